This design comes from an exercise in tuning for small area, a short achievable clock period and few clock cycles per item on the open sky130 flow, not from production work. Where RTL was checked, it was by simulation tests only, not by an equivalence proof against the original. Runs are listed by start time; runs that overlapped did not see each other's results, and the first one shown may already differ from the original design. Not every run is shown, and edits may drop behaviour that the tests do not exercise. The RTL of runs 2, 3, 6 to 12, 16, 17, 22, 23 and 30 was laid out without a check of its function.

`flow/run.sh`:
```
#!/bin/bash
# synth_recipe.tcl (not shown) runs the flow's synth.tcl, then flattens the netlist and writes it again
# the make line also repeats each setting of config.mk as NAME=value (left out here)
make -C /OpenROAD-flow-scripts/flow DESIGN_CONFIG=/design/flow/config.mk WORK_HOME=/design/flow/orfs CLKGATE_MAP_FILE= SYNTH_SCRIPT=/design/flow/synth_recipe.tcl finish
```
`flow/config.mk`:
```
export PLATFORM = sky130hd
export DESIGN_NAME = t2_header_top
export DESIGN_NICKNAME = t2_header_top
export VERILOG_FILES = /design/flow/design.v
export SDC_FILE = /design/flow/constraint.sdc
export NUM_CORES = 4
export LEC_CHECK = 0
export CAP_MARGIN = 20
export CORE_MARGIN = 2
export CORE_UTILIZATION = 40
export SLEW_MARGIN = 20
```
`flow/constraint.sdc`:
```
create_clock -name core_clock -period 5.5 [get_ports {clk}]
set_input_delay 1.1000 -clock core_clock [delete_from_list [all_inputs] [get_ports {clk}]]
set_output_delay 1.1000 -clock core_clock [all_outputs]
set_load 0.01 [all_outputs]
```
`flow/design.v`:
```
`default_nettype none
`default_nettype wire
`default_nettype none
package t2_pkg;
    typedef logic [6-1:0]              zb_t;
    typedef logic [9-1:0]            pass_t;
    typedef logic [32-1:0]           field_t;
    typedef logic [6-1:0]          bit_cnt_t;
    typedef logic [$clog2(8)-1:0]      cb_coord_t;
    typedef logic [16-1:0]         pkt_index_t;
    typedef enum logic [2:0] {
        HDR_IDLE,
        HDR_SOP,
        HDR_INDEX,
        HDR_TAG,
        HDR_PASS,
        HDR_LAST_WAIT
    } hdr_state_t;
endpackage
`default_nettype wire
`timescale 1ns/1ps
`default_nettype none
module t2_header_top (
    input  logic                clk,
    input  logic                rst_n,
    input  logic                zb_valid_i,
    input  t2_pkg::zb_t         zb_data_i,
    output logic                zb_ready_o,
    input  logic                pass_valid_i,
    input  t2_pkg::pass_t       pass_data_i,
    output logic                pass_ready_o,
    output logic                hdr_valid_o,
    output logic                hdr_last_o,
    output t2_pkg::field_t      hdr_data_o,
    output t2_pkg::bit_cnt_t    hdr_bit_cnt_o,
    output logic                hdr_insert_zero_o,
    input  logic                hdr_ready_i
);
    localparam logic [2:0] F_SOP  = 3'd0;
    localparam logic [2:0] F_IDX  = 3'd1;
    localparam logic [2:0] F_ROOT = 3'd2;
    localparam logic [2:0] F_M4   = 3'd3;
    localparam logic [2:0] F_M2   = 3'd4;
    localparam logic [2:0] F_LEAF = 3'd5;
    localparam logic [2:0] F_CODE = 3'd6;
    logic        in_v;
    logic [5:0]  in_d;
    logic        rdy_q;
    logic        acc;
    logic [6:0]  wcnt;       
    logic [6:0]  rcnt;       
    logic [6:0]  occ;
    logic [5:0]  rf   [64];
    logic [5:0]  m2   [16];
    logic [5:0]  m4   [4];
    logic [5:0]  root;
    assign zb_ready_o = rdy_q;
    assign acc        = zb_valid_i && rdy_q;
    assign occ        = wcnt - rcnt;
    always_ff @(posedge clk or negedge rst_n) begin
        if (!rst_n) begin
            in_v  <= 1'b0;
            rdy_q <= 1'b1;
            wcnt  <= '0;
        end else begin
            in_v <= acc;
            if (in_v) wcnt <= wcnt + 7'd1;
            case (occ)
                7'd62:   rdy_q <= !(in_v && acc);
                7'd63:   rdy_q <= !(in_v || acc);
                7'd64:   rdy_q <= 1'b0;
                default: rdy_q <= 1'b1;
            endcase
        end
    end
    always_ff @(posedge clk) begin
        if (acc) in_d <= zb_data_i;
    end
    logic [5:0] wp;
    logic [3:0] g_w;
    logic [1:0] q_w;
    logic [5:0] m2_old, m4_old;
    assign wp  = wcnt[5:0];
    assign g_w = {wp[5:4], wp[2:1]};
    assign q_w = {wp[5], wp[2]};
    assign m2_old = m2[g_w];
    assign m4_old = m4[q_w];
    always_ff @(posedge clk) begin
        if (in_v) begin
            rf[wp] <= in_d;
            if (wp == 6'd0 || in_d < root) root <= in_d;
            if ((wp[4:3] == 2'b00 && wp[1:0] == 2'b00) || in_d < m4_old) m4[q_w] <= in_d;
            if ((!wp[3] && !wp[0]) || in_d < m2_old) m2[g_w] <= in_d;
        end
    end
    logic        pb_v;
    logic [8:0]  pb_d;
    assign pass_ready_o = !pb_v;
    logic [2:0]  ft;          
    logic [15:0] pkt_idx;
    logic        is_sop;
    logic [15:0] dat_q;
    logic        ld_en, avail, ld;
    logic [5:0]  blk;
    logic        full;
    assign blk  = rcnt[5:0];
    assign full = (occ == 7'd64);
    always_comb begin
        case (ft)
            F_SOP:   avail = (occ != 7'd0);    
            F_ROOT:  avail = full;
            F_CODE:  avail = pb_v;
            default: avail = 1'b1;
        endcase
    end
    assign ld_en = !hdr_valid_o || hdr_ready_i;
    assign ld    = ld_en && avail;
    logic [8:0]  d3, d6, d37;
    logic [15:0] code_d;
    logic [5:0]  code_b;
    assign d3  = pb_d - 9'd3;
    assign d6  = pb_d - 9'd6;
    assign d37 = pb_d - 9'd37;
    always_comb begin
        if (pb_d == 9'd1) begin
            code_d = 16'd0;                   code_b = 6'd1;
        end else if (pb_d == 9'd2) begin
            code_d = 16'd2;                   code_b = 6'd2;
        end else if (pb_d <= 9'd5) begin
            code_d = {12'd0, 2'b11, d3[1:0]}; code_b = 6'd4;
        end else if (pb_d <= 9'd36) begin
            code_d = {7'd0, 4'hf, d6[4:0]};   code_b = 6'd9;
        end else begin
            code_d = {9'h1ff, d37[6:0]};      code_b = 6'd16;
        end
    end
    logic [5:0] tag;
    always_comb begin
        case (ft)
            F_ROOT:  tag = root;
            F_M4:    tag = m4[{blk[5], blk[2]}];
            F_M2:    tag = m2[{blk[5:4], blk[2:1]}];
            default: tag = rf[blk];
        endcase
    end
    logic [2:0] ft_blk;
    always_comb begin
        if (blk == 6'd0)                          ft_blk = F_SOP;
        else if (blk[4:3] == 2'b00 && blk[1:0] == 2'b00) ft_blk = F_M4;
        else if (!blk[3] && !blk[0])              ft_blk = F_M2;
        else                                      ft_blk = F_LEAF;
    end
    always_ff @(posedge clk or negedge rst_n) begin
        if (!rst_n) begin
            hdr_valid_o <= 1'b0;
            ft          <= F_SOP;
            rcnt        <= '0;
            pkt_idx     <= '0;
            pb_v        <= 1'b0;
        end else begin
            if (ld_en) hdr_valid_o <= avail;
            if (pass_valid_i && !pb_v) pb_v <= 1'b1;
            else if (ld && ft == F_CODE) pb_v <= 1'b0;
            if (ld) begin
                case (ft)
                    F_SOP:  ft <= F_IDX;
                    F_IDX: begin
                        ft      <= F_ROOT;
                        pkt_idx <= pkt_idx + 16'd1;
                    end
                    F_ROOT: ft <= F_M4;
                    F_M4:   ft <= F_M2;
                    F_M2:   ft <= F_LEAF;
                    F_LEAF: begin
                        ft   <= F_CODE;
                        rcnt <= rcnt + 7'd1;
                    end
                    default: ft <= ft_blk;
                endcase
            end
        end
    end
    always_ff @(posedge clk) begin
        if (pass_valid_i && !pb_v) pb_d <= pass_data_i;
        if (ld) begin
            is_sop <= (ft == F_SOP);
            case (ft)
                F_SOP: begin
                    dat_q             <= 16'h0004;
                    hdr_bit_cnt_o     <= 6'd32;
                    hdr_insert_zero_o <= 1'b0;
                    hdr_last_o        <= 1'b0;
                end
                F_IDX: begin
                    dat_q             <= pkt_idx;
                    hdr_bit_cnt_o     <= 6'd16;
                    hdr_insert_zero_o <= 1'b0;
                    hdr_last_o        <= 1'b0;
                end
                F_CODE: begin
                    dat_q             <= code_d;
                    hdr_bit_cnt_o     <= code_b;
                    hdr_insert_zero_o <= 1'b0;
                    hdr_last_o        <= (blk == 6'd0);
                end
                default: begin
                    dat_q             <= {10'd0, tag};
                    hdr_bit_cnt_o     <= tag + 6'd1;
                    hdr_insert_zero_o <= 1'b1;
                    hdr_last_o        <= 1'b0;
                end
            endcase
        end
    end
    assign hdr_data_o = {{8{is_sop}}, is_sop, 2'b00, is_sop, 3'b000, is_sop, dat_q};
endmodule
`default_nettype wire
```
==> results of run 1 <==
-- final timing paths --
path,start,to,slack [ps],cells past startpoint
max in group asynchronous,rst_n,rcnt[1]$_DFFE_PN0P_,4180,1
setup reg to reg,wcnt[1]$_DFFE_PN0P_,m2[13][1]$_DFFE_PP_,1040,10
hold / removal,pkt_idx[15]$_DFFE_PN0P_,pkt_idx[15]$_DFFE_PN0P_,490,1
min in group asynchronous,rst_n,ft[2]$_DFFE_PN0N_,600,1
hold reg to reg,pkt_idx[15]$_DFFE_PN0P_,pkt_idx[15]$_DFFE_PN0P_,490,1
setup / recovery,wcnt[1]$_DFFE_PN0P_,m2[13][1]$_DFFE_PP_,1040,10
-- metrics by stage --
stage	util [%]	instance area, µm²	setup WS, ps	hold slack [ps]	instances
floorplan	-	25400	1360	446	1453
global placement	42.4	26700	1180	470	2294
detailed placement	42.4	26700	1010	468	2294
CTS	45.7	28800	1000	483	2405
global route	45.8	28800	768	498	2406
finish	45.8	28800	1040	488	2406
-- cells in the final DEF, fill, tap and decap left out, types with 10 or more instances in the layout --
cell,Yosys,routed
edfxtp_1,550,550
mux4_2,159,159
nand2_1,104,104
nor2_1,97,96
clkbuf_16,0,60
clkdlybuf4s50_1,0,56
ha_1,33,33
a21oi_1,32,32
dfrtp_1,36,31
inv_1,30,30
nand3_1,29,29
o21ai_0,28,28
xnor2_1,28,28
buf_4,28,27
mux2i_1,21,21
nor3_1,26,21
o22ai_1,15,15
xor2_1,14,14
clkinv_1,2,12
clkinv_2,0,12
nor2b_1,11,11
a31oi_1,11,11
clkbuf_1,29,10
-- per-layer routing --
metal | up-vias | GRT usage [%] | part of all wire, %
li1 | 5898 | - | -
met1 | 7147 | 25.9 | 42
met2 | 495 | 29.9 | 48
met3 | 79 | 4.61 | 7.5
met4 | 2 | 5.43 | 2.4
met5 | - | 0 | 0.029
-- state kept, by name, indices dropped and copies added, names as in the netlist --
signal,count
dat_q,16
ft,3
hdr_bit_cnt_o,6
hdr_insert_zero_o,1
hdr_last_o,1
hdr_valid_o,1
in_d,6
in_v,1
is_sop,1
m2,96
m4,24
pb_d,9
pb_v,1
pkt_idx,16
rcnt,7
rdy_q,1
rf,384
root,6
wcnt,7
-- cell families after synthesis --
| family | after synthesis | synth area share (%) |
|---|---|---|
| adder cells (fa/ha/maj) | 34 | 1.70 |
| multiplexers | 192 | 15.9 |
| flip-flops | 587 | 68.6 |
| AND/OR/NAND/NOR | 323 | 5.81 |
| AO/OA/AOI/OAI | 144 | 3.69 |
| buffers and inverters | 126 | 2.84 |
| other | 1 | 0.0148 |
| XOR/XNOR | 42 | 1.45 |
-- cell type report --
type / instances / area [µm²] / share of cell area (%)
repair buffers: 87 / 813 / 2.82
clock inverters: 36 / 428 / 1.48
multi-input cells: 740 / 7330 / 25.4
flip-flops and latches: 587 / 17500 / 60.6
well taps: 846 / 1060 / 3.67
clock buffers: 75 / 1610 / 5.58
inverters: 35 / 131 / 0.456
-- worst reg2reg max path, stage by stage (launching register included) --
cell and delay, ps:
dfrtp_2 1020, buf_4 340, mux4_2 510, mux4_2 470, inv_1 80, ha_1 230, o21a_1 110, nor2_1 180
o31ai_4 170, or3_1 520, nor2_1 450
==> key figures, run 1 <==
Outcome
  – Status: no timing/DRC/antenna violations

Route
  – Final WL: 61,700 µm
  – Detailed Route Iter0 Violations: 1,284
  – Wire length per cell: 25.6 µm
  – TritonRoute pass-1 iters: 6
  – Vias per cell: 5.66
  – ANT nets after route: 0
  – Via Count: 13,600
  – Residual DRC: 0

Synth
  – Async set or reset register ratio after synthesis: 6.30%
  – Synth top area cells: edfxtp_1, mux4_2, dfrtp_1
  – Most used DFF post-synth: edfxtp_1
  – Synth Instances: 1,449
  – Post-synth cell types: 72
  – Seq cells post-synth: 587
  – Synth warnings: 1
  – Sequential fraction of the synthesis area: 68.6%
  – Top cells by instance count after synthesis: edfxtp_1, mux4_2, nand2_1
  – Top cell type by total area after synthesis: edfxtp_1
  – Synth top area share: 65.0%
  – Mapped Avg Cell Area: 17.5 µm²
  – Post-Syn Area: 25,400 µm²
  – Post-synth EDFFs: 550
  – Most common cell in the netlist: edfxtp_1

Floorplanning
  – I/O pins: 63
  – Core area: 63,000 µm²
  – Initial Util: 40.4%
  – Horiz. Die Dim: 256 µm
  – Num rows: 92
  – Die Y-Extent: 256 µm
  – Die area: 65,600 µm²

Min path
  – Hold Crit Class: reg2reg

Timing
  – RSZ-0062 raised after global routing: no
  – Worst slew pin tran: 1050 ps
  – Tcrit/Tclk final: 81.1%
  – Final setup viols: 0
  – Count of final hold-check violations: 0
  – Fin. max-slew vios: 0
  – Fmax achieved: 224 MHz
  – Max_slew headroom: 29.6%
  – Minimum clock period: 4460 ps
  – Final TNS setup: 0 ps
  – Skew final: 45.0 ps

Setup path
  – Worst setup EP type: flop
  – CP Class: reg2reg
  – CP required: 5730 ps
  – Slowest cell delay on critical path: 1020 ps
  – Crit path DAT: 4690 ps
  – CP max FO: 34
  – Startpoint Class: flop
  – Crit-path slowest cell: dfrtp_2
  – CP Buf/Inv Count: 2
  – Critical path's top delay family: simple AND/OR/NAND/NOR gates
  – Critical Path, Cell by Cell: buf_4, mux4_2, mux4_2, inv_1, ha_1, o21a_1, nor2_1, o31ai_4, or3_1, nor2_1

CTS
  – Post-CTS resize count: 0
  – Sink Count: 587
  – Htree depth: 2
  – Clk buf depth: 3
  – Worst-path clk slew: 60 ps
  – Later-pin clock latency in the skew report: 630 ps
  – Number of post-CTS setup repair buffers: 0
  – CTS tree: done
  – CTS Hold Bufs: 0
  – CTS Root Cell: clkbuf_16
  – CTS buffer count: 59

Global route
  – Grt total ovfl: 0
  – Initial antenna violation count: 1
  – Vias in the first global route: 13,800
  – Largest net degree at the start of global routing: 93
  – Global-route wire length before repair: 91,900 µm
  – GRT Total Usage: 18.8%

Layout
  – Area Overhead vs Synth: 13.4%
  – Nets: 1,564
  – Share of cells above drive strength 1: 20.2%
  – Antenna Cells: 0
  – Final-layout fill cell count: 5,384

Placement
  – GPL Wtd Cong: 0.869
  – DP HPWL: 39,700 µm
  – Port Buffer Count: 57

Flow run
  – Maxcap violations: 0
Testbench counts, summed over its fixed seeds: cycles 10,176, packets 64.
Power of run 1 is not shown: the default activity estimate is doubtful for this run.
==> inputs of run 2 (changes only) <==
--- a/flow/design.v
+++ b/flow/design.v
@@ -52,4 +52,3 @@
     logic [6:0]  occ;
-    logic [5:0]  rf   [64];
-    logic [5:0]  m2   [16];
+    logic [5:0]  rf   [16][4];
     logic [5:0]  m4   [4];
@@ -79,9 +78,6 @@
     logic [5:0] wp;
-    logic [3:0] g_w;
     logic [1:0] q_w;
-    logic [5:0] m2_old, m4_old;
+    logic [5:0] m4_old;
     assign wp  = wcnt[5:0];
-    assign g_w = {wp[5:4], wp[2:1]};
     assign q_w = {wp[5], wp[2]};
-    assign m2_old = m2[g_w];
     assign m4_old = m4[q_w];
@@ -89,6 +85,5 @@
         if (in_v) begin
-            rf[wp] <= in_d;
+            rf[{wp[5:4], wp[2:1]}][{wp[3], wp[0]}] <= in_d;
             if (wp == 6'd0 || in_d < root) root <= in_d;
             if ((wp[4:3] == 2'b00 && wp[1:0] == 2'b00) || in_d < m4_old) m4[q_w] <= in_d;
-            if ((!wp[3] && !wp[0]) || in_d < m2_old) m2[g_w] <= in_d;
         end
@@ -136,2 +131,13 @@
     end
+    function automatic logic [5:0] min2(input logic [5:0] a, input logic [5:0] b);
+        min2 = (a < b) ? a : b;
+    endfunction
+    logic [5:0] grp [4];
+    logic [5:0] m2_nx;
+    always_comb begin
+        for (int w = 0; w < 4; w++) grp[w] = rf[{blk[5:4], blk[2:1]}][w];
+    end
+    always_ff @(posedge clk) begin
+        m2_nx <= min2(min2(grp[0], grp[1]), min2(grp[2], grp[3]));
+    end
     logic [5:0] tag;
@@ -141,4 +147,4 @@
             F_M4:    tag = m4[{blk[5], blk[2]}];
-            F_M2:    tag = m2[{blk[5:4], blk[2:1]}];
-            default: tag = rf[blk];
+            F_M2:    tag = m2_nx;
+            default: tag = grp[{blk[3], blk[0]}];
         endcase
--- a/flow/config.mk
+++ b/flow/config.mk
@@ -10,2 +10,3 @@
 export CORE_UTILIZATION = 40
+export SETUP_SLACK_MARGIN = 2.5
 export SLEW_MARGIN = 20
==> run 2 against run 1 <==
Maximum frequency is 1.4% lower; non-clock buffer count is 96 higher; synthesized area is 14% lower; utilization is 3.0 points higher; highest routed layer is now met4; clock-buffer cell count is 18 lower; final cell count is 5.4% lower; die area is 14% lower; cell area is 8.8% lower; largest cell class unchanged; critical endpoint is now m2_nx[5]$_DFF_P_; synthesized cell count is 5.1% lower; clock skew is 24 ps lower.
==> key figures, run 2 <==
Outcome
  – Status: no timing/DRC/antenna violations

Setup path
  – Setup crit end: m2_nx[5]$_DFF_P_
  – R2r setup slk: 980 ps
  – CP required: 5970 ps
  – Crit path DAT: 4990 ps
  – Critical Path Start: rcnt[2]$_DFFE_PN0P_
  – Endpoint of the worst register-to-register path: m2_nx[5]$_DFF_P_
  – Most frequent CP cell: a21o_1
  – CP max FO: 7
  – Slowest cell delay on critical path: 520 ps
  – Worst setup EP type: flop
  – Critical Path, Cell by Cell: buf_8, buf_4, buf_4, mux4_2, a22oi_1, nand2_2, ha_1, a21o_1, a21o_1, a21oi_4, nand2b_4, mux2i_2, inv_1, ha_4, a21o_1, a21o_1, a21oi_2, nand2_1, a31oi_4, mux2_4
  – Startpoint Class: flop
  – CP Class: reg2reg
  – Worst r2r src: rcnt[2]$_DFFE_PN0P_
  – Crit-path slowest cell: mux4_2
  – R2r worst-path depth: 20

Floorplanning
  – Initial Util: 40.6%
  – Num rows: 85
  – Core area: 53,900 µm²
  – I/O pins: 63
  – Horiz. Die Dim: 238 µm
  – Die area: 56,600 µm²
  – Die Y-Extent: 238 µm

Timing
  – RSZ-0062 raised after global routing: yes
  – Final setup viols: 0
  – Minimum clock period: 4520 ps
  – Worst slew pin tran: 1070 ps
  – Fin. max-slew vios: 0
  – Skew final: 21.0 ps
  – Fmax achieved: 221 MHz
  – Tcrit/Tclk final: 82.2%
  – Count of final hold-check violations: 0
  – Hold WS: 480 ps
  – Max_slew headroom: 28.5%
  – Final TNS setup: 0 ps

Synth
  – Synth top area cells: edfxtp_1, mux4_2, dfrtp_1
  – Most common cell in the netlist: edfxtp_1
  – Most used DFF post-synth: edfxtp_1
  – Mapped Avg Cell Area: 15.9 µm²
  – Post-Syn Area: 21,900 µm²
  – Post-synth cell types: 73
  – Synth Instances: 1,375
  – Top cells by instance count after synthesis: edfxtp_1, nor2_1, nand2_1
  – Seq cells post-synth: 497
  – Post-synth EDFFs: 454
  – Synth warnings: 2
  – Top cell type by total area after synthesis: edfxtp_1
  – Async set or reset register ratio after synthesis: 7.44%
  – Synth top area share: 62.3%
  – Sequential fraction of the synthesis area: 67.1%

Route
  – Final WL: 55,500 µm
  – ANT nets after route: 0
  – Via Count: 12,900
  – Detailed Route Iter0 Violations: 1,137
  – Vias per cell: 5.67
  – Residual DRC: 0
  – TritonRoute pass-1 iters: 7
  – Wire length per cell: 24.4 µm

Placement
  – GPL Wtd Cong: 0.948
  – Port Buffer Count: 57
  – DP HPWL: 35,600 µm
  – Placed insts: 2,098

Global route
  – Largest net degree at the start of global routing: 72
  – Vias in the first global route: 12,800
  – Global-route wire length before repair: 83,000 µm
  – GRT Total Usage: 19.8%
  – Grt total ovfl: 0
  – Initial antenna violation count: 0

CTS
  – Later-pin clock latency in the skew report: 600 ps
  – Sink Count: 497
  – CTS tree: done
  – CTS Root Cell: clkbuf_16
  – Htree depth: 2
  – Clk buf depth: 3
  – Worst-path clk slew: 60 ps
  – CTS buffer count: 50

Layout
  – Area Overhead vs Synth: 20.1%
  – Largest register FFs: 384
  – Most common cell after layout, fill and taps aside: edfxtp_1
  – Final Non-Filler Cells: 2,275
  – Nets: 1,602
  – Share of cells above drive strength 1: 26.2%
  – Most frequent cells in the layout: edfxtp_1, nor2_1, buf_4
  – Antenna Cells: 0

Min path
  – Hold Crit Class: reg2reg

Flow run
  – Maxcap violations: 0
==> run 2: cell type report <==
class | instances | area (µm²)
sequential | 497 | 14700
fill | 4493 | 27600
clock buffer | 57 | 1290
timing repair buffer | 183 | 1790
inverter | 46 | 178
tap | 696 | 871
clock inverter | 35 | 459
multi-input combinational | 761 | 7000
==> run 2: through the flow <==
step	utilization, %	cell area [µm²]	setup WS [ps]
after floorplan	-	22100	1300
after global placement	43.2	23300	372
after detailed placement	43.2	23300	385
after CTS	48.2	26000	1040
after global routing	48.8	26300	812
final	48.8	26300	978
==> run 2: kinds of logic (layout without fill, tap and decap cells) <==
kind of cell	after synthesis	in the layout	share of synthesized area, %
AO/OA/AOI/OAI	193	193	5.82
XOR/XNOR	42	42	1.68
adder cells (fa/ha/maj)	44	44	2.54
buffers and inverters	122	321	3.24
flip-flops	497	497	67.1
multiplexers	165	165	13.1
other	1	5	0.0171
AND/OR/NAND/NOR	311	312	6.52
==> run 2: how the worst min path moves through the flow <==
| stage | from | endpoint | slack [ps] | cells after the start |
|---|---|---|---|---|
| finish | pkt_idx[15]$_DFFE_PN0P_ | pkt_idx[15]$_DFFE_PN0P_ | 480 | 1 |
| global route | wcnt[6]$_DFFE_PN0P_ | wcnt[6]$_DFFE_PN0P_ | 510 | 1 |
| CTS | pkt_idx[15]$_DFFE_PN0P_ | pkt_idx[15]$_DFFE_PN0P_ | 480 | 1 |
| detailed placement | pkt_idx[15]$_DFFE_PN0P_ | pkt_idx[15]$_DFFE_PN0P_ | 470 | 1 |
| global placement | pkt_idx[15]$_DFFE_PN0P_ | pkt_idx[15]$_DFFE_PN0P_ | 460 | 1 |
| floorplan | pkt_idx[15]$_DFFE_PN0P_ | pkt_idx[15]$_DFFE_PN0P_ | 450 | 1 |
==> run 2: layer usage <==
layer / wire, µm / GRT usage, % / vias up / part of all wire [%]
met5: 0 / 0 / - / 0
met1: 24100 / 27.8 / 6678 / 43
met4: 1370 / 5.83 / 0 / 2.5
met2: 26700 / 32.1 / 475 / 48
li1: - / - / 5656 / -
met3: 3350 / 2.95 / 87 / 6.0
==> run 2: what timing repair did <==
action	in CTS	in global routing
setup endpoints to repair	71	74
endpoints found under the hold margin	0	0
gates cloned	2	0
pin swaps	24	13
hold buffers	0	0
resized for setup	86	38
setup buffers	66	16
==> run 2: worst max-delay path: cells and delay by family, from the launching register on <==
kind,cells,cell delay [ps]
AO/OA/AOI/OAI,8,1480
multiplexers,3,1050
buffers and inverters,4,550
flip-flops,1,510
adder cells (fa/ha/maj),2,430
AND/OR/NAND/NOR,3,340
Power of run 2 is not shown: the default activity estimate is doubtful for this run.
==> inputs of run 3 (changes only) <==
--- a/flow/config.mk
+++ b/flow/config.mk
@@ -10,3 +10,3 @@
 export CORE_UTILIZATION = 40
-export SETUP_SLACK_MARGIN = 2.5
+export SETUP_SLACK_MARGIN = 3.5
 export SLEW_MARGIN = 20
==> run 3 against run 2 <==
Synthesized area is the same; utilization grew 3.3 points; wire length grew 11%; highest routed layer unchanged; sequential share of layout area shrank 3.5 points; final cell count grew 4.1%; non-clock buffer count grew 88; largest cell class unchanged; clock-buffer cell count grew 1; still clean; via count grew 3.8%; first-iteration DRC count grew 11%.
==> key figures, run 3 <==
Layout
  – Util after Layout: 52.0%
  – Area Overhead vs Synth: 28.1%
  – Antenna Cells: 0
  – Share of cells above drive strength 1: 40.7%
  – Most frequent cells in the layout: edfxtp_1, buf_4, mux4_2
  – Final-layout fill cell count: 4,313
  – Largest register FFs: 384
  – Nets: 1,692
  – Most common cell after layout, fill and taps aside: edfxtp_1

Route
  – Via Count: 13,400
  – Final WL: 61,600 µm
  – Residual DRC: 0
  – Detailed Route Iter0 Violations: 1,260
  – Vias per cell: 5.65
  – TritonRoute pass-1 iters: 5
  – ANT nets after route: 0
  – Wire length per cell: 26.0 µm

Synth
  – Async set or reset register ratio after synthesis: 7.44%
  – Seq cells post-synth: 497
  – Mapped Avg Cell Area: 15.9 µm²
  – Top cell type by total area after synthesis: edfxtp_1
  – Synth top area share: 62.3%
  – Sequential fraction of the synthesis area: 67.1%
  – Most common cell in the netlist: edfxtp_1
  – Post-synth EDFFs: 454
  – Post-synth cell types: 73
  – Top cells by instance count after synthesis: edfxtp_1, nor2_1, nand2_1
  – Most used DFF post-synth: edfxtp_1
  – Synth Instances: 1,375
  – Synth warnings: 2
  – Post-Syn Area: 21,900 µm²
  – Synth top area cells: edfxtp_1, mux4_2, dfrtp_1

Timing
  – Final setup viols: 0
  – Count of final hold-check violations: 0
  – Minimum clock period: 4510 ps
  – Fmax achieved: 222 MHz
  – Final TNS setup: 0 ps
  – Fin. max-slew vios: 0
  – Tcrit/Tclk final: 82.0%
  – RSZ-0062 raised after global routing: yes
  – Max_slew headroom: 38.7%
  – Setup ws final: 991 ps
  – Skew final: 25.2 ps
  – Worst slew pin tran: 920 ps

Min path
  – Hold Crit Class: reg2reg
  – Hold path start: pkt_idx[13]$_DFFE_PN0P_

CTS
  – CTS Hold Bufs: 0
  – Sink Count: 497
  – Later-pin clock latency in the skew report: 620 ps
  – Worst-path clk slew: 60 ps
  – Clk buf depth: 3
  – CTS buffer count: 51
  – CTS Root Cell: clkbuf_16
  – CTS tree: done
  – Htree depth: 2

Setup path
  – Worst r2r src: rcnt[2]$_DFFE_PN0P_
  – Slowest cell delay on critical path: 560 ps
  – Worst setup EP type: flop
  – Crit-path slowest cell: dfrtp_4
  – Crit path DAT: 5020 ps
  – Startpoint Class: flop
  – Critical Path, Cell by Cell: buf_12, buf_12, mux2i_1, a221oi_1, o21bai_2, and2_1, inv_1, ha_1, a21boi_1, o21ai_2, buf_4, a21oi_1, a31oi_2, ha_1, and4_2, nand2_1, nand2_1, a31oi_4, mux2_4
  – Critical Path Start: rcnt[2]$_DFFE_PN0P_
  – CP max FO: 14
  – CP required: 6010 ps
  – CP Class: reg2reg
  – CP Buf/Inv Count: 4
  – Critical path's top delay family: compound AO/OA/AOI/OAI gates

Floorplanning
  – Core area: 53,900 µm²
  – Die area: 56,600 µm²
  – I/O pins: 63
  – Horiz. Die Dim: 238 µm
  – Initial Util: 40.6%
  – Num rows: 85
  – Die Y-Extent: 238 µm

Global route
  – Vias in the first global route: 13,300
  – Global-route wire length before repair: 85,800 µm
  – Initial antenna violation count: 1
  – GRT Total Usage: 20.6%
  – Grt total ovfl: 0
  – Largest net degree at the start of global routing: 72

Placement
  – GPL Wtd Cong: 0.914
  – DP HPWL: 35,600 µm
  – Port Buffer Count: 57
  – Post-place setup slack: 578 ps

Outcome
  – Status: no timing/DRC/antenna violations

Flow run
  – Maxcap violations: 0
run 3: worst reg2reg max path, delay by kind of cell (launching register included):
family | cells | cell delay [ps]
and+or+nand+nor | 4 | 650
buffers and inverters | 4 | 520
DFF | 1 | 560
adders and majority gates | 2 | 580
muxes | 2 | 480
AOI/OAI and AO/OA | 7 | 1600
run 3: what timing repair did:
| item | 4_1_cts | 5_1_grt |
|---|---|---|
| cloned | 8 | 7 |
| endpoints found under the setup margin | 536 | 427 |
| setup buffers | 107 | 54 |
| pin swaps | 51 | 41 |
| resized for setup | 425 | 103 |
run 3: final timing paths:
kind                                      endpoint  slack [ps]  cells after the start
max                               m2_nx[5]$_DFF_P_         990                     19
min                        pkt_idx[13]$_DFFE_PN0P_         480                      1
max reg2reg                       m2_nx[5]$_DFF_P_         990                     19
min reg2reg                pkt_idx[13]$_DFFE_PN0P_         480                      1
max in group asynchronous      rcnt[2]$_DFFE_PN0P_        4200                      1
min in group asynchronous   pkt_idx[6]$_DFFE_PN0P_         620                      1
run 3: layout make-up:
class                   instances  area [µm²]  share of cell area [%]
clock buffers                  58        1300                    4.64
well taps                     696         871                    3.11
clock inverters                38         394                    1.41
repair buffers                271        2700                    9.64
flip-flops and latches        497       14700                    52.5
multi-input cells             762        7880                    28.1
inverters                      46         180                   0.642
run 3: kinds of logic (layout without fill, tap and decap cells):
group	count (synthesis)	in the layout	share of synthesized area, %
simple gates	311	313	6.52
mux	165	165	13.1
xor+xnor	42	42	1.68
flops	497	497	67.1
buf+inv	122	413	3.24
fa+ha+maj	44	44	2.54
other cells	1	5	0.0171
compound gates	193	193	5.82
run 3: layer usage:
metal / up-vias / track usage [%] / wire, µm
met5: - / 0 / 0
met3: 124 / 3.76 / 4400
met4: 0 / 7.19 / 2450
li1: 5863 / - / -
met2: 500 / 34.1 / 29600
met1: 6899 / 27.5 / 25100
run 3: stage by stage:
step	area (µm²)	instances	hold WS, ps
6_report	28000	2368	484
5_1_grt	28000	2368	510
4_1_cts	27100	2307	486
3_5_place_dp	23400	2096	473
3_3_place_gp	23400	2096	463
2_1_floorplan	22200	1379	446
Power of run 3 is not shown: the default activity estimate is doubtful for this run.
==> inputs of run 4 (changes only) <==
--- a/flow/design.v
+++ b/flow/design.v
@@ -49,5 +49,6 @@
     logic        acc;
+    logic [6:0]  acnt;       
     logic [6:0]  wcnt;       
     logic [6:0]  rcnt;       
-    logic [6:0]  occ;
+    logic [6:0]  rcnt_f;     
     logic [5:0]  rf   [16][4];
@@ -57,3 +58,8 @@
     assign acc        = zb_valid_i && rdy_q;
-    assign occ        = wcnt - rcnt;
+    assign rcnt_f     = {~rcnt[6], rcnt[5:0]};
+    logic [6:0] acnt_p1;
+    logic       lim0, lim1;
+    assign acnt_p1 = acnt + 7'd1;
+    assign lim0    = (acnt == rcnt_f);
+    assign lim1    = (acnt_p1 == rcnt_f);
     always_ff @(posedge clk or negedge rst_n) begin
@@ -62,2 +68,3 @@
             rdy_q <= 1'b1;
+            acnt  <= '0;
             wcnt  <= '0;
@@ -65,9 +72,5 @@
             in_v <= acc;
+            if (acc)  acnt <= acnt_p1;
             if (in_v) wcnt <= wcnt + 7'd1;
-            case (occ)
-                7'd62:   rdy_q <= !(in_v && acc);
-                7'd63:   rdy_q <= !(in_v || acc);
-                7'd64:   rdy_q <= 1'b0;
-                default: rdy_q <= 1'b1;
-            endcase
+            rdy_q <= acc ? !lim1 : !lim0;
         end
@@ -93,2 +96,30 @@
     assign pass_ready_o = !pb_v;
+    logic [4:0]  vc;
+    logic [5:0]  grp_q [4];
+    logic [5:0]  leaf_b;
+    logic [5:0]  m2_nx;
+    always_ff @(posedge clk) begin
+        for (int w = 0; w < 4; w++) grp_q[w] <= rf[{vc[4:3], vc[1:0]}][w];
+    end
+    logic ab, ac, ad, bc, bd, cd;
+    logic sa, sb, sc;
+    logic [5:0] min4;
+    assign ab = grp_q[0] <= grp_q[1];
+    assign ac = grp_q[0] <= grp_q[2];
+    assign ad = grp_q[0] <= grp_q[3];
+    assign bc = grp_q[1] <= grp_q[2];
+    assign bd = grp_q[1] <= grp_q[3];
+    assign cd = grp_q[2] <= grp_q[3];
+    assign sa = ab && ac && ad;
+    assign sb = !ab && bc && bd;
+    assign sc = !ac && !bc && cd;
+    always_comb begin
+        if (sa)      min4 = grp_q[0];
+        else if (sb) min4 = grp_q[1];
+        else if (sc) min4 = grp_q[2];
+        else         min4 = grp_q[3];
+    end
+    always_ff @(posedge clk) begin
+        m2_nx <= min4;
+    end
     logic [2:0]  ft;          
@@ -99,8 +130,9 @@
     logic [5:0]  blk;
-    logic        full;
-    assign blk  = rcnt[5:0];
-    assign full = (occ == 7'd64);
+    logic        full, begun;
+    assign blk   = rcnt[5:0];
+    assign full  = (wcnt == rcnt_f);
+    assign begun = (wcnt != rcnt);
     always_comb begin
         case (ft)
-            F_SOP:   avail = (occ != 7'd0);    
+            F_SOP:   avail = begun;    
             F_ROOT:  avail = full;
@@ -131,13 +163,2 @@
     end
-    function automatic logic [5:0] min2(input logic [5:0] a, input logic [5:0] b);
-        min2 = (a < b) ? a : b;
-    endfunction
-    logic [5:0] grp [4];
-    logic [5:0] m2_nx;
-    always_comb begin
-        for (int w = 0; w < 4; w++) grp[w] = rf[{blk[5:4], blk[2:1]}][w];
-    end
-    always_ff @(posedge clk) begin
-        m2_nx <= min2(min2(grp[0], grp[1]), min2(grp[2], grp[3]));
-    end
     logic [5:0] tag;
@@ -148,3 +169,3 @@
             F_M2:    tag = m2_nx;
-            default: tag = grp[{blk[3], blk[0]}];
+            default: tag = blk[0] ? leaf_b : grp_q[{blk[3], 1'b0}];
         endcase
@@ -153,6 +174,6 @@
     always_comb begin
-        if (blk == 6'd0)                          ft_blk = F_SOP;
+        if (blk == 6'd0)                                  ft_blk = F_SOP;
         else if (blk[4:3] == 2'b00 && blk[1:0] == 2'b00) ft_blk = F_M4;
-        else if (!blk[3] && !blk[0])              ft_blk = F_M2;
-        else                                      ft_blk = F_LEAF;
+        else if (!blk[3] && !blk[0])                      ft_blk = F_M2;
+        else                                              ft_blk = F_LEAF;
     end
@@ -163,2 +184,3 @@
             rcnt        <= '0;
+            vc          <= '0;
             pkt_idx     <= '0;
@@ -182,2 +204,3 @@
                         rcnt <= rcnt + 7'd1;
+                        if (!blk[0]) vc <= vc + 5'd1;
                     end
@@ -190,2 +213,3 @@
         if (pass_valid_i && !pb_v) pb_d <= pass_data_i;
+        if (ld && ft == F_LEAF && !blk[0]) leaf_b <= grp_q[{blk[3], 1'b1}];
         if (ld) begin
==> run 4 against run 3 <==
Still clean on timing, DRC and antenna; via count decreased by 4.7%; flip-flop and latch count is 42 higher; hold slack got worse by 8.9 ps; global-route usage decreased by 1.5 points; first-iteration DRC count fell by 15%; register-to-register slack gained 1900 ps; critical path type unchanged; largest cell class unchanged; highest routed layer unchanged.
==> key figures, run 4 <==
Route
  – Vias per cell: 5.47
  – Wire length per cell: 24.1 µm
  – Via Count: 12,800
  – ANT nets after route: 0
  – Detailed Route Iter0 Violations: 1,073
  – TritonRoute pass-1 iters: 5
  – Residual DRC: 0
  – Final WL: 56,300 µm

Synth
  – Sequential fraction of the synthesis area: 67.9%
  – Xor and xnor area share after synthesis: 2.40%
  – Simple-Gate Fraction of Synth Area: 5.48%
  – Synth top area share: 60.0%
  – Post-synthesis mux area share: 13.8%
  – Top cells by instance count after synthesis: edfxtp_1, mux4_2, nor2_1
  – Mapped Avg Cell Area: 17.1 µm²
  – Top cell type by total area after synthesis: edfxtp_1
  – Post-Syn Area: 23,000 µm²
  – Synth top area cells: edfxtp_1, mux4_2, dfrtp_1
  – Post-synth EDFFs: 460
  – Most common cell in the netlist: edfxtp_1
  – Seq cells post-synth: 539
  – Area share of fa/ha/maj cells after synthesis: 3.26%
  – Largest family of logic cells by synthesized area: multiplexers
  – Async set or reset register ratio after synthesis: 9.09%
  – Most used DFF post-synth: edfxtp_1
  – Compound-Gate Fraction of Synth Area: 4.50%
  – Synth warnings: 2
  – Post-synth cell types: 73
  – Synth Instances: 1,348

Timing
  – Minimum clock period: 2650 ps
  – Final setup viols: 0
  – RSZ-0062 raised after global routing: yes
  – Worst slew pin tran: 882 ps
  – Setup ws final: 2850 ps
  – Fin. max-slew vios: 0
  – Fmax achieved: 377 MHz
  – Count of final hold-check violations: 0
  – Max_slew headroom: 41.2%
  – Final TNS setup: 0 ps
  – Tcrit/Tclk final: 48.2%
  – Skew final: 15.4 ps

Setup path
  – Most frequent CP cell: a21oi_4
  – CP Depth: 9
  – Worst setup EP type: flop
  – Critical path's top delay family: compound AO/OA/AOI/OAI gates
  – R2r setup slk: 2850 ps
  – Slowest cell delay on critical path: 530 ps
  – Startpoint Class: flop
  – Crit path DAT: 2970 ps
  – CP required: 5820 ps
  – R2r worst-path depth: 9
  – CP Class: reg2reg
  – Worst r2r src: wcnt[2]$_DFFE_PN0P_
  – CP Buf/Inv Count: 2
  – Crit-path slowest cell: mux4_2
  – Endpoint of the worst register-to-register path: m4[1][2]$_DFFE_PP_
  – CP max FO: 6
  – Critical Path, Cell by Cell: mux4_2, inv_2, ha_4, a21oi_4, o21ai_4, a2111oi_4, a21oi_4, nor3b_4, buf_6

Global route
  – Grt total ovfl: 0
  – Vias in the first global route: 13,300
  – Global-route wire length before repair: 85,100 µm
  – Initial antenna violation count: 0
  – GRT Total Usage: 19.1%
  – Largest net degree at the start of global routing: 72

Placement
  – DP HPWL: 31,100 µm
  – Port Buffer Count: 57
  – GPL Wtd Cong: 0.820
  – Post-place setup slack: 2330 ps

Layout
  – Most frequent cells in the layout: edfxtp_1, mux4_2, buf_4
  – Largest register FFs: 384
  – Share of cells above drive strength 1: 41.9%
  – Util after Layout: 50.9%
  – Nets: 1,610
  – Most common cell after layout, fill and taps aside: edfxtp_1
  – Final-layout fill cell count: 4,484
  – Multi-input gate area in the final layout: 8050 µm²
  – Register Area: 15,700 µm²
  – Area Overhead vs Synth: 25.3%
  – Antenna Cells: 0

Min path
  – Min-Delay Endpoint: pkt_idx[15]$_DFFE_PN0P_
  – Hold path cells: 1
  – Hold path start: pkt_idx[15]$_DFFE_PN0P_
  – Hold Crit Class: reg2reg

CTS
  – Clk buf depth: 3
  – Htree depth: 2
  – Worst-path clk slew: 60 ps
  – CTS Root Cell: clkbuf_16
  – Later-pin clock latency in the skew report: 610 ps
  – CTS tree: done
  – Sink Count: 539
  – CTS buffer count: 56
  – CTS Hold Bufs: 0

Floorplanning
  – Initial Util: 40.6%
  – Core area: 56,700 µm²
  – Horiz. Die Dim: 244 µm
  – Die Y-Extent: 244 µm
  – I/O pins: 63
  – Die area: 59,500 µm²
  – Num rows: 87

Flow run
  – Maxcap violations: 0

Outcome
  – Status: no timing/DRC/antenna violations
run 4: changes by cell type in the layout (fill, tap and decap cells not counted), moves of 12 or more:
cell	before	now
mux4_2	84	132
buf_4	143	84
buf_6	49	33
dfxtp_2	0	12
mux2i_1	39	13
o22ai_1	20	4
ha_1	30	47
mux2_2	19	2
nand2_1	76	45
run 4: worst max-delay path by stage:
stage                        start                 end  slack, ps
2_1_floorplan    in_d[3]$_DFFE_PP_  m4[1][0]$_DFFE_PP_       2560
3_3_place_gp   wcnt[5]$_DFFE_PN0P_  m4[1][0]$_DFFE_PP_       2450
3_5_place_dp   wcnt[5]$_DFFE_PN0P_  m4[1][0]$_DFFE_PP_       2330
4_1_cts        wcnt[2]$_DFFE_PN0P_  m4[2][2]$_DFFE_PP_       2850
5_1_grt        wcnt[2]$_DFFE_PN0P_  m4[0][0]$_DFFE_PP_       2780
6_report       wcnt[2]$_DFFE_PN0P_  m4[1][2]$_DFFE_PP_       2850
run 4: kinds of logic (layout without fill, tap and decap cells):
kind of cell             after synthesis  count (layout)
AO/OA/AOI/OAI                        145             145
XOR/XNOR                              63              63
adder cells (fa/ha/maj)               60              60
buffers and inverters                129             351
flip-flops                           539             539
multiplexers                         152             152
other                                  1               5
AND/OR/NAND/NOR                      259             261
run 4: cell type report:
cell class                 count  area share [%]
timing repair buffer         200            7.61
multi-input combinational    686            27.9
inverter                      47           0.637
tap                          756            3.28
sequential                   539            54.5
clock inverter                36            1.04
clock buffer                  68            5.01
run 4: per-layer routing:
layer	vias up	global-route usage, %	wire length, µm
met5	-	0	0
met4	0	6.38	1800
met3	90	2.82	2370
met2	320	32.4	28500
met1	6698	25.2	23600
li1	5650	-	-
run 4: stage by stage:
| step | cells | hold WS (ps) | instance area, µm² |
|---|---|---|---|
| 3_5_place_dp | 2093 | 456 | 24400 |
| 5_1_grt | 2332 | 493 | 28900 |
| 3_3_place_gp | 2093 | 458 | 24400 |
| 4_1_cts | 2298 | 476 | 28100 |
| 6_report | 2332 | 475 | 28900 |
| 2_1_floorplan | 1352 | 438 | 23300 |
run 4: timing repair:
item / CTS / global route
cloned: 12 / 3
setup endpoints to repair: 569 / 503
pin swaps: 35 / 23
gates resized for setup: 433 / 90
hold endpoints to repair: 0 / 0
setup buffers: 89 / 31
run 4: worst register-to-register path, cell delays in order, from the launching register on:
cell	delay, ps
dfrtp_2	460
mux4_2	530
inv_2	80
ha_4	220
a21oi_4	140
o21ai_4	80
a2111oi_4	360
a21oi_4	120
nor3b_4	230
buf_6	150
Testbench counts for the RTL of run 4, summed over its fixed seeds: cycles 10,176, packets 64.
Power of run 4 is not shown: the default activity estimate is doubtful for this run.
==> inputs of run 5 (changes only) <==
--- a/flow/config.mk
+++ b/flow/config.mk
@@ -10,3 +10,3 @@
 export CORE_UTILIZATION = 40
-export SETUP_SLACK_MARGIN = 3.5
+export SETUP_SLACK_MARGIN = 3.0
 export SLEW_MARGIN = 20
==> run 5 against run 4 <==
Worst setup slack gained 40 ps; maximum frequency grew 1.5%; critical path depth is the same; largest cell class unchanged.
==> key figures, run 5 <==
Synth
  – Post-synth EDFFs: 460
  – Synth Instances: 1,348
  – Most used DFF post-synth: edfxtp_1
  – Most common cell in the netlist: edfxtp_1
  – Post-Syn Area: 23,000 µm²
  – Top cell type by total area after synthesis: edfxtp_1
  – Synth top area share: 60.0%
  – Async set or reset register ratio after synthesis: 9.09%
  – Synth warnings: 2
  – Sequential fraction of the synthesis area: 67.9%
  – Seq cells post-synth: 539
  – Synth top area cells: edfxtp_1, mux4_2, dfrtp_1
  – Post-synth cell types: 73
  – Top cells by instance count after synthesis: edfxtp_1, mux4_2, nor2_1
  – Mapped Avg Cell Area: 17.1 µm²

Setup path
  – R2r setup slk: 2890 ps
  – R2r worst-path depth: 9
  – Crit path DAT: 2940 ps
  – CP required: 5830 ps
  – Slowest cell delay on critical path: 520 ps
  – Endpoint of the worst register-to-register path: m4[0][4]$_DFFE_PP_
  – Most frequent CP cell: buf_4
  – Critical Path, Cell by Cell: buf_4, buf_4, mux4_2, inv_1, ha_1, o22ai_1, a21oi_4, nor3_4, buf_6
  – CP max FO: 6
  – Worst setup EP type: flop
  – CP Class: reg2reg
  – Worst r2r src: wcnt[2]$_DFFE_PN0P_
  – Crit-path slowest cell: dfrtp_4
  – Startpoint Class: flop

Global route
  – GRT Total Usage: 17.4%
  – Vias in the first global route: 12,500
  – Global-route wire length before repair: 78,100 µm
  – Initial antenna violation count: 0
  – Grt total ovfl: 0
  – Largest net degree at the start of global routing: 100

Timing
  – Fin. max-slew vios: 0
  – Count of final hold-check violations: 0
  – Hold WS: 491 ps
  – Worst slew pin tran: 852 ps
  – Minimum clock period: 2610 ps
  – RSZ-0062 raised after global routing: yes
  – Final TNS setup: 0 ps
  – Max_slew headroom: 43.0%
  – Skew final: 16.9 ps
  – Final setup viols: 0
  – Fmax achieved: 383 MHz
  – Tcrit/Tclk final: 47.5%

Layout
  – Most frequent cells in the layout: edfxtp_1, mux4_2, clkbuf_16
  – Nets: 1,517
  – Largest register FFs: 384
  – Area Overhead vs Synth: 17.2%
  – Most common cell after layout, fill and taps aside: edfxtp_1
  – Antenna Cells: 0
  – Share of cells above drive strength 1: 27.2%

Min path
  – Hold path start: pkt_idx[12]$_DFFE_PN0P_
  – Hold Crit Class: reg2reg
  – Min-Delay Endpoint: pkt_idx[12]$_DFFE_PN0P_
  – Hold path cells: 1

Floorplanning
  – Horiz. Die Dim: 244 µm
  – Die Y-Extent: 244 µm
  – Die area: 59,500 µm²
  – Core area: 56,700 µm²
  – I/O pins: 63
  – Initial Util: 40.6%
  – Num rows: 87

CTS
  – Htree depth: 2
  – CTS tree: done
  – CTS buffer count: 57
  – CTS Hold Bufs: 0
  – Sink Count: 539
  – CTS Root Cell: clkbuf_16
  – Clk buf depth: 3
  – Later-pin clock latency in the skew report: 620 ps
  – Worst-path clk slew: 60 ps

Route
  – Final WL: 52,300 µm
  – Residual DRC: 0
  – Via Count: 12,200
  – DRT met1 WL: 22,700 µm
  – Vias per cell: 5.43
  – Wire length per cell: 23.3 µm
  – Top Layer Used: met4
  – Metal2 WL: 26,300 µm
  – Detailed Route Iter0 Violations: 843
  – ANT nets after route: 0
  – TritonRoute pass-1 iters: 5
  – WL met3: 2220 µm

Flow run
  – Maxcap violations: 0

Placement
  – GPL Wtd Cong: 0.831
  – DP HPWL: 30,900 µm
  – Port Buffer Count: 57

Outcome
  – Status: no timing/DRC/antenna violations
[run 5: changes by cell type in the layout (fill, tap and decap cells not counted), moves of 12 or more]
cell / previous run / this run
buf_12: 21 / 5
buf_2: 26 / 2
buf_4: 84 / 29
buf_6: 33 / 21
dfxtp_1: 7 / 26
dlygate4sd2_1: 1 / 25
nand2_1: 45 / 59
nor2_1: 19 / 45
nor2_2: 18 / 44
nor2_4: 56 / 4
[run 5: logic make-up (layout without fill, tap and decap cells)]
kind of cell	Yosys count	count (layout)	share of synthesized area, %
adder cells (fa/ha/maj)	60	60	3.26
flip-flops	539	539	67.9
AO/OA/AOI/OAI	145	145	4.50
AND/OR/NAND/NOR	259	260	5.48
XOR/XNOR	63	63	2.40
other	1	5	0.0163
buffers and inverters	129	262	2.64
multiplexers	152	152	13.8
[run 5: worst max path at each step]
stage | startpoint | endpoint | slack, ps
3_5_place_dp | wcnt[2]$_DFFE_PN0P_ | m4[1][5]$_DFFE_PP_ | 1930
4_1_cts | wcnt[2]$_DFFE_PN0P_ | rf[52][3]$_DFFE_PP_ | 2820
5_1_grt | wcnt[2]$_DFFE_PN0P_ | m4[1][5]$_DFFE_PP_ | 2820
6_report | wcnt[2]$_DFFE_PN0P_ | m4[0][4]$_DFFE_PP_ | 2890
2_1_floorplan | in_d[3]$_DFFE_PP_ | m4[1][0]$_DFFE_PP_ | 2560
3_3_place_gp | wcnt[2]$_DFFE_PN0P_ | m4[1][0]$_DFFE_PP_ | 2050
[run 5: cell type report]
type / instances / area [µm²]
timing repair buffer: 107 / 1120
tap: 756 / 946
clock buffer: 74 / 1550
fill: 4730 / 29700
inverter: 47 / 176
sequential: 539 / 15700
multi-input combinational: 685 / 7130
clock inverter: 34 / 400
[run 5: stage by stage]
step / instance area, µm² / cells / util (%) / setup slack, ps
after floorplan: 23100 / 1352 / - / 2560
after global placement: 24300 / 2097 / 42.8 / 2050
after detailed placement: 24300 / 2097 / 42.8 / 1930
after CTS: 26500 / 2220 / 46.8 / 2820
after global routing: 27000 / 2242 / 47.6 / 2820
final: 27000 / 2242 / 47.6 / 2890
[run 5: per-layer routing]
layer | global-route usage, % | vias to the layer above
li1 | - | 5446
met2 | 29.5 | 303
met3 | 2.50 | 75
met4 | 5.13 | 0
met1 | 23.6 | 6353
met5 | 0 | -
[run 5: worst max-delay path: cells and delay by family (launching register included)]
family          cells  cell delay [ps]
mux                 1              420
compound gates      2              450
simple gates        1              210
buf+inv             4              510
fa+ha+maj           1              220
flops               1              520
[run 5: what timing repair did]
item	CTS	global route
resized for setup	136	76
setup buffers	13	18
endpoints found under the hold margin	0	0
setup endpoints to repair	385	381
gates cloned	2	4
pin swaps	5	13
Power of run 5 is not shown: the default activity estimate is doubtful for this run.
==> inputs of run 6 (changes only) <==
--- a/flow/design.v
+++ b/flow/design.v
@@ -40,9 +40,13 @@
     localparam logic [2:0] F_IDX  = 3'd1;
-    localparam logic [2:0] F_ROOT = 3'd2;
-    localparam logic [2:0] F_M4   = 3'd3;
-    localparam logic [2:0] F_M2   = 3'd4;
-    localparam logic [2:0] F_LEAF = 3'd5;
-    localparam logic [2:0] F_CODE = 3'd6;
+    localparam logic [2:0] F_CODE = 3'd2;
+    localparam logic [2:0] F_ROOT = 3'd4;
+    localparam logic [2:0] F_M4   = 3'd5;
+    localparam logic [2:0] F_M2   = 3'd6;
+    localparam logic [2:0] F_LEAF = 3'd7;
     logic        in_v;
     logic [5:0]  in_d;
+    logic [7:0]  in_row;     
+    logic [7:0]  in_col;     
+    logic [1:0]  in_q;       
+    logic        in_first_root, in_first_m4;
     logic        rdy_q;
@@ -50,6 +54,5 @@
     logic [6:0]  acnt;       
-    logic [6:0]  wcnt;       
     logic [6:0]  rcnt;       
     logic [6:0]  rcnt_f;     
-    logic [5:0]  rf   [16][4];
+    logic [5:0]  rf   [8][8];
     logic [5:0]  m4   [4];
@@ -66,10 +69,10 @@
         if (!rst_n) begin
-            in_v  <= 1'b0;
-            rdy_q <= 1'b1;
-            acnt  <= '0;
-            wcnt  <= '0;
+            in_v   <= 1'b0;
+            in_row <= '0;
+            rdy_q  <= 1'b1;
+            acnt   <= '0;
         end else begin
-            in_v <= acc;
-            if (acc)  acnt <= acnt_p1;
-            if (in_v) wcnt <= wcnt + 7'd1;
+            in_v   <= acc;
+            in_row <= acc ? (8'd1 << acnt[5:3]) : 8'd0;
+            if (acc) acnt <= acnt_p1;
             rdy_q <= acc ? !lim1 : !lim0;
@@ -78,15 +81,21 @@
     always_ff @(posedge clk) begin
-        if (acc) in_d <= zb_data_i;
-    end
-    logic [5:0] wp;
-    logic [1:0] q_w;
-    logic [5:0] m4_old;
-    assign wp  = wcnt[5:0];
-    assign q_w = {wp[5], wp[2]};
-    assign m4_old = m4[q_w];
-    always_ff @(posedge clk) begin
-        if (in_v) begin
-            rf[{wp[5:4], wp[2:1]}][{wp[3], wp[0]}] <= in_d;
-            if (wp == 6'd0 || in_d < root) root <= in_d;
-            if ((wp[4:3] == 2'b00 && wp[1:0] == 2'b00) || in_d < m4_old) m4[q_w] <= in_d;
+        if (acc) begin
+            in_d          <= zb_data_i;
+            in_col        <= 8'd1 << acnt[2:0];
+            in_q          <= {acnt[5], acnt[2]};
+            in_first_root <= (acnt[5:0] == 6'd0);
+            in_first_m4   <= (acnt[4:3] == 2'b00 && acnt[1:0] == 2'b00);
+        end
+    end
+    always_ff @(posedge clk) begin
+        for (int y = 0; y < 8; y++) begin
+            for (int x = 0; x < 8; x++) begin
+                if (in_row[y] && in_col[x]) rf[y][x] <= in_d;
+            end
+        end
+    end
+    always_ff @(posedge clk) begin
+        if (in_v && (in_first_root || in_d < root)) root <= in_d;
+        for (int q = 0; q < 4; q++) begin
+            if (in_v && in_q == q && (in_first_m4 || in_d < m4[q])) m4[q] <= in_d;
         end
@@ -94,4 +103,34 @@
     logic        pb_v;
-    logic [8:0]  pb_d;
+    logic [4:0]  pb_cls;     
+    logic [6:0]  pb_off;     
+    logic        pb_take;
+    logic [8:0]  pd3, pd6, pd37;
     assign pass_ready_o = !pb_v;
+    assign pb_take      = pass_valid_i && !pb_v;
+    assign pd3  = pass_data_i - 9'd3;
+    assign pd6  = pass_data_i - 9'd6;
+    assign pd37 = pass_data_i - 9'd37;
+    always_ff @(posedge clk) begin
+        if (pb_take) begin
+            if (pass_data_i == 9'd1) begin
+                pb_cls <= 5'b00001; pb_off <= 7'd0;
+            end else if (pass_data_i == 9'd2) begin
+                pb_cls <= 5'b00010; pb_off <= 7'd0;
+            end else if (pass_data_i <= 9'd5) begin
+                pb_cls <= 5'b00100; pb_off <= {5'd0, pd3[1:0]};
+            end else if (pass_data_i <= 9'd36) begin
+                pb_cls <= 5'b01000; pb_off <= {2'd0, pd6[4:0]};
+            end else begin
+                pb_cls <= 5'b10000; pb_off <= pd37[6:0];
+            end
+        end
+    end
+    logic [15:0] code_d;
+    logic [5:0]  code_b;
+    assign code_d = ({16{pb_cls[4]}} & 16'hff80) | ({16{pb_cls[3]}} & 16'h01e0) |
+                    ({16{pb_cls[2]}} & 16'h000c) | ({16{pb_cls[1]}} & 16'h0002) |
+                    {9'd0, pb_off};
+    assign code_b = ({6{pb_cls[0]}} & 6'd1) | ({6{pb_cls[1]}} & 6'd2) |
+                    ({6{pb_cls[2]}} & 6'd4) | ({6{pb_cls[3]}} & 6'd9) |
+                    ({6{pb_cls[4]}} & 6'd16);
     logic [4:0]  vc;
@@ -99,5 +138,10 @@
     logic [5:0]  leaf_b;
-    logic [5:0]  m2_nx;
-    always_ff @(posedge clk) begin
-        for (int w = 0; w < 4; w++) grp_q[w] <= rf[{vc[4:3], vc[1:0]}][w];
+    logic [5:0]  m2_nx, m4_nx, leaf_nx;
+    logic [5:0]  blk;
+    assign blk = rcnt[5:0];
+    always_ff @(posedge clk) begin
+        grp_q[0] <= rf[{vc[4:3], 1'b0}][{vc[1:0], 1'b0}];
+        grp_q[1] <= rf[{vc[4:3], 1'b0}][{vc[1:0], 1'b1}];
+        grp_q[2] <= rf[{vc[4:3], 1'b1}][{vc[1:0], 1'b0}];
+        grp_q[3] <= rf[{vc[4:3], 1'b1}][{vc[1:0], 1'b1}];
     end
@@ -122,3 +166,5 @@
     always_ff @(posedge clk) begin
-        m2_nx <= min4;
+        m2_nx   <= min4;
+        m4_nx   <= m4[{blk[5], blk[2]}];
+        leaf_nx <= blk[0] ? leaf_b : grp_q[{blk[3], 1'b0}];
     end
@@ -126,10 +172,8 @@
     logic [15:0] pkt_idx;
-    logic        is_sop;
+    logic        sop_a, sop_b;
     logic [15:0] dat_q;
     logic        ld_en, avail, ld;
-    logic [5:0]  blk;
     logic        full, begun;
-    assign blk   = rcnt[5:0];
-    assign full  = (wcnt == rcnt_f);
-    assign begun = (wcnt != rcnt);
+    assign full  = (acnt == rcnt_f) && !in_v;
+    assign begun = (acnt != rcnt);
     always_comb begin
@@ -144,28 +188,9 @@
     assign ld    = ld_en && avail;
-    logic [8:0]  d3, d6, d37;
-    logic [15:0] code_d;
-    logic [5:0]  code_b;
-    assign d3  = pb_d - 9'd3;
-    assign d6  = pb_d - 9'd6;
-    assign d37 = pb_d - 9'd37;
-    always_comb begin
-        if (pb_d == 9'd1) begin
-            code_d = 16'd0;                   code_b = 6'd1;
-        end else if (pb_d == 9'd2) begin
-            code_d = 16'd2;                   code_b = 6'd2;
-        end else if (pb_d <= 9'd5) begin
-            code_d = {12'd0, 2'b11, d3[1:0]}; code_b = 6'd4;
-        end else if (pb_d <= 9'd36) begin
-            code_d = {7'd0, 4'hf, d6[4:0]};   code_b = 6'd9;
-        end else begin
-            code_d = {9'h1ff, d37[6:0]};      code_b = 6'd16;
-        end
-    end
     logic [5:0] tag;
     always_comb begin
-        case (ft)
-            F_ROOT:  tag = root;
-            F_M4:    tag = m4[{blk[5], blk[2]}];
-            F_M2:    tag = m2_nx;
-            default: tag = blk[0] ? leaf_b : grp_q[{blk[3], 1'b0}];
+        case (ft[1:0])
+            2'd0:    tag = root;
+            2'd1:    tag = m4_nx;
+            2'd2:    tag = m2_nx;
+            default: tag = leaf_nx;
         endcase
@@ -189,3 +214,3 @@
             if (ld_en) hdr_valid_o <= avail;
-            if (pass_valid_i && !pb_v) pb_v <= 1'b1;
+            if (pb_take) pb_v <= 1'b1;
             else if (ld && ft == F_CODE) pb_v <= 1'b0;
@@ -212,6 +237,6 @@
     always_ff @(posedge clk) begin
-        if (pass_valid_i && !pb_v) pb_d <= pass_data_i;
         if (ld && ft == F_LEAF && !blk[0]) leaf_b <= grp_q[{blk[3], 1'b1}];
+        if (ld)    sop_a <= (ft == F_SOP);
+        if (ld_en) sop_b <= avail && (ft == F_SOP);
         if (ld) begin
-            is_sop <= (ft == F_SOP);
             case (ft)
@@ -244,3 +269,3 @@
     end
-    assign hdr_data_o = {{8{is_sop}}, is_sop, 2'b00, is_sop, 3'b000, is_sop, dat_q};
+    assign hdr_data_o = {{4{sop_a}}, {4{sop_b}}, sop_a, 2'b00, sop_b, 3'b000, sop_a, dat_q};
 endmodule
--- a/flow/config.mk
+++ b/flow/config.mk
@@ -10,3 +10,3 @@
 export CORE_UTILIZATION = 40
-export SETUP_SLACK_MARGIN = 3.0
+export SETUP_SLACK_MARGIN = 3.2
 export SLEW_MARGIN = 20
==> run 6 against run 5 <==
Still clean on timing, DRC and antenna; register-to-register slack better by 200 ps; wire length rose by 31%; cell area increased by 6.2%; utilization up 0.91 points; die area up 3.9%; hold slack worse by 39 ps; via count is 26% higher; synthesized area up 3.9%; non-clock buffer count is 62 higher; sequential share of layout area down 0.72 points; flip-flop and latch count rose by 29; largest cell class unchanged.
==> key figures, run 6 <==
Synth
  – Mapped Avg Cell Area: 14.5 µm²
  – Most common cell in the netlist: edfxtp_1
  – Synth top area cells: edfxtp_1, dfrtp_1, ha_1
  – Post-Syn Area: 23,900 µm²
  – Async set or reset register ratio after synthesis: 8.80%
  – Sequential fraction of the synthesis area: 68.4%
  – Synth warnings: 4
  – Seq cells post-synth: 568
  – Post-synth cell types: 76
  – Most used DFF post-synth: edfxtp_1
  – Top cell type by total area after synthesis: edfxtp_1
  – Synth top area share: 59.7%
  – Post-synth EDFFs: 476
  – Synth Instances: 1,654
  – Top cells by instance count after synthesis: edfxtp_1, nand2_1, and2_1

Layout
  – Largest register FFs: 384
  – Area Overhead vs Synth: 19.8%
  – Most frequent cells in the layout: edfxtp_1, nand2_1, buf_4
  – Final Non-Filler Cells: 2,621
  – Share of cells above drive strength 1: 23.3%
  – Design Area, Final: 28,700 µm²
  – Most common cell after layout, fill and taps aside: edfxtp_1
  – Nets: 1,895

Placement
  – Port Buffer Count: 57
  – Dpl cell area: 25,400 µm²
  – DP HPWL: 42,700 µm
  – Placed insts: 2,425
  – GPL Wtd Cong: 0.896

Route
  – Wire length per cell: 26.2 µm
  – Detailed Route Iter0 Violations: 2,247
  – TritonRoute pass-1 iters: 25
  – ANT nets after route: 0
  – Vias per cell: 5.86
  – Residual DRC: 0
  – Via Count: 15,400
  – Final WL: 68,800 µm

Timing
  – Count of final hold-check violations: 0
  – Final setup viols: 0
  – Skew final: 11.1 ps
  – Tcrit/Tclk final: 43.9%
  – RSZ-0062 raised after global routing: yes
  – Worst slew pin tran: 1010 ps
  – Fin. max-slew vios: 0
  – Max_slew headroom: 32.6%
  – Final TNS setup: 0 ps
  – Fmax achieved: 414 MHz
  – Minimum clock period: 2410 ps

Setup path
  – Startpoint Class: flop
  – Critical Path Start: sop_b$_DFFE_PN_
  – CP max FO: 4
  – R2r worst-path depth: 8
  – Setup crit end: hdr_data_o[26]
  – Worst setup EP type: output pin
  – R2r setup slk: 3090 ps
  – Critical Path, Cell by Cell: buf_6, buf_6
  – Crit-path slowest cell: edfxtp_1
  – CP Class: reg2out
  – Slowest cell delay on critical path: 440 ps
  – Crit path DAT: 1310 ps
  – CP required: 4400 ps
  – Worst r2r src: rcnt[5]$_DFFE_PN0P_
  – Most frequent CP cell: buf_6
  – Endpoint of the worst register-to-register path: hdr_bit_cnt_o[1]$_DFFE_PP_

CTS
  – Htree depth: 2
  – Later-pin clock latency in the skew report: 620 ps
  – Clk buf depth: 3
  – Sink Count: 568
  – Worst-path clk slew: 60 ps
  – CTS tree: done
  – CTS Hold Bufs: 0
  – CTS buffer count: 58
  – CTS Root Cell: clkbuf_16

Floorplanning
  – Core area: 59,100 µm²
  – Num rows: 89
  – I/O pins: 63
  – Initial Util: 40.5%
  – Horiz. Die Dim: 249 µm
  – Die area: 61,800 µm²
  – Die Y-Extent: 249 µm

Flow run
  – Maxcap violations: 0

Global route
  – Grt total ovfl: 0
  – Vias in the first global route: 15,000
  – GRT Total Usage: 21.4%
  – Initial antenna violation count: 0
  – Largest net degree at the start of global routing: 75
  – Global-route wire length before repair: 98,700 µm

Outcome
  – Status: no timing/DRC/antenna violations

Min path
  – Hold Crit Class: reg2reg
run 6: cell count changes after synthesis, sizes merged, moves of 20 or more:
cell	delta
and2	+77
o21ai	+25
a21oi	+23
mux2	+20
a22oi	+58
inv	+25
nand2	+47
a22o	+37
nor2	-46
mux4	-118
a222oi	+26
run 6: critical path: cells and delay by family (launching register included):
kind     cells  cell delay (ps)
flops        1              440
buf+inv      2              260
run 6: how the worst min path moves through the flow:
stage / depth (start not counted) / startpoint / slack, ps / to
after floorplan: 2 / leaf_b[0]$_DFFE_PP_ / 420 / leaf_nx[0]$_DFF_P_
after global placement: 2 / leaf_b[0]$_DFFE_PP_ / 440 / leaf_nx[0]$_DFF_P_
after detailed placement: 2 / leaf_b[0]$_DFFE_PP_ / 450 / leaf_nx[0]$_DFF_P_
after CTS: 2 / leaf_b[0]$_DFFE_PP_ / 460 / leaf_nx[0]$_DFF_P_
after global routing: 2 / leaf_b[0]$_DFFE_PP_ / 470 / leaf_nx[0]$_DFF_P_
final: 2 / leaf_b[0]$_DFFE_PP_ / 450 / leaf_nx[0]$_DFF_P_
run 6: cell families after synthesis:
| logic type | count (synthesis) | synth area share, % |
|---|---|---|
| XOR/XNOR | 52 | 1.93 |
| AO/OA/AOI/OAI | 350 | 10.7 |
| AND/OR/NAND/NOR | 374 | 8.21 |
| buffers and inverters | 164 | 2.99 |
| flip-flops | 568 | 68.4 |
| other | 1 | 0.0157 |
| multiplexers | 67 | 3.67 |
| adder cells (fa/ha/maj) | 78 | 4.08 |
run 6: metrics by stage:
step / util [%] / setup WS [ps] / hold WS, ps
2_1_floorplan: - / 2630 / 422
3_3_place_gp: 42.9 / 2320 / 445
3_5_place_dp: 42.9 / 2340 / 445
4_1_cts: 47.1 / 3020 / 460
5_1_grt: 48.5 / 3010 / 473
6_report: 48.5 / 3090 / 452
run 6: area by class of cell:
type	count	area, µm²
clock inverters	36	528
fillers	4955	30400
repair buffers	169	1530
clock buffers	74	1600
flip-flops and latches	568	16500
multi-input cells	927	7320
well taps	773	967
diodes	1	2.50
inverters	73	292
run 6: routing by layer:
metal | vias to the layer above | global-route usage (%) | routed length, µm
li1 | 6639 | - | -
met5 | - | 0 | 0
met4 | 0 | 9.09 | 3080
met1 | 7635 | 29.0 | 27600
met2 | 929 | 34.0 | 31800
met3 | 164 | 3.74 | 6280
run 6: repair_timing:
item                       4_1_cts  5_1_grt
gates cloned                     1        6
resized for setup              261       78
setup endpoints to repair      153      137
setup buffers                   29       49
pin swaps                       12       32
Power of run 6 is not shown: the default activity estimate is doubtful for this run.
==> inputs of run 7 (changes only) <==
--- a/flow/design.v
+++ b/flow/design.v
@@ -45,2 +45,8 @@
     localparam logic [2:0] F_LEAF = 3'd7;
+    function automatic logic lt6(input logic [5:0] a, input logic [5:0] b);
+        logic r;
+        r = 1'b0;
+        for (int i = 0; i < 6; i++) r = (!a[i] && b[i]) || (!(a[i] ^ b[i]) && r);
+        lt6 = r;
+    endfunction
     logic        in_v;
@@ -97,5 +103,5 @@
     always_ff @(posedge clk) begin
-        if (in_v && (in_first_root || in_d < root)) root <= in_d;
+        if (in_v && (in_first_root || lt6(in_d, root))) root <= in_d;
         for (int q = 0; q < 4; q++) begin
-            if (in_v && in_q == q && (in_first_m4 || in_d < m4[q])) m4[q] <= in_d;
+            if (in_v && in_q == q && (in_first_m4 || lt6(in_d, m4[q]))) m4[q] <= in_d;
         end
@@ -150,8 +156,8 @@
     logic [5:0] min4;
-    assign ab = grp_q[0] <= grp_q[1];
-    assign ac = grp_q[0] <= grp_q[2];
-    assign ad = grp_q[0] <= grp_q[3];
-    assign bc = grp_q[1] <= grp_q[2];
-    assign bd = grp_q[1] <= grp_q[3];
-    assign cd = grp_q[2] <= grp_q[3];
+    assign ab = !lt6(grp_q[1], grp_q[0]);
+    assign ac = !lt6(grp_q[2], grp_q[0]);
+    assign ad = !lt6(grp_q[3], grp_q[0]);
+    assign bc = !lt6(grp_q[2], grp_q[1]);
+    assign bd = !lt6(grp_q[3], grp_q[1]);
+    assign cd = !lt6(grp_q[3], grp_q[2]);
     assign sa = ab && ac && ad;
--- a/flow/config.mk
+++ b/flow/config.mk
@@ -9,3 +9,3 @@
 export CORE_MARGIN = 2
-export CORE_UTILIZATION = 40
+export CORE_UTILIZATION = 55
 export SETUP_SLACK_MARGIN = 3.2
==> run 7 against run 6 <==
Final cell count down 12%; via count is 4.5% lower; clock-buffer cell count increased by 7; die area decreased by 28%; maximum frequency grew 1.9%; worst setup slack improved by 44 ps; non-clock buffer count decreased by 4; hold slack lost 1.5 ps; critical path depth is 1 lower; first-iteration DRC count shrank 18%; utilization rose by 17 points; global-route usage increased by 8.0 points; largest cell class unchanged.
==> key figures, run 7 <==
Setup path
  – CP Buf/Inv Count: 1
  – Slowest cell delay on critical path: 550 ps
  – CP required: 4400 ps
  – Endpoint of the worst register-to-register path: grp_q[0][3]$_DFF_P_
  – Worst setup EP type: output pin
  – Crit-path slowest cell: dfstp_2
  – CP max FO: 2
  – Crit path DAT: 1270 ps
  – Startpoint Class: flop
  – R2r worst-path depth: 10
  – Worst r2r src: vc[1]$_DFFE_PN0P_
  – R2r setup slk: 3150 ps
  – CP Class: reg2out
  – Critical Path, Cell by Cell: buf_6
  – Critical path's top delay family: flip-flops

Route
  – Wire length per cell: 28.1 µm
  – Detailed Route Iter0 Violations: 1,840
  – Residual DRC: 0
  – Final WL: 64,900 µm
  – TritonRoute pass-1 iters: 6
  – Via Count: 14,700
  – ANT nets after route: 0
  – Vias per cell: 6.36

Synth
  – Mapped Avg Cell Area: 14.8 µm²
  – Seq cells post-synth: 568
  – Most used DFF post-synth: edfxtp_1
  – Sequential fraction of the synthesis area: 70.0%
  – Post-synth cell types: 73
  – Top cells by instance count after synthesis: edfxtp_1, nand2_1, and2_1
  – Post-synth EDFFs: 476
  – Synth top area cells: edfxtp_1, dfrtp_1, ha_1
  – Synth top area share: 61.0%
  – Most common cell in the netlist: edfxtp_1
  – Synth Instances: 1,578
  – Async set or reset register ratio after synthesis: 8.80%
  – Top cell type by total area after synthesis: edfxtp_1
  – Synth warnings: 4
  – Post-Syn Area: 23,400 µm²

Timing
  – Final TNS setup: 0 ps
  – Skew final: 23.8 ps
  – RSZ-0062 raised after global routing: yes
  – Minimum clock period: 2370 ps
  – Final setup viols: 0
  – Fin. max-slew vios: 0
  – Fmax achieved: 422 MHz
  – Max_slew headroom: 30.2%
  – Count of final hold-check violations: 0
  – Worst slew pin tran: 1040 ps
  – Tcrit/Tclk final: 43.1%

Global route
  – GRT Total Usage: 29.3%
  – Global-route wire length before repair: 94,200 µm
  – Grt total ovfl: 0
  – Largest net degree at the start of global routing: 70
  – Initial antenna violation count: 4
  – Vias in the first global route: 14,200

Flow run
  – Maxcap violations: 0

Min path
  – Hold path cells: 2
  – Hold path start: leaf_b[3]$_DFFE_PP_
  – Hold Crit Class: reg2reg
  – Min-Delay Endpoint: leaf_nx[3]$_DFF_P_

CTS
  – CTS tree: done
  – Clk buf depth: 3
  – Later-pin clock latency in the skew report: 620 ps
  – CTS Root Cell: clkbuf_16
  – Worst-path clk slew: 60 ps
  – Htree depth: 2
  – Sink Count: 568
  – CTS buffer count: 57

Floorplanning
  – Num rows: 75
  – Initial Util: 55.8%
  – Die area: 44,300 µm²
  – Horiz. Die Dim: 210 µm
  – Core area: 41,900 µm²
  – I/O pins: 63
  – Die Y-Extent: 210 µm

Layout
  – Share of cells above drive strength 1: 22.2%
  – Most common cell after layout, fill and taps aside: edfxtp_1
  – Final-layout fill cell count: 2,977
  – Nets: 1,814
  – Final Non-Filler Cells: 2,308
  – Area Overhead vs Synth: 18.0%
  – Most frequent cells in the layout: edfxtp_1, nand2_1, buf_4
  – Largest register FFs: 384

Placement
  – Port Buffer Count: 57
  – Placed insts: 2,121
  – DP HPWL: 41,100 µm
  – GPL Wtd Cong: 0.827

Outcome
  – Status: no timing/DRC/antenna violations
==> run 7: final cells by class <==
type	instances	area [µm²]	area share [%]
clock inverters	24	228	0.824
well taps	539	674	2.44
flip-flops and latches	568	16500	59.6
repair inverters	1	7.51	0.0272
clock buffers	81	1650	5.97
repair buffers	165	1410	5.12
inverters	40	186	0.674
diodes	1	2.50	0.00905
multi-input cells	889	7010	25.4
==> run 7: logic make-up (layout without fill, tap and decap cells) <==
group                      Yosys count  count (layout)  share of synthesized area, %
DFF                                568             568                          70.0
and+or+nand+nor                    382             384                          8.73
muxes                               46              46                          2.65
buffers and inverters              127             311                          2.41
other                                1               6                        0.0160
AOI/OAI and AO/OA                  332             332                          10.4
adders and majority gates           72              72                          3.85
xor gates and xnor gates            50              50                          1.95
==> run 7: timing repair <==
item | CTS | global route
gates cloned | 2 | 2
hold endpoints to repair | 0 | 0
gates resized for setup | 253 | 62
setup buffers | 35 | 42
endpoints found under the setup margin | 121 | 107
pin swaps | 21 | 32
hold buffers | 0 | 0
==> run 7: stage by stage <==
step                setup WS (ps)  utilization [%]  cell area [µm²]  hold WS (ps)
finish                       3130             65.9            27600           450
global route                 3090             65.9            27600           476
CTS                          3110             64.3            27000           458
detailed placement           2160             58.8            24600           449
global placement             2180             58.8            24600           443
floorplan                    2580                -            23600           420
==> run 7: how the worst max path moves through the flow <==
stage	startpoint	to	slack, ps	cells past startpoint
6_report	rdy_q$_DFF_PN1_	zb_ready_o	3130	1
5_1_grt	vc[1]$_DFFE_PN0P_	grp_q[0][3]$_DFF_P_	3090	10
4_1_cts	rdy_q$_DFF_PN1_	zb_ready_o	3110	1
3_5_place_dp	pass_data_i[1]	pb_off[3]$_SDFFCE_PP0P_	2160	9
3_3_place_gp	pass_data_i[1]	pb_off[3]$_SDFFCE_PP0P_	2180	9
2_1_floorplan	in_d[1]$_DFFE_PP_	m4[0][0]$_DFFE_PP_	2580	8
==> run 7: per-layer routing <==
layer / vias up / GRT usage, % / wire [µm]
met5: - / 0 / 0
met4: 0 / 7.75 / 1200
met3: 85 / 4.59 / 5800
met2: 673 / 43.8 / 29200
met1: 7505 / 45.2 / 28700
li1: 6410 / - / -
Power of run 7 is not shown: the default activity estimate is doubtful for this run.
==> inputs of run 8 (changes only) <==
--- a/flow/design.v
+++ b/flow/design.v
@@ -53,4 +53,4 @@
     logic [5:0]  in_d;
-    logic [7:0]  in_row;     
-    logic [7:0]  in_col;     
+    logic [7:0]  in_row_n;   
+    logic [7:0]  in_col_n;   
     logic [1:0]  in_q;       
@@ -75,4 +75,4 @@
         if (!rst_n) begin
-            in_v   <= 1'b0;
-            in_row <= '0;
+            in_v     <= 1'b0;
+            in_row_n <= '1;
             rdy_q  <= 1'b1;
@@ -81,3 +81,3 @@
             in_v   <= acc;
-            in_row <= acc ? (8'd1 << acnt[5:3]) : 8'd0;
+            in_row_n <= acc ? ~(8'd1 << acnt[5:3]) : 8'hff;
             if (acc) acnt <= acnt_p1;
@@ -87,9 +87,7 @@
     always_ff @(posedge clk) begin
-        if (acc) begin
-            in_d          <= zb_data_i;
-            in_col        <= 8'd1 << acnt[2:0];
-            in_q          <= {acnt[5], acnt[2]};
-            in_first_root <= (acnt[5:0] == 6'd0);
-            in_first_m4   <= (acnt[4:3] == 2'b00 && acnt[1:0] == 2'b00);
-        end
+        in_d          <= zb_data_i;
+        in_col_n      <= ~(8'd1 << acnt[2:0]);
+        in_q          <= {acnt[5], acnt[2]};
+        in_first_root <= (acnt[5:0] == 6'd0);
+        in_first_m4   <= (acnt[4:3] == 2'b00 && acnt[1:0] == 2'b00);
     end
@@ -98,3 +96,3 @@
             for (int x = 0; x < 8; x++) begin
-                if (in_row[y] && in_col[x]) rf[y][x] <= in_d;
+                if (!(in_row_n[y] || in_col_n[x])) rf[y][x] <= in_d;
             end
@@ -181,9 +179,8 @@
     logic        ld_en, avail, ld;
-    logic        full, begun;
-    assign full  = (acnt == rcnt_f) && !in_v;
-    assign begun = (acnt != rcnt);
+    logic        full_q, begun_q;
+    logic [2:0]  ft_nb;       
     always_comb begin
         case (ft)
-            F_SOP:   avail = begun;    
-            F_ROOT:  avail = full;
+            F_SOP:   avail = begun_q;    
+            F_ROOT:  avail = full_q;
             F_CODE:  avail = pb_v;
@@ -203,8 +200,12 @@
     end
+    logic [6:0] rcnt_p1;
+    logic [5:0] nb;
     logic [2:0] ft_blk;
-    always_comb begin
-        if (blk == 6'd0)                                  ft_blk = F_SOP;
-        else if (blk[4:3] == 2'b00 && blk[1:0] == 2'b00) ft_blk = F_M4;
-        else if (!blk[3] && !blk[0])                      ft_blk = F_M2;
-        else                                              ft_blk = F_LEAF;
+    assign rcnt_p1 = rcnt + 7'd1;
+    assign nb      = rcnt_p1[5:0];
+    always_comb begin
+        if (nb == 6'd0)                                 ft_blk = F_SOP;
+        else if (nb[4:3] == 2'b00 && nb[1:0] == 2'b00) ft_blk = F_M4;
+        else if (!nb[3] && !nb[0])                      ft_blk = F_M2;
+        else                                            ft_blk = F_LEAF;
     end
@@ -218,3 +219,8 @@
             pb_v        <= 1'b0;
+            full_q      <= 1'b0;
+            begun_q     <= 1'b0;
+            ft_nb       <= F_SOP;
         end else begin
+            full_q  <= (acnt == rcnt_f) && !acc;
+            begun_q <= (acnt != rcnt) || acc;
             if (ld_en) hdr_valid_o <= avail;
@@ -233,7 +239,8 @@
                     F_LEAF: begin
-                        ft   <= F_CODE;
-                        rcnt <= rcnt + 7'd1;
+                        ft    <= F_CODE;
+                        rcnt  <= rcnt_p1;
+                        ft_nb <= ft_blk;
                         if (!blk[0]) vc <= vc + 5'd1;
                     end
-                    default: ft <= ft_blk;
+                    default: ft <= ft_nb;
                 endcase
@@ -264,3 +271,3 @@
                     hdr_insert_zero_o <= 1'b0;
-                    hdr_last_o        <= (blk == 6'd0);
+                    hdr_last_o        <= (ft_nb == F_SOP);
                 end
--- a/flow/config.mk
+++ b/flow/config.mk
@@ -10,3 +10,4 @@
 export CORE_UTILIZATION = 55
-export SETUP_SLACK_MARGIN = 3.2
+export CTS_BUF_LIST = sky130_fd_sc_hd__clkbuf_8
+export SETUP_SLACK_MARGIN = 3.3
 export SLEW_MARGIN = 20
==> run 8 against run 7 <==
Wire length grew 5.9%; first-iteration DRC count grew 17%; hold slack gained 6.4 ps; global-route usage grew 1.4 points; via count grew 4.2%; critical path depth grew 1; flip-flop and latch count grew 5; largest cell class unchanged; highest routed layer unchanged.
==> key figures, run 8 <==
Floorplanning
  – Die area: 44,400 µm²
  – Die Y-Extent: 211 µm
  – Initial Util: 55.9%
  – Core area: 42,000 µm²
  – Horiz. Die Dim: 211 µm
  – I/O pins: 63
  – Num rows: 75

Placement
  – DP HPWL: 41,800 µm
  – GPL Wtd Cong: 0.899
  – Port Buffer Count: 57
  – Post-place setup slack: 2220 ps

Synth
  – Synth Instances: 1,647
  – Post-synth EDFFs: 458
  – Synth top area cells: edfxtp_1, dfxtp_1, dfrtp_1
  – Mapped Avg Cell Area: 14.3 µm²
  – Async set or reset register ratio after synthesis: 9.60%
  – Most common cell in the netlist: edfxtp_1
  – Top cell type by total area after synthesis: edfxtp_1
  – Post-Syn Area: 23,500 µm²
  – Sequential fraction of the synthesis area: 69.5%
  – Post-synth cell types: 66
  – Synth warnings: 4
  – Seq cells post-synth: 573
  – Synth top area share: 58.5%
  – Most used DFF post-synth: edfxtp_1
  – Top cells by instance count after synthesis: edfxtp_1, nor2_1, nand2_1

Setup path
  – Worst r2r src: vc[0]$_DFFE_PN0P_
  – Endpoint of the worst register-to-register path: grp_q[2][1]$_DFF_P_
  – CP Class: reg2out
  – R2r worst-path depth: 9
  – CP max FO: 6
  – CP required: 4400 ps
  – R2r setup slk: 3260 ps
  – Critical Path, Cell by Cell: buf_6, buf_6
  – Slowest cell delay on critical path: 450 ps
  – Startpoint Class: flop
  – Worst setup EP type: output pin
  – Crit path DAT: 1360 ps
  – Most frequent CP cell: buf_6
  – Crit-path slowest cell: edfxtp_1

Layout
  – Nets: 1,913
  – Area Overhead vs Synth: 19.0%
  – Antenna Cells: 0
  – Final-layout fill cell count: 3,034
  – Most frequent cells in the layout: edfxtp_1, nor2_1, nand2_1
  – Most common cell after layout, fill and taps aside: edfxtp_1
  – Share of cells above drive strength 1: 24.7%
  – Largest register FFs: 384

Route
  – Wire length per cell: 28.2 µm
  – Via Count: 15,300
  – TritonRoute pass-1 iters: 12
  – Vias per cell: 6.28
  – Detailed Route Iter0 Violations: 2,146
  – ANT nets after route: 0
  – Final WL: 68,800 µm
  – Residual DRC: 0

Global route
  – Grt total ovfl: 0
  – Initial antenna violation count: 1
  – Global-route wire length before repair: 97,800 µm
  – GRT Total Usage: 30.7%
  – Largest net degree at the start of global routing: 68
  – Vias in the first global route: 14,700

CTS
  – CTS Hold Bufs: 0
  – Worst-path clk slew: 60 ps
  – CTS Root Cell: clkbuf_8
  – CTS buffer count: 92
  – CTS tree: done
  – Clk buf depth: 3
  – Htree depth: 3
  – Later-pin clock latency in the skew report: 690 ps
  – Sink Count: 573

Min path
  – Hold path start: leaf_b[1]$_DFFE_PP_
  – Hold path cells: 2
  – Hold Crit Class: reg2reg
  – Min-Delay Endpoint: leaf_nx[1]$_DFF_P_

Timing
  – Final TNS setup: 0 ps
  – Fmax achieved: 406 MHz
  – RSZ-0062 raised after global routing: yes
  – Max_slew headroom: 38.6%
  – Setup ws final: 3040 ps
  – Minimum clock period: 2460 ps
  – Skew final: 34.2 ps
  – Tcrit/Tclk final: 44.7%
  – Count of final hold-check violations: 0
  – Final setup viols: 0
  – Worst slew pin tran: 917 ps
  – Fin. max-slew vios: 0

Outcome
  – Status: no timing/DRC/antenna violations

Flow run
  – Maxcap violations: 0
-- run 8: changes by cell type in the layout (fill, tap and decap cells not counted), sizes merged, moves of 13 or more --
cell / before / now
nor2: 63 / 130
and2: 80 / 20
inv: 41 / 86
clkbuf: 83 / 113
nand2: 91 / 119
dfxtp: 42 / 60
edfxtp: 476 / 458
buf: 146 / 159
-- run 8: critical path: cells and delay by family, from the launching register on --
kind                   cells  cell delay [ps]
DFF                        1              450
buffers and inverters      2              260
-- run 8: final cells by class --
| cell class | instances | area, µm² | share of cell area [%] |
|---|---|---|---|
| well taps | 539 | 674 | 2.41 |
| multi-input cells | 927 | 7140 | 25.5 |
| clock buffers | 108 | 1490 | 5.31 |
| repair buffers | 182 | 1720 | 6.16 |
| flip-flops and latches | 573 | 16400 | 58.8 |
| clock inverters | 63 | 294 | 1.05 |
| inverters | 43 | 208 | 0.743 |
-- run 8: how the worst max path moves through the flow --
| stage | start | to | slack, ps | cells past startpoint |
|---|---|---|---|---|
| floorplan | pass_data_i[1] | pb_off[3]$_SDFFCE_PP0P_ | 3130 | 8 |
| global placement | vc[4]$_DFFE_PN0P_ | grp_q[0][5]$_DFF_P_ | 2120 | 5 |
| detailed placement | pass_data_i[1] | pb_off[3]$_SDFFCE_PP0P_ | 2220 | 9 |
| CTS | sop_a$_DFFE_PP_ | hdr_data_o[30] | 2980 | 2 |
| global route | sop_a$_DFFE_PP_ | hdr_data_o[30] | 2960 | 2 |
| finish | sop_a$_DFFE_PP_ | hdr_data_o[30] | 3040 | 2 |
-- run 8: repair_timing --
action / CTS / global route
cloned: 2 / 6
setup buffers: 51 / 45
gates resized for setup: 286 / 82
pin swaps: 25 / 37
endpoints found under the setup margin: 164 / 105
-- run 8: through the flow --
stage	area, µm²	utilization (%)	hold WS, ps	cells
floorplan	23700	-	372	1651
detailed placement	24600	58.5	443	2160
global placement	24600	58.5	438	2160
finish	28000	66.5	456	2435
global route	28000	66.5	491	2435
CTS	27200	64.6	458	2384
-- run 8: cell families (layout without fill, tap and decap cells) --
family                   Yosys count  after routing  synth area share (%)
adder cells (fa/ha/maj)           74             74                  3.94
flip-flops                       573            573                  69.5
AO/OA/AOI/OAI                    335            335                  10.3
buffers and inverters            153            396                  2.82
other                              1              5                0.0160
XOR/XNOR                          53             53                  1.98
multiplexers                      56             56                  3.24
AND/OR/NAND/NOR                  402            404                  8.15
-- run 8: metal layers --
metal / up-vias / GRT usage [%] / wire length (µm)
met5: - / 0 / 0
met2: 847 / 49.0 / 32500
met3: 162 / 5.74 / 6640
met4: 0 / 13.4 / 2910
li1: 6645 / - / -
met1: 7640 / 41.7 / 26700
Power of run 8 is not shown: the default activity estimate is doubtful for this run.
==> inputs of run 9 (changes only) <==
--- a/flow/config.mk
+++ b/flow/config.mk
@@ -10,3 +10,2 @@
 export CORE_UTILIZATION = 55
-export CTS_BUF_LIST = sky130_fd_sc_hd__clkbuf_8
 export SETUP_SLACK_MARGIN = 3.3
==> run 9 against run 8 <==
Register-to-register slack worse by 20 ps; via count down 0.78%; die area unchanged; maximum frequency up 1.7%; synthesized cell count unchanged; non-clock buffer count up 1; final cell count down 2.5%; worst setup slack better by 41 ps; flip-flop and latch count unchanged; first-iteration DRC count down 7.4%; critical path depth unchanged; hold slack better by 6.5 ps.
==> key figures, run 9 <==
Global route
  – Grt total ovfl: 0
  – Largest net degree at the start of global routing: 68
  – Global-route wire length before repair: 97,000 µm
  – Initial antenna violation count: 2
  – Vias in the first global route: 14,400
  – GRT Total Usage: 30.4%

Floorplanning
  – Core area: 42,000 µm²
  – Die Y-Extent: 211 µm
  – Initial Util: 55.9%
  – I/O pins: 63
  – Horiz. Die Dim: 211 µm
  – Die area: 44,400 µm²
  – Num rows: 75

Synth
  – Seq cells post-synth: 573
  – Async set or reset register ratio after synthesis: 9.60%
  – Post-Syn Area: 23,500 µm²
  – Post-synth cell types: 66
  – Mapped Avg Cell Area: 14.3 µm²
  – Most used DFF post-synth: edfxtp_1
  – Top cell type by total area after synthesis: edfxtp_1
  – Synth warnings: 4
  – Most common cell in the netlist: edfxtp_1
  – Sequential fraction of the synthesis area: 69.5%
  – Synth Instances: 1,647
  – Synth top area share: 58.5%
  – Top cells by instance count after synthesis: edfxtp_1, nor2_1, nand2_1
  – Synth top area cells: edfxtp_1, dfxtp_1, dfrtp_1
  – Post-synth EDFFs: 458

Timing
  – RSZ-0062 raised after global routing: yes
  – Fmax achieved: 413 MHz
  – Final TNS setup: 0 ps
  – Setup ws final: 3080 ps
  – Skew final: 13.6 ps
  – Count of final hold-check violations: 0
  – Tcrit/Tclk final: 44.0%
  – Hold WS: 463 ps
  – Fin. max-slew vios: 0
  – Minimum clock period: 2420 ps
  – Worst slew pin tran: 894 ps
  – Max_slew headroom: 40.2%
  – Final setup viols: 0

CTS
  – Sink Count: 573
  – Htree depth: 2
  – Later-pin clock latency in the skew report: 630 ps
  – Clk buf depth: 3
  – CTS buffer count: 57
  – Worst-path clk slew: 60 ps
  – CTS Root Cell: clkbuf_16
  – CTS tree: done
  – CTS Hold Bufs: 0

Min path
  – Hold Crit Class: reg2reg

Setup path
  – Endpoint of the worst register-to-register path: grp_q[2][1]$_DFF_P_
  – R2r worst-path depth: 11
  – CP required: 4400 ps
  – Startpoint Class: flop
  – CP Class: reg2out
  – Worst setup EP type: output pin
  – Critical path's top delay family: flip-flops
  – Crit path DAT: 1320 ps
  – Setup crit end: hdr_data_o[30]
  – Critical Path Start: sop_a$_DFFE_PP_
  – CP max FO: 6
  – Slowest cell delay on critical path: 450 ps
  – R2r setup slk: 3240 ps
  – Critical Path, Cell by Cell: buf_6, buf_6
  – CP Depth: 2
  – CP Buf/Inv Count: 2
  – Most frequent CP cell: buf_6
  – Worst r2r src: vc[0]$_DFFE_PN0P_
  – Crit-path slowest cell: edfxtp_1

Route
  – Via Count: 15,200
  – Residual DRC: 0
  – ANT nets after route: 0
  – Detailed Route Iter0 Violations: 1,988
  – Final WL: 69,000 µm
  – Vias per cell: 6.39
  – TritonRoute pass-1 iters: 6
  – Wire length per cell: 29.1 µm

Layout
  – Most common cell after layout, fill and taps aside: edfxtp_1
  – Antenna Cells: 0
  – Share of cells above drive strength 1: 24.5%
  – Area Overhead vs Synth: 19.9%
  – Nets: 1,881
  – Most frequent cells in the layout: edfxtp_1, nor2_1, nand2_1
  – Largest register FFs: 384

Placement
  – Post-place setup slack: 2220 ps
  – GPL Wtd Cong: 0.899
  – Port Buffer Count: 57
  – DP HPWL: 41,800 µm

Outcome
  – Status: no timing/DRC/antenna violations

Flow run
  – Maxcap violations: 0
run 9: cell counts after synthesis:
Identical to the previous run, type by type.
run 9: final cells by class:
| cell class | instances | area, µm² |
|---|---|---|
| Clock buffer | 74 | 1530 |
| Clock inverter | 34 | 318 |
| Fill cell | 3028 | 13900 |
| Inverter | 43 | 205 |
| Multi-Input combinational cell | 929 | 7220 |
| Sequential cell | 573 | 16400 |
| Tap cell | 539 | 674 |
| Timing Repair Buffer | 183 | 1790 |
run 9: worst min-delay path by stage:
| stage | slack (ps) | from | cells after the start | endpoint |
|---|---|---|---|---|
| after floorplan | 370 | acnt[2]$_DFFE_PN0P_ | 0 | in_q[0]$_DFF_P_ |
| after global placement | 440 | leaf_b[3]$_DFFE_PP_ | 2 | leaf_nx[3]$_DFF_P_ |
| after detailed placement | 440 | leaf_b[1]$_DFFE_PP_ | 2 | leaf_nx[1]$_DFF_P_ |
| after CTS | 460 | leaf_b[1]$_DFFE_PP_ | 2 | leaf_nx[1]$_DFF_P_ |
| after global routing | 480 | leaf_b[1]$_DFFE_PP_ | 2 | leaf_nx[1]$_DFF_P_ |
| final | 460 | leaf_b[1]$_DFFE_PP_ | 2 | leaf_nx[1]$_DFF_P_ |
run 9: cell families after synthesis:
kind of cell	share of synthesized area (%)
and+or+nand+nor	8.15
AOI/OAI and AO/OA	10.3
other	0.0160
muxes	3.24
buffers and inverters	2.82
adders and majority gates	3.94
DFF	69.5
xor gates and xnor gates	1.98
run 9: worst min-delay path: cells and delay by family, from the launching register on:
family          cells  cell delay [ps]
flops               1              320
compound gates      1               60
simple gates        1               50
run 9: repair_timing:
action | CTS | global route
setup buffers | 62 | 34
resized for setup | 288 | 103
cloned | 2 | 9
endpoints found under the setup margin | 167 | 119
pin swaps | 27 | 52
run 9: metrics by stage:
step	std cells	instance area [µm²]	util, %
after detailed placement	2160	24600	58.5
after global placement	2160	24600	58.5
final	2375	28200	67.0
after CTS	2332	27300	65.0
after floorplan	1651	23700	-
after global routing	2375	28200	67.0
run 9: per-layer routing:
| layer | track usage, % | wire length, µm | part of all wire, % |
|---|---|---|---|
| met5 | 0 | 0 | 0 |
| met1 | 41.5 | 26900 | 39 |
| met4 | 11.2 | 2960 | 4.3 |
| met2 | 50.2 | 32900 | 48 |
| met3 | 4.37 | 6290 | 9.1 |
Power of run 9 is not shown: the default activity estimate is doubtful for this run.
==> inputs of run 10 (changes only) <==
--- a/flow/design.v
+++ b/flow/design.v
@@ -51,8 +51,2 @@
     endfunction
-    logic        in_v;
-    logic [5:0]  in_d;
-    logic [7:0]  in_row_n;   
-    logic [7:0]  in_col_n;   
-    logic [1:0]  in_q;       
-    logic        in_first_root, in_first_m4;
     logic        rdy_q;
@@ -75,9 +69,5 @@
         if (!rst_n) begin
-            in_v     <= 1'b0;
-            in_row_n <= '1;
-            rdy_q  <= 1'b1;
-            acnt   <= '0;
+            rdy_q <= 1'b1;
+            acnt  <= '0;
         end else begin
-            in_v   <= acc;
-            in_row_n <= acc ? ~(8'd1 << acnt[5:3]) : 8'hff;
             if (acc) acnt <= acnt_p1;
@@ -86,9 +76,10 @@
     end
-    always_ff @(posedge clk) begin
-        in_d          <= zb_data_i;
-        in_col_n      <= ~(8'd1 << acnt[2:0]);
-        in_q          <= {acnt[5], acnt[2]};
-        in_first_root <= (acnt[5:0] == 6'd0);
-        in_first_m4   <= (acnt[4:3] == 2'b00 && acnt[1:0] == 2'b00);
-    end
+    logic [7:0] row_sel, col_sel;
+    logic [1:0] q_w;
+    logic       first_root, first_m4;
+    assign row_sel    = 8'd1 << acnt[5:3];
+    assign col_sel    = 8'd1 << acnt[2:0];
+    assign q_w        = {acnt[5], acnt[2]};
+    assign first_root = (acnt[5:0] == 6'd0);
+    assign first_m4   = (acnt[4:3] == 2'b00 && acnt[1:0] == 2'b00);
     always_ff @(posedge clk) begin
@@ -96,3 +87,3 @@
             for (int x = 0; x < 8; x++) begin
-                if (!(in_row_n[y] || in_col_n[x])) rf[y][x] <= in_d;
+                if (acc && row_sel[y] && col_sel[x]) rf[y][x] <= zb_data_i;
             end
@@ -101,5 +92,5 @@
     always_ff @(posedge clk) begin
-        if (in_v && (in_first_root || lt6(in_d, root))) root <= in_d;
+        if (acc && (first_root || lt6(zb_data_i, root))) root <= zb_data_i;
         for (int q = 0; q < 4; q++) begin
-            if (in_v && in_q == q && (in_first_m4 || lt6(in_d, m4[q]))) m4[q] <= in_d;
+            if (acc && q_w == q && (first_m4 || lt6(zb_data_i, m4[q]))) m4[q] <= zb_data_i;
         end
@@ -179,3 +170,3 @@
     logic        ld_en, avail, ld;
-    logic        full_q, begun_q;
+    logic        begun_q;
     logic [2:0]  ft_nb;       
@@ -184,3 +175,3 @@
             F_SOP:   avail = begun_q;    
-            F_ROOT:  avail = full_q;
+            F_ROOT:  avail = !rdy_q;     
             F_CODE:  avail = pb_v;
@@ -219,3 +210,2 @@
             pb_v        <= 1'b0;
-            full_q      <= 1'b0;
             begun_q     <= 1'b0;
@@ -223,3 +213,2 @@
         end else begin
-            full_q  <= (acnt == rcnt_f) && !acc;
             begun_q <= (acnt != rcnt) || acc;
--- a/flow/config.mk
+++ b/flow/config.mk
@@ -10,3 +10,5 @@
 export CORE_UTILIZATION = 55
-export SETUP_SLACK_MARGIN = 3.3
+export CTS_CLUSTER_DIAMETER = 80
+export CTS_CLUSTER_SIZE = 25
+export SETUP_SLACK_MARGIN = 3.1
 export SLEW_MARGIN = 20
==> run 10 against run 9 <==
Clock-buffer cell count decreased by 31; hold slack got worse by 19 ps; flip-flop and latch count decreased by 28.
==> key figures, run 10 <==
Outcome
  – Status: no timing/DRC/antenna violations

Synth
  – Synth Instances: 1,593
  – Synth top area cells: edfxtp_1, dfrtp_1, ha_1
  – Area share of fa/ha/maj cells after synthesis: 4.07%
  – Simple-Gate Fraction of Synth Area: 8.38%
  – Synth warnings: 4
  – Compound-Gate Fraction of Synth Area: 10.7%
  – Xor and xnor area share after synthesis: 2.08%
  – Async set or reset register ratio after synthesis: 8.26%
  – Largest family of logic cells by synthesized area: compound AO/OA/AOI/OAI gates
  – Post-synthesis mux area share: 2.94%
  – Most common cell in the netlist: edfxtp_1
  – Seq cells post-synth: 545
  – Top cell type by total area after synthesis: edfxtp_1
  – Post-synth cell types: 69
  – Mapped Avg Cell Area: 14.3 µm²
  – Post-synth EDFFs: 458
  – Top cells by instance count after synthesis: edfxtp_1, nor2_1, nand2_1
  – Most used DFF post-synth: edfxtp_1
  – Sequential fraction of the synthesis area: 69.2%
  – Post-Syn Area: 22,700 µm²
  – Synth top area share: 60.5%

Min path
  – Hold path start: leaf_b[5]$_DFFE_PP_
  – Hold path cells: 2
  – Hold Crit Class: reg2reg
  – Min-Delay Endpoint: leaf_nx[5]$_DFF_P_

Setup path
  – CP required: 4400 ps
  – CP Class: reg2out
  – R2r setup slk: 3030 ps
  – Crit path DAT: 1400 ps
  – R2r worst-path depth: 8
  – Endpoint of the worst register-to-register path: grp_q[3][1]$_DFF_P_
  – CP max FO: 5
  – Worst setup EP type: output pin
  – Startpoint Class: flop
  – Worst r2r src: vc[3]$_DFFE_PN0P_

Layout
  – Most common cell after layout, fill and taps aside: edfxtp_1
  – Area Overhead vs Synth: 16.1%
  – Design Area, Final: 26,400 µm²
  – Share of cells above drive strength 1: 21.5%
  – Largest register FFs: 384
  – Nets: 1,790
  – Antenna Cells: 0
  – Most frequent cells in the layout: edfxtp_1, nand2_1, buf_4

Placement
  – Dpl cell area: 23,900 µm²
  – Post-place setup slack: 1790 ps
  – Port Buffer Count: 57
  – GPL Wtd Cong: 0.891
  – DP HPWL: 43,500 µm

Timing
  – Hold WS: 444 ps
  – Setup ws final: 3000 ps
  – Worst slew pin tran: 986 ps
  – Final setup viols: 0
  – Max_slew headroom: 34.1%
  – Tcrit/Tclk final: 45.5%
  – Count of final hold-check violations: 0
  – Skew final: 45.5 ps
  – Minimum clock period: 2500 ps
  – Fmax achieved: 399 MHz
  – Final TNS setup: 0 ps
  – RSZ-0062 raised after global routing: yes
  – Fin. max-slew vios: 0

Flow run
  – Maxcap violations: 0

Global route
  – GRT Total Usage: 30.4%
  – Global-route wire length before repair: 96,500 µm
  – Grt total ovfl: 0
  – Largest net degree at the start of global routing: 68
  – Vias in the first global route: 14,400
  – Initial antenna violation count: 1

CTS
  – CTS tree: done
  – CTS Hold Bufs: 0
  – Clk buf depth: 3
  – Htree depth: 1
  – CTS Root Cell: clkbuf_16
  – CTS buffer count: 29
  – Later-pin clock latency in the skew report: 630 ps
  – Worst-path clk slew: 100 ps
  – Sink Count: 545

Floorplanning
  – Num rows: 74
  – Initial Util: 55.7%
  – Die area: 43,000 µm²
  – I/O pins: 63
  – Horiz. Die Dim: 207 µm
  – Die Y-Extent: 207 µm
  – Core area: 40,800 µm²

Route
  – Detailed Route Iter0 Violations: 1,922
  – TritonRoute pass-1 iters: 8
  – Via Count: 14,600
  – ANT nets after route: 0
  – Final WL: 66,300 µm
  – Vias per cell: 6.50
  – Wire length per cell: 29.5 µm
  – Residual DRC: 0
[run 10: kinds of logic (layout without fill, tap and decap cells)]
family	Yosys count	after routing
DFF	545	545
other	1	5
AOI/OAI and AO/OA	339	339
adders and majority gates	74	74
muxes	50	50
and+or+nand+nor	393	393
xor gates and xnor gates	54	54
buffers and inverters	137	259
[run 10: metrics by stage]
stage | utilization (%) | cells
6_report | 64.6 | 2251
5_1_grt | 64.6 | 2251
4_1_cts | 63.3 | 2223
3_5_place_dp | 58.6 | 2122
3_3_place_gp | 58.6 | 2122
2_1_floorplan | - | 1597
[run 10: what timing repair did]
action | CTS | global route
pin swaps | 21 | 26
endpoints found under the setup margin | 520 | 291
setup buffers | 46 | 27
gates resized for setup | 266 | 83
endpoints found under the hold margin | 0 | 0
cloned | 1 | 1
[run 10: worst max-delay path, stage by stage, from the launching register on]
cell and delay, ps:
edfxtp_1 450, buf_6 150, buf_6 100, buf_6 110
[run 10: final cells by class]
class	count	area, µm²
inverter	43	191
fill	2989	14400
timing repair buffer	162	1540
clock inverter	11	148
clock buffer	43	798
tap	532	666
multi-input combinational	915	7280
sequential	545	15800
[run 10: metal layers]
metal,track usage [%],part of all wire [%],vias up
li1,-,-,6337
met1,40.2,38,7355
met2,51.7,49,792
met3,4.55,8.3,157
met4,10.8,4.3,0
met5,0,0,-
[run 10: worst max-delay path by stage]
stage / from / to / depth (start not counted)
floorplan: zb_data_i[1] / m4[0][0]$_DFFE_PP_ / 8
global placement: zb_valid_i / rf[15][5]$_DFFE_PP_ / 5
detailed placement: zb_valid_i / rf[31][1]$_DFFE_PP_ / 5
CTS: sop_a$_DFFE_PP_ / hdr_data_o[23] / 3
global route: sop_a$_DFFE_PP_ / hdr_data_o[23] / 3
finish: sop_a$_DFFE_PP_ / hdr_data_o[23] / 3
Power of run 10 is not shown: the default activity estimate is doubtful for this run.
==> inputs of run 11 (changes only) <==
--- a/flow/config.mk
+++ b/flow/config.mk
@@ -10,4 +10,2 @@
 export CORE_UTILIZATION = 55
-export CTS_CLUSTER_DIAMETER = 80
-export CTS_CLUSTER_SIZE = 25
 export SETUP_SLACK_MARGIN = 3.1
==> run 11 against run 10 <==
Still clean on timing, DRC and antenna; non-clock buffer count is 1 higher; worst setup slack better by 6.0 ps; synthesized cell count stayed put; utilization is 2.5 points higher; final cell count is 2.2% higher; synthesized area stayed put; sequential share of layout area is 2.2 points lower; first-iteration DRC count is 5.6% lower; clock-buffer cell count is 30 higher; hold slack better by 10 ps; critical path depth stayed put; register-to-register slack worse by 30 ps; largest cell class unchanged.
==> key figures, run 11 <==
Outcome
  – Status: no timing/DRC/antenna violations

Timing
  – Max_slew headroom: 36.6%
  – Count of final hold-check violations: 0
  – Fmax achieved: 400 MHz
  – Final TNS setup: 0 ps
  – Skew final: 45.4 ps
  – Minimum clock period: 2500 ps
  – Fin. max-slew vios: 0
  – Final setup viols: 0
  – Worst slew pin tran: 950 ps
  – RSZ-0062 raised after global routing: yes
  – Tcrit/Tclk final: 45.4%
  – Hold WS: 454 ps

Route
  – Final WL: 67,200 µm
  – Via Count: 14,800
  – Detailed Route Iter0 Violations: 1,814
  – Wire length per cell: 29.2 µm
  – Residual DRC: 0
  – ANT nets after route: 0
  – TritonRoute pass-1 iters: 6
  – Vias per cell: 6.45

Layout
  – Nets: 1,818
  – Util after Layout: 67.1%
  – Final Non-Filler Cells: 2,301
  – Antenna Cells: 0
  – Share of cells above drive strength 1: 23.8%
  – Final-layout fill cell count: 2,907
  – Most common cell after layout, fill and taps aside: edfxtp_1
  – Most frequent cells in the layout: edfxtp_1, nand2_1, buf_4
  – Largest register FFs: 384
  – Area Overhead vs Synth: 20.5%

Setup path
  – CP max FO: 10
  – Worst setup EP type: flop
  – Startpoint Class: flop
  – Crit path DAT: 2800 ps
  – CP required: 5800 ps
  – Slowest cell delay on critical path: 700 ps
  – CP Class: reg2reg
  – Critical Path, Cell by Cell: nor2b_1, nand2_2, nor2_2
  – Crit-path slowest cell: nor2b_1

CTS
  – Clk buf depth: 3
  – CTS tree: done
  – CTS Root Cell: clkbuf_16
  – CTS Hold Bufs: 0
  – CTS buffer count: 55
  – Htree depth: 2
  – Sink Count: 545
  – Worst-path clk slew: 60 ps
  – Later-pin clock latency in the skew report: 630 ps

Synth
  – Seq cells post-synth: 545
  – Top cells by instance count after synthesis: edfxtp_1, nor2_1, nand2_1
  – Sequential fraction of the synthesis area: 69.2%
  – Synth top area cells: edfxtp_1, dfrtp_1, ha_1
  – Synth top area share: 60.5%
  – Synth Instances: 1,593
  – Async set or reset register ratio after synthesis: 8.26%
  – Post-synth EDFFs: 458
  – Mapped Avg Cell Area: 14.3 µm²
  – Post-synth cell types: 69
  – Synth warnings: 4
  – Post-Syn Area: 22,700 µm²
  – Top cell type by total area after synthesis: edfxtp_1
  – Most used DFF post-synth: edfxtp_1
  – Most common cell in the netlist: edfxtp_1

Floorplanning
  – Core area: 40,800 µm²
  – Die Y-Extent: 207 µm
  – Initial Util: 55.7%
  – Horiz. Die Dim: 207 µm
  – I/O pins: 63
  – Die area: 43,000 µm²
  – Num rows: 74

Placement
  – Placed insts: 2,122
  – DP HPWL: 43,500 µm
  – Port Buffer Count: 57
  – GPL Wtd Cong: 0.891

Flow run
  – Maxcap violations: 0

Global route
  – Global-route wire length before repair: 98,300 µm
  – Initial antenna violation count: 2
  – Routing usage on met2: 51.3%
  – Vias in the first global route: 14,800
  – Grt peak-use layer: met2
  – Met1 track demand over resource: 40.3%
  – Largest net degree at the start of global routing: 68
  – Grt total ovfl: 0
  – GRT Total Usage: 31.1%
  – Met3 Use GR: 5.28%

Min path
  – Hold Crit Class: reg2reg
[run 11: cell counts after synthesis]
Identical to the previous run, type by type.
[run 11: layout make-up]
cell class,instances,area (µm²),area share (%)
multi-input combinational,916,7430,27.1
clock inverter,29,393,1.43
clock buffer,73,1470,5.38
timing repair buffer,163,1480,5.39
sequential,545,15800,57.5
tap,532,666,2.43
inverter,43,195,0.713
[run 11: cell families (layout without fill, tap and decap cells)]
logic type,count (synthesis),in the layout,synth area share (%)
AOI/OAI and AO/OA,339,339,10.7
xor gates and xnor gates,54,54,2.08
adders and majority gates,74,74,4.07
buffers and inverters,137,308,2.61
DFF,545,545,69.2
muxes,50,50,2.94
other,1,5,0.0165
and+or+nand+nor,393,394,8.38
[run 11: through the flow]
stage               setup WS [ps]  instance area [µm²]
finish                       3000                27400
global route                 2910                27400
floorplan                    2850                22900
detailed placement           1790                23900
global placement             1800                23900
CTS                          2970                26600
[run 11: what timing repair did]
action / 4_1_cts / 5_1_grt
cloned: 2 / 1
setup buffers: 39 / 35
gates resized for setup: 257 / 107
endpoints found under the setup margin: 520 / 298
pin swaps: 21 / 37
[run 11: critical path: cells and delay by family, from the launching register on]
family        cells  cell delay, ps
flops             1             550
simple gates      3            1640
[run 11: worst paths after layout]
| kind | startpoint | endpoint | slack (ps) | cells after the start |
|---|---|---|---|---|
| setup / recovery | acnt[3]$_DFFE_PN0P_ | rf[44][0]$_DFFE_PP_ | 3000 | 3 |
| hold / removal | leaf_b[5]$_DFFE_PP_ | leaf_nx[5]$_DFF_P_ | 450 | 2 |
| setup reg to reg | acnt[3]$_DFFE_PN0P_ | rf[44][0]$_DFFE_PP_ | 3000 | 3 |
| hold reg to reg | leaf_b[5]$_DFFE_PP_ | leaf_nx[5]$_DFF_P_ | 450 | 2 |
| max in group asynchronous | rst_n | pb_v$_DFFE_PN0P_ | 4260 | 2 |
| min in group asynchronous | rst_n | pkt_idx[15]$_DFFE_PN0P_ | 470 | 1 |
[run 11: routing by layer]
layer / share of wire [%] / vias to the layer above
met5: 0.025 / -
li1: - / 6414
met3: 8.9 / 196
met4: 4.8 / 2
met1: 37 / 7400
met2: 49 / 835
Power of run 11 is not shown: the default activity estimate is doubtful for this run.
==> inputs of run 12 (changes only) <==
--- a/flow/design.v
+++ b/flow/design.v
@@ -51,3 +51,3 @@
     endfunction
-    logic        rdy_q;
+    logic        full_q;     
     logic        acc;
@@ -59,4 +59,4 @@
     logic [5:0]  root;
-    assign zb_ready_o = rdy_q;
-    assign acc        = zb_valid_i && rdy_q;
+    assign zb_ready_o = !full_q;
+    assign acc        = zb_valid_i && !full_q;
     assign rcnt_f     = {~rcnt[6], rcnt[5:0]};
@@ -69,3 +69,3 @@
         if (!rst_n) begin
-            rdy_q <= 1'b1;
+            full_q <= 1'b0;
             acnt  <= '0;
@@ -73,3 +73,3 @@
             if (acc) acnt <= acnt_p1;
-            rdy_q <= acc ? !lim1 : !lim0;
+            full_q <= acc ? lim1 : lim0;
         end
@@ -101,5 +101,7 @@
     logic        pb_take;
+    logic        pb_v_n;
+    logic        pr_q;       
     logic [8:0]  pd3, pd6, pd37;
-    assign pass_ready_o = !pb_v;
-    assign pb_take      = pass_valid_i && !pb_v;
+    assign pass_ready_o = pr_q;
+    assign pb_take      = pass_valid_i && pr_q;
     assign pd3  = pass_data_i - 9'd3;
@@ -167,3 +169,3 @@
     logic [15:0] pkt_idx;
-    logic        sop_a, sop_b;
+    logic        sop_a, sop_b, sop_c;
     logic [15:0] dat_q;
@@ -175,3 +177,3 @@
             F_SOP:   avail = begun_q;    
-            F_ROOT:  avail = !rdy_q;     
+            F_ROOT:  avail = full_q;     
             F_CODE:  avail = pb_v;
@@ -182,2 +184,7 @@
     assign ld    = ld_en && avail;
+    always_comb begin
+        pb_v_n = pb_v;
+        if (pb_take) pb_v_n = 1'b1;
+        else if (ld && ft == F_CODE) pb_v_n = 1'b0;
+    end
     logic [5:0] tag;
@@ -210,2 +217,3 @@
             pb_v        <= 1'b0;
+            pr_q        <= 1'b0;
             begun_q     <= 1'b0;
@@ -215,4 +223,4 @@
             if (ld_en) hdr_valid_o <= avail;
-            if (pb_take) pb_v <= 1'b1;
-            else if (ld && ft == F_CODE) pb_v <= 1'b0;
+            pb_v <= pb_v_n;
+            pr_q <= !pb_v_n;
             if (ld) begin
@@ -242,2 +250,3 @@
         if (ld_en) sop_b <= avail && (ft == F_SOP);
+        sop_c <= ld ? (ft == F_SOP) : (sop_c && hdr_valid_o);
         if (ld) begin
@@ -271,3 +280,3 @@
     end
-    assign hdr_data_o = {{4{sop_a}}, {4{sop_b}}, sop_a, 2'b00, sop_b, 3'b000, sop_a, dat_q};
+    assign hdr_data_o = {{4{sop_a}}, {4{sop_b}}, sop_c, 2'b00, sop_c, 3'b000, sop_c, dat_q};
 endmodule
--- a/flow/config.mk
+++ b/flow/config.mk
@@ -10,3 +10,5 @@
 export CORE_UTILIZATION = 55
-export SETUP_SLACK_MARGIN = 3.1
+export CTS_CLUSTER_DIAMETER = 80
+export CTS_CLUSTER_SIZE = 25
+export SETUP_SLACK_MARGIN = 3.2
 export SLEW_MARGIN = 20
==> run 12 against run 11 <==
Final cell count fell by 2.9%; worst setup slack gained 110 ps; still clean on timing, DRC and antenna; critical endpoint is now grp_q[0][1]$_DFF_P_; cell area fell by 3.5%; first-iteration DRC count up 27%; clock skew is 30 ps lower; maximum frequency rose by 4.6%; die area hardly changed; global-route usage is 0.55 points lower; highest routed layer unchanged; sequential share of layout area up 2.3 points; synthesized cell count shrank 2.0%; non-clock buffer count up 11; synthesized area is essentially flat.
==> key figures, run 12 <==
Layout
  – Nets: 1,777
  – Util after Layout: 64.7%
  – Most common cell after layout, fill and taps aside: edfxtp_1
  – Antenna Cells: 0
  – Largest register FFs: 384
  – Most frequent cells in the layout: edfxtp_1, buf_4, nand2_1
  – Area Overhead vs Synth: 16.4%
  – Share of cells above drive strength 1: 25.2%

Timing
  – Fin. max-slew vios: 0
  – Tcrit/Tclk final: 43.4%
  – Minimum clock period: 2390 ps
  – Final TNS setup: 0 ps
  – Fmax achieved: 419 MHz
  – Final setup viols: 0
  – Skew final: 15.0 ps
  – RSZ-0062 raised after global routing: yes
  – Worst slew pin tran: 1120 ps
  – Max_slew headroom: 25.0%
  – Count of final hold-check violations: 0

Floorplanning
  – I/O pins: 63
  – Horiz. Die Dim: 207 µm
  – Num rows: 74
  – Die Y-Extent: 207 µm
  – Core area: 40,800 µm²
  – Initial Util: 55.6%
  – Die area: 43,000 µm²

Synth
  – Most common cell in the netlist: edfxtp_1
  – Largest family of logic cells by synthesized area: compound AO/OA/AOI/OAI gates
  – Mapped Avg Cell Area: 14.6 µm²
  – Top cells by instance count after synthesis: edfxtp_1, nor2_1, nand2_1
  – Simple-Gate Fraction of Synth Area: 8.08%
  – Xor and xnor area share after synthesis: 2.04%
  – Most used DFF post-synth: edfxtp_1
  – Post-synth cell types: 66
  – Synth Instances: 1,561
  – Post-synth EDFFs: 458
  – Async set or reset register ratio after synthesis: 8.41%
  – Seq cells post-synth: 547
  – Post-synthesis mux area share: 3.39%
  – Synth top area cells: edfxtp_1, dfrtp_1, ha_1
  – Compound-Gate Fraction of Synth Area: 10.4%
  – Area share of fa/ha/maj cells after synthesis: 4.08%
  – Synth warnings: 4
  – Synth top area share: 60.5%
  – Post-Syn Area: 22,700 µm²
  – Top cell type by total area after synthesis: edfxtp_1
  – Sequential fraction of the synthesis area: 69.4%

Route
  – Residual DRC: 0
  – ANT nets after route: 0
  – Detailed Route Iter0 Violations: 2,304
  – Vias per cell: 6.56
  – Final WL: 67,000 µm
  – Wire length per cell: 30.0 µm
  – TritonRoute pass-1 iters: 8
  – Via Count: 14,700

Setup path
  – Crit path DAT: 2890 ps
  – R2r setup slk: 3110 ps
  – Crit-path slowest cell: a222oi_1
  – Critical Path, Cell by Cell: inv_1, ha_1, buf_6, nor2b_2, a32o_1, a222oi_1, nand4_1, a21o_1
  – Slowest cell delay on critical path: 460 ps
  – CP Class: reg2reg
  – CP max FO: 21
  – CP required: 6000 ps
  – Startpoint Class: flop
  – Worst setup EP type: flop

Global route
  – Grt peak-use layer: met2
  – Initial antenna violation count: 2
  – Grt total ovfl: 0
  – Met1 track demand over resource: 42.5%
  – Vias in the first global route: 14,200
  – Met3 Use GR: 4.80%
  – GRT Total Usage: 30.6%
  – Largest net degree at the start of global routing: 55
  – Global-route wire length before repair: 96,600 µm
  – Routing usage on met2: 49.1%

Min path
  – Hold Crit Class: in2async

CTS
  – Htree depth: 1
  – CTS buffer count: 27
  – CTS Hold Bufs: 0
  – CTS Root Cell: clkbuf_16
  – Worst-path clk slew: 100 ps
  – Sink Count: 547
  – CTS tree: done
  – Later-pin clock latency in the skew report: 600 ps
  – Clk buf depth: 3

Placement
  – DP HPWL: 41,700 µm
  – Port Buffer Count: 57
  – GPL Wtd Cong: 0.850

Outcome
  – Status: no timing/DRC/antenna violations

Flow run
  – Maxcap violations: 0
[run 12: cell types whose count changed in the layout (fill, tap and decap cells not counted), sizes merged, moves of 16 or more]
cell	delta
a22oi	-19
clkbuf	-29
nand2	-19
o21ai	-16
dlygate4sd2	-22
a22o	+21
buf	+33
[run 12: worst max-delay path: cells and delay by family, from the launching register on]
family | cells | cell delay, ps
simple gates | 2 | 460
buf+inv | 2 | 300
fa+ha+maj | 1 | 220
flops | 1 | 410
compound gates | 3 | 870
[run 12: metal layers]
layer | vias up | wire [µm] | part of all wire (%)
met5 | - | 10 | 0.015
met4 | 2 | 3120 | 4.7
met3 | 180 | 6350 | 9.5
met2 | 889 | 31300 | 47
met1 | 7325 | 26300 | 39
li1 | 6270 | - | -
[run 12: cell families (layout without fill, tap and decap cells)]
kind of cell               Yosys count  after routing
DFF                                547            547
and+or+nand+nor                    375            380
AOI/OAI and AO/OA                  318            318
xor gates and xnor gates            53             53
buffers and inverters              137            270
muxes                               56             56
other                                1              5
adders and majority gates           74             74
[run 12: stage by stage]
step | worst slack [ps] | cell area, µm² | instances | hold slack (ps)
floorplan | 2700 | 23100 | 1565 | 422
global placement | 1600 | 24100 | 2091 | 436
detailed placement | 1600 | 24100 | 2091 | 442
CTS | 3130 | 25800 | 2199 | 418
global route | 3110 | 26400 | 2235 | 442
finish | 3110 | 26400 | 2235 | 426
[run 12: worst paths after layout]
path                                        to  cells after the start           startpoint
max reg2reg                grp_q[0][1]$_DFF_P_                      8    vc[0]$_DFFE_PN0P_
max                        grp_q[0][1]$_DFF_P_                      8    vc[0]$_DFFE_PN0P_
min                        acnt[0]$_DFFE_PN0P_                      1                rst_n
min reg2reg                 leaf_nx[5]$_DFF_P_                      2  leaf_b[5]$_DFFE_PP_
min in group core_clock     leaf_nx[5]$_DFF_P_                      2  leaf_b[5]$_DFFE_PP_
max in group asynchronous    vc[4]$_DFFE_PN0P_                      2                rst_n
[run 12: repair_timing]
action / CTS / global route
gates resized for setup: 327 / 58
setup endpoints to repair: 530 / 254
setup buffers: 53 / 32
hold endpoints to repair: 0 / 0
gates cloned: 6 / 4
pin swaps: 34 / 26
[run 12: layout make-up]
type                       count  area, µm²
clock buffer                  43        756
clock inverter                 6       65.1
fill                        2996      14400
inverter                      47        209
multi-input combinational    886       7380
sequential                   547      15800
tap                          532        666
timing repair buffer         174       1560
Power of run 12 is not shown: the default activity estimate is doubtful for this run.
==> inputs of run 13 (changes only) <==
--- a/flow/design.v
+++ b/flow/design.v
@@ -76,10 +76,20 @@
     end
-    logic [7:0] row_sel, col_sel;
-    logic [1:0] q_w;
+    logic [7:0] row_oh, col_oh;
+    logic [3:0] q_sel;
     logic       first_root, first_m4;
-    assign row_sel    = 8'd1 << acnt[5:3];
-    assign col_sel    = 8'd1 << acnt[2:0];
-    assign q_w        = {acnt[5], acnt[2]};
-    assign first_root = (acnt[5:0] == 6'd0);
-    assign first_m4   = (acnt[4:3] == 2'b00 && acnt[1:0] == 2'b00);
+    always_ff @(posedge clk or negedge rst_n) begin
+        if (!rst_n) begin
+            row_oh <= 8'd1;
+            col_oh <= 8'd1;
+        end else if (acc) begin
+            col_oh <= {col_oh[6:0], col_oh[7]};
+            if (col_oh[7]) row_oh <= {row_oh[6:0], row_oh[7]};
+        end
+    end
+    for (genvar q = 0; q < 4; q++) begin : g_qsel
+        assign q_sel[q] = (q[1] ? |row_oh[7:4] : |row_oh[3:0]) &&
+                          (q[0] ? |col_oh[7:4] : |col_oh[3:0]);
+    end
+    assign first_root = row_oh[0] && col_oh[0];
+    assign first_m4   = (row_oh[0] || row_oh[4]) && (col_oh[0] || col_oh[4]);
     always_ff @(posedge clk) begin
@@ -87,3 +97,3 @@
             for (int x = 0; x < 8; x++) begin
-                if (acc && row_sel[y] && col_sel[x]) rf[y][x] <= zb_data_i;
+                if (acc && row_oh[y] && col_oh[x]) rf[y][x] <= zb_data_i;
             end
@@ -94,3 +104,3 @@
         for (int q = 0; q < 4; q++) begin
-            if (acc && q_w == q && (first_m4 || lt6(zb_data_i, m4[q]))) m4[q] <= zb_data_i;
+            if (acc && q_sel[q] && (first_m4 || lt6(zb_data_i, m4[q]))) m4[q] <= zb_data_i;
         end
@@ -132,3 +142,5 @@
                     ({6{pb_cls[4]}} & 6'd16);
-    logic [4:0]  vc;
+    logic [15:0] g_oh;        
+    logic        yb;          
+    logic        g_last;      
     logic [5:0]  grp_q [4];
@@ -138,7 +150,12 @@
     assign blk = rcnt[5:0];
-    always_ff @(posedge clk) begin
-        grp_q[0] <= rf[{vc[4:3], 1'b0}][{vc[1:0], 1'b0}];
-        grp_q[1] <= rf[{vc[4:3], 1'b0}][{vc[1:0], 1'b1}];
-        grp_q[2] <= rf[{vc[4:3], 1'b1}][{vc[1:0], 1'b0}];
-        grp_q[3] <= rf[{vc[4:3], 1'b1}][{vc[1:0], 1'b1}];
+    assign g_last = g_oh[3] || g_oh[7] || g_oh[11] || g_oh[15];
+    always_ff @(posedge clk) begin
+        for (int w = 0; w < 4; w++) begin
+            logic [5:0] v;
+            v = '0;
+            for (int g = 0; g < 16; g++) begin
+                v = v | ({6{g_oh[g]}} & rf[2 * (g / 4) + w / 2][2 * (g % 4) + w % 2]);
+            end
+            grp_q[w] <= v;
+        end
     end
@@ -214,3 +231,4 @@
             rcnt        <= '0;
-            vc          <= '0;
+            g_oh        <= 16'd1;
+            yb          <= 1'b0;
             pkt_idx     <= '0;
@@ -239,3 +257,7 @@
                         ft_nb <= ft_blk;
-                        if (!blk[0]) vc <= vc + 5'd1;
+                        if (!blk[0]) begin
+                            if (g_last && !yb) g_oh <= {g_oh[2:0], g_oh[15:3]};
+                            else               g_oh <= {g_oh[14:0], g_oh[15]};
+                            if (g_last) yb <= !yb;
+                        end
                     end
==> run 13 against run 12 <==
Maximum frequency is 2.5% higher; still clean; final cell count is 3.8% lower; largest cell class unchanged; sequential share of layout area up 4.7 points.
==> key figures, run 13 <==
Setup path
  – Crit-path slowest cell: dfrtp_1
  – Slowest cell delay on critical path: 610 ps
  – Critical Path, Cell by Cell: buf_4, a22o_1, a221oi_1, nand4_1
  – CP required: 5910 ps
  – Crit path DAT: 2740 ps
  – Startpoint Class: flop
  – CP Class: reg2reg
  – Worst setup EP type: flop
  – CP max FO: 20

Layout
  – Antenna Cells: 0
  – Multi-input gate area in the final layout: 6540 µm²
  – Most common cell after layout, fill and taps aside: edfxtp_1
  – Largest register FFs: 384
  – Register Area: 16,500 µm²
  – Nets: 1,673
  – Area Overhead vs Synth: 10.1%
  – Most frequent cells in the layout: edfxtp_1, a22o_1, a221oi_1
  – Final-layout fill cell count: 3,212
  – Share of cells above drive strength 1: 15.3%

Synth
  – Top cells by instance count after synthesis: edfxtp_1, a221oi_1, a22o_1
  – Mapped Avg Cell Area: 15.0 µm²
  – Synth Instances: 1,547
  – Sequential fraction of the synthesis area: 70.7%
  – Post-Syn Area: 23,300 µm²
  – Most used DFF post-synth: edfxtp_1
  – Post-synth EDFFs: 458
  – Synth top area share: 59.1%
  – Synth warnings: 4
  – Async set or reset register ratio after synthesis: 12.9%
  – Top cell type by total area after synthesis: edfxtp_1
  – Seq cells post-synth: 575
  – Most common cell in the netlist: edfxtp_1
  – Synth top area cells: edfxtp_1, dfrtp_1, a221oi_1
  – Post-synth cell types: 58

Outcome
  – Status: no timing/DRC/antenna violations

Route
  – Via Count: 14,100
  – Residual DRC: 0
  – Detailed Route Iter0 Violations: 1,735
  – Final WL: 61,200 µm
  – ANT nets after route: 0
  – Wire length per cell: 28.5 µm
  – Vias per cell: 6.57
  – TritonRoute pass-1 iters: 7

Floorplanning
  – Num rows: 75
  – Die area: 44,000 µm²
  – Core area: 41,900 µm²
  – Die Y-Extent: 210 µm
  – Horiz. Die Dim: 210 µm
  – I/O pins: 63
  – Initial Util: 55.6%

Global route
  – GRT Total Usage: 27.9%
  – Grt total ovfl: 0
  – Initial antenna violation count: 2
  – Largest net degree at the start of global routing: 75
  – Global-route wire length before repair: 90,100 µm
  – Vias in the first global route: 13,700

CTS
  – Worst-path clk slew: 100 ps
  – CTS Hold Bufs: 0
  – Htree depth: 1
  – Later-pin clock latency in the skew report: 610 ps
  – Sink Count: 575
  – Clk buf depth: 3
  – CTS Root Cell: clkbuf_16
  – CTS tree: done
  – CTS buffer count: 29

Timing
  – Max_slew headroom: 38.5%
  – RSZ-0062 raised after global routing: yes
  – Fmax achieved: 429 MHz
  – Final TNS setup: 0 ps
  – Skew final: 25.6 ps
  – Tcrit/Tclk final: 42.4%
  – Count of final hold-check violations: 0
  – Worst slew pin tran: 922 ps
  – Final setup viols: 0
  – Fin. max-slew vios: 0
  – Minimum clock period: 2330 ps

Placement
  – GPL Wtd Cong: 0.908
  – Port Buffer Count: 57
  – DP HPWL: 38,600 µm

Min path
  – Hold Crit Class: reg2reg

Flow run
  – Maxcap violations: 0
==> run 13: cell types whose count changed after synthesis, sizes merged, moves of 19 or more <==
| cell | before | now |
|---|---|---|
| a221oi | 35 | 103 |
| a222oi | 28 | 2 |
| a22o | 43 | 102 |
| a22oi | 56 | 0 |
| and3 | 11 | 70 |
| clkbuf | 53 | 72 |
| dfrtp | 46 | 71 |
| nand3 | 40 | 18 |
| nor2 | 116 | 57 |
==> run 13: routing by layer <==
layer,GRT usage (%),share of wire (%),up-vias,wire length (µm)
li1,-,-,6145,-
met1,39.9,42,7206,25500
met2,44.8,47,686,29000
met3,5.16,8.8,90,5380
met4,7.02,2.2,2,1340
met5,0,0.021,-,13
==> run 13: cell families after synthesis <==
kind of cell             count (synthesis)  share of synthesized area (%)
flip-flops                             575                           70.7
AO/OA/AOI/OAI                          350                           11.5
AND/OR/NAND/NOR                        317                           7.12
buffers and inverters                  144                           2.64
adder cells (fa/ha/maj)                 65                           3.49
XOR/XNOR                                52                           1.96
multiplexers                            43                           2.50
other                                    1                         0.0161
==> run 13: worst paths after layout <==
| kind | startpoint | endpoint | slack, ps | cells past startpoint |
|---|---|---|---|---|
| max | g_oh[2]$_DFFE_PN0P_ | grp_q[1][5]$_DFF_P_ | 3170 | 4 |
| min | leaf_b[4]$_DFFE_PP_ | leaf_nx[4]$_DFF_P_ | 460 | 2 |
| max reg2reg | g_oh[2]$_DFFE_PN0P_ | grp_q[1][5]$_DFF_P_ | 3170 | 4 |
| min reg2reg | leaf_b[4]$_DFFE_PP_ | leaf_nx[4]$_DFF_P_ | 460 | 2 |
| max in group asynchronous | rst_n | ft[0]$_DFFE_PN0P_ | 4420 | 1 |
| min in group asynchronous | rst_n | acnt[3]$_DFFE_PN0P_ | 520 | 1 |
==> run 13: critical path, delay by kind of cell (launching register included) <==
kind / cells / cell delay, ps
buffers and inverters: 1 / 370
AND/OR/NAND/NOR: 1 / 300
AO/OA/AOI/OAI: 2 / 840
flip-flops: 1 / 610
==> run 13: stage by stage <==
step / instance area [µm²] / cells / util, % / hold WS (ps) / setup WS (ps)
3_5_place_dp: 24400 / 2063 / 58.3 / 442 / 2030
2_1_floorplan: 23500 / 1551 / - / 428 / 3000
3_3_place_gp: 24400 / 2063 / 58.3 / 436 / 2090
6_report: 25600 / 2149 / 61.2 / 464 / 3170
4_1_cts: 25400 / 2135 / 60.7 / 467 / 3160
5_1_grt: 25600 / 2149 / 61.2 / 497 / 3150
==> run 13: final cells by class <==
class,count,area share [%]
Timing Repair Buffer,111,3.25
Timing Repair inverter,1,0.0293
Sequential cell,575,64.5
Tap cell,539,2.63
Clock buffer,40,2.99
Multi-Input combinational cell,836,25.5
Inverter,34,0.684
Clock inverter,13,0.425
==> run 13: timing repair <==
action	CTS	global route
gates resized for setup	198	39
gates cloned	5	0
hold endpoints to repair	0	0
endpoints found under the setup margin	549	113
setup buffers	14	14
pin swaps	8	11
Testbench counts for the RTL of run 13, summed over its fixed seeds: cycles 10,168, packets 64.
Power of run 13 is not shown: the default activity estimate is doubtful for this run.
==> inputs of run 14 (changes only) <==
--- a/flow/config.mk
+++ b/flow/config.mk
@@ -9,3 +9,3 @@
 export CORE_MARGIN = 2
-export CORE_UTILIZATION = 55
+export CORE_UTILIZATION = 65
 export CTS_CLUSTER_DIAMETER = 80
==> run 14 against run 13 <==
Highest routed layer is now met4; clock skew grew 6.2 ps; cell area is essentially flat; global-route usage grew 3.5 points; die area shrank 15%; still clean on timing, DRC and antenna; wire length shrank 3.8%; final cell count shrank 3.6%.
==> key figures, run 14 <==
Synth
  – Post-synth cell types: 58
  – Synth top area share: 59.1%
  – Synth top area cells: edfxtp_1, dfrtp_1, a221oi_1
  – Most used DFF post-synth: edfxtp_1
  – Post-synth EDFFs: 458
  – Top cell type by total area after synthesis: edfxtp_1
  – Async set or reset register ratio after synthesis: 12.9%
  – Seq cells post-synth: 575
  – Mapped Avg Cell Area: 15.0 µm²
  – Synth Instances: 1,547
  – Synth warnings: 4
  – Most common cell in the netlist: edfxtp_1
  – Sequential fraction of the synthesis area: 70.7%
  – Top cells by instance count after synthesis: edfxtp_1, a221oi_1, a22o_1
  – Post-Syn Area: 23,300 µm²

CTS
  – CTS Hold Bufs: 0
  – Htree depth: 1
  – CTS buffer count: 27
  – CTS Root Cell: clkbuf_16
  – Sink Count: 575
  – CTS tree: done
  – Later-pin clock latency in the skew report: 610 ps
  – Clk buf depth: 3
  – Worst-path clk slew: 90 ps

Placement
  – Port Buffer Count: 57
  – GPL Wtd Cong: 0.892
  – DP HPWL: 36,000 µm

Floorplanning
  – Die Y-Extent: 193 µm
  – Horiz. Die Dim: 193 µm
  – Die area: 37,300 µm²
  – Num rows: 69
  – Core area: 35,400 µm²
  – Initial Util: 65.8%
  – I/O pins: 63

Layout
  – Nets: 1,675
  – Register Area: 16,500 µm²
  – Multi-input gate area in the final layout: 6610 µm²
  – Largest register FFs: 384
  – Area Overhead vs Synth: 9.97%
  – Most common cell after layout, fill and taps aside: edfxtp_1
  – Final-layout fill cell count: 2,305
  – Most frequent cells in the layout: edfxtp_1, a22o_1, a221oi_1
  – Share of cells above drive strength 1: 15.7%
  – Antenna Cells: 0

Min path
  – Hold Crit Class: in2async

Setup path
  – Worst r2r src: grp_q[2][1]$_DFF_P_
  – Worst setup EP type: output pin
  – Slowest cell delay on critical path: 430 ps
  – Endpoint of the worst register-to-register path: m2_nx[4]$_DFF_P_
  – Crit path DAT: 1280 ps
  – R2r setup slk: 3230 ps
  – R2r worst-path depth: 8
  – Crit-path slowest cell: edfxtp_1
  – CP required: 4400 ps
  – CP Class: reg2out
  – Startpoint Class: flop
  – Critical Path, Cell by Cell: buf_4, buf_6
  – CP max FO: 3

Route
  – Residual DRC: 0
  – Detailed Route Iter0 Violations: 1,909
  – Via Count: 14,400
  – Vias per cell: 6.97
  – Final WL: 58,900 µm
  – TritonRoute pass-1 iters: 5
  – Wire length per cell: 28.4 µm
  – ANT nets after route: 0

Global route
  – Global-route wire length before repair: 88,300 µm
  – Largest net degree at the start of global routing: 70
  – Vias in the first global route: 14,000
  – Grt total ovfl: 0
  – GRT Total Usage: 31.4%
  – Initial antenna violation count: 0

Timing
  – Worst slew pin tran: 937 ps
  – Count of final hold-check violations: 0
  – Minimum clock period: 2380 ps
  – Final TNS setup: 0 ps
  – Fmax achieved: 420 MHz
  – Final setup viols: 0
  – RSZ-0062 raised after global routing: yes
  – Tcrit/Tclk final: 43.3%
  – Max_slew headroom: 37.6%
  – Fin. max-slew vios: 0
  – Skew final: 31.9 ps

Flow run
  – Maxcap violations: 0

Outcome
  – Status: no timing/DRC/antenna violations
==> run 14: cell counts after synthesis <==
Identical to the previous run, type by type.
==> run 14: critical path, delay by kind of cell (launching register included) <==
kind | cells | cell delay [ps]
flip-flops | 1 | 430
buffers and inverters | 2 | 270
==> run 14: what timing repair did <==
item / 4_1_cts / 5_1_grt
setup buffers: 18 / 15
cloned: 5 / 1
endpoints found under the setup margin: 544 / 116
resized for setup: 181 / 72
pin swaps: 12 / 12
==> run 14: cell families after synthesis <==
family	synth area share, %
flip-flops	70.7
AO/OA/AOI/OAI	11.5
AND/OR/NAND/NOR	7.12
buffers and inverters	2.64
adder cells (fa/ha/maj)	3.49
XOR/XNOR	1.96
multiplexers	2.50
other	0.0161
==> run 14: area by class of cell <==
| type | instances | area share, % |
|---|---|---|
| sequential | 575 | 64.6 |
| multi-input combinational | 836 | 25.8 |
| timing repair buffer | 114 | 3.35 |
| clock buffer | 46 | 3.00 |
| tap | 461 | 2.25 |
| inverter | 34 | 0.670 |
| clock inverter | 4 | 0.293 |
| timing repair inverter | 2 | 0.0586 |
==> run 14: how the worst max path moves through the flow <==
stage / startpoint / to / slack (ps) / cells past startpoint
after floorplan: zb_data_i[1] / m4[0][0]$_DFFE_PP_ / 3000 / 8
after global placement: zb_valid_i / root[0]$_DFFE_PP_ / 1940 / 5
after detailed placement: zb_valid_i / root[3]$_DFFE_PP_ / 1900 / 5
after CTS: sop_b$_DFFE_PN_ / hdr_data_o[25] / 3060 / 1
after global routing: sop_b$_DFFE_PN_ / hdr_data_o[26] / 3070 / 2
final: sop_b$_DFFE_PN_ / hdr_data_o[26] / 3120 / 2
==> run 14: per-stage QoR <==
stage | hold WS [ps] | util (%) | std cells | instance area, µm² | worst slack, ps
2_1_floorplan | 428 | - | 1551 | 23500 | 3000
3_3_place_gp | 433 | 68.6 | 1983 | 24300 | 1940
3_5_place_dp | 441 | 68.6 | 1983 | 24300 | 1900
4_1_cts | 407 | 71.6 | 2056 | 25300 | 3060
5_1_grt | 428 | 72.3 | 2072 | 25600 | 3070
6_report | 411 | 72.3 | 2072 | 25600 | 3120
==> run 14: layer usage <==
layer | wire, µm | track usage, %
met1 | 23300 | 47.0
met2 | 27300 | 47.9
met3 | 6260 | 4.92
met4 | 2030 | 10.6
met5 | 0 | 0
Power of run 14 is not shown: the default activity estimate is doubtful for this run.
==> inputs of run 15 (changes only) <==
--- a/flow/config.mk
+++ b/flow/config.mk
@@ -9,6 +9,6 @@
 export CORE_MARGIN = 2
-export CORE_UTILIZATION = 65
+export CORE_UTILIZATION = 55
 export CTS_CLUSTER_DIAMETER = 80
 export CTS_CLUSTER_SIZE = 25
-export SETUP_SLACK_MARGIN = 3.2
+export SETUP_SLACK_MARGIN = 3.4
 export SLEW_MARGIN = 20
==> run 15 against run 14 <==
Largest cell class unchanged; still clean; synthesized area did not move; worst setup slack improved by 17 ps; non-clock buffer count rose by 28; first-iteration DRC count fell by 23%; die area rose by 18%; cell area rose by 4.3%.
==> key figures, run 15 <==
CTS
  – CTS buffer count: 30
  – Htree depth: 1
  – Sink Count: 575
  – Worst-path clk slew: 90 ps
  – CTS tree: done
  – Clk buf depth: 3
  – CTS Root Cell: clkbuf_16
  – Later-pin clock latency in the skew report: 640 ps

Synth
  – Sequential fraction of the synthesis area: 70.7%
  – Most used DFF post-synth: edfxtp_1
  – Mapped Avg Cell Area: 15.0 µm²
  – Most common cell in the netlist: edfxtp_1
  – Async set or reset register ratio after synthesis: 12.9%
  – Synth top area share: 59.1%
  – Top cell type by total area after synthesis: edfxtp_1
  – Top cells by instance count after synthesis: edfxtp_1, a221oi_1, a22o_1
  – Synth top area cells: edfxtp_1, dfrtp_1, a221oi_1
  – Post-synth cell types: 58
  – Seq cells post-synth: 575
  – Synth Instances: 1,547
  – Synth warnings: 4
  – Post-synth EDFFs: 458
  – Post-Syn Area: 23,300 µm²

Layout
  – Most common cell after layout, fill and taps aside: edfxtp_1
  – Most frequent cells in the layout: edfxtp_1, a22o_1, a221oi_1
  – Antenna Cells: 0
  – Nets: 1,703
  – Util after Layout: 63.8%
  – Share of cells above drive strength 1: 23.7%
  – Area Overhead vs Synth: 14.7%
  – Final-layout fill cell count: 3,034
  – Largest register FFs: 384

Timing
  – RSZ-0062 raised after global routing: yes
  – Fin. max-slew vios: 0
  – Skew final: 38.6 ps
  – Worst slew pin tran: 888 ps
  – Final TNS setup: 0 ps
  – Setup ws final: 3130 ps
  – Fmax achieved: 423 MHz
  – Max_slew headroom: 40.8%
  – Count of final hold-check violations: 0
  – Tcrit/Tclk final: 43.0%
  – Minimum clock period: 2370 ps
  – Hold WS: 400 ps
  – Final setup viols: 0

Setup path
  – CP required: 4400 ps
  – Startpoint Class: flop
  – Most frequent CP cell: buf_6
  – CP max FO: 3
  – Critical path's top delay family: flip-flops
  – CP Buf/Inv Count: 2
  – Slowest cell delay on critical path: 410 ps
  – Worst setup EP type: output pin
  – Critical Path, Cell by Cell: buf_6, buf_6
  – Crit path DAT: 1270 ps
  – CP Class: reg2out
  – Crit-path slowest cell: edfxtp_1

Global route
  – Vias in the first global route: 14,100
  – Largest net degree at the start of global routing: 75
  – Initial antenna violation count: 1
  – GRT Total Usage: 28.7%
  – Grt total ovfl: 0
  – Global-route wire length before repair: 92,600 µm

Floorplanning
  – Die Y-Extent: 210 µm
  – Horiz. Die Dim: 210 µm
  – Die area: 44,000 µm²
  – Num rows: 75
  – Initial Util: 55.6%
  – Core area: 41,900 µm²
  – I/O pins: 63

Placement
  – DP HPWL: 39,200 µm
  – GPL Wtd Cong: 0.865
  – Port Buffer Count: 57
  – Post-place setup slack: 2030 ps

Route
  – Residual DRC: 0
  – Detailed Route Iter0 Violations: 1,464
  – TritonRoute pass-1 iters: 6
  – Via Count: 14,200
  – Wire length per cell: 29.1 µm
  – Vias per cell: 6.53
  – Final WL: 63,500 µm
  – ANT nets after route: 0

Min path
  – Hold Crit Class: in2async

Flow run
  – Maxcap violations: 0

Outcome
  – Status: no timing/DRC/antenna violations
[run 15: cell counts after synthesis]
Identical to the previous run, type by type.
[run 15: worst paths after layout]
check	start	endpoint	slack, ps	cells after the start
worst max-delay path	sop_a$_DFFE_PP_	hdr_data_o[30]	3130	2
worst min-delay path	rst_n	pkt_idx[13]$_DFFE_PN0P_	400	1
worst max register to register	grp_q[2][4]$_DFF_P_	m2_nx[2]$_DFF_P_	3250	7
worst min register to register	leaf_b[3]$_DFFE_PP_	leaf_nx[3]$_DFF_P_	460	2
max in group asynchronous	rst_n	g_oh[0]$_DFFE_PN1P_	4450	2
min in group core_clock	leaf_b[3]$_DFFE_PP_	leaf_nx[3]$_DFF_P_	460	2
[run 15: repair_timing]
action / CTS / global route
hold endpoints to repair: 0 / 0
hold buffers: 0 / 0
pin swaps: 26 / 29
setup buffers: 42 / 14
gates cloned: 4 / 1
resized for setup: 253 / 46
setup endpoints to repair: 569 / 141
[run 15: area by class of cell]
cell class | count | area [µm²] | area share, %
well taps | 539 | 674 | 2.53
clock inverters | 12 | 140 | 0.525
inverters | 34 | 186 | 0.698
multi-input cells | 834 | 7060 | 26.5
repair inverters | 1 | 7.51 | 0.0281
repair buffers | 142 | 1250 | 4.70
clock buffers | 44 | 836 | 3.13
flip-flops and latches | 575 | 16500 | 61.9
[run 15: per-stage QoR]
| stage | instances | instance area [µm²] |
|---|---|---|
| final | 2181 | 26700 |
| after global routing | 2181 | 26700 |
| after CTS | 2165 | 26300 |
| after detailed placement | 2063 | 24800 |
| after global placement | 2063 | 24800 |
| after floorplan | 1551 | 24000 |
[run 15: metal layers]
metal / track usage [%] / share of wire [%]
met1: 39.5 / 41
met2: 48.6 / 49
met3: 3.28 / 6.8
met4: 8.73 / 3.3
met5: 0 / 0
[run 15: cell families after synthesis]
| kind of cell | synth area share [%] |
|---|---|
| AND/OR/NAND/NOR | 7.12 |
| multiplexers | 2.50 |
| XOR/XNOR | 1.96 |
| adder cells (fa/ha/maj) | 3.49 |
| buffers and inverters | 2.64 |
| flip-flops | 70.7 |
| other | 0.0161 |
| AO/OA/AOI/OAI | 11.5 |
Power of run 15 is not shown: the default activity estimate is doubtful for this run.
==> inputs of run 16 (changes only) <==
--- a/flow/design.v
+++ b/flow/design.v
@@ -101,2 +101,9 @@
     end
+    logic [5:0] m4_cur;     
+    always_comb begin
+        m4_cur = '0;
+        for (int q = 0; q < 4; q++) m4_cur = m4_cur | ({6{q_sel[q]}} & m4[q]);
+    end
+    logic m4_lt;
+    assign m4_lt = lt6(zb_data_i, m4_cur);
     always_ff @(posedge clk) begin
@@ -104,3 +111,3 @@
         for (int q = 0; q < 4; q++) begin
-            if (acc && q_sel[q] && (first_m4 || lt6(zb_data_i, m4[q]))) m4[q] <= zb_data_i;
+            if (acc && q_sel[q] && (first_m4 || m4_lt)) m4[q] <= zb_data_i;
         end
--- a/flow/config.mk
+++ b/flow/config.mk
@@ -12,3 +12,3 @@
 export CTS_CLUSTER_SIZE = 25
-export SETUP_SLACK_MARGIN = 3.4
+export SETUP_SLACK_MARGIN = 3.2
 export SLEW_MARGIN = 20
==> run 16 against run 15 <==
Sequential share of layout area increased by 1.4 points; register-to-register slack got worse by 540 ps; die area decreased by 0.65%; hold slack improved by 13 ps; via count decreased by 0.48%.
==> key figures, run 16 <==
Floorplanning
  – Die area: 43,700 µm²
  – Initial Util: 55.4%
  – Die Y-Extent: 209 µm
  – I/O pins: 63
  – Num rows: 75
  – Core area: 41,800 µm²
  – Horiz. Die Dim: 209 µm

Synth
  – Async set or reset register ratio after synthesis: 12.9%
  – Most common cell in the netlist: edfxtp_1
  – Synth warnings: 4
  – Post-Syn Area: 23,100 µm²
  – Seq cells post-synth: 575
  – Synth Instances: 1,538
  – Most used DFF post-synth: edfxtp_1
  – Top cell type by total area after synthesis: edfxtp_1
  – Post-synth EDFFs: 458
  – Synth top area share: 59.5%
  – Top cells by instance count after synthesis: edfxtp_1, a221oi_1, a22o_1
  – Synth top area cells: edfxtp_1, dfrtp_1, a221oi_1
  – Post-synth cell types: 58
  – Mapped Avg Cell Area: 15.0 µm²
  – Sequential fraction of the synthesis area: 71.2%

Placement
  – Port Buffer Count: 57
  – DP HPWL: 39,400 µm
  – GPL Wtd Cong: 0.860

Route
  – ANT nets after route: 0
  – TritonRoute pass-1 iters: 5
  – Residual DRC: 0
  – Vias per cell: 6.52
  – Final WL: 63,700 µm
  – Via Count: 14,200
  – Detailed Route Iter0 Violations: 1,570
  – Wire length per cell: 29.3 µm

Timing
  – Worst slew pin tran: 935 ps
  – Final setup viols: 0
  – Count of final hold-check violations: 0
  – RSZ-0062 raised after global routing: yes
  – Fmax achieved: 359 MHz
  – Max_slew headroom: 37.6%
  – Tcrit/Tclk final: 50.7%
  – Final TNS setup: 0 ps
  – Fin. max-slew vios: 0
  – Skew final: 40.7 ps
  – Minimum clock period: 2790 ps

CTS
  – CTS tree: done
  – Sink Count: 575
  – CTS Hold Bufs: 0
  – Later-pin clock latency in the skew report: 620 ps
  – CTS Root Cell: clkbuf_16
  – Htree depth: 1
  – CTS buffer count: 29
  – Worst-path clk slew: 100 ps
  – Clk buf depth: 3

Setup path
  – Crit path DAT: 3100 ps
  – CP Buf/Inv Count: 2
  – CP required: 5810 ps
  – Critical Path, Cell by Cell: buf_6, nor4_4, nor2_4, a22oi_1, nand2_1, ha_1, nor2b_1, o21ai_1, a21oi_2, o21ai_4, nor3_4, buf_6
  – Crit-path slowest cell: nor4_4
  – Worst setup EP type: flop
  – Startpoint Class: flop
  – Slowest cell delay on critical path: 460 ps
  – CP Class: reg2reg
  – Critical path's top delay family: simple AND/OR/NAND/NOR gates
  – CP max FO: 6
  – Most frequent CP cell: buf_6

Global route
  – Vias in the first global route: 13,900
  – Largest net degree at the start of global routing: 69
  – Initial antenna violation count: 0
  – Global-route wire length before repair: 92,900 µm
  – Grt total ovfl: 0
  – GRT Total Usage: 29.1%

Layout
  – Antenna Cells: 0
  – Area Overhead vs Synth: 13.2%
  – Most frequent cells in the layout: edfxtp_1, a22o_1, a221oi_1
  – Most common cell after layout, fill and taps aside: edfxtp_1
  – Share of cells above drive strength 1: 23.0%
  – Largest register FFs: 384
  – Nets: 1,681

Min path
  – Hold Crit Class: in2async

Outcome
  – Status: no timing/DRC/antenna violations

Flow run
  – Maxcap violations: 0
run 16: changes by cell type after synthesis, sizes merged, moves of 5 or more:
cell / previous run / this run
xor2: 21 / 15
nor2: 57 / 52
ha: 65 / 50
xnor2: 31 / 38
o21a: 14 / 2
a22oi: 0 / 10
run 16: worst paths after layout:
path | depth (start not counted) | end | slack, ps | start
worst max-delay path | 12 | m4[0][4]$_DFFE_PP_ | 2710 | row_oh[1]$_DFFE_PN0P_
worst min-delay path | 1 | acnt[6]$_DFFE_PN0P_ | 410 | rst_n
worst max register to register | 12 | m4[0][4]$_DFFE_PP_ | 2710 | row_oh[1]$_DFFE_PN0P_
worst min register to register | 2 | leaf_nx[3]$_DFF_P_ | 460 | leaf_b[3]$_DFFE_PP_
max in group asynchronous | 2 | ft[0]$_DFFE_PN0P_ | 4070 | rst_n
min in group core_clock | 2 | leaf_nx[3]$_DFF_P_ | 460 | leaf_b[3]$_DFFE_PP_
run 16: final cells by class:
cell class              count  area (µm²)
fillers                  3097       15600
inverters                  36         155
multi-input cells         819        6670
repair buffers            150        1190
clock inverters             9        92.6
well taps                 539         674
clock buffers              45         821
flip-flops and latches    575       16600
run 16: what timing repair did:
action	in CTS	in global routing
endpoints found under the setup margin	555	74
pin swaps	27	22
setup buffers	47	15
resized for setup	240	59
gates cloned	2	2
run 16: cells by family after synthesis:
group | after synthesis | share of synthesized area, %
xor gates and xnor gates | 53 | 2.01
AOI/OAI and AO/OA | 348 | 11.6
other | 1 | 0.0162
muxes | 45 | 2.61
buffers and inverters | 151 | 2.76
adders and majority gates | 50 | 2.71
DFF | 575 | 71.2
and+or+nand+nor | 315 | 7.12
run 16: metal layers:
metal / vias to the layer above / global-route usage, % / wire (µm)
met5: - / 0 / 0
met2: 672 / 46.4 / 30300
li1: 6174 / - / -
met4: 0 / 9.31 / 2350
met3: 114 / 5.18 / 5390
met1: 7206 / 41.2 / 25600
run 16: worst register-to-register path: stages, from the launching register on:
cell     delay (ps)
dfrtp_1         390
buf_6           140
nor4_4          470
nor2_4           90
a22oi_1         200
nand2_1          70
ha_1            260
nor2b_1         110
o21ai_1          80
a21oi_2         200
o21ai_4         130
nor3_4          190
buf_6           150
run 16: through the flow:
step	cell area, µm²	worst slack [ps]	std cells	hold slack, ps	util [%]
global route	26200	2570	2173	429	62.7
floorplan	23500	2820	1542	422	-
global placement	24400	2000	2053	441	58.5
CTS	25800	2730	2156	407	61.8
finish	26200	2710	2173	413	62.7
detailed placement	24400	2020	2053	441	58.5
Power of run 16 is not shown: the default activity estimate is doubtful for this run.
==> inputs of run 17 (changes only) <==
--- a/flow/config.mk
+++ b/flow/config.mk
@@ -12,3 +12,3 @@
 export CTS_CLUSTER_SIZE = 25
-export SETUP_SLACK_MARGIN = 3.2
+export SETUP_SLACK_MARGIN = 3.0
 export SLEW_MARGIN = 20
==> run 17 against run 16 <==
Still clean; flip-flop and latch count unchanged; clock skew down 6.8 ps; via count is 0.47% lower; critical path depth down 1; largest cell class unchanged.
==> key figures, run 17 <==
Timing
  – Count of final hold-check violations: 0
  – Final setup viols: 0
  – RSZ-0062 raised after global routing: yes
  – Fmax achieved: 367 MHz
  – Skew final: 33.9 ps
  – Fin. max-slew vios: 0
  – Setup ws final: 2780 ps
  – Worst slew pin tran: 948 ps
  – Minimum clock period: 2720 ps
  – Tcrit/Tclk final: 49.5%
  – Final TNS setup: 0 ps
  – Hold WS: 379 ps
  – Max_slew headroom: 36.8%

Layout
  – Most frequent cells in the layout: edfxtp_1, a22o_1, a221oi_1
  – Nets: 1,650
  – Antenna Cells: 0
  – Area Overhead vs Synth: 10.9%
  – Largest register FFs: 384
  – Share of cells above drive strength 1: 13.5%
  – Most common cell after layout, fill and taps aside: edfxtp_1

Synth
  – Synth top area cells: edfxtp_1, dfrtp_1, a221oi_1
  – Post-Syn Area: 23,100 µm²
  – Top cells by instance count after synthesis: edfxtp_1, a221oi_1, a22o_1
  – Sequential fraction of the synthesis area: 71.2%
  – Top cell type by total area after synthesis: edfxtp_1
  – Most common cell in the netlist: edfxtp_1
  – Most used DFF post-synth: edfxtp_1
  – Seq cells post-synth: 575
  – Mapped Avg Cell Area: 15.0 µm²
  – Synth top area share: 59.5%
  – Synth warnings: 4
  – Synth Instances: 1,538
  – Async set or reset register ratio after synthesis: 12.9%
  – Post-synth EDFFs: 458
  – Post-synth cell types: 58

Setup path
  – CP required: 5780 ps
  – Startpoint Class: flop
  – Crit-path slowest cell: dfrtp_4
  – Worst setup EP type: flop
  – Slowest cell delay on critical path: 530 ps
  – Critical Path, Cell by Cell: nor4_4, buf_4, nor2_4, a22oi_2, nand2_1, ha_1, nor2b_1, o21ai_1, a21oi_2, o21ai_4, nor3_4
  – CP Class: reg2reg
  – Crit path DAT: 3000 ps
  – CP max FO: 6

Route
  – Detailed Route Iter0 Violations: 1,785
  – ANT nets after route: 0
  – Residual DRC: 0
  – Wire length per cell: 28.9 µm
  – Final WL: 61,800 µm
  – TritonRoute pass-1 iters: 6
  – Via Count: 14,100
  – Vias per cell: 6.59

Global route
  – Grt total ovfl: 0
  – GRT Total Usage: 28.4%
  – Largest net degree at the start of global routing: 75
  – Global-route wire length before repair: 90,600 µm
  – Initial antenna violation count: 0
  – Vias in the first global route: 13,600

Floorplanning
  – Core area: 41,800 µm²
  – I/O pins: 63
  – Horiz. Die Dim: 209 µm
  – Num rows: 75
  – Die Y-Extent: 209 µm
  – Die area: 43,700 µm²
  – Initial Util: 55.4%

CTS
  – Sink Count: 575
  – CTS Hold Bufs: 0
  – Clk buf depth: 3
  – Worst-path clk slew: 100 ps
  – Later-pin clock latency in the skew report: 620 ps
  – CTS Root Cell: clkbuf_16
  – Htree depth: 1
  – CTS buffer count: 28
  – CTS tree: done

Flow run
  – Maxcap violations: 0

Placement
  – GPL Wtd Cong: 0.886
  – DP HPWL: 39,600 µm
  – Port Buffer Count: 57
  – Post-place setup slack: 2170 ps

Outcome
  – Status: no timing/DRC/antenna violations

Min path
  – Hold Crit Class: in2async
## run 17: cell types whose count changed in the layout (fill, tap and decap cells not counted), sizes merged, moves of 3 or more
| cell | before | now |
|---|---|---|
| buf | 134 | 72 |
| clkdlybuf4s15 | 3 | 0 |
| clkbuf | 50 | 43 |
| clkdlybuf4s50 | 1 | 4 |
| dlymetal6s2s | 1 | 4 |
| dlygate4sd2 | 6 | 42 |
## run 17: cells by family (layout without fill, tap and decap cells)
kind of cell	Yosys count	count (layout)	share of synthesized area, %
buf+inv	151	210	2.76
simple gates	315	316	7.12
compound gates	348	348	11.6
flops	575	575	71.2
xor+xnor	53	53	2.01
fa+ha+maj	50	50	2.71
mux	45	45	2.61
other cells	1	5	0.0162
## run 17: worst paths after layout
kind,start,end,slack (ps),depth (start not counted)
min in group core_clock,leaf_b[2]$_DFFE_PP_,leaf_nx[2]$_DFF_P_,460,2
worst max-delay path,row_oh[3]$_DFFE_PN0P_,m4[2][2]$_DFFE_PP_,2780,11
worst max register to register,row_oh[3]$_DFFE_PN0P_,m4[2][2]$_DFFE_PP_,2780,11
max in group asynchronous,rst_n,col_oh[0]$_DFFE_PN1P_,4500,2
worst min-delay path,rst_n,acnt[0]$_DFFE_PN0P_,380,1
worst min register to register,leaf_b[2]$_DFFE_PP_,leaf_nx[2]$_DFF_P_,460,2
## run 17: critical path, delay by kind of cell (launching register included)
family | cells | cell delay, ps
buffers and inverters | 1 | 180
AO/OA/AOI/OAI | 4 | 530
AND/OR/NAND/NOR | 5 | 870
flip-flops | 1 | 530
adder cells (fa/ha/maj) | 1 | 270
## run 17: timing repair
action                     4_1_cts  5_1_grt
setup buffers                   31        5
gates cloned                     1        0
pin swaps                       20       10
resized for setup               96       22
setup endpoints to repair      440      248
## run 17: area by class of cell
cell class / instances / area, µm²
tap: 539 / 674
inverter: 36 / 135
sequential: 575 / 16500
fill: 3139 / 16100
clock inverter: 9 / 96.3
clock buffer: 43 / 792
multi-input combinational: 817 / 6380
timing repair buffer: 122 / 1050
## run 17: stage by stage
step                      area (µm²)  util [%]  cells
final                          25700      61.4   2141
after global routing           25700      61.4   2141
after floorplan                23300         -   1542
after detailed placement       24200      58.1   2051
after CTS                      25500      61.1   2135
after global placement         24200      58.1   2051
## run 17: metal layers
layer	vias to the layer above	wire [µm]	global-route usage (%)
met5	-	0	0
met4	0	2100	9.01
met3	109	5060	4.61
met2	707	29900	46.7
met1	7187	24800	39.0
li1	6096	-	-
Power of run 17 is not shown: the default activity estimate is doubtful for this run.
==> inputs of run 18 (changes only) <==
--- a/flow/design.v
+++ b/flow/design.v
@@ -101,9 +101,2 @@
     end
-    logic [5:0] m4_cur;     
-    always_comb begin
-        m4_cur = '0;
-        for (int q = 0; q < 4; q++) m4_cur = m4_cur | ({6{q_sel[q]}} & m4[q]);
-    end
-    logic m4_lt;
-    assign m4_lt = lt6(zb_data_i, m4_cur);
     always_ff @(posedge clk) begin
@@ -111,3 +104,3 @@
         for (int q = 0; q < 4; q++) begin
-            if (acc && q_sel[q] && (first_m4 || m4_lt)) m4[q] <= zb_data_i;
+            if (acc && q_sel[q] && (first_m4 || lt6(zb_data_i, m4[q]))) m4[q] <= zb_data_i;
         end
--- a/flow/config.mk
+++ b/flow/config.mk
@@ -7,2 +7,3 @@
 export LEC_CHECK = 0
+export ABC_AREA = 1
 export CAP_MARGIN = 20
@@ -12,3 +13,3 @@
 export CTS_CLUSTER_SIZE = 25
-export SETUP_SLACK_MARGIN = 3.0
+export SETUP_SLACK_MARGIN = 3.2
 export SLEW_MARGIN = 20
==> run 18 against run 17 <==
Worst setup slack better by 430 ps; flip-flop and latch count unchanged; register-to-register slack improved by 530 ps; non-clock buffer count shrank 6; largest cell class unchanged; synthesized cell count increased by 27%; global-route usage fell by 1.1 points; maximum frequency grew 19%; utilization rose by 1.3 points; cell area rose by 3.0%; still clean.
==> key figures, run 18 <==
Timing
  – Setup ws final: 3210 ps
  – Final setup viols: 0
  – Tcrit/Tclk final: 41.6%
  – Fmax achieved: 437 MHz
  – Fin. max-slew vios: 0
  – Count of final hold-check violations: 0
  – Final TNS setup: 0 ps
  – Minimum clock period: 2290 ps
  – RSZ-0062 raised after global routing: yes
  – Max_slew headroom: 35.7%
  – Skew final: 39.6 ps
  – Worst slew pin tran: 965 ps

Min path
  – Hold path start: pkt_idx[5]$_DFFE_PN0P_
  – Min-Delay Endpoint: pkt_idx[5]$_DFFE_PN0P_
  – Hold path cells: 1
  – Hold Crit Class: reg2reg

Synth
  – Sequential fraction of the synthesis area: 69.7%
  – Top cells by instance count after synthesis: nand2_1, edfxtp_1, inv_1
  – Synth Instances: 1,957
  – Post-synth EDFFs: 458
  – Seq cells post-synth: 575
  – Async set or reset register ratio after synthesis: 12.9%
  – Most common cell in the netlist: nand2_1
  – Top cell type by total area after synthesis: edfxtp_1
  – Most used DFF post-synth: edfxtp_1
  – Post-Syn Area: 23,600 µm²
  – Synth top area share: 58.2%
  – Post-synth cell types: 46
  – Synth warnings: 4
  – Synth top area cells: edfxtp_1, nand2_1, dfrtp_1
  – Mapped Avg Cell Area: 12.1 µm²

Global route
  – Grt total ovfl: 0
  – Initial antenna violation count: 2
  – GRT Total Usage: 27.2%
  – Vias in the first global route: 14,600
  – Global-route wire length before repair: 89,200 µm
  – Largest net degree at the start of global routing: 75

Setup path
  – R2r setup slk: 3310 ps
  – CP required: 4400 ps
  – Worst setup EP type: output pin
  – CP max FO: 2
  – R2r worst-path depth: 9
  – Endpoint of the worst register-to-register path: grp_q[2][2]$_DFF_P_
  – Startpoint Class: flop
  – Worst r2r src: g_oh[2]$_DFFE_PN0P_
  – CP Class: reg2out
  – Critical Path Start: full_q$_DFF_PN0_
  – Crit path DAT: 1190 ps

CTS
  – Sink Count: 575
  – Worst-path clk slew: 100 ps
  – CTS buffer count: 30
  – CTS tree: done
  – CTS Hold Bufs: 0
  – Htree depth: 1
  – Later-pin clock latency in the skew report: 630 ps
  – Clk buf depth: 3
  – CTS Root Cell: clkbuf_16

Route
  – Residual DRC: 0
  – TritonRoute pass-1 iters: 7
  – Via Count: 15,200
  – Wire length per cell: 23.1 µm
  – Final WL: 60,000 µm
  – Vias per cell: 5.85
  – Detailed Route Iter0 Violations: 1,488
  – ANT nets after route: 0

Placement
  – DP HPWL: 39,700 µm
  – Post-place setup slack: 1630 ps
  – Port Buffer Count: 57
  – GPL Wtd Cong: 0.934

Floorplanning
  – I/O pins: 63
  – Num rows: 75
  – Core area: 42,100 µm²
  – Die Y-Extent: 211 µm
  – Die area: 44,600 µm²
  – Horiz. Die Dim: 211 µm
  – Initial Util: 56.1%

Layout
  – Area Overhead vs Synth: 11.8%
  – Final-layout fill cell count: 3,310
  – Most frequent cells in the layout: nand2_1, edfxtp_1, inv_1
  – Register Area: 16,500 µm²
  – Largest register FFs: 384
  – Nets: 2,113
  – Multi-input gate area in the final layout: 6730 µm²
  – Most common cell after layout, fill and taps aside: nand2_1
  – Share of cells above drive strength 1: 15.6%

Outcome
  – Status: no timing/DRC/antenna violations

Flow run
  – Maxcap violations: 0
-- run 18: changes by cell type after synthesis, moves of 30 or more --
| cell | previous run | this run |
|---|---|---|
| mux2i_1 | 30 | 0 |
| o21ai_0 | 30 | 76 |
| inv_1 | 33 | 153 |
| a22o_1 | 102 | 11 |
| nand3_1 | 18 | 69 |
| nand2_1 | 88 | 492 |
| nor2_1 | 52 | 98 |
| a221oi_1 | 103 | 51 |
| and3_1 | 70 | 0 |
-- run 18: logic make-up (layout without fill, tap and decap cells) --
logic type                 Yosys count  in the layout  share of synthesized area [%]
AOI/OAI and AO/OA                  263            263                           7.15
DFF                                575            575                           69.7
adders and majority gates           65             65                           3.44
xor gates and xnor gates            46             46                           1.71
other                                1              6                         0.0159
and+or+nand+nor                    756            757                           13.7
buffers and inverters              251            341                           4.32
-- run 18: metrics by stage --
step                      hold WS (ps)  area, µm²  util [%]  std cells
after floorplan                    431      24000         -       1961
after global placement             454      25100      59.5       2501
after detailed placement           458      25100      59.5       2501
after CTS                          480      26200      62.3       2579
after global routing               502      26400      62.7       2591
final                              478      26400      62.7       2592
-- run 18: final cells by class --
| class | instances | area share (%) |
|---|---|---|
| antenna | 1 | 0.00947 |
| clock buffer | 41 | 3.04 |
| clock inverter | 15 | 0.583 |
| inverter | 168 | 2.57 |
| multi-input combinational | 1136 | 25.5 |
| sequential | 575 | 62.4 |
| tap | 539 | 2.55 |
| timing repair buffer | 116 | 3.33 |
| timing repair inverter | 1 | 0.0332 |
-- run 18: critical path, cell delays in order, from the launching register on --
cell and delay (ps):
dfrtp_1 400, inv_2 90, buf_6 100
-- run 18: metal layers --
metal / vias to the layer above / track usage [%] / share of wire [%]
met5: - / 0 / 0
met3: 118 / 4.22 / 7.3
li1: 7016 / - / -
met2: 580 / 45.1 / 48
met1: 7447 / 36.9 / 41
met4: 0 / 9.49 / 3.7
-- run 18: worst max path at each step --
stage,depth (start not counted),end
final,2,zb_ready_o
after global routing,9,m4[0][4]$_DFFE_PP_
after CTS,1,hdr_data_o[25]
after detailed placement,5,rf[58][4]$_DFFE_PP_
after global placement,5,rf[49][1]$_DFFE_PP_
after floorplan,8,root[0]$_DFFE_PP_
-- run 18: timing repair --
action | in CTS | in global routing
pin swaps | 6 | 18
setup endpoints to repair | 508 | 68
setup buffers | 19 | 12
cloned | 3 | 0
gates resized for setup | 199 | 53
Testbench counts for the RTL of run 18, summed over its fixed seeds: cycles 10,168, packets 64.
Power of run 18 is not shown: the default activity estimate is doubtful for this run.
==> inputs of run 19 (changes only) <==
--- a/flow/config.mk
+++ b/flow/config.mk
@@ -7,3 +7,3 @@
 export LEC_CHECK = 0
-export ABC_AREA = 1
+export ABC_CLOCK_PERIOD_IN_PS = 2000
 export CAP_MARGIN = 20
==> run 19 against run 18 <==
Maximum frequency decreased by 1.8%; clock skew down 14 ps; final cell count is 17% lower; critical endpoint is now grp_q[1][5]$_DFF_P_; largest cell class unchanged.
==> key figures, run 19 <==
Outcome
  – Status: no timing/DRC/antenna violations

Min path
  – Hold path cells: 2
  – Hold path start: leaf_b[4]$_DFFE_PP_
  – Hold Crit Class: reg2reg
  – Min-Delay Endpoint: leaf_nx[4]$_DFF_P_

Setup path
  – Critical Path, Cell by Cell: buf_4, a22o_1, a221oi_1, nand4_1
  – CP Buf/Inv Count: 1
  – Startpoint Class: flop
  – R2r setup slk: 3170 ps
  – Crit path DAT: 2740 ps
  – Crit-path slowest cell: dfrtp_1
  – Endpoint of the worst register-to-register path: grp_q[1][5]$_DFF_P_
  – CP Class: reg2reg
  – Critical path's top delay family: compound AO/OA/AOI/OAI gates
  – Worst setup EP type: flop
  – R2r worst-path depth: 4
  – CP required: 5910 ps
  – Worst r2r src: g_oh[2]$_DFFE_PN0P_
  – CP max FO: 20
  – Slowest cell delay on critical path: 610 ps

Global route
  – Global-route wire length before repair: 90,100 µm
  – GRT Total Usage: 27.9%
  – Initial antenna violation count: 2
  – Grt total ovfl: 0
  – Vias in the first global route: 13,700
  – Largest net degree at the start of global routing: 75

Floorplanning
  – Die area: 44,000 µm²
  – Num rows: 75
  – I/O pins: 63
  – Initial Util: 55.6%
  – Die Y-Extent: 210 µm
  – Horiz. Die Dim: 210 µm
  – Core area: 41,900 µm²

CTS
  – Worst-path clk slew: 100 ps
  – CTS Hold Bufs: 0
  – CTS buffer count: 29
  – Htree depth: 1
  – Later-pin clock latency in the skew report: 610 ps
  – Clk buf depth: 3
  – CTS tree: done
  – CTS Root Cell: clkbuf_16
  – Sink Count: 575

Timing
  – Fin. max-slew vios: 0
  – Max_slew headroom: 38.5%
  – RSZ-0062 raised after global routing: yes
  – Minimum clock period: 2330 ps
  – Skew final: 25.6 ps
  – Fmax achieved: 429 MHz
  – Final setup viols: 0
  – Count of final hold-check violations: 0
  – Final TNS setup: 0 ps
  – Tcrit/Tclk final: 42.4%
  – Worst slew pin tran: 922 ps

Synth
  – Post-synth cell types: 58
  – Synth Instances: 1,547
  – Synth top area cells: edfxtp_1, dfrtp_1, a221oi_1
  – Sequential fraction of the synthesis area: 70.7%
  – Synth warnings: 4
  – Post-synth EDFFs: 458
  – Most common cell in the netlist: edfxtp_1
  – Most used DFF post-synth: edfxtp_1
  – Post-Syn Area: 23,300 µm²
  – Mapped Avg Cell Area: 15.0 µm²
  – Seq cells post-synth: 575
  – Async set or reset register ratio after synthesis: 12.9%
  – Synth top area share: 59.1%
  – Top cell type by total area after synthesis: edfxtp_1
  – Top cells by instance count after synthesis: edfxtp_1, a221oi_1, a22o_1

Route
  – Wire length per cell: 28.5 µm
  – Vias per cell: 6.57
  – Via Count: 14,100
  – Detailed Route Iter0 Violations: 1,735
  – ANT nets after route: 0
  – Residual DRC: 0
  – Final WL: 61,200 µm
  – TritonRoute pass-1 iters: 7

Layout
  – Most frequent cells in the layout: edfxtp_1, a22o_1, a221oi_1
  – Area Overhead vs Synth: 10.1%
  – Most common cell after layout, fill and taps aside: edfxtp_1
  – Share of cells above drive strength 1: 15.3%
  – Largest register FFs: 384
  – Nets: 1,673
  – Antenna Cells: 0

Placement
  – DP HPWL: 38,600 µm
  – GPL Wtd Cong: 0.908
  – Port Buffer Count: 57

Flow run
  – Maxcap violations: 0
run 19: cell families after synthesis:
family	Yosys count	share of synthesized area, %
adder cells (fa/ha/maj)	65	3.49
AO/OA/AOI/OAI	350	11.5
AND/OR/NAND/NOR	317	7.12
XOR/XNOR	52	1.96
other	1	0.0161
multiplexers	43	2.50
buffers and inverters	144	2.64
flip-flops	575	70.7
run 19: worst min-delay path, stage by stage, from the launching register on:
cell and delay, ps:
edfxtp_1 330, nand2_1 50, o21ai_1 50
run 19: metal layers:
metal / share of wire (%) / global-route usage, % / routed length (µm)
met1: 42 / 39.9 / 25500
met2: 47 / 44.8 / 29000
met3: 8.8 / 5.16 / 5380
met4: 2.2 / 7.02 / 1340
met5: 0.021 / 0 / 13
run 19: stage by stage:
| step | setup WS [ps] | utilization (%) | instance area, µm² | hold WS [ps] | cells |
|---|---|---|---|---|---|
| detailed placement | 2030 | 58.3 | 24400 | 442 | 2063 |
| finish | 3170 | 61.2 | 25600 | 464 | 2149 |
| floorplan | 3000 | - | 23500 | 428 | 1551 |
| global placement | 2090 | 58.3 | 24400 | 436 | 2063 |
| global route | 3150 | 61.2 | 25600 | 497 | 2149 |
| CTS | 3160 | 60.7 | 25400 | 467 | 2135 |
run 19: final cells by class:
cell class	count	area [µm²]
fillers	3212	16200
clock buffers	40	767
inverters	34	175
flip-flops and latches	575	16500
repair inverters	1	7.51
multi-input cells	836	6540
well taps	539	674
clock inverters	13	109
repair buffers	111	832
run 19: worst max-delay path by stage:
stage	startpoint	end	slack [ps]	cells after the start
finish	g_oh[2]$_DFFE_PN0P_	grp_q[1][5]$_DFF_P_	3170	4
global route	pass_data_i[0]	pb_off[4]$_SDFFCE_PP0P_	3150	10
CTS	rcnt[0]$_DFFE_PN0P_	ft_nb[0]$_DFFE_PN0P_	3160	7
detailed placement	zb_valid_i	root[2]$_DFFE_PP_	2030	5
global placement	zb_valid_i	root[2]$_DFFE_PP_	2090	5
floorplan	zb_data_i[1]	m4[0][0]$_DFFE_PP_	3000	8
run 19: repair_timing:
action | CTS | global route
cloned | 5 | 0
resized for setup | 198 | 39
pin swaps | 8 | 11
setup buffers | 14 | 14
setup endpoints to repair | 549 | 113
Power of run 19 is not shown: the default activity estimate is doubtful for this run.
==> inputs of run 20 (changes only) <==
--- a/flow/config.mk
+++ b/flow/config.mk
@@ -7,3 +7,3 @@
 export LEC_CHECK = 0
-export ABC_CLOCK_PERIOD_IN_PS = 2000
+export ABC_AREA = 1
 export CAP_MARGIN = 20
@@ -11,2 +11,3 @@
 export CORE_UTILIZATION = 55
+export CTS_BUF_LIST = sky130_fd_sc_hd__clkbuf_8 sky130_fd_sc_hd__clkbuf_16
 export CTS_CLUSTER_DIAMETER = 80
==> run 20 against run 19 <==
Still clean; register-to-register slack improved by 120 ps; worst setup slack improved by 41 ps; first-iteration DRC count fell by 14%; non-clock buffer count rose by 5; largest cell class unchanged; wire length fell by 2.2%.
==> key figures, run 20 <==
Timing
  – Final TNS setup: 0 ps
  – Count of final hold-check violations: 0
  – Fmax achieved: 437 MHz
  – RSZ-0062 raised after global routing: yes
  – Max_slew headroom: 36.8%
  – Worst slew pin tran: 947 ps
  – Skew final: 43.3 ps
  – Minimum clock period: 2290 ps
  – Fin. max-slew vios: 0
  – Final setup viols: 0
  – Tcrit/Tclk final: 41.6%

Min path
  – Hold Crit Class: reg2reg

CTS
  – Sink Count: 575
  – Worst-path clk slew: 100 ps
  – Later-pin clock latency in the skew report: 640 ps
  – CTS tree: done
  – CTS Hold Bufs: 0
  – Clk buf depth: 3
  – Htree depth: 1
  – CTS buffer count: 30
  – CTS Root Cell: clkbuf_16

Floorplanning
  – Horiz. Die Dim: 211 µm
  – Die Y-Extent: 211 µm
  – Die area: 44,600 µm²
  – Core area: 42,100 µm²
  – Initial Util: 56.1%
  – Num rows: 75
  – I/O pins: 63

Global route
  – Grt total ovfl: 0
  – Global-route wire length before repair: 89,200 µm
  – Initial antenna violation count: 2
  – Vias in the first global route: 14,600
  – Largest net degree at the start of global routing: 75
  – GRT Total Usage: 27.2%

Placement
  – DP HPWL: 39,700 µm
  – GPL Wtd Cong: 0.934
  – Placed insts: 2,501
  – Port Buffer Count: 57

Synth
  – Most common cell in the netlist: nand2_1
  – Post-Syn Area: 23,600 µm²
  – Synth top area cells: edfxtp_1, nand2_1, dfrtp_1
  – Top cells by instance count after synthesis: nand2_1, edfxtp_1, inv_1
  – Synth top area share: 58.2%
  – Synth Instances: 1,957
  – Post-synth cell types: 46
  – Synth warnings: 4
  – Top cell type by total area after synthesis: edfxtp_1
  – Seq cells post-synth: 575
  – Post-synth EDFFs: 458
  – Mapped Avg Cell Area: 12.1 µm²
  – Async set or reset register ratio after synthesis: 12.9%
  – Sequential fraction of the synthesis area: 69.7%
  – Most used DFF post-synth: edfxtp_1

Layout
  – Final-layout fill cell count: 3,310
  – Register Area: 16,500 µm²
  – Nets: 2,113
  – Area Overhead vs Synth: 11.8%
  – Final Non-Filler Cells: 2,592
  – Largest register FFs: 384
  – Share of cells above drive strength 1: 15.6%
  – Most common cell after layout, fill and taps aside: nand2_1
  – Multi-input gate area in the final layout: 6730 µm²
  – Most frequent cells in the layout: nand2_1, edfxtp_1, inv_1

Flow run
  – Maxcap violations: 0

Route
  – Detailed Route Iter0 Violations: 1,488
  – Residual DRC: 0
  – WL met3: 4180 µm
  – Metal2 WL: 28,600 µm
  – Vias per cell: 5.85
  – Top Layer Used: met4
  – DRT met1 WL: 24,900 µm
  – TritonRoute pass-1 iters: 5
  – ANT nets after route: 0
  – Via Count: 15,200
  – Wire length per cell: 23.1 µm
  – Final WL: 59,800 µm

Setup path
  – CP required: 4400 ps
  – CP max FO: 2
  – CP Class: reg2out
  – R2r setup slk: 3290 ps
  – Startpoint Class: flop
  – Worst setup EP type: output pin
  – Crit path DAT: 1190 ps

Outcome
  – Status: no timing/DRC/antenna violations
## run 20: changes by cell type after synthesis, sizes merged, moves of 22 or more
cell,delta
a221oi,-52
a22o,-91
and3,-70
inv,+121
mux2i,-29
nand2,+413
nand3,+54
nand4,+24
nor2,+48
o21ai,+40
xnor2,-22
## run 20: path summary, 6_finish.rpt
check	from	end	cells past startpoint
worst max register to register	g_oh[2]$_DFFE_PN0P_	grp_q[2][2]$_DFF_P_	9
max in group asynchronous	rst_n	ft[0]$_DFFE_PN0P_	1
worst min-delay path	pkt_idx[5]$_DFFE_PN0P_	pkt_idx[5]$_DFFE_PN0P_	1
min in group asynchronous	rst_n	acnt[5]$_DFFE_PN0P_	1
worst min register to register	pkt_idx[5]$_DFFE_PN0P_	pkt_idx[5]$_DFFE_PN0P_	1
worst max-delay path	full_q$_DFF_PN0_	zb_ready_o	2
## run 20: layout make-up
class | instances | share of cell area, %
flip-flops and latches | 575 | 62.4
inverters | 168 | 2.57
well taps | 539 | 2.55
diodes | 1 | 0.00947
repair inverters | 1 | 0.0332
multi-input cells | 1136 | 25.5
repair buffers | 116 | 3.33
clock inverters | 25 | 0.725
clock buffers | 31 | 2.89
## run 20: per-stage QoR
stage	hold slack [ps]	setup slack, ps	area, µm²	utilization, %
after floorplan	431	3030	24000	-
after CTS	480	3050	26200	62.3
final	479	3210	26400	62.7
after global placement	454	1720	25100	59.5
after detailed placement	458	1630	25100	59.5
after global routing	502	3170	26400	62.7
## run 20: worst max-delay path: stages (launching register included)
cell and delay (ps):
dfrtp_1 400, inv_2 90, buf_6 100
## run 20: logic make-up (layout without fill, tap and decap cells)
logic type,after synthesis,count (layout),synth area share (%)
adders and majority gates,65,65,3.44
and+or+nand+nor,756,757,13.7
xor gates and xnor gates,46,46,1.71
AOI/OAI and AO/OA,263,263,7.15
other,1,6,0.0159
DFF,575,575,69.7
buffers and inverters,251,341,4.32
## run 20: repair_timing
item                       in CTS  in global routing
setup endpoints to repair     508                 68
pin swaps                       6                 18
gates cloned                    3                  0
setup buffers                  19                 12
resized for setup             199                 53
hold endpoints to repair        0                  0
## run 20: routing by layer
| layer | vias up | track usage [%] |
|---|---|---|
| li1 | 7019 | - |
| met1 | 7446 | 36.9 |
| met2 | 570 | 45.1 |
| met3 | 117 | 4.22 |
| met4 | 0 | 9.49 |
| met5 | - | 0 |
Power of run 20 is not shown: the default activity estimate is doubtful for this run.
==> inputs of run 21 (changes only) <==
--- a/flow/config.mk
+++ b/flow/config.mk
@@ -11,5 +11,4 @@
 export CORE_UTILIZATION = 55
-export CTS_BUF_LIST = sky130_fd_sc_hd__clkbuf_8 sky130_fd_sc_hd__clkbuf_16
-export CTS_CLUSTER_DIAMETER = 80
-export CTS_CLUSTER_SIZE = 25
+export CTS_CLUSTER_DIAMETER = 90
+export CTS_CLUSTER_SIZE = 32
 export SETUP_SLACK_MARGIN = 3.2
==> run 21 against run 20 <==
Wire length is essentially flat; still clean on timing, DRC and antenna; non-clock buffer count grew 6; clock-buffer cell count grew 4; first-iteration DRC count shrank 0.67%; sequential share of layout area grew 0.17 points; critical path depth is the same; clock skew shrank 1.1 ps; utilization shrank 0.18 points; synthesized cell count is the same.
==> key figures, run 21 <==
Route
  – Wire length per cell: 23.2 µm
  – TritonRoute pass-1 iters: 8
  – Vias per cell: 5.82
  – Detailed Route Iter0 Violations: 1,478
  – ANT nets after route: 0
  – Final WL: 59,800 µm
  – Via Count: 15,000
  – Residual DRC: 0

Timing
  – Max_slew headroom: 25.7%
  – Final TNS setup: 0 ps
  – Final setup viols: 0
  – Skew final: 42.2 ps
  – Fin. max-slew vios: 0
  – Count of final hold-check violations: 0
  – Fmax achieved: 423 MHz
  – RSZ-0062 raised after global routing: yes
  – Tcrit/Tclk final: 43.0%
  – Minimum clock period: 2360 ps
  – Worst slew pin tran: 1110 ps

Setup path
  – R2r worst-path depth: 9
  – CP Class: reg2out
  – R2r setup slk: 3280 ps
  – CP required: 4400 ps
  – Crit path DAT: 1260 ps
  – Worst r2r src: g_oh[2]$_DFFE_PN0P_
  – Critical Path Start: sop_a$_DFFE_PP_
  – Startpoint Class: flop
  – CP max FO: 3
  – Endpoint of the worst register-to-register path: grp_q[2][2]$_DFF_P_
  – Worst setup EP type: output pin
  – Setup crit end: hdr_data_o[29]

Layout
  – Share of cells above drive strength 1: 15.4%
  – Antenna Cells: 0
  – Largest register FFs: 384
  – Most common cell after layout, fill and taps aside: nand2_1
  – Area Overhead vs Synth: 11.5%
  – Most frequent cells in the layout: nand2_1, edfxtp_1, inv_1
  – Nets: 2,112

Synth
  – Synth warnings: 4
  – Synth top area cells: edfxtp_1, nand2_1, dfrtp_1
  – Synth top area share: 58.2%
  – Most common cell in the netlist: nand2_1
  – Post-synth EDFFs: 458
  – Most used DFF post-synth: edfxtp_1
  – Synth Instances: 1,957
  – Post-synth cell types: 46
  – Top cell type by total area after synthesis: edfxtp_1
  – Top cells by instance count after synthesis: nand2_1, edfxtp_1, inv_1
  – Post-Syn Area: 23,600 µm²
  – Seq cells post-synth: 575
  – Mapped Avg Cell Area: 12.1 µm²
  – Async set or reset register ratio after synthesis: 12.9%
  – Sequential fraction of the synthesis area: 69.7%

Floorplanning
  – Core area: 42,100 µm²
  – Initial Util: 56.1%
  – Die area: 44,600 µm²
  – Horiz. Die Dim: 211 µm
  – Num rows: 75
  – I/O pins: 63
  – Die Y-Extent: 211 µm

Global route
  – Largest net degree at the start of global routing: 75
  – GRT Total Usage: 27.1%
  – Global-route wire length before repair: 88,800 µm
  – Initial antenna violation count: 1
  – Vias in the first global route: 14,600
  – Grt total ovfl: 0

CTS
  – Worst-path clk slew: 120 ps
  – Clk buf depth: 3
  – CTS Hold Bufs: 0
  – Htree depth: 1
  – Sink Count: 575
  – CTS buffer count: 23
  – CTS Root Cell: clkbuf_16
  – Later-pin clock latency in the skew report: 610 ps
  – CTS tree: done

Flow run
  – Maxcap violations: 0

Placement
  – DP HPWL: 39,700 µm
  – GPL Wtd Cong: 0.934
  – Port Buffer Count: 57

Outcome
  – Status: no timing/DRC/antenna violations

Min path
  – Hold Crit Class: in2async
-- run 21: worst min-delay path by stage --
stage,from,endpoint,slack [ps],cells after the start
after floorplan,rf[20][0]$_DFFE_PP_,grp_q[0][0]$_DFF_P_,430,2
after global placement,rf[20][0]$_DFFE_PP_,grp_q[0][0]$_DFF_P_,450,2
after detailed placement,rf[55][0]$_DFFE_PP_,grp_q[1][0]$_DFF_P_,460,2
after CTS,rf[51][3]$_DFFE_PP_,grp_q[1][3]$_DFF_P_,470,2
after global routing,rst_n,pkt_idx[2]$_DFFE_PN0P_,470,1
final,rst_n,pkt_idx[2]$_DFFE_PN0P_,450,1
-- run 21: layout make-up --
| class | count | area [µm²] |
|---|---|---|
| Clock buffer | 35 | 652 |
| Clock inverter | 7 | 93.8 |
| Fill cell | 3326 | 15800 |
| Inverter | 168 | 677 |
| Multi-Input combinational cell | 1136 | 6760 |
| Sequential cell | 575 | 16500 |
| Tap cell | 539 | 674 |
| Timing Repair Buffer | 122 | 993 |
| Timing Repair inverter | 1 | 8.76 |
-- run 21: metrics by stage --
| step | hold WS [ps] | setup slack (ps) | std cells | area, µm² | util [%] |
|---|---|---|---|---|---|
| 2_1_floorplan | 431 | 3030 | 1961 | 24000 | - |
| 3_5_place_dp | 458 | 1630 | 2501 | 25100 | 59.5 |
| 4_1_cts | 471 | 3110 | 2566 | 26000 | 61.8 |
| 5_1_grt | 466 | 3100 | 2583 | 26300 | 62.5 |
| 3_3_place_gp | 454 | 1720 | 2501 | 25100 | 59.5 |
| 6_report | 446 | 3140 | 2583 | 26300 | 62.5 |
-- run 21: routing by layer --
layer	vias up	part of all wire (%)	global-route usage [%]
li1	6998	-	-
met1	7388	42	36.9
met2	539	48	45.1
met3	102	7.0	4.24
met4	0	3.2	8.96
met5	-	0	0
-- run 21: cells by family after synthesis --
kind of cell	share of synthesized area (%)
compound gates	7.15
xor+xnor	1.71
fa+ha+maj	3.44
buf+inv	4.32
flops	69.7
other cells	0.0159
simple gates	13.7
-- run 21: timing repair --
action	in CTS	in global routing
pin swaps	7	22
endpoints found under the setup margin	509	75
cloned	3	0
setup buffers	20	16
resized for setup	215	53
-- run 21: critical path, cell delays in order, from the launching register on --
cell	delay, ps
edfxtp_1	420
buf_6	140
buf_6	110
Power of run 21 is not shown: the default activity estimate is doubtful for this run.
==> inputs of run 22 (changes only) <==
--- a/flow/design.v
+++ b/flow/design.v
@@ -46,5 +46,12 @@
     function automatic logic lt6(input logic [5:0] a, input logic [5:0] b);
-        logic r;
-        r = 1'b0;
-        for (int i = 0; i < 6; i++) r = (!a[i] && b[i]) || (!(a[i] ^ b[i]) && r);
+        logic [5:0] g, e;
+        logic       r, eq;
+        g  = ~a & b;
+        e  = ~(a ^ b);
+        r  = 1'b0;
+        eq = 1'b1;
+        for (int i = 5; i >= 0; i--) begin
+            r  = r | (eq & g[i]);
+            eq = eq & e[i];
+        end
         lt6 = r;
--- a/flow/config.mk
+++ b/flow/config.mk
@@ -7,3 +7,2 @@
 export LEC_CHECK = 0
-export ABC_AREA = 1
 export CAP_MARGIN = 20
@@ -11,4 +10,4 @@
 export CORE_UTILIZATION = 55
-export CTS_CLUSTER_DIAMETER = 90
-export CTS_CLUSTER_SIZE = 32
+export CTS_CLUSTER_DIAMETER = 80
+export CTS_CLUSTER_SIZE = 25
 export SETUP_SLACK_MARGIN = 3.2
==> run 22 against run 21 <==
Die area down 1.2%; cell area shrank 2.2%; final cell count shrank 17%; largest cell class unchanged; hold slack got worse by 28 ps; flip-flop and latch count unchanged.
==> key figures, run 22 <==
Outcome
  – Status: no timing/DRC/antenna violations

Timing
  – Worst slew pin tran: 960 ps
  – Minimum clock period: 2380 ps
  – RSZ-0062 raised after global routing: yes
  – Fmax achieved: 420 MHz
  – Final TNS setup: 0 ps
  – Fin. max-slew vios: 0
  – Tcrit/Tclk final: 43.3%
  – Max_slew headroom: 36.0%
  – Count of final hold-check violations: 0
  – Final setup viols: 0
  – Skew final: 37.7 ps

Synth
  – Synth top area cells: edfxtp_1, dfrtp_1, a22o_1
  – Post-synth cell types: 58
  – Async set or reset register ratio after synthesis: 12.9%
  – Top cells by instance count after synthesis: edfxtp_1, a22o_1, a221oi_1
  – Post-synth EDFFs: 458
  – Synth top area share: 58.9%
  – Top cell type by total area after synthesis: edfxtp_1
  – Seq cells post-synth: 575
  – Post-Syn Area: 23,300 µm²
  – Mapped Avg Cell Area: 15.0 µm²
  – Sequential fraction of the synthesis area: 70.5%
  – Synth warnings: 4
  – Synth Instances: 1,555
  – Most common cell in the netlist: edfxtp_1
  – Most used DFF post-synth: edfxtp_1

Placement
  – GPL Wtd Cong: 0.881
  – Port Buffer Count: 57
  – DP HPWL: 38,900 µm

Global route
  – Global-route wire length before repair: 91,300 µm
  – Largest net degree at the start of global routing: 70
  – Vias in the first global route: 14,100
  – Grt total ovfl: 0
  – GRT Total Usage: 27.9%
  – Initial antenna violation count: 2

Setup path
  – CP Class: reg2out
  – Worst setup EP type: output pin
  – Startpoint Class: flop
  – Crit path DAT: 1280 ps
  – CP max FO: 3
  – CP required: 4400 ps

CTS
  – Worst-path clk slew: 90 ps
  – CTS Root Cell: clkbuf_16
  – Sink Count: 575
  – Clk buf depth: 3
  – Later-pin clock latency in the skew report: 630 ps
  – CTS Hold Bufs: 0
  – Htree depth: 1
  – CTS tree: done
  – CTS buffer count: 31

Route
  – Top Layer Used: met4
  – DRT met1 WL: 25,800 µm
  – Detailed Route Iter0 Violations: 1,678
  – Metal2 WL: 29,000 µm
  – TritonRoute pass-1 iters: 6
  – Residual DRC: 0
  – WL met3: 4410 µm
  – Final WL: 60,900 µm
  – ANT nets after route: 0
  – Wire length per cell: 28.3 µm
  – Via Count: 13,900
  – Vias per cell: 6.47

Floorplanning
  – Num rows: 75
  – Die Y-Extent: 210 µm
  – Initial Util: 55.7%
  – I/O pins: 63
  – Horiz. Die Dim: 210 µm
  – Core area: 41,900 µm²
  – Die area: 44,100 µm²

Min path
  – Hold Crit Class: in2async

Layout
  – Antenna Cells: 0
  – Most frequent cells in the layout: edfxtp_1, a22o_1, a221oi_1
  – Share of cells above drive strength 1: 16.9%
  – Nets: 1,676
  – Most common cell after layout, fill and taps aside: edfxtp_1
  – Largest register FFs: 384
  – Area Overhead vs Synth: 10.4%

Flow run
  – Maxcap violations: 0
==> run 22: cell count changes after synthesis, moves of 47 or more <==
cell,before,now
inv_1,153,42
a221oi_1,51,98
a22o_1,11,102
nor2_1,98,47
and3_1,0,67
nand2_1,492,85
==> run 22: through the flow <==
| step | std cells | util (%) | hold slack [ps] | cell area, µm² | setup slack (ps) |
|---|---|---|---|---|---|
| final | 2155 | 61.4 | 419 | 25800 | 3120 |
| after global routing | 2155 | 61.4 | 428 | 25800 | 3070 |
| after CTS | 2149 | 61.0 | 397 | 25600 | 3080 |
| after detailed placement | 2071 | 58.5 | 445 | 24500 | 2230 |
| after global placement | 2071 | 58.5 | 435 | 24500 | 2300 |
| after floorplan | 1559 | - | 422 | 23600 | 2950 |
==> run 22: worst max-delay path: stages (launching register included) <==
cell,delay (ps)
edfxtp_1,420
buf_6,140
buf_6,110
==> run 22: layout make-up <==
| cell class | instances | area (µm²) |
|---|---|---|
| timing repair inverter | 1 | 7.51 |
| timing repair buffer | 109 | 821 |
| clock inverter | 13 | 184 |
| sequential | 575 | 16500 |
| inverter | 42 | 178 |
| fill | 3222 | 16200 |
| tap | 539 | 674 |
| clock buffer | 45 | 860 |
| multi-input combinational | 831 | 6560 |
==> run 22: worst paths after layout <==
path                                          start                    to  slack [ps]  cells past startpoint
worst max-delay path                sop_b$_DFFE_PN_        hdr_data_o[26]        3120                      2
worst min-delay path                          rst_n   acnt[2]$_DFFE_PN0P_         420                      1
worst max register to register  grp_q[1][2]$_DFF_P_      m2_nx[4]$_DFF_P_        3290                      9
worst min register to register  leaf_b[4]$_DFFE_PP_    leaf_nx[4]$_DFF_P_         460                      2
max in group asynchronous                     rst_n  g_oh[11]$_DFFE_PN0P_        4060                      2
min in group core_clock         leaf_b[4]$_DFFE_PP_    leaf_nx[4]$_DFF_P_         460                      2
==> run 22: layer usage <==
layer	up-vias	global-route usage [%]
met2	630	45.4
met1	7063	40.0
li1	6140	-
met3	101	3.96
met5	-	0
met4	0	7.41
==> run 22: kinds of logic (layout without fill, tap and decap cells) <==
logic type      Yosys count  in the layout  synth area share, %
flops                   575            575                 70.5
compound gates          349            349                 11.5
simple gates            317            317                 7.21
buf+inv                 153            210                 2.77
fa+ha+maj                65             65                 3.48
xor+xnor                 52             52                 1.95
mux                      43             43                 2.50
other cells               1              5               0.0161
==> run 22: what timing repair did <==
action | 4_1_cts | 5_1_grt
pin swaps | 5 | 8
setup buffers | 19 | 6
gates resized for setup | 179 | 51
gates cloned | 1 | 0
endpoints found under the setup margin | 469 | 160
Power of run 22 is not shown: the default activity estimate is doubtful for this run.
==> inputs of run 23 (changes only) <==
--- a/flow/config.mk
+++ b/flow/config.mk
@@ -7,2 +7,3 @@
 export LEC_CHECK = 0
+export ABC_AREA = 1
 export CAP_MARGIN = 20
==> run 23 against run 22 <==
Utilization grew 1.3 points; non-clock buffer count decreased by 1; hold slack worse by 28 ps; global-route usage decreased by 0.18 points; cell area grew 4.9%; final cell count increased by 26%; wire length is 1.7% higher; flip-flop and latch count unchanged; sequential share of layout area down 3.0 points; worst setup slack gained 93 ps; critical endpoint is now hdr_data_o[31]; synthesized cell count up 32%; register-to-register slack better by 30 ps.
==> key figures, run 23 <==
Setup path
  – CP Buf/Inv Count: 1
  – Crit-path slowest cell: edfxtp_1
  – CP max FO: 4
  – Slowest cell delay on critical path: 420 ps
  – CP required: 4400 ps
  – R2r setup slk: 3320 ps
  – Startpoint Class: flop
  – Worst r2r src: grp_q[3][5]$_DFF_P_
  – R2r worst-path depth: 11
  – Crit path DAT: 1190 ps
  – Critical Path, Cell by Cell: buf_2
  – Critical path's top delay family: flip-flops
  – CP Class: reg2out
  – Worst setup EP type: output pin
  – Endpoint of the worst register-to-register path: m2_nx[1]$_DFF_P_

Timing
  – Count of final hold-check violations: 0
  – Final TNS setup: 0 ps
  – Fin. max-slew vios: 0
  – Tcrit/Tclk final: 41.6%
  – Minimum clock period: 2290 ps
  – Max_slew headroom: 29.0%
  – Fmax achieved: 437 MHz
  – Final setup viols: 0
  – RSZ-0062 raised after global routing: yes
  – Worst slew pin tran: 1060 ps
  – Skew final: 29.3 ps

Synth
  – Async set or reset register ratio after synthesis: 12.9%
  – Top cell type by total area after synthesis: edfxtp_1
  – Top cells by instance count after synthesis: nand2_1, edfxtp_1, inv_1
  – Area share of fa/ha/maj cells after synthesis: 3.39%
  – Xor and xnor area share after synthesis: 1.28%
  – Seq cells post-synth: 575
  – Post-synth cell types: 49
  – Post-synth EDFFs: 458
  – Synth top area share: 57.4%
  – Largest family of logic cells by synthesized area: simple AND/OR/NAND/NOR gates
  – Compound-Gate Fraction of Synth Area: 6.58%
  – Mapped Avg Cell Area: 11.7 µm²
  – Synth warnings: 4
  – Most common cell in the netlist: nand2_1
  – Simple-Gate Fraction of Synth Area: 15.7%
  – Post-Syn Area: 24,000 µm²
  – Synth top area cells: edfxtp_1, nand2_1, dfrtp_1
  – Sequential fraction of the synthesis area: 68.8%
  – Synth Instances: 2,046
  – Most used DFF post-synth: edfxtp_1
  – Post-synthesis mux area share: 0%

Layout
  – Design Area, Final: 27,000 µm²
  – Multi-input gate area in the final layout: 7320 µm²
  – Antenna Cells: 0
  – Area Overhead vs Synth: 12.8%
  – Most frequent cells in the layout: nand2_1, edfxtp_1, inv_1
  – Most common cell after layout, fill and taps aside: nand2_1
  – Share of cells above drive strength 1: 13.6%
  – Final-layout fill cell count: 3,389
  – Nets: 2,192
  – Final Non-Filler Cells: 2,716
  – Register Area: 16,500 µm²
  – Largest register FFs: 384

Global route
  – Largest net degree at the start of global routing: 75
  – Grt total ovfl: 0
  – Initial antenna violation count: 0
  – Global-route wire length before repair: 92,900 µm
  – Vias in the first global route: 15,200
  – GRT Total Usage: 27.7%

Placement
  – Placed insts: 2,633
  – Dpl cell area: 25,600 µm²
  – DP HPWL: 40,500 µm
  – Port Buffer Count: 57
  – GPL Wtd Cong: 0.894

CTS
  – Sink Count: 575
  – CTS tree: done
  – Later-pin clock latency in the skew report: 620 ps
  – CTS Root Cell: clkbuf_16
  – Worst-path clk slew: 90 ps
  – CTS Hold Bufs: 0
  – Htree depth: 1
  – Clk buf depth: 3
  – CTS buffer count: 30

Floorplanning
  – Die area: 45,200 µm²
  – I/O pins: 63
  – Num rows: 76
  – Horiz. Die Dim: 213 µm
  – Die Y-Extent: 213 µm
  – Initial Util: 55.6%
  – Core area: 43,100 µm²

Outcome
  – Status: no timing/DRC/antenna violations

Route
  – Via Count: 15,800
  – Final WL: 62,000 µm
  – Wire length per cell: 22.8 µm
  – Vias per cell: 5.83
  – TritonRoute pass-1 iters: 7
  – Residual DRC: 0
  – Detailed Route Iter0 Violations: 1,497
  – ANT nets after route: 0

Flow run
  – Maxcap violations: 0

Min path
  – Hold Crit Class: in2async
run 23: changes by cell type after synthesis, moves of 27 or more:
cell      change
inv_1       +110
a22o_1       -87
nand3_1      +88
a221oi_1     -29
xnor2_1      -27
and3_1       -67
nor2_1       +96
nand2_1     +454
o21ai_0      +38
mux2i_1      -29
run 23: cells by family after synthesis:
family	Yosys count
adder cells (fa/ha/maj)	65
buffers and inverters	244
other	1
AO/OA/AOI/OAI	236
AND/OR/NAND/NOR	890
flip-flops	575
XOR/XNOR	35
run 23: layout make-up:
type                    instances  area share, %
repair buffers                108           3.23
well taps                     585           2.71
multi-input cells            1233           27.1
clock inverters                11          0.505
flip-flops and latches        575           61.0
inverters                     159           2.33
clock buffers                  45           3.22
run 23: worst max-delay path by stage:
stage                          startpoint             endpoint  slack (ps)  cells past startpoint
after floorplan                zb_valid_i  rf[10][0]$_DFFE_PP_        3180                      6
after global placement         zb_valid_i     full_q$_DFF_PN0_        2210                     10
after detailed placement      hdr_ready_i  g_oh[3]$_DFFE_PN0P_        2200                      8
after CTS                      zb_valid_i     full_q$_DFF_PN0_        3110                     10
after global routing      sop_a$_DFFE_PP_       hdr_data_o[28]        3160                      1
final                     sop_a$_DFFE_PP_       hdr_data_o[31]        3210                      1
run 23: per-stage QoR:
step           util (%)  hold WS (ps)  setup slack (ps)
3_3_place_gp       59.5           487              2210
2_1_floorplan         -           437              3180
6_report           62.8           391              3210
3_5_place_dp       59.5           486              2200
5_1_grt            62.8           383              3160
4_1_cts            62.1           502              3110
run 23: per-layer routing:
| layer | wire, µm | vias to the layer above | global-route usage (%) |
|---|---|---|---|
| met3 | 3950 | 95 | 3.10 |
| met5 | 0 | - | 0 |
| met2 | 29100 | 597 | 45.2 |
| li1 | - | 7310 | - |
| met4 | 1950 | 0 | 7.93 |
| met1 | 27000 | 7844 | 39.8 |
run 23: repair_timing:
item | CTS | global route
setup endpoints to repair | 522 | 276
gates cloned | 3 | 1
pin swaps | 7 | 4
setup buffers | 12 | 10
endpoints found under the hold margin | 0 | 0
resized for setup | 184 | 45
Power of run 23 is not shown: the default activity estimate is doubtful for this run.
==> inputs of run 24 (changes only) <==
--- a/flow/design.v
+++ b/flow/design.v
@@ -46,12 +46,5 @@
     function automatic logic lt6(input logic [5:0] a, input logic [5:0] b);
-        logic [5:0] g, e;
-        logic       r, eq;
-        g  = ~a & b;
-        e  = ~(a ^ b);
-        r  = 1'b0;
-        eq = 1'b1;
-        for (int i = 5; i >= 0; i--) begin
-            r  = r | (eq & g[i]);
-            eq = eq & e[i];
-        end
+        logic r;
+        r = 1'b0;
+        for (int i = 0; i < 6; i++) r = (!a[i] && b[i]) || (!(a[i] ^ b[i]) && r);
         lt6 = r;
@@ -59,2 +52,3 @@
     logic        full_q;     
+    logic        zr_q;       
     logic        acc;
@@ -66,4 +60,4 @@
     logic [5:0]  root;
-    assign zb_ready_o = !full_q;
-    assign acc        = zb_valid_i && !full_q;
+    assign zb_ready_o = zr_q;
+    assign acc        = zb_valid_i && zr_q;
     assign rcnt_f     = {~rcnt[6], rcnt[5:0]};
@@ -77,2 +71,3 @@
             full_q <= 1'b0;
+            zr_q   <= 1'b0;
             acnt  <= '0;
@@ -81,2 +76,3 @@
             full_q <= acc ? lim1 : lim0;
+            zr_q   <= acc ? !lim1 : !lim0;
         end
@@ -193,3 +189,3 @@
     logic [15:0] pkt_idx;
-    logic        sop_a, sop_b, sop_c;
+    logic        sop_a, sop_b, sop_c, sop_d;
     logic [15:0] dat_q;
@@ -280,2 +276,3 @@
         sop_c <= ld ? (ft == F_SOP) : (sop_c && hdr_valid_o);
+        sop_d <= ld ? (ft == F_SOP) : (sop_d && !(hdr_valid_o && hdr_ready_i));
         if (ld) begin
@@ -309,3 +306,3 @@
     end
-    assign hdr_data_o = {{4{sop_a}}, {4{sop_b}}, sop_c, 2'b00, sop_c, 3'b000, sop_c, dat_q};
+    assign hdr_data_o = {{3{sop_a}}, {3{sop_b}}, {3{sop_c}}, 2'b00, sop_d, 3'b000, sop_d, dat_q};
 endmodule
==> run 24 against run 23 <==
Still clean; critical path depth grew 5; synthesized cell count is 6.9% lower; cell area decreased by 1.5%; maximum frequency down 0.94%; clock skew shrank 1.7 ps; non-clock buffer count up 13; critical path type is now in2reg; critical endpoint is now rf[19][3]$_DFFE_PP_; highest routed layer unchanged.
==> key figures, run 24 <==
Flow run
  – Maxcap violations: 0

CTS
  – CTS buffer count: 30
  – CTS Root Cell: clkbuf_16
  – Worst-path clk slew: 100 ps
  – CTS tree: done
  – Clk buf depth: 3
  – Later-pin clock latency in the skew report: 610 ps
  – Sink Count: 577
  – Htree depth: 1
  – CTS Hold Bufs: 0

Route
  – Residual DRC: 0
  – Final WL: 59,200 µm
  – TritonRoute pass-1 iters: 5
  – Wire length per cell: 23.3 µm
  – Top Layer Used: met4
  – Metal2 WL: 29,300 µm
  – Vias per cell: 5.85
  – ANT nets after route: 0
  – Detailed Route Iter0 Violations: 1,279
  – WL met3: 3850 µm
  – DRT met1 WL: 24,500 µm
  – Via Count: 14,900

Layout
  – Multi-input gate area in the final layout: 6740 µm²
  – Most frequent cells in the layout: edfxtp_1, nand2_1, inv_1
  – Share of cells above drive strength 1: 15.5%
  – Area Overhead vs Synth: 12.7%
  – Final Non-Filler Cells: 2,543
  – Largest register FFs: 384
  – Most common cell after layout, fill and taps aside: edfxtp_1
  – Antenna Cells: 0
  – Register Area: 16,500 µm²
  – Final-layout fill cell count: 3,302
  – Nets: 2,065

Placement
  – Post-place setup slack: 1950 ps
  – DP HPWL: 38,500 µm
  – GPL Wtd Cong: 0.879
  – Placed insts: 2,452
  – Port Buffer Count: 57

Floorplanning
  – I/O pins: 63
  – Die Y-Extent: 211 µm
  – Die area: 44,600 µm²
  – Horiz. Die Dim: 211 µm
  – Core area: 42,200 µm²
  – Initial Util: 56.0%
  – Num rows: 75

Timing
  – Max_slew headroom: 41.4%
  – Hold WS: 428 ps
  – Fmax achieved: 433 MHz
  – Skew final: 27.6 ps
  – Fin. max-slew vios: 0
  – Tcrit/Tclk final: 42.0%
  – Minimum clock period: 2310 ps
  – Final TNS setup: 0 ps
  – RSZ-0062 raised after global routing: yes
  – Worst slew pin tran: 880 ps
  – Count of final hold-check violations: 0
  – Setup ws final: 3190 ps
  – Final setup viols: 0

Synth
  – Synth Instances: 1,904
  – Top cell type by total area after synthesis: edfxtp_1
  – Simple-Gate Fraction of Synth Area: 11.9%
  – Top cells by instance count after synthesis: edfxtp_1, nand2_1, inv_1
  – Async set or reset register ratio after synthesis: 13.0%
  – Synth warnings: 4
  – Xor and xnor area share after synthesis: 1.48%
  – Most common cell in the netlist: edfxtp_1
  – Synth top area cells: edfxtp_1, dfrtp_1, nand2_1
  – Synth top area share: 58.2%
  – Largest family of logic cells by synthesized area: simple AND/OR/NAND/NOR gates
  – Post-synthesis mux area share: 0%
  – Area share of fa/ha/maj cells after synthesis: 3.44%
  – Seq cells post-synth: 577
  – Sequential fraction of the synthesis area: 69.9%
  – Mapped Avg Cell Area: 12.4 µm²
  – Compound-Gate Fraction of Synth Area: 8.94%
  – Most used DFF post-synth: edfxtp_1
  – Post-Syn Area: 23,600 µm²
  – Post-synth cell types: 52
  – Post-synth EDFFs: 458

Setup path
  – Critical path's top delay family: buffers and inverters
  – CP required: 5770 ps
  – Crit path DAT: 2580 ps
  – Slowest cell delay on critical path: 450 ps
  – CP Class: in2reg
  – CP Buf/Inv Count: 3
  – Startpoint Class: primary input
  – Crit-path slowest cell: clkdlybuf4s50_1
  – CP max FO: 14
  – Worst setup EP type: flop
  – Critical Path, Cell by Cell: clkdlybuf4s50_1, nand2_1, buf_6, clkinvlp_2, nand2_2, nor2_2

Global route
  – Vias in the first global route: 14,700
  – Grt total ovfl: 0
  – Initial antenna violation count: 0
  – Largest net degree at the start of global routing: 53
  – Global-route wire length before repair: 89,200 µm
  – GRT Total Usage: 27.0%

Min path
  – Hold Crit Class: in2async

Outcome
  – Status: no timing/DRC/antenna violations
[run 24: changes by cell type in the layout (fill, tap and decap cells not counted), moves of 7 or more]
cell and change:
nand2_1 -136, a22o_1 +30, nor2_4 -15, o211ai_1 +15
inv_1 +7, nor2_1 -35, nor2_2 +15, nand3_1 -50
buf_4 +10, o21ai_0 +8, a21oi_1 +20, o21ai_1 -11
[run 24: kinds of logic after synthesis]
kind of cell             Yosys count
AND/OR/NAND/NOR                  654
adder cells (fa/ha/maj)           65
other                              1
flip-flops                       577
AO/OA/AOI/OAI                    310
buffers and inverters            257
XOR/XNOR                          40
[run 24: stage by stage]
| step | utilization [%] | instance area (µm²) |
|---|---|---|
| after floorplan | - | 23800 |
| after global placement | 58.9 | 24900 |
| after detailed placement | 58.9 | 24900 |
| after CTS | 62.4 | 26400 |
| after global routing | 63.1 | 26600 |
| final | 63.1 | 26600 |
[run 24: repair_timing]
item	4_1_cts	5_1_grt
setup buffers	19	11
resized for setup	290	57
cloned	4	1
endpoints found under the setup margin	516	361
pin swaps	11	15
[run 24: final cells by class]
type / instances / area share, %
clock buffers: 47 / 3.14
repair buffers: 121 / 3.83
flip-flops and latches: 577 / 62.0
clock inverters: 9 / 0.437
multi-input cells: 1076 / 25.3
well taps: 539 / 2.53
inverters: 173 / 2.68
repair inverters: 1 / 0.0188
[run 24: metal layers]
metal  vias up  GRT usage [%]
li1       6942              -
met1      7322           36.4
met2       535           46.4
met3        78           3.69
met4         0           6.95
met5         -              0
[run 24: worst paths after layout]
path                                        start                      to  slack [ps]  depth (start not counted)
setup / recovery                       zb_valid_i     rf[19][3]$_DFFE_PP_        3190                          6
hold / removal                              rst_n   col_oh[5]$_DFFE_PN0P_         430                          1
setup reg to reg            row_oh[2]$_DFFE_PN0P_      m4[0][1]$_DFFE_PP_        3300                          5
hold reg to reg            pkt_idx[9]$_DFFE_PN0P_  pkt_idx[9]$_DFFE_PN0P_         480                          1
max in group asynchronous                   rst_n    g_oh[15]$_DFFE_PN0P_        4050                          2
min in group core_clock    pkt_idx[9]$_DFFE_PN0P_  pkt_idx[9]$_DFFE_PN0P_         480                          1
Testbench counts for the RTL of run 24, summed over its fixed seeds: cycles 10,176, packets 64.
Power of run 24 is not shown: the default activity estimate is doubtful for this run.
==> inputs of run 25 (changes only) <==
--- a/flow/design.v
+++ b/flow/design.v
@@ -54,2 +54,4 @@
     logic        acc;
+    logic        in_v;       
+    logic [5:0]  in_d;
     logic [6:0]  acnt;       
@@ -72,4 +74,6 @@
             zr_q   <= 1'b0;
-            acnt  <= '0;
+            in_v   <= 1'b0;
+            acnt   <= '0;
         end else begin
+            in_v <= acc;
             if (acc) acnt <= acnt_p1;
@@ -79,2 +83,5 @@
     end
+    always_ff @(posedge clk) begin
+        in_d <= zb_data_i;
+    end
     logic [7:0] row_oh, col_oh;
@@ -86,3 +93,3 @@
             col_oh <= 8'd1;
-        end else if (acc) begin
+        end else if (in_v) begin
             col_oh <= {col_oh[6:0], col_oh[7]};
@@ -100,3 +107,3 @@
             for (int x = 0; x < 8; x++) begin
-                if (acc && row_oh[y] && col_oh[x]) rf[y][x] <= zb_data_i;
+                if (in_v && row_oh[y] && col_oh[x]) rf[y][x] <= in_d;
             end
@@ -105,5 +112,5 @@
     always_ff @(posedge clk) begin
-        if (acc && (first_root || lt6(zb_data_i, root))) root <= zb_data_i;
+        if (in_v && (first_root || lt6(in_d, root))) root <= in_d;
         for (int q = 0; q < 4; q++) begin
-            if (acc && q_sel[q] && (first_m4 || lt6(zb_data_i, m4[q]))) m4[q] <= zb_data_i;
+            if (in_v && q_sel[q] && (first_m4 || lt6(in_d, m4[q]))) m4[q] <= in_d;
         end
@@ -189,2 +196,4 @@
     logic [15:0] pkt_idx;
+    logic        pkt_inc;     
+    logic        adv;         
     logic        sop_a, sop_b, sop_c, sop_d;
@@ -197,3 +206,3 @@
             F_SOP:   avail = begun_q;    
-            F_ROOT:  avail = full_q;     
+            F_ROOT:  avail = full_q && !in_v;     
             F_CODE:  avail = pb_v;
@@ -237,2 +246,4 @@
             pkt_idx     <= '0;
+            pkt_inc     <= 1'b0;
+            adv         <= 1'b0;
             pb_v        <= 1'b0;
@@ -246,2 +257,10 @@
             pr_q <= !pb_v_n;
+            pkt_inc <= ld && ft == F_IDX;
+            adv     <= ld && ft == F_LEAF && !blk[0];
+            if (pkt_inc) pkt_idx <= pkt_idx + 16'd1;
+            if (adv) begin
+                if (g_last && !yb) g_oh <= {g_oh[2:0], g_oh[15:3]};
+                else               g_oh <= {g_oh[14:0], g_oh[15]};
+                if (g_last) yb <= !yb;
+            end
             if (ld) begin
@@ -249,6 +268,3 @@
                     F_SOP:  ft <= F_IDX;
-                    F_IDX: begin
-                        ft      <= F_ROOT;
-                        pkt_idx <= pkt_idx + 16'd1;
-                    end
+                    F_IDX:  ft <= F_ROOT;
                     F_ROOT: ft <= F_M4;
@@ -260,7 +276,2 @@
                         ft_nb <= ft_blk;
-                        if (!blk[0]) begin
-                            if (g_last && !yb) g_oh <= {g_oh[2:0], g_oh[15:3]};
-                            else               g_oh <= {g_oh[14:0], g_oh[15]};
-                            if (g_last) yb <= !yb;
-                        end
                     end
@@ -272,3 +283,3 @@
     always_ff @(posedge clk) begin
-        if (ld && ft == F_LEAF && !blk[0]) leaf_b <= grp_q[{blk[3], 1'b1}];
+        if (!blk[0]) leaf_b <= grp_q[{blk[3], 1'b1}];
         if (ld)    sop_a <= (ft == F_SOP);
--- a/flow/config.mk
+++ b/flow/config.mk
@@ -7,3 +7,2 @@
 export LEC_CHECK = 0
-export ABC_AREA = 1
 export CAP_MARGIN = 20
@@ -13,3 +12,3 @@
 export CTS_CLUSTER_SIZE = 25
-export SETUP_SLACK_MARGIN = 3.2
+export SETUP_SLACK_MARGIN = 3.3
 export SLEW_MARGIN = 20
==> run 25 against run 24 <==
Synthesized area about the same; synthesized cell count down 18%; die area is essentially flat; non-clock buffer count decreased by 13; via count down 7.2%; hold slack worse by 85 ps; flip-flop and latch count is 9 higher; clock-buffer cell count fell by 2; worst setup slack got worse by 60 ps; first-iteration DRC count rose by 17%; final cell count shrank 15%.
==> key figures, run 25 <==
Route
  – ANT nets after route: 0
  – Vias per cell: 6.38
  – Residual DRC: 0
  – Final WL: 60,200 µm
  – Via Count: 13,800
  – TritonRoute pass-1 iters: 7
  – Wire length per cell: 27.8 µm
  – Detailed Route Iter0 Violations: 1,492

Layout
  – Most common cell after layout, fill and taps aside: edfxtp_1
  – Share of cells above drive strength 1: 15.9%
  – Area Overhead vs Synth: 10.3%
  – Final-layout fill cell count: 3,172
  – Largest register FFs: 384
  – Multi-input gate area in the final layout: 6680 µm²
  – Most frequent cells in the layout: edfxtp_1, a22o_1, a221oi_1
  – Nets: 1,687
  – Antenna Cells: 0
  – Register Area: 16,800 µm²

Min path
  – Hold Crit Class: in2async

Synth
  – Synth warnings: 4
  – Post-synth cell types: 63
  – Synth top area cells: edfxtp_1, dfrtp_1, dfxtp_1
  – Top cell type by total area after synthesis: edfxtp_1
  – Synth top area share: 58.2%
  – Post-synth EDFFs: 458
  – Mapped Avg Cell Area: 15.1 µm²
  – Post-Syn Area: 23,600 µm²
  – Sequential fraction of the synthesis area: 70.7%
  – Synth Instances: 1,568
  – Async set or reset register ratio after synthesis: 13.3%
  – Most used DFF post-synth: edfxtp_1
  – Seq cells post-synth: 586
  – Most common cell in the netlist: edfxtp_1
  – Top cells by instance count after synthesis: edfxtp_1, a221oi_1, a22o_1

Floorplanning
  – I/O pins: 63
  – Die Y-Extent: 211 µm
  – Die area: 44,700 µm²
  – Initial Util: 56.0%
  – Num rows: 75
  – Core area: 42,200 µm²
  – Horiz. Die Dim: 211 µm

Setup path
  – CP Buf/Inv Count: 2
  – Most frequent CP cell: buf_6
  – Worst setup EP type: output pin
  – Critical Path, Cell by Cell: buf_6, buf_6
  – Startpoint Class: flop
  – CP required: 4400 ps
  – CP Class: reg2out
  – Crit-path slowest cell: edfxtp_1
  – Crit path DAT: 1270 ps
  – CP max FO: 2
  – Critical path's top delay family: flip-flops
  – R2r worst-path depth: 9
  – Slowest cell delay on critical path: 410 ps
  – CP Depth: 2

Outcome
  – Status: no timing/DRC/antenna violations

Timing
  – Max_slew headroom: 33.7%
  – Fin. max-slew vios: 0
  – Count of final hold-check violations: 0
  – Worst slew pin tran: 993 ps
  – RSZ-0062 raised after global routing: yes
  – Tcrit/Tclk final: 43.1%
  – Minimum clock period: 2370 ps
  – Fmax achieved: 422 MHz
  – Final TNS setup: 0 ps
  – Skew final: 31.5 ps
  – Final setup viols: 0

CTS
  – Later-pin clock latency in the skew report: 610 ps
  – CTS buffer count: 29
  – Htree depth: 1
  – CTS tree: done
  – Clk buf depth: 3
  – CTS Root Cell: clkbuf_16
  – Sink Count: 586
  – Worst-path clk slew: 100 ps

Flow run
  – Maxcap violations: 0

Global route
  – Global-route wire length before repair: 89,400 µm
  – Largest net degree at the start of global routing: 71
  – Grt total ovfl: 0
  – Initial antenna violation count: 0
  – Vias in the first global route: 13,700
  – GRT Total Usage: 27.2%

Placement
  – GPL Wtd Cong: 0.835
  – Port Buffer Count: 57
  – DP HPWL: 37,500 µm
[run 25: worst reg2reg max path: stages, from the launching register on]
cell and delay, ps:
dfxtp_4 440, clkinvlp_4 230, buf_4 210, ha_4 220, and3b_1 180, o21a_1 170, o21a_1 170, o21a_1 180
o21ai_2 180, a21oi_4 110
[run 25: final timing paths]
| check | slack (ps) | to | start |
|---|---|---|---|
| setup / recovery | 3130 | hdr_data_o[31] | sop_a$_DFFE_PP_ |
| hold / removal | 340 | pr_q$_DFF_PN0_ | rst_n |
| setup reg to reg | 3190 | m4[0][0]$_DFFE_PP_ | in_d[1]$_DFF_P_ |
| hold reg to reg | 450 | leaf_nx[2]$_DFF_P_ | leaf_b[2]$_DFFE_PN_ |
| max in group asynchronous | 3930 | g_oh[3]$_DFFE_PN0P_ | rst_n |
| min in group core_clock | 450 | leaf_nx[2]$_DFF_P_ | leaf_b[2]$_DFFE_PN_ |
[run 25: metrics by stage]
step,cell area (µm²),worst slack (ps),hold WS (ps),utilization (%),cells
4_1_cts,25800,3080,321,61.1,2156
6_report,26100,3130,344,61.7,2163
3_3_place_gp,24700,2110,439,58.5,2082
3_5_place_dp,24700,2080,441,58.5,2082
2_1_floorplan,23700,3010,428,-,1572
5_1_grt,26100,3090,337,61.7,2163
[run 25: kinds of logic after synthesis]
| logic type | Yosys count | synth area share, % |
|---|---|---|
| buffers and inverters | 149 | 2.64 |
| AO/OA/AOI/OAI | 363 | 11.6 |
| AND/OR/NAND/NOR | 302 | 6.84 |
| multiplexers | 52 | 2.90 |
| flip-flops | 586 | 70.7 |
| adder cells (fa/ha/maj) | 65 | 3.44 |
| XOR/XNOR | 50 | 1.85 |
| other | 1 | 0.0159 |
[run 25: routing by layer]
metal | share of wire, % | GRT usage, % | wire, µm
met3 | 5.6 | 2.86 | 3390
met4 | 2.3 | 7.04 | 1380
met5 | 0 | 0 | 0
met1 | 42 | 38.2 | 25400
met2 | 50 | 45.9 | 30000
[run 25: timing repair]
action / 4_1_cts / 5_1_grt
setup buffers: 20 / 7
endpoints found under the hold margin: 0 / 0
hold buffers: 0 / 0
pin swaps: 13 / 20
resized for setup: 226 / 48
cloned: 1 / 0
setup endpoints to repair: 141 / 106
[run 25: final cells by class]
type                    instances  area share, %
multi-input cells             838           25.6
inverters                      39          0.677
clock inverters                 8          0.298
repair buffers                108           3.31
clock buffers                  45           3.05
well taps                     539           2.59
flip-flops and latches        586           64.5
Testbench counts for the RTL of run 25, summed over its fixed seeds: cycles 10,184, packets 64.
Power of run 25 is not shown: the default activity estimate is doubtful for this run.
==> inputs of run 26 (changes only) <==
--- a/flow/config.mk
+++ b/flow/config.mk
@@ -7,2 +7,3 @@
 export LEC_CHECK = 0
+export ABC_AREA = 1
 export CAP_MARGIN = 20
@@ -12,3 +13,3 @@
 export CTS_CLUSTER_SIZE = 25
-export SETUP_SLACK_MARGIN = 3.3
+export SETUP_SLACK_MARGIN = 3.2
 export SLEW_MARGIN = 20
==> run 26 against run 25 <==
Flip-flop and latch count did not move; wire length fell by 4.9%; maximum frequency rose by 4.4%; non-clock buffer count fell by 16; still clean on timing, DRC and antenna; worst setup slack improved by 100 ps; synthesized cell count rose by 24%; hold slack improved by 130 ps; register-to-register slack improved by 130 ps; critical path depth fell by 1; synthesized area rose by 1.2%; cell area rose by 1.1%.
==> key figures, run 26 <==
Floorplanning
  – Core area: 43,000 µm²
  – I/O pins: 63
  – Die Y-Extent: 213 µm
  – Num rows: 76
  – Die area: 45,200 µm²
  – Initial Util: 55.7%
  – Horiz. Die Dim: 213 µm

Setup path
  – CP Class: reg2out
  – Crit path DAT: 1170 ps
  – Crit-path slowest cell: dfrtp_1
  – Slowest cell delay on critical path: 390 ps
  – Startpoint Class: flop
  – Critical path's top delay family: flip-flops
  – CP required: 4400 ps
  – Critical Path, Cell by Cell: clkdlybuf4s15_2
  – CP max FO: 2
  – CP Buf/Inv Count: 1
  – Worst setup EP type: output pin

Layout
  – Share of cells above drive strength 1: 11.0%
  – Util after Layout: 61.3%
  – Most common cell after layout, fill and taps aside: edfxtp_1
  – Antenna Cells: 0
  – Largest register FFs: 384
  – Area Overhead vs Synth: 10.2%
  – Most frequent cells in the layout: edfxtp_1, nand2_1, inv_1
  – Nets: 2,072

Timing
  – RSZ-0062 raised after global routing: yes
  – Final setup viols: 0
  – Minimum clock period: 2270 ps
  – Fmax achieved: 441 MHz
  – Skew final: 29.5 ps
  – Count of final hold-check violations: 0
  – Fin. max-slew vios: 0
  – Final TNS setup: 0 ps
  – Max_slew headroom: 43.3%
  – Worst slew pin tran: 829 ps
  – Tcrit/Tclk final: 41.2%

Min path
  – Hold Crit Class: reg2reg

CTS
  – CTS buffer count: 35
  – Sink Count: 586
  – Clk buf depth: 3
  – CTS Root Cell: clkbuf_16
  – Worst-path clk slew: 90 ps
  – CTS tree: done
  – CTS Hold Bufs: 0
  – Htree depth: 2
  – Later-pin clock latency in the skew report: 580 ps

Route
  – Detailed Route Iter0 Violations: 1,350
  – Vias per cell: 5.69
  – ANT nets after route: 0
  – Residual DRC: 0
  – TritonRoute pass-1 iters: 7
  – Wire length per cell: 22.0 µm
  – Via Count: 14,800
  – Final WL: 57,200 µm

Placement
  – DP HPWL: 37,800 µm
  – GPL Wtd Cong: 0.858
  – Port Buffer Count: 57

Synth
  – Synth top area cells: edfxtp_1, dfrtp_1, nand2_1
  – Seq cells post-synth: 586
  – Post-Syn Area: 23,900 µm²
  – Top cell type by total area after synthesis: edfxtp_1
  – Mapped Avg Cell Area: 12.3 µm²
  – Post-synth cell types: 56
  – Most used DFF post-synth: edfxtp_1
  – Sequential fraction of the synthesis area: 69.9%
  – Synth warnings: 4
  – Top cells by instance count after synthesis: edfxtp_1, nand2_1, inv_1
  – Synth top area share: 57.5%
  – Most common cell in the netlist: edfxtp_1
  – Async set or reset register ratio after synthesis: 13.3%
  – Post-synth EDFFs: 458
  – Synth Instances: 1,938

Global route
  – Global-route wire length before repair: 87,500 µm
  – Initial antenna violation count: 1
  – Vias in the first global route: 14,500
  – Grt total ovfl: 0
  – GRT Total Usage: 26.2%
  – Largest net degree at the start of global routing: 71

Outcome
  – Status: no timing/DRC/antenna violations

Flow run
  – Maxcap violations: 0
## run 26: cell count changes in the layout (fill, tap and decap cells not counted), moves of 29 or more
cell	change
inv_1	+108
mux2i_1	-29
nand4_1	+40
nand3_1	+36
and3_1	-72
o21ai_0	+60
xnor2_1	-30
a22o_1	-50
nor2_1	+50
a221oi_1	-68
nand2_1	+370
## run 26: kinds of logic after synthesis
kind of cell	Yosys count	synth area share (%)
AO/OA/AOI/OAI	279	7.76
XOR/XNOR	40	1.46
adder cells (fa/ha/maj)	65	3.40
buffers and inverters	240	4.15
flip-flops	586	69.9
other	1	0.0157
AND/OR/NAND/NOR	727	13.3
## run 26: area by class of cell
class	instances	area, µm²
Sequential cell	586	16700
Fill cell	3388	16600
Multi-Input combinational cell	1116	6400
Clock buffer	48	987
Tap cell	585	732
Timing Repair Buffer	92	693
Inverter	156	629
Clock inverter	15	176
## run 26: final timing paths
path	from	to	slack [ps]	cells after the start
worst max-delay path	zr_q$_DFF_PN0_	zb_ready_o	3230	1
worst min-delay path	rf[21][0]$_DFFE_PP_	grp_q[1][0]$_DFF_P_	470	2
worst max register to register	in_d[1]$_DFF_P_	root[0]$_DFFE_PP_	3320	8
worst min register to register	rf[21][0]$_DFFE_PP_	grp_q[1][0]$_DFF_P_	470	2
max in group asynchronous	rst_n	in_v$_DFF_PN0_	3960	2
min in group asynchronous	rst_n	acnt[0]$_DFFE_PN0P_	480	1
## run 26: timing repair
action | in CTS | in global routing
pin swaps | 0 | 5
setup buffers | 3 | 4
gates resized for setup | 132 | 66
setup endpoints to repair | 131 | 436
## run 26: metal layers
metal / vias up / share of wire (%) / track usage, %
li1: 6937 / - / -
met1: 7341 / 43 / 36.1
met2: 424 / 48 / 42.6
met3: 91 / 5.7 / 4.18
met4: 2 / 2.9 / 9.14
met5: - / 0.028 / 0
## run 26: metrics by stage
stage	cells	worst slack [ps]	hold slack [ps]	cell area, µm²
after CTS	2594	3080	473	26300
after floorplan	1942	3080	434	24000
after global routing	2598	3140	498	26400
after detailed placement	2528	2090	451	25100
final	2598	3230	469	26400
after global placement	2528	2100	448	25100
Power of run 26 is not shown: the default activity estimate is doubtful for this run.
==> inputs of run 27 (changes only) <==
==> flow/design.v: back to that of run 24 <==
--- a/flow/config.mk
+++ b/flow/config.mk
@@ -7,3 +7,2 @@
 export LEC_CHECK = 0
-export ABC_AREA = 1
 export CAP_MARGIN = 20
==> run 27 against run 26 <==
Hold slack worse by 24 ps; wire length increased by 6.7%; critical path type is now reg2reg; cell area shrank 1.6%; sequential share of layout area is 0.41 points higher; clock skew rose by 7.0 ps; utilization is 0.37 points higher.
==> key figures, run 27 <==
Timing
  – Fin. max-slew vios: 0
  – Final setup viols: 0
  – Worst slew pin tran: 869 ps
  – Final TNS setup: 0 ps
  – Skew final: 36.4 ps
  – Minimum clock period: 2320 ps
  – Count of final hold-check violations: 0
  – Max_slew headroom: 42.1%
  – Hold WS: 445 ps
  – Fmax achieved: 431 MHz
  – RSZ-0062 raised after global routing: yes
  – Tcrit/Tclk final: 42.2%

Synth
  – Top cells by instance count after synthesis: edfxtp_1, nand2_1, a221oi_1
  – Most used DFF post-synth: edfxtp_1
  – Post-synth cell types: 65
  – Mapped Avg Cell Area: 14.9 µm²
  – Synth top area cells: edfxtp_1, dfrtp_1, a221oi_1
  – Most common cell in the netlist: edfxtp_1
  – Seq cells post-synth: 577
  – Async set or reset register ratio after synthesis: 13.0%
  – Synth Instances: 1,575
  – Post-Syn Area: 23,500 µm²
  – Sequential fraction of the synthesis area: 70.3%
  – Top cell type by total area after synthesis: edfxtp_1
  – Synth top area share: 58.6%
  – Synth warnings: 4
  – Post-synth EDFFs: 458

Setup path
  – Critical Path, Cell by Cell: inv_2, ha_4, a21o_1, a211oi_4, or4b_4, nor2b_4, a221oi_4
  – Crit path DAT: 2820 ps
  – CP required: 6000 ps
  – Slowest cell delay on critical path: 520 ps
  – CP max FO: 6
  – Worst setup EP type: flop
  – Crit-path slowest cell: or4b_4
  – CP Class: reg2reg
  – Startpoint Class: flop

Route
  – Top Layer Used: met5
  – Metal2 WL: 28,300 µm
  – Residual DRC: 0
  – WL met3: 5260 µm
  – ANT nets after route: 0
  – DRT met1 WL: 26,000 µm
  – Wire length per cell: 28.1 µm
  – TritonRoute pass-1 iters: 8
  – Final WL: 61,100 µm
  – Vias per cell: 6.57
  – Via Count: 14,300
  – Detailed Route Iter0 Violations: 1,625

CTS
  – Htree depth: 1
  – Sink Count: 577
  – CTS buffer count: 29
  – Worst-path clk slew: 100 ps
  – CTS tree: done
  – Clk buf depth: 3
  – Later-pin clock latency in the skew report: 630 ps
  – CTS Root Cell: clkbuf_16

Global route
  – Grt total ovfl: 0
  – Global-route wire length before repair: 90,800 µm
  – GRT Total Usage: 27.7%
  – Initial antenna violation count: 2
  – Largest net degree at the start of global routing: 76
  – Vias in the first global route: 13,900

Placement
  – Port Buffer Count: 57
  – GPL Wtd Cong: 0.848
  – DP HPWL: 38,800 µm

Floorplanning
  – Core area: 42,000 µm²
  – Initial Util: 55.9%
  – I/O pins: 63
  – Die area: 44,400 µm²
  – Die Y-Extent: 211 µm
  – Horiz. Die Dim: 211 µm
  – Num rows: 75

Layout
  – Final-layout fill cell count: 3,180
  – Largest register FFs: 384
  – Most frequent cells in the layout: edfxtp_1, nand2_1, a22o_1
  – Multi-input gate area in the final layout: 6780 µm²
  – Util after Layout: 61.7%
  – Area Overhead vs Synth: 10.5%
  – Antenna Cells: 0
  – Share of cells above drive strength 1: 18.0%
  – Register Area: 16,600 µm²
  – Most common cell after layout, fill and taps aside: edfxtp_1
  – Nets: 1,700

Min path
  – Hold Crit Class: in2async

Outcome
  – Status: no timing/DRC/antenna violations

Flow run
  – Maxcap violations: 0
run 27: changes by cell type after synthesis, moves of 51 or more:
| cell | before | now |
|---|---|---|
| a221oi_1 | 31 | 102 |
| a22o_1 | 49 | 100 |
| and3_1 | 0 | 73 |
| inv_1 | 136 | 27 |
| nand2_1 | 432 | 105 |
| nor2_1 | 122 | 44 |
| o21ai_0 | 86 | 17 |
run 27: critical path: cells and delay by family, from the launching register on:
kind / cells / cell delay [ps]
AOI/OAI and AO/OA: 3 / 800
and+or+nand+nor: 2 / 710
DFF: 1 / 370
adders and majority gates: 1 / 210
buffers and inverters: 1 / 100
run 27: worst paths after layout:
| path | start | endpoint | slack (ps) | depth (start not counted) |
|---|---|---|---|---|
| min in group core_clock | pb_v$_DFF_PN0_ | pr_q$_DFF_PN0_ | 480 | 1 |
| worst max register to register | grp_q[1][4]$_DFF_P_ | m2_nx[1]$_DFF_P_ | 3180 | 7 |
| max in group asynchronous | rst_n | col_oh[0]$_DFFE_PN1P_ | 4400 | 2 |
| worst min-delay path | rst_n | rcnt[6]$_DFFE_PN0P_ | 440 | 1 |
| worst max-delay path | grp_q[1][4]$_DFF_P_ | m2_nx[1]$_DFF_P_ | 3180 | 7 |
| worst min register to register | pb_v$_DFF_PN0_ | pr_q$_DFF_PN0_ | 480 | 1 |
run 27: metal layers:
layer	GRT usage (%)	vias up
li1	-	6232
met1	40.2	7292
met2	43.9	665
met3	5.37	108
met4	6.78	2
met5	0	-
run 27: area by class of cell:
type	count	area share [%]
timing repair buffer	114	3.12
tap	539	2.60
multi-input combinational	860	26.1
clock buffer	47	3.18
inverter	33	0.646
sequential	577	63.9
clock inverter	7	0.420
run 27: cell families after synthesis:
kind of cell             count (synthesis)  synth area share [%]
buffers and inverters                  144                  2.60
AND/OR/NAND/NOR                        336                  7.56
other                                    1                0.0160
XOR/XNOR                                52                  1.94
adder cells (fa/ha/maj)                 65                  3.46
multiplexers                            44                  2.53
flip-flops                             577                  70.3
AO/OA/AOI/OAI                          356                  11.6
run 27: per-stage QoR:
| stage | instances | setup WS, ps | cell area (µm²) |
|---|---|---|---|
| 6_report | 2177 | 3180 | 25900 |
| 5_1_grt | 2177 | 3130 | 25900 |
| 4_1_cts | 2169 | 3180 | 25800 |
| 3_5_place_dp | 2094 | 2050 | 24600 |
| 3_3_place_gp | 2093 | 1920 | 24600 |
| 2_1_floorplan | 1579 | 3000 | 23700 |
run 27: timing repair:
item                       4_1_cts  5_1_grt
setup endpoints to repair      493       47
setup buffers                   19        7
cloned                           2        0
pin swaps                       10       11
hold buffers                     0        0
gates resized for setup        229       27
Testbench counts for the RTL of run 27, summed over its fixed seeds: cycles 10,176, packets 64.
Power of run 27 is not shown: the default activity estimate is doubtful for this run.
==> inputs of run 28 (changes only) <==
--- a/flow/design.v
+++ b/flow/design.v
@@ -46,5 +46,12 @@
     function automatic logic lt6(input logic [5:0] a, input logic [5:0] b);
-        logic r;
-        r = 1'b0;
-        for (int i = 0; i < 6; i++) r = (!a[i] && b[i]) || (!(a[i] ^ b[i]) && r);
+        logic [5:0] g, e;
+        logic       r, eq;
+        g  = ~a & b;
+        e  = ~(a ^ b);
+        r  = 1'b0;
+        eq = 1'b1;
+        for (int i = 5; i >= 0; i--) begin
+            r  = r | (eq & g[i]);
+            eq = eq & e[i];
+        end
         lt6 = r;
@@ -54,2 +61,4 @@
     logic        acc;
+    logic        in_v;       
+    logic [5:0]  in_d;
     logic [6:0]  acnt;       
@@ -72,4 +81,6 @@
             zr_q   <= 1'b0;
-            acnt  <= '0;
+            in_v   <= 1'b0;
+            acnt   <= '0;
         end else begin
+            in_v <= acc;
             if (acc) acnt <= acnt_p1;
@@ -79,2 +90,5 @@
     end
+    always_ff @(posedge clk) begin
+        in_d <= zb_data_i;
+    end
     logic [7:0] row_oh, col_oh;
@@ -86,3 +100,3 @@
             col_oh <= 8'd1;
-        end else if (acc) begin
+        end else if (in_v) begin
             col_oh <= {col_oh[6:0], col_oh[7]};
@@ -100,3 +114,3 @@
             for (int x = 0; x < 8; x++) begin
-                if (acc && row_oh[y] && col_oh[x]) rf[y][x] <= zb_data_i;
+                if (in_v && row_oh[y] && col_oh[x]) rf[y][x] <= in_d;
             end
@@ -105,5 +119,5 @@
     always_ff @(posedge clk) begin
-        if (acc && (first_root || lt6(zb_data_i, root))) root <= zb_data_i;
+        if (in_v && (first_root || lt6(in_d, root))) root <= in_d;
         for (int q = 0; q < 4; q++) begin
-            if (acc && q_sel[q] && (first_m4 || lt6(zb_data_i, m4[q]))) m4[q] <= zb_data_i;
+            if (in_v && q_sel[q] && (first_m4 || lt6(in_d, m4[q]))) m4[q] <= in_d;
         end
@@ -189,2 +203,4 @@
     logic [15:0] pkt_idx;
+    logic        pkt_inc;     
+    logic        adv;         
     logic        sop_a, sop_b, sop_c, sop_d;
@@ -197,3 +213,3 @@
             F_SOP:   avail = begun_q;    
-            F_ROOT:  avail = full_q;     
+            F_ROOT:  avail = full_q && !in_v;     
             F_CODE:  avail = pb_v;
@@ -237,2 +253,4 @@
             pkt_idx     <= '0;
+            pkt_inc     <= 1'b0;
+            adv         <= 1'b0;
             pb_v        <= 1'b0;
@@ -246,2 +264,10 @@
             pr_q <= !pb_v_n;
+            pkt_inc <= ld && ft == F_IDX;
+            adv     <= ld && ft == F_LEAF && !blk[0];
+            if (pkt_inc) pkt_idx <= pkt_idx + 16'd1;
+            if (adv) begin
+                if (g_last && !yb) g_oh <= {g_oh[2:0], g_oh[15:3]};
+                else               g_oh <= {g_oh[14:0], g_oh[15]};
+                if (g_last) yb <= !yb;
+            end
             if (ld) begin
@@ -249,6 +275,3 @@
                     F_SOP:  ft <= F_IDX;
-                    F_IDX: begin
-                        ft      <= F_ROOT;
-                        pkt_idx <= pkt_idx + 16'd1;
-                    end
+                    F_IDX:  ft <= F_ROOT;
                     F_ROOT: ft <= F_M4;
@@ -260,7 +283,2 @@
                         ft_nb <= ft_blk;
-                        if (!blk[0]) begin
-                            if (g_last && !yb) g_oh <= {g_oh[2:0], g_oh[15:3]};
-                            else               g_oh <= {g_oh[14:0], g_oh[15]};
-                            if (g_last) yb <= !yb;
-                        end
                     end
@@ -272,3 +290,3 @@
     always_ff @(posedge clk) begin
-        if (ld && ft == F_LEAF && !blk[0]) leaf_b <= grp_q[{blk[3], 1'b1}];
+        if (!blk[0]) leaf_b <= grp_q[{blk[3], 1'b1}];
         if (ld)    sop_a <= (ft == F_SOP);
--- a/flow/config.mk
+++ b/flow/config.mk
@@ -7,2 +7,3 @@
 export LEC_CHECK = 0
+export ABC_AREA = 1
 export CAP_MARGIN = 20
==> run 28 against run 27 <==
Highest routed layer unchanged; sequential share of layout area decreased by 0.30 points; non-clock buffer count decreased by 20; cell area increased by 1.5%; global-route usage decreased by 1.1 points.
==> key figures, run 28 <==
Global route
  – Global-route wire length before repair: 89,600 µm
  – GRT Total Usage: 26.7%
  – Vias in the first global route: 14,600
  – Initial antenna violation count: 4
  – Largest net degree at the start of global routing: 71
  – Grt total ovfl: 0

Synth
  – Post-Syn Area: 24,100 µm²
  – Simple-Gate Fraction of Synth Area: 14.9%
  – Largest family of logic cells by synthesized area: simple AND/OR/NAND/NOR gates
  – Most common cell in the netlist: nand2_1
  – Xor and xnor area share after synthesis: 1.45%
  – Synth Instances: 2,003
  – Async set or reset register ratio after synthesis: 13.3%
  – Compound-Gate Fraction of Synth Area: 6.82%
  – Sequential fraction of the synthesis area: 69.3%
  – Most used DFF post-synth: edfxtp_1
  – Area share of fa/ha/maj cells after synthesis: 3.37%
  – Post-synth cell types: 56
  – Post-synthesis mux area share: 0%
  – Synth warnings: 4
  – Synth top area cells: edfxtp_1, dfrtp_1, nand2_1
  – Post-synth EDFFs: 458
  – Synth top area share: 57.1%
  – Top cell type by total area after synthesis: edfxtp_1
  – Seq cells post-synth: 586
  – Mapped Avg Cell Area: 12.0 µm²
  – Top cells by instance count after synthesis: nand2_1, edfxtp_1, nor2_1

Layout
  – Largest register FFs: 384
  – Design Area, Final: 26,300 µm²
  – Most frequent cells in the layout: nand2_1, edfxtp_1, nor2_1
  – Most common cell after layout, fill and taps aside: nand2_1
  – Multi-input gate area in the final layout: 6550 µm²
  – Final-layout fill cell count: 3,549
  – Share of cells above drive strength 1: 11.8%
  – Register Area: 16,700 µm²
  – Nets: 2,133
  – Area Overhead vs Synth: 9.24%

Setup path
  – Worst setup EP type: output pin
  – Critical path's top delay family: flip-flops
  – CP required: 4400 ps
  – Crit-path slowest cell: edfxtp_1
  – CP Class: reg2out
  – CP Buf/Inv Count: 2
  – Startpoint Class: flop
  – R2r setup slk: 3310 ps
  – R2r worst-path depth: 9
  – Slowest cell delay on critical path: 410 ps
  – Endpoint of the worst register-to-register path: m4[0][1]$_DFFE_PP_
  – Worst r2r src: in_d[4]$_DFF_P_
  – Crit path DAT: 1260 ps
  – Critical Path, Cell by Cell: buf_6, buf_6
  – Most frequent CP cell: buf_6
  – CP max FO: 2
  – Critical Path Start: sop_b$_DFFE_PN_

Timing
  – Count of final hold-check violations: 0
  – Fmax achieved: 423 MHz
  – Minimum clock period: 2360 ps
  – Final TNS setup: 0 ps
  – Skew final: 23.5 ps
  – Fin. max-slew vios: 0
  – Tcrit/Tclk final: 43.0%
  – RSZ-0062 raised after global routing: yes
  – Setup ws final: 3140 ps
  – Worst slew pin tran: 1070 ps
  – Max_slew headroom: 29.0%
  – Final setup viols: 0

Min path
  – Hold path start: rf[21][2]$_DFFE_PP_
  – Hold Crit Class: reg2reg
  – Hold path cells: 2
  – Min-Delay Endpoint: grp_q[1][2]$_DFF_P_

Route
  – ANT nets after route: 0
  – Wire length per cell: 22.7 µm
  – Vias per cell: 5.70
  – Residual DRC: 0
  – Final WL: 60,400 µm
  – TritonRoute pass-1 iters: 5
  – Via Count: 15,200
  – Detailed Route Iter0 Violations: 1,416

Floorplanning
  – Die Y-Extent: 213 µm
  – Die area: 45,500 µm²
  – Num rows: 76
  – Core area: 43,200 µm²
  – Initial Util: 55.8%
  – Horiz. Die Dim: 213 µm
  – I/O pins: 63

Outcome
  – Status: no timing/DRC/antenna violations

Flow run
  – Maxcap violations: 0

CTS
  – CTS Root Cell: clkbuf_16
  – CTS buffer count: 30
  – Later-pin clock latency in the skew report: 620 ps
  – CTS tree: done
  – Worst-path clk slew: 90 ps
  – Sink Count: 586
  – Clk buf depth: 3
  – Htree depth: 1

Placement
  – Post-place setup slack: 2330 ps
  – DP HPWL: 39,700 µm
  – Port Buffer Count: 57
  – GPL Wtd Cong: 0.888
  – Dpl cell area: 25,200 µm²
==> run 28: cell types whose count changed in the layout (fill, tap and decap cells not counted), sizes merged, moves of 71 or more <==
cell | before | now
nand3 | 24 | 97
nand2 | 105 | 476
and3 | 73 | 2
nor2 | 44 | 181
a22o | 100 | 20
inv | 38 | 144
==> run 28: worst max-delay path by stage <==
stage	endpoint	slack, ps	depth (start not counted)
2_1_floorplan	pb_off[3]$_SDFFCE_PP0P_	3210	8
3_3_place_gp	rcnt[6]$_DFFE_PN0P_	2400	8
3_5_place_dp	rcnt[6]$_DFFE_PN0P_	2330	8
4_1_cts	hdr_valid_o	3060	1
5_1_grt	hdr_data_o[26]	3070	2
6_report	hdr_data_o[28]	3140	2
==> run 28: final cells by class <==
type,count,area share [%]
flip-flops and latches,586,63.6
clock buffers,45,3.26
inverters,152,2.25
repair buffers,94,2.59
diodes,1,0.00950
clock inverters,11,0.627
well taps,585,2.78
multi-input cells,1184,24.9
==> run 28: worst reg2reg max path: cells and delay by family, from the launching register on <==
kind | cells | cell delay [ps]
buffers and inverters | 3 | 380
AOI/OAI and AO/OA | 1 | 280
DFF | 1 | 450
adders and majority gates | 1 | 330
and+or+nand+nor | 4 | 470
==> run 28: cells by family after synthesis <==
kind of cell | after synthesis
xor gates and xnor gates | 40
AOI/OAI and AO/OA | 238
DFF | 586
and+or+nand+nor | 836
other | 1
adders and majority gates | 65
buffers and inverters | 237
==> run 28: metal layers <==
| metal | global-route usage, % | share of wire (%) | vias up |
|---|---|---|---|
| met5 | 0 | 0.017 | - |
| met1 | 36.6 | 42 | 7391 |
| met2 | 45.2 | 48 | 513 |
| met3 | 3.44 | 6.5 | 115 |
| met4 | 7.54 | 3.0 | 2 |
| li1 | - | - | 7142 |
==> run 28: stage by stage <==
step	std cells	utilization, %	hold slack (ps)
final	2658	61.0	477
after global routing	2657	61.0	502
after CTS	2649	60.6	478
after detailed placement	2588	58.4	456
after global placement	2588	58.4	454
after floorplan	2007	-	437
==> run 28: timing repair <==
| action | in CTS | in global routing |
|---|---|---|
| setup endpoints to repair | 277 | 404 |
| setup buffers | 5 | 8 |
| pin swaps | 1 | 2 |
| resized for setup | 188 | 44 |
| hold buffers | 0 | 0 |
Testbench counts for the RTL of run 28, summed over its fixed seeds: cycles 10,184, packets 64.
Power of run 28 is not shown: the default activity estimate is doubtful for this run.
==> inputs of run 29 (changes only) <==
--- a/flow/config.mk
+++ b/flow/config.mk
@@ -7,3 +7,2 @@
 export LEC_CHECK = 0
-export ABC_AREA = 1
 export CAP_MARGIN = 20
@@ -13,3 +12,3 @@
 export CTS_CLUSTER_SIZE = 25
-export SETUP_SLACK_MARGIN = 3.2
+export SETUP_SLACK_MARGIN = 3.3
 export SLEW_MARGIN = 20
==> run 29 against run 28 <==
Utilization shrank 0.45 points; cell area down 1.6%; flip-flop and latch count unchanged; die area fell by 1.7%; highest routed layer is now met4.
==> key figures, run 29 <==
Synth
  – Post-synth EDFFs: 458
  – Synth top area share: 58.1%
  – Mapped Avg Cell Area: 15.2 µm²
  – Post-synth cell types: 62
  – Largest family of logic cells by synthesized area: compound AO/OA/AOI/OAI gates
  – Sequential fraction of the synthesis area: 70.6%
  – Post-synthesis mux area share: 3.12%
  – Top cells by instance count after synthesis: edfxtp_1, a22o_1, a221oi_1
  – Synth warnings: 4
  – Most used DFF post-synth: edfxtp_1
  – Synth Instances: 1,556
  – Async set or reset register ratio after synthesis: 13.3%
  – Seq cells post-synth: 586
  – Top cell type by total area after synthesis: edfxtp_1
  – Simple-Gate Fraction of Synth Area: 6.61%
  – Compound-Gate Fraction of Synth Area: 11.7%
  – Xor and xnor area share after synthesis: 1.81%
  – Post-Syn Area: 23,700 µm²
  – Synth top area cells: edfxtp_1, dfrtp_1, dfxtp_1
  – Area share of fa/ha/maj cells after synthesis: 3.43%
  – Most common cell in the netlist: edfxtp_1

Floorplanning
  – I/O pins: 63
  – Core area: 42,800 µm²
  – Initial Util: 55.3%
  – Die Y-Extent: 211 µm
  – Die area: 44,700 µm²
  – Horiz. Die Dim: 211 µm
  – Num rows: 76

Setup path
  – CP Class: reg2out
  – Worst setup EP type: output pin
  – CP max FO: 3
  – CP required: 4400 ps
  – Startpoint Class: flop
  – Crit path DAT: 1190 ps
  – R2r setup slk: 3370 ps

CTS
  – CTS Hold Bufs: 0
  – CTS Root Cell: clkbuf_16
  – Later-pin clock latency in the skew report: 600 ps
  – Htree depth: 1
  – CTS buffer count: 29
  – Sink Count: 586
  – Worst-path clk slew: 100 ps
  – Clk buf depth: 3
  – CTS tree: done

Route
  – ANT nets after route: 0
  – Via Count: 13,800
  – Residual DRC: 0
  – Wire length per cell: 27.7 µm
  – Vias per cell: 6.40
  – Final WL: 59,900 µm
  – Detailed Route Iter0 Violations: 1,417
  – TritonRoute pass-1 iters: 6

Global route
  – Grt total ovfl: 0
  – Global-route wire length before repair: 88,400 µm
  – GRT Total Usage: 26.9%
  – Largest net degree at the start of global routing: 70
  – Initial antenna violation count: 1
  – Vias in the first global route: 13,700

Layout
  – Most common cell after layout, fill and taps aside: edfxtp_1
  – Largest register FFs: 384
  – Final-layout fill cell count: 3,267
  – Area Overhead vs Synth: 9.41%
  – Most frequent cells in the layout: edfxtp_1, a22o_1, a221oi_1
  – Share of cells above drive strength 1: 14.1%
  – Antenna Cells: 0
  – Register Area: 16,800 µm²
  – Nets: 1,674
  – Multi-input gate area in the final layout: 6490 µm²

Flow run
  – Maxcap violations: 0

Placement
  – GPL Wtd Cong: 0.893
  – DP HPWL: 37,900 µm
  – Port Buffer Count: 57

Timing
  – Fin. max-slew vios: 0
  – Minimum clock period: 2290 ps
  – Worst slew pin tran: 895 ps
  – Count of final hold-check violations: 0
  – Final TNS setup: 0 ps
  – Skew final: 17.0 ps
  – Tcrit/Tclk final: 41.6%
  – Max_slew headroom: 40.4%
  – Final setup viols: 0
  – Fmax achieved: 437 MHz
  – RSZ-0062 raised after global routing: yes
  – Hold WS: 462 ps

Min path
  – Hold Crit Class: reg2reg

Outcome
  – Status: no timing/DRC/antenna violations
-- run 29: cell types whose count changed in the layout (fill, tap and decap cells not counted), moves of 23 or more --
cell / previous run / this run
a221oi_1: 62 / 97
nand3_1: 90 / 28
nor2_2: 42 / 4
nand4_1: 53 / 30
nand2_1: 467 / 57
inv_1: 128 / 36
and3_1: 2 / 71
nor2_1: 133 / 44
mux2i_1: 0 / 30
xnor2_1: 10 / 36
a22o_1: 20 / 102
-- run 29: final cells by class --
class                           count  area share [%]
Sequential cell                   586            64.7
Multi-Input combinational cell    824            25.0
Clock buffer                       43            3.29
Timing Repair Buffer              107            3.17
Tap cell                          546            2.64
Inverter                           40           0.695
Clock inverter                     11           0.411
Timing Repair inverter              1          0.0338
-- run 29: timing repair --
action | in CTS | in global routing
gates cloned | 0 | 1
setup buffers | 12 | 13
pin swaps | 6 | 10
endpoints found under the setup margin | 94 | 102
resized for setup | 187 | 40
-- run 29: layer usage --
| metal | up-vias | track usage, % | routed length, µm |
|---|---|---|---|
| li1 | 6169 | - | - |
| met1 | 7048 | 37.1 | 25100 |
| met2 | 495 | 45.4 | 29500 |
| met3 | 98 | 3.13 | 3480 |
| met4 | 0 | 7.43 | 1720 |
| met5 | - | 0 | 0 |
-- run 29: final timing paths --
check | from | end | cells past startpoint
min in group asynchronous | rst_n | acnt[5]$_DFFE_PN0P_ | 1
hold reg to reg | leaf_b[1]$_DFFE_PN_ | leaf_nx[1]$_DFF_P_ | 2
max in group asynchronous | rst_n | g_oh[11]$_DFFE_PN0P_ | 2
hold / removal | leaf_b[1]$_DFFE_PN_ | leaf_nx[1]$_DFF_P_ | 2
setup / recovery | sop_c$_DFF_P_ | hdr_data_o[23] | 2
setup reg to reg | rcnt[3]$_DFFE_PN0P_ | zr_q$_DFF_PN0_ | 4
-- run 29: cells by family (layout without fill, tap and decap cells) --
group,after synthesis,after routing
DFF,586,586
AOI/OAI and AO/OA,358,358
and+or+nand+nor,292,292
buffers and inverters,150,202
adders and majority gates,65,65
muxes,55,55
xor gates and xnor gates,49,49
other,1,5
-- run 29: stage by stage --
| step | setup slack (ps) | utilization, % | area, µm² | std cells |
|---|---|---|---|---|
| global placement | 2270 | 57.9 | 24800 | 2078 |
| CTS | 3120 | 60.1 | 25700 | 2144 |
| finish | 3210 | 60.5 | 25900 | 2158 |
| detailed placement | 2260 | 57.9 | 24800 | 2078 |
| global route | 3180 | 60.5 | 25900 | 2158 |
| floorplan | 3110 | - | 23800 | 1560 |
-- run 29: worst max-delay path, stage by stage (launching register included) --
cell	delay (ps)
dfxtp_2	360
buf_6	120
buf_6	110
Power of run 29 is not shown: the default activity estimate is doubtful for this run.
==> inputs of run 30 (changes only) <==
--- a/flow/design.v
+++ b/flow/design.v
@@ -205,3 +205,3 @@
     logic        adv;         
-    logic        sop_a, sop_b, sop_c, sop_d;
+    logic        sop_a, sop_b, sop_c, sop_d, sop_e, sop_f;
     logic [15:0] dat_q;
@@ -295,2 +295,4 @@
         sop_d <= ld ? (ft == F_SOP) : (sop_d && !(hdr_valid_o && hdr_ready_i));
+        sop_e <= ld ? (ft == F_SOP) : (sop_e || ld_en);
+        sop_f <= ld ? (ft == F_SOP) : (sop_f || !hdr_valid_o);
         if (ld) begin
@@ -324,3 +326,4 @@
     end
-    assign hdr_data_o = {{3{sop_a}}, {3{sop_b}}, {3{sop_c}}, 2'b00, sop_d, 3'b000, sop_d, dat_q};
+    assign hdr_data_o = {{2{sop_a}}, {2{sop_b}}, {2{sop_c}}, {2{sop_d}}, sop_e, 2'b00, sop_e,
+                         3'b000, sop_f, dat_q};
 endmodule
==> run 30 against run 29 <==
First-iteration DRC count is 4.5% lower; clock skew rose by 1.6 ps; final cell count increased by 0.65%; flip-flop and latch count grew 2; hold slack lost 4.9 ps; via count up 0.81%; global-route usage is 0.26 points higher; worst setup slack got worse by 10 ps; wire length up 0.97%; critical path type unchanged; critical endpoint is now hdr_data_o[29].
==> key figures, run 30 <==
Setup path
  – CP max FO: 2
  – Crit path DAT: 1200 ps
  – CP required: 4400 ps
  – Critical Path, Cell by Cell: buf_2
  – Critical path's top delay family: flip-flops
  – CP Class: reg2out
  – Slowest cell delay on critical path: 430 ps
  – CP Buf/Inv Count: 1
  – Crit-path slowest cell: edfxtp_1
  – Worst setup EP type: output pin
  – Startpoint Class: flop

Timing
  – RSZ-0062 raised after global routing: yes
  – Skew final: 18.6 ps
  – Setup ws final: 3200 ps
  – Final setup viols: 0
  – Fmax achieved: 436 MHz
  – Fin. max-slew vios: 0
  – Count of final hold-check violations: 0
  – Max_slew headroom: 38.8%
  – Tcrit/Tclk final: 41.7%
  – Minimum clock period: 2300 ps
  – Worst slew pin tran: 919 ps
  – Final TNS setup: 0 ps

Route
  – Residual DRC: 0
  – Wire length per cell: 27.8 µm
  – Vias per cell: 6.41
  – TritonRoute pass-1 iters: 6
  – ANT nets after route: 0
  – Detailed Route Iter0 Violations: 1,353
  – Via Count: 13,900
  – Final WL: 60,400 µm

Synth
  – Synth warnings: 4
  – Sequential fraction of the synthesis area: 70.6%
  – Async set or reset register ratio after synthesis: 13.3%
  – Top cell type by total area after synthesis: edfxtp_1
  – Seq cells post-synth: 588
  – Compound-Gate Fraction of Synth Area: 11.8%
  – Post-synth EDFFs: 458
  – Area share of fa/ha/maj cells after synthesis: 3.43%
  – Synth top area share: 57.9%
  – Xor and xnor area share after synthesis: 1.92%
  – Mapped Avg Cell Area: 15.1 µm²
  – Simple-Gate Fraction of Synth Area: 6.59%
  – Post-synthesis mux area share: 2.84%
  – Post-Syn Area: 23,700 µm²
  – Synth top area cells: edfxtp_1, dfrtp_1, dfxtp_1
  – Synth Instances: 1,570
  – Post-synth cell types: 67
  – Top cells by instance count after synthesis: edfxtp_1, a22o_1, a221oi_1
  – Most common cell in the netlist: edfxtp_1
  – Most used DFF post-synth: edfxtp_1
  – Largest family of logic cells by synthesized area: compound AO/OA/AOI/OAI gates

Floorplanning
  – Num rows: 76
  – Die Y-Extent: 212 µm
  – Initial Util: 55.5%
  – Horiz. Die Dim: 212 µm
  – Core area: 42,800 µm²
  – Die area: 44,800 µm²
  – I/O pins: 63

Flow run
  – Maxcap violations: 0

Layout
  – Largest register FFs: 384
  – Most frequent cells in the layout: edfxtp_1, a22o_1, a221oi_1
  – Multi-input gate area in the final layout: 6550 µm²
  – Area Overhead vs Synth: 9.55%
  – Register Area: 16,800 µm²
  – Antenna Cells: 0
  – Final-layout fill cell count: 3,252
  – Nets: 1,689
  – Share of cells above drive strength 1: 15.1%
  – Most common cell after layout, fill and taps aside: edfxtp_1

CTS
  – CTS buffer count: 28
  – CTS tree: done
  – Clk buf depth: 3
  – Htree depth: 1
  – Worst-path clk slew: 100 ps
  – CTS Root Cell: clkbuf_16
  – Sink Count: 588
  – Later-pin clock latency in the skew report: 610 ps

Global route
  – Largest net degree at the start of global routing: 79
  – GRT Total Usage: 27.1%
  – Initial antenna violation count: 2
  – Grt total ovfl: 0
  – Global-route wire length before repair: 88,800 µm
  – Vias in the first global route: 13,500

Outcome
  – Status: no timing/DRC/antenna violations

Placement
  – Post-place setup slack: 2280 ps
  – DP HPWL: 38,500 µm
  – Port Buffer Count: 57
  – GPL Wtd Cong: 0.892

Min path
  – Hold Crit Class: reg2reg
[run 30: path summary, 6_finish.rpt]
path	start	end	slack [ps]	cells past startpoint
worst max-delay path	sop_b$_DFFE_PN_	hdr_data_o[29]	3200	1
worst min-delay path	leaf_b[2]$_DFFE_PN_	leaf_nx[2]$_DFF_P_	460	2
worst max register to register	g_oh[10]$_DFFE_PN0P_	grp_q[0][1]$_DFF_P_	3340	4
worst min register to register	leaf_b[2]$_DFFE_PN_	leaf_nx[2]$_DFF_P_	460	2
max in group asynchronous	rst_n	row_oh[0]$_DFFE_PN1P_	4020	2
min in group asynchronous	rst_n	pkt_idx[15]$_DFFE_PN0P_	490	1
[run 30: per-stage QoR]
step,util (%),cell area [µm²],hold WS [ps],cells
floorplan,-,23900,422,1574
detailed placement,57.9,24800,432,2086
finish,60.8,26000,457,2172
global route,60.8,26000,476,2172
global placement,57.9,24800,432,2086
CTS,60.2,25800,456,2159
[run 30: kinds of logic (layout without fill, tap and decap cells)]
logic type,after synthesis,count (layout)
DFF,588,588
buffers and inverters,157,208
and+or+nand+nor,292,292
adders and majority gates,65,65
xor gates and xnor gates,52,52
AOI/OAI and AO/OA,364,365
muxes,51,51
other,1,5
[run 30: final cells by class]
class                           count  area share (%)
Tap cell                          546            2.63
Clock buffer                       46            3.07
Sequential cell                   588            64.7
Inverter                           42           0.674
Timing Repair Buffer              114            3.49
Clock inverter                      6           0.274
Multi-Input combinational cell    830            25.2
[run 30: what timing repair did]
action	in CTS	in global routing
gates resized for setup	198	52
cloned	2	0
setup buffers	19	13
endpoints found under the setup margin	131	114
hold buffers	0	0
pin swaps	9	9
[run 30: worst reg2reg max path, cell delays in order, from the launching register on]
cell      delay, ps
dfrtp_1         640
buf_4           350
a22o_1          220
a221oi_1        460
nand4_1         290
[run 30: metal layers]
metal / GRT usage, % / up-vias / part of all wire, %
li1: - / 6193 / -
met1: 36.4 / 7150 / 41
met2: 47.6 / 492 / 50
met3: 2.73 / 87 / 5.8
met4: 7.04 / 0 / 2.7
met5: 0 / - / 0
Power of run 30 is not shown: the default activity estimate is doubtful for this run.

re-timing with driven ports:
No port has a modelled driver above. Below, the same layouts with a new extraction and two added sets of constraints.
Step 1, drivers: a clkbuf_16 drives clk and a buf_2 each remaining input, both assumed.
Step 2, shift: input delay + t, output delay - t, t = (earliest + latest rising clock arrival at the registers) / 2. This alone moves slack from input paths to output paths.
a / b / c = ideal / step 1 / step 2; a / b = the first two.
run | t (ns) | setup slack, ns | worst setup path at the end | cell pins on the clock port's net
run 1 | 0.674 | 1.041 / 1.041 / 1.041 | register to register | 1
run 2 | 0.654 | 0.978 / 0.978 / 0.978 | register to register | 1
run 3 | 0.663 | 0.991 / 0.991 / 0.991 | register to register | 1
run 4 | 0.660 | 2.850 / 2.850 / 2.850 | register to register | 1
run 5 | 0.671 | 2.890 / 2.890 / 2.474 | input to register | 1
run 6 | 0.671 | 3.087 / 3.030 / 2.595 | input to register | 1
run 7 | 0.660 | 3.131 / 3.080 / 2.602 | input to register | 1
run 8 | 0.724 | 3.039 / 2.986 / 2.660 | input to register | 1
run 9 | 0.677 | 3.080 / 3.024 / 2.762 | input to register | 1
run 10 | 0.669 | 2.996 / 2.938 / 2.395 | input to register | 1
run 11 | 0.671 | 3.002 / 2.966 / 2.374 | input to register | 1
run 12 | 0.656 | 3.111 / 3.111 / 2.530 | input to register | 1
run 13 | 0.654 | 3.169 / 3.159 / 2.576 | input to register | 1
run 14 | 0.647 | 3.117 / 3.063 / 2.608 | input to register | 1
run 15 | 0.675 | 3.134 / 3.077 / 2.603 | input to register | 1
run 16 | 0.659 | 2.711 / 2.711 / 2.331 | input to register | 1
run 17 | 0.654 | 2.776 / 2.776 / 2.384 | input to register | 1
run 18 | 0.667 | 3.210 / 3.152 / 2.611 | input to register | 1
run 19 | 0.654 | 3.169 / 3.159 / 2.576 | input to register | 1
run 20 | 0.669 | 3.210 / 3.152 / 2.609 | input to register | 1
run 21 | 0.651 | 3.137 / 3.079 / 2.599 | input to register | 1
run 22 | 0.675 | 3.120 / 3.061 / 2.573 | input to register | 1
run 23 | 0.665 | 3.214 / 3.153 / 2.617 | input to register | 1
run 24 | 0.656 | 3.192 / 3.197 / 2.557 | input to register | 1
run 25 | 0.656 | 3.132 / 3.074 / 2.678 | input to register | 1
run 26 | 0.623 | 3.231 / 3.173 / 2.688 | input to register | 1
run 27 | 0.667 | 3.181 / 3.180 / 2.595 | input to register | 1
run 28 | 0.668 | 3.136 / 3.080 / 2.631 | input to register | 1
run 29 | 0.657 | 3.214 / 3.154 / 2.746 | input to register | 1
run 30 | 0.657 | 3.204 / 3.147 / 2.794 | input to register | 1
After both steps every run listed still meets setup and hold. For run 24, which loses most, drivers alone change the setup slack by +0.005 ns; drivers and shift together by -0.635 ns.
